What follows belongs to an exercise in optimizing a design on an open flow for small area, a short achievable clock period and few clock cycles per item; a production flow would make more cautious choices. At most, simulation tests tie the RTL to the original design; equivalence was not proved. Order is by start time. A run may have started before the one above it ended, and the first run may already hold edits. The series may have gaps, and a smaller design here may also do less where the tests do not look. Function not checked in runs 2, 3, 5 to 7, 9 and 12: the RTL went through the layout flow alone. No activity file was given, so power comes from the tool's default toggle rates.

==> run.sh <==
#!/bin/bash
# synth_recipe.tcl (not shown) runs the flow's synth.tcl, then flattens the netlist and writes it again
# the make line also repeats each setting of config.mk as NAME=value (left out here)
make -C /OpenROAD-flow-scripts/flow DESIGN_CONFIG=/design/flow/config.mk WORK_HOME=/design/flow/orfs CLKGATE_MAP_FILE= SYNTH_SCRIPT=/design/flow/synth_recipe.tcl finish
==> config.mk <==
export PLATFORM = sky130hd
export DESIGN_NAME = preemptive_priority_scheduler
export DESIGN_NICKNAME = preemptive_priority_scheduler
export VERILOG_FILES = /design/flow/design.v
export SDC_FILE = /design/flow/constraint.sdc
export NUM_CORES = 4
export LEC_CHECK = 0
export CAP_MARGIN = 20
export CORE_MARGIN = 2
export CORE_UTILIZATION = 40
export SLEW_MARGIN = 20
==> constraint.sdc <==
create_clock -name core_clock -period 6.0 [get_ports {clock}]
set_input_delay 1.2000 -clock core_clock [delete_from_list [all_inputs] [get_ports {clock}]]
set_output_delay 1.2000 -clock core_clock [all_outputs]
set_load 0.01 [all_outputs]
==> design.v <==
`default_nettype none
package spp_pkg;
   localparam int SLOTS  = 16;
   localparam int SLOT_W = (SLOTS > 1) ? $clog2(SLOTS) : 1;
   localparam logic OP_ADMIT = 1'b0;
   localparam logic OP_TICK  = 1'b1;
   localparam logic [1:0] KIND_DONE = 2'd0;
   localparam logic [1:0] KIND_FULL = 2'd1;
   localparam logic [1:0] KIND_ZERO = 2'd2;
   typedef struct packed {
      logic        op;
      logic [7:0]  task_id;
      logic [7:0]  task_priority;
      logic [15:0] burst_len;
   } req_type;
   typedef struct packed {
      logic [1:0]  kind;
      logic [7:0]  done_id;
      logic [31:0] done_at;
      logic [31:0] turnaround;
      logic [31:0] waiting_time;
   } rsp_type;
   typedef struct packed {
      logic [7:0]  task_id;
      logic [7:0]  priority_num;
      logic [31:0] arrival;
      logic [15:0] remaining;
      logic [15:0] burst;
   } slot_type;
   typedef struct packed {
      logic [7:0]  priority_num;
      logic [31:0] arrival;
   } key_type;
endpackage
`default_nettype wire
`default_nettype none
module spp_slot_ram(
   input  wire                   clock,
   input  wire                   wr_en,
   input  wire [spp_pkg::SLOT_W-1:0] wr_addr,
   input  wire spp_pkg::slot_type wr_data,
   input  wire [spp_pkg::SLOT_W-1:0] rd_addr,
   output spp_pkg::slot_type     rd_data
);
   logic [79:0] mem [0:spp_pkg::SLOTS-1];
   logic [79:0] rd_data_ff;
   always_ff @(posedge clock) begin
      if (wr_en) begin
         mem[wr_addr] <= wr_data;
      end
      rd_data_ff <= mem[rd_addr];
   end
   assign rd_data = rd_data_ff;
endmodule
`default_nettype wire
`default_nettype none
module spp_cmp(
   input  wire spp_pkg::key_type cand_key,
   input  wire spp_pkg::key_type best_key,
   input  wire              best_found,
   output logic             take
);
   always_comb begin
      take = !best_found
          || (cand_key.priority_num < best_key.priority_num)
          || ((cand_key.priority_num == best_key.priority_num)
              && (cand_key.arrival < best_key.arrival));
   end
endmodule
`default_nettype wire
`default_nettype none
module preemptive_priority_scheduler(
   input  wire              clock,
   input  wire              reset,
   input  wire              start,
   output logic             busy,
   input  wire [32:0]       req_data,
   output logic             rsp_valid,
   output logic [105:0]     rsp_data
);
   spp_pkg::req_type           req_in_beat;
   assign req_in_beat = spp_pkg::req_type'(req_data);
   typedef enum logic [2:0] {
      ST_IDLE,
      ST_SCAN,
      ST_LAST,
      ST_APPLY,
      ST_EMIT
   } state_type;
   state_type         state_ff, state_in;
   spp_pkg::req_type           req_ff, req_in;
   logic [spp_pkg::SLOT_W-1:0] idx_ff, idx_in;
   logic              cmp_vld_ff, cmp_vld_in;
   logic [spp_pkg::SLOT_W-1:0] cmp_idx_ff, cmp_idx_in;
   logic              best_found_ff, best_found_in;
   logic [spp_pkg::SLOT_W-1:0] best_idx_ff, best_idx_in;
   spp_pkg::slot_type          best_ff, best_in;
   logic              free_found_ff, free_found_in;
   logic [spp_pkg::SLOT_W-1:0] free_idx_ff, free_idx_in;
   logic [spp_pkg::SLOTS-1:0]  valid_ff, valid_in;
   logic [31:0]       now_ff, now_in;
   logic [31:0]       tat_ff, tat_in;
   logic              rsp_valid_ff, rsp_valid_in;
   spp_pkg::rsp_type           rsp_ff, rsp_in;
   logic              wr_en;
   logic [spp_pkg::SLOT_W-1:0] wr_addr;
   spp_pkg::slot_type          wr_data;
   spp_pkg::slot_type          rd_data;
   spp_pkg::key_type           cand_key;
   spp_pkg::key_type           best_key;
   logic              take;
   logic [15:0]       rem_next;
   spp_slot_ram u_ram (
      .clock   (clock),
      .wr_en   (wr_en),
      .wr_addr (wr_addr),
      .wr_data (wr_data),
      .rd_addr (idx_ff),
      .rd_data (rd_data)
   );
   assign cand_key = {rd_data.priority_num, rd_data.arrival};
   assign best_key = {best_ff.priority_num, best_ff.arrival};
   spp_cmp u_cmp (
      .cand_key   (cand_key),
      .best_key   (best_key),
      .best_found (best_found_ff),
      .take       (take)
   );
   assign rem_next = best_ff.remaining - 16'd1;
   always_comb begin
      state_in      = state_ff;
      req_in        = req_ff;
      idx_in        = idx_ff;
      cmp_vld_in    = 1'b0;
      cmp_idx_in    = cmp_idx_ff;
      best_found_in = best_found_ff;
      best_idx_in   = best_idx_ff;
      best_in       = best_ff;
      free_found_in = free_found_ff;
      free_idx_in   = free_idx_ff;
      valid_in      = valid_ff;
      now_in        = now_ff;
      tat_in        = tat_ff;
      rsp_valid_in  = 1'b0;
      rsp_in        = rsp_ff;
      wr_en         = 1'b0;
      wr_addr       = free_idx_ff;
      wr_data.task_id      = req_ff.task_id;
      wr_data.priority_num = req_ff.task_priority;
      wr_data.arrival      = now_ff;
      wr_data.remaining    = req_ff.burst_len;
      wr_data.burst        = req_ff.burst_len;
      if (cmp_vld_ff && (req_ff.op == spp_pkg::OP_TICK) && valid_ff[cmp_idx_ff] && take) begin
         best_found_in = 1'b1;
         best_idx_in   = cmp_idx_ff;
         best_in       = rd_data;
      end
      unique case (state_ff)
         ST_IDLE: begin
            if (start) begin
               req_in        = req_in_beat;
               idx_in        = '0;
               best_found_in = 1'b0;
               free_found_in = 1'b0;
               state_in      = ST_SCAN;
            end
         end
         ST_SCAN: begin
            cmp_vld_in = 1'b1;
            cmp_idx_in = idx_ff;
            if (!valid_ff[idx_ff] && !free_found_ff) begin
               free_found_in = 1'b1;
               free_idx_in   = idx_ff;
            end
            if (idx_ff == spp_pkg::SLOT_W'(spp_pkg::SLOTS - 1)) begin
               state_in = ST_LAST;
            end else begin
               idx_in = idx_ff + spp_pkg::SLOT_W'(1);
            end
         end
         ST_LAST: begin
            state_in = ST_APPLY;
         end
         ST_APPLY: begin
            state_in = ST_IDLE;
            if (req_ff.op == spp_pkg::OP_ADMIT) begin
               rsp_in.done_id      = req_ff.task_id;
               rsp_in.done_at      = '0;
               rsp_in.turnaround   = '0;
               rsp_in.waiting_time = '0;
               if (req_ff.burst_len == 16'd0) begin
                  rsp_valid_in = 1'b1;
                  rsp_in.kind  = spp_pkg::KIND_ZERO;
               end else if (!free_found_ff) begin
                  rsp_valid_in = 1'b1;
                  rsp_in.kind  = spp_pkg::KIND_FULL;
               end else begin
                  wr_en                 = 1'b1;
                  valid_in[free_idx_ff] = 1'b1;
               end
            end else begin
               now_in = now_ff + 32'd1;
               if (best_found_ff) begin
                  wr_en     = 1'b1;
                  wr_addr   = best_idx_ff;
                  wr_data   = best_ff;
                  wr_data.remaining = rem_next;
                  if (rem_next == 16'd0) begin
                     valid_in[best_idx_ff] = 1'b0;
                     tat_in   = now_ff + 32'd1 - best_ff.arrival;
                     state_in = ST_EMIT;
                  end
               end
            end
         end
         ST_EMIT: begin
            rsp_valid_in        = 1'b1;
            rsp_in.kind         = spp_pkg::KIND_DONE;
            rsp_in.done_id      = best_ff.task_id;
            rsp_in.done_at      = now_ff;
            rsp_in.turnaround   = tat_ff;
            rsp_in.waiting_time = tat_ff - {16'd0, best_ff.burst};
            state_in            = ST_IDLE;
         end
         default: begin
            state_in = ST_IDLE;
         end
      endcase
   end
   always_ff @(posedge clock) begin
      if (reset) begin
         state_ff     <= ST_IDLE;
         cmp_vld_ff   <= 1'b0;
         valid_ff     <= '0;
         now_ff       <= '0;
         rsp_valid_ff <= 1'b0;
      end else begin
         state_ff     <= state_in;
         cmp_vld_ff   <= cmp_vld_in;
         valid_ff     <= valid_in;
         now_ff       <= now_in;
         rsp_valid_ff <= rsp_valid_in;
      end
      req_ff        <= req_in;
      idx_ff        <= idx_in;
      cmp_idx_ff    <= cmp_idx_in;
      best_found_ff <= best_found_in;
      best_idx_ff   <= best_idx_in;
      best_ff       <= best_in;
      free_found_ff <= free_found_in;
      free_idx_ff   <= free_idx_in;
      tat_ff        <= tat_in;
      rsp_ff        <= rsp_in;
   end
   assign busy      = (state_ff != ST_IDLE);
   assign rsp_valid = rsp_valid_ff;
   assign rsp_data  = 106'(rsp_ff);
endmodule
`default_nettype wire
==> results.ini, run 1 <==
[synthesis]
synth_area_mm2 = 0.0665
yosys.area_share.simple_pct = 4.36
synth_edf_count = 1548
syn_area_per_cell_um2 = 19.1
synthMuxAreaShare_pct = 13.9
synth_compound_area_share_pct = 2.85
synth_comb_area_leader = multiplexers
yosysTopAreaCell = edfxtp_1
yosysUniqueCellTypes = 78
ys_ff_latch = 1682
synth_fp_nets = 3611
synthArstFlopShare_pct = 0
yosysSeqAreaShare_pct = 73.9
synth_common_cells = edfxtp_1 (1548), mux4_2 (409), nand2_1 (200), nor2_1 (157), dfxtp_1 (134)
synthAdderAreaFrac_pct = 1.90
synthFlopType = edfxtp_1
synthTopCellsByArea = edfxtp_1 (70%), mux4_2 (14%), dfxtp_1 (4.0%)
ys_warn_count = 3
yosysMostFrequentCell = edfxtp_1
synth_top_area_share_pct = 69.9
synthXorXnorAreaFrac_pct = 1.61
syn_inst = 3475

[run_status]
status = timing/DRC/antenna clean

[clock_network]
clock_latency_ps = 810
clockBufferDepth = 3
htree_levels = 4
cts_resized = 0
cts_made_buffers = 174
cts.clk_slew.worst_paths_ps = 60
hold_buffers = 0
post-cts-setup-buffers = 0
clkSinkCount = 1682
cts_root_buffer = clkbuf_16
cts_tree = built

[detailed_routing]
drt-initial-drc-count = 3721
wl_per_cell_um = 27.5
route.detailed.drc = 0
dr.pass1.iters = 5
vias = 33896
antenna_left = 0
wl_um = 168000
via_per_inst = 5.57

[worst_hold_path]
whs_endpoint = best_ff[3]
hold_depth = 0
min-delay-start = u_ram.rd_data_ff[3]
min_path_type = flop to flop

[grt]
grt_use_total_pct = 19.7
overflow = 0
grt_max_degree = 101
grt_pass1_wl_um = 242000
grt_pass1_vias = 33708
antenna_found_initial = 8

[floorplan]
design.core.area_mm2 = 0.165
num_rows = 149
num_io_pins = 144
start_util_pct = 40.3
die_area_mm2 = 0.170
die_width_um = 412
die_h_um = 412

[timing]
rsz0062_at_grt = no
setup_slack_ps = 1490
max_slew_margin_pct = 24.3
min_period_over_period_pct = 75.2
hold_viol_final = 0
drv_slew = 0
worstMarginPinSlew_ps = 1120
setup_violations = 0
skew_ps = 36.2
fin_crit_ps = 4510
setup_tns_ps = 0
fmax_mhz = 222

[setup_path]
cp_num_buf_inv = 0
worst-r2r-cell-count = 16
r2r_slack_ps = 1490
cp_max_fo = 7
cp_data_required_time_ps = 6630
r2r_end = tat_ff[31]
worst_path_largest_cell_delay_ps = 570
crit_slowest_cell = a221oi_1
end_kind = flop
path_cells = ha_1 -> and3_1 -> and3_1 -> nand3_1 -> nor3_2 -> nand2_1 -> xnor2_1 -> ha_1 -> a211oi_1 -> o21bai_1 -> a21o_1 -> a21oi_1 -> a31oi_1 -> a221oi_1 -> o21ai_0 -> a211oi_1
critPathArrivalTime_ps = 5150
cp_top_family = compound AO/OA/AOI/OAI gates
r2r-start = now_ff[0]
worstSetupPathType = flop to flop
critPathLaunchType = flop

[finish]
syn_to_final_growth_pct = 15.8
drive_above_1_share_pct = 21.6
layout.nets = 3880

[pwr]
p_int_w = 0.0201
switching_share_pct = 21.6
power_leakage_nw = 25.3
seq_power_share_pct = 51.0
p_per_area_mw_per_mm2 = 333
pwr-share-clk_pct = 42.2
peakVddDrop_v = 0.000306
combPwrFrac_pct = 6.8
power_switching_w = 0.00554

[run]
maxCapViolations = 0

[placement]
place.gp.congestion = 0.827
hpwlAfterDp_um = 96600
pre_cts_slack_ps = 1490
port_buffers = 143

cell type report:
| type | count | area [um^2] |
|---|---|---|
| Inverter | 86 | 323 |
| Fill cell | 13888 | 88100 |
| Clock buffer | 229 | 4760 |
| Antenna cell | 3 | 7.51 |
| Multi-Input combinational cell | 1547 | 16600 |
| Tap cell | 2189 | 2740 |
| Sequential cell | 1682 | 49200 |
| Clock inverter | 95 | 987 |
| Timing Repair Buffer | 253 | 2470 |
logic make-up (layout without fill, tap and decap cells):
group / Yosys count / after routing
AO/OA/AOI/OAI: 302 / 302
XOR/XNOR: 122 / 122
adder cells (fa/ha/maj): 100 / 100
buffers and inverters: 246 / 663
flip-flops: 1682 / 1682
multiplexers: 413 / 413
other: 0 / 3
AND/OR/NAND/NOR: 610 / 610
power by group through the flow:
stage,registers [W],logic [W],clock network (W)
6_report,0.0131,0.00175,0.0108
5_1_grt,0.0131,0.00187,0.0115
4_1_cts,0.0131,0.00177,0.0110
3_5_place_dp,0.0133,0.00177,0
3_3_place_gp,0.0133,0.00177,0
2_1_floorplan,0.0133,0.00127,0
flip-flops by register name, indices dropped and copies added (netlist names):
register and flops:
rsp_ff 106, tat_ff 32, free_idx_ff 4, req_ff 33
state_ff 3, now_ff 32, rsp_valid_ff 1, idx_ff 4
free_found_ff 1, best_ff 80, u_ram.rd_data_ff 80, cmp_vld_ff 1
best_idx_ff 4, cmp_idx_ff 4, u_ram.mem 1280, valid_ff 16
best_found_ff 1
through the flow:
| stage | hold WS (ps) | instance area (um^2) | utilization [%] | std cells | total power, W |
|---|---|---|---|---|---|
| finish | 400 | 77100 | 46.7 | 6084 | 0.0256 |
| global route | 404 | 77100 | 46.7 | 6081 | 0.0264 |
| CTS | 397 | 76900 | 46.6 | 6076 | 0.0259 |
| detailed placement | 389 | 71200 | 43.1 | 5752 | 0.0151 |
| global placement | 386 | 71200 | 43.1 | 5750 | 0.0151 |
| floorplan | 386 | 66500 | - | 3475 | 0.0145 |
placed cells by master (no fill, tap or decap), drive strengths merged, types with 8 or more instances in the layout:
cell           instances
o211ai                 8
nand2                202
nand3                 44
mux4                 409
and2                  13
ha                    98
o21ai                118
edfxtp              1548
a21oi                 63
nor4                  14
nor2                 158
a31oi                 11
nand2b                11
nor2b                 18
clkinv                63
nand4                 12
inv                   95
clkdlybuf4s50        142
nor3                  28
xnor2                 64
buf                  109
a21o                  24
bufinv                16
or3                   12
dfxtp                134
xor2                  58
and3                  76
o21a                  13
a211oi                 8
clkbuf               231
layer usage:
layer  vias to the layer above  wire length (um)  global-route usage [%]
met3                       216             10800                    3.04
li1                      14535                 -                       -
met1                     17924             75700                    29.7
met5                         -                 0                       0
met4                         0              3300                    4.76
met2                      1221             77700                    30.1
worst max-delay path by stage:
stage / slack, ps / end / cells past startpoint / startpoint
global placement: 1560 / tat_ff[31] / 16 / now_ff[0]
detailed placement: 1490 / tat_ff[31] / 16 / now_ff[0]
finish: 1490 / tat_ff[31] / 16 / now_ff[0]
global route: 1180 / tat_ff[31] / 16 / now_ff[0]
CTS: 1490 / tat_ff[31] / 16 / now_ff[0]
floorplan: 130 / rsp_ff[0] / 3 / state_ff[0]
Testbench counts, summed over its fixed seeds: cycles 229,340, beats 12,000.
==> run 2, diff against run 1 <==
==> design.v (replaced) <==
`default_nettype none
module preemptive_priority_scheduler(
   input  wire              clock,
   input  wire              reset,
   input  wire              start,
   output logic             busy,
   input  wire [32:0]       req_data,
   output logic             rsp_valid,
   output logic [105:0]     rsp_data
);
   localparam int N = 16;
   logic        bv_ff;
   logic [32:0] req_ff;
   wire         op      = req_ff[32];
   wire [7:0]   r_id    = req_ff[31:24];
   wire [7:0]   r_pri   = req_ff[23:16];
   wire [15:0]  r_burst = req_ff[15:0];
   logic [N-1:0] valid_ff;
   logic [N-1:0] one_ff;            
   logic [3:0]   rank_ff  [0:N-1];
   logic [7:0]   id_ff    [0:N-1];
   logic [7:0]   pri_ff   [0:N-1];
   logic [31:0]  arr_ff   [0:N-1];
   logic [15:0]  rem_ff   [0:N-1];
   logic [15:0]  bur_ff   [0:N-1];
   logic [31:0]  now_ff;
   logic         dirty_ff;          
   logic         scan_done_ff;
   logic [3:0]   scan_idx_ff;
   logic [N-1:0] abeat_ff;          
   logic [N-1:0] win;
   logic [N-1:0] below_free;        
   logic [N-1:0] free1h;
   always_comb begin
      for (int j = 0; j < N; j++) begin
         win[j] = valid_ff[j] && (rank_ff[j] == 4'd0);
      end
      below_free[0] = 1'b0;
      for (int j = 1; j < N; j++) begin
         below_free[j] = below_free[j-1] | ~valid_ff[j-1];
      end
      free1h = ~valid_ff & ~below_free;
   end
   wire full   = &valid_ff;
   wire zero_b = (r_burst == 16'd0);
   assign busy = bv_ff & ~op & dirty_ff & ~scan_done_ff;
   wire commit = bv_ff & ~busy;
   wire do_adm = commit & ~op & ~zero_b & ~full;
   wire do_tick = commit & op;
   logic [N-1:0] rsel;
   logic [15:0]  rem_w;
   logic [7:0]   id_r;
   logic [31:0]  arr_r;
   logic [15:0]  bur_r;
   always_comb begin
      rsel = win;
      if (busy) begin
         rsel = '0;
         rsel[scan_idx_ff] = 1'b1;
      end
      rem_w = '0;
      id_r  = '0;
      arr_r = '0;
      bur_r = '0;
      for (int j = 0; j < N; j++) begin
         rem_w = rem_w | (rem_ff[j] & {16{win[j]}});
         id_r  = id_r  | (id_ff[j]  & {8{rsel[j]}});
         arr_r = arr_r | (arr_ff[j] & {32{rsel[j]}});
         bur_r = bur_r | (bur_ff[j] & {16{rsel[j]}});
      end
   end
   wire fin = do_tick & |(win & one_ff);
   logic [N-1:0] nb;                
   always_comb begin
      for (int j = 0; j < N; j++) begin
         nb[j] = (r_pri < pri_ff[j]) ||
                 ((r_pri == pri_ff[j]) && dirty_ff && abeat_ff[j]);
      end
   end
   logic [3:0] new_rank;
   always_comb begin
      new_rank = '0;
      for (int j = 0; j < N; j++) begin
         new_rank = new_rank + {3'd0, valid_ff[j] & ~nb[j]};
      end
   end
   wire [3:0] scan_k = scan_idx_ff;
   wire       scan_abeat = (now_ff < arr_r) ||
                           ((now_ff == arr_r) && below_free[scan_k]);
   wire [15:0] rem_dec = rem_w - 16'd1;
   wire [15:0] wd_rem  = op ? rem_dec : r_burst;
   wire        wd_one  = op ? (rem_w == 16'd2) : (r_burst == 16'd1);
   always_ff @(posedge clock) begin
      for (int j = 0; j < N; j++) begin
         if (do_adm && free1h[j]) begin
            id_ff[j]  <= r_id;
            pri_ff[j] <= r_pri;
            arr_ff[j] <= now_ff;
            bur_ff[j] <= r_burst;
         end
         if ((do_adm && free1h[j]) || (do_tick && win[j])) begin
            rem_ff[j] <= wd_rem;
            one_ff[j] <= wd_one;
         end
         if (do_adm) begin
            rank_ff[j] <= free1h[j] ? new_rank : rank_ff[j] + {3'd0, nb[j]};
         end else if (fin) begin
            rank_ff[j] <= rank_ff[j] - 4'd1;
         end
         if (busy && scan_k == 4'(j)) begin
            abeat_ff[j] <= scan_abeat;
         end
      end
   end
   always_ff @(posedge clock) begin
      if (reset) begin
         valid_ff     <= '0;
         now_ff       <= '0;
         dirty_ff     <= 1'b0;
         scan_done_ff <= 1'b0;
         scan_idx_ff  <= '0;
      end else begin
         if (do_adm) begin
            valid_ff <= valid_ff | free1h;
         end else if (fin) begin
            valid_ff <= valid_ff & ~win;
         end
         if (do_tick) begin
            now_ff <= now_ff + 32'd1;
         end
         if (do_tick && (&now_ff) && |valid_ff) begin
            dirty_ff <= 1'b1;
         end else if (~|valid_ff) begin
            dirty_ff <= 1'b0;
         end
         if (busy) begin
            scan_idx_ff <= scan_idx_ff + 4'd1;
            if (scan_idx_ff == 4'(N - 1)) scan_done_ff <= 1'b1;
         end else if (commit) begin
            scan_done_ff <= 1'b0;
         end
      end
   end
   always_ff @(posedge clock) begin
      if (reset) begin
         bv_ff <= 1'b0;
      end else if (!busy) begin
         bv_ff <= start;
      end
      if (!busy) begin
         req_ff <= req_data;
      end
   end
   logic        r1_v, r2_v;
   logic [1:0]  r1_kind;
   logic [7:0]  r1_id;
   logic [31:0] r1_arr;
   logic [15:0] r1_bur;
   logic [105:0] r2_data;
   wire adm_rsp = commit & ~op & (zero_b | full);
   always_ff @(posedge clock) begin
      if (reset) begin
         r1_v <= 1'b0;
         r2_v <= 1'b0;
      end else begin
         r1_v <= adm_rsp | fin;
         r2_v <= r1_v;
      end
      r1_kind <= op ? 2'd0 : (zero_b ? 2'd2 : 2'd1);
      r1_id   <= op ? id_r : r_id;
      r1_arr  <= arr_r;
      r1_bur  <= bur_r;
      if (r1_kind == 2'd0) begin
         r2_data <= {r1_kind, r1_id, now_ff, now_ff - r1_arr,
                     now_ff - r1_arr - {16'd0, r1_bur}};
      end else begin
         r2_data <= {r1_kind, r1_id, 96'd0};
      end
   end
   assign rsp_valid = r2_v;
   assign rsp_data  = r2_data;
endmodule
`default_nettype wire
==> run 2 against run 1 <==
Compared with the run above: global-route usage increased by 3.4 points; register-to-register slack got worse by 1200 ps; design area increased by 1.6%; critical path depth increased by 7; still clean; sequential power decreased by 5%; largest cell class unchanged.
==> results.ini, run 2 <==
[synthesis]
synth_fp_nets = 4955  ; +37%
yosysSeqAreaShare_pct = 70.1  ; -3.8 points
synthMuxAreaShare_pct = 0.283  ; -14 points
synthArstFlopShare_pct = 0  ; unchanged
yosysUniqueCellTypes = 80  ; +2.6%
synthAdderAreaFrac_pct = 5.69  ; +3.8 points
syn_area_per_cell_um2 = 14.4  ; -25%
synthTopCellsByArea = edfxtp_1 (63%), dfxtp_1 (6.6%), ha_1 (5.3%)
synth_common_cells = edfxtp_1 (1409), inv_1 (286), ha_1 (284), a22oi_1 (246), nor2_1 (234)
yosysMostFrequentCell = edfxtp_1
ys_warn_count = 7  ; +4
syn_inst = 4623  ; +33%
yosysTopAreaCell = edfxtp_1
synthXorXnorAreaFrac_pct = 1.63  ; +0.024 points
synth_top_area_share_pct = 63.5  ; -6.4 points
yosys.area_share.simple_pct = 7.49  ; +3.1 points
ys_ff_latch = 1630  ; -3.1%
synth_edf_count = 1409  ; -9.0%
synth_area_mm2 = 0.0667  ; +0.16%
synth_compound_area_share_pct = 12.0  ; +9.1 points
synthFlopType = edfxtp_1
synth_comb_area_leader = compound AO/OA/AOI/OAI gates

[finish]
final_common_cell = edfxtp_1
largest_register = arr_ff
largest_reg_flops = 512  ; -60%
layout.nets = 5280  ; +36%
final_cell_mix = edfxtp_1 (1409), inv_1 (285), ha_1 (284)
fin_util_pct = 47.4  ; +0.76 points
fillers = 14308  ; +3.0%
syn_to_final_growth_pct = 17.5
drive_above_1_share_pct = 11.5  ; -10 points
reg.largest.list = arr_ff (512), bur_ff (256), rem_ff (256)

[pwr]
seq_power_share_pct = 52.5  ; +1.5 points
p_per_area_mw_per_mm2 = 303  ; -9.0%
switching_share_pct = 21.3  ; -0.30 points
peakVddDrop_v = 0.000306  ; about the same
totalPowerFinal_w = 0.0237  ; -7.6%
power_leakage_nw = 27.5  ; +8.5%
p_int_w = 0.0187  ; -7.2%
combPwrFrac_pct = 3.4  ; -3.4 points
pwr-share-clk_pct = 44.1  ; +1.9 points
power_switching_w = 0.00505  ; -8.8%

[clock_network]
clock_latency_ps = 830  ; +20 ps
clockBufferDepth = 3  ; unchanged
cts_tree = built
cts.clk_slew.worst_paths_ps = 60  ; about the same
cts_made_buffers = 169  ; -2.9%
htree_levels = 4  ; unchanged
cts_root_buffer = clkbuf_16
clkSinkCount = 1630  ; -3.1%

[floorplan]
start_util_pct = 40.4  ; +0.064 points
die_width_um = 412  ; about the same
design.core.area_mm2 = 0.165  ; unchanged
num_io_pins = 144  ; unchanged
die_area_mm2 = 0.170  ; +0.16%
num_rows = 149  ; unchanged
die_h_um = 412  ; about the same

[worst_hold_path]
min_path_type = flop to flop

[detailed_routing]
route.detailed.drc = 0  ; unchanged
via_per_inst = 5.83  ; +4.6%
vias = 42416  ; +25%
drt-initial-drc-count = 5380  ; +45%
wl_um = 199000  ; +19%
antenna_left = 0  ; unchanged
dr.pass1.iters = 7  ; +2
wl_per_cell_um = 27.3  ; -0.87%

[setup_path]
end_kind = flop
critPathLaunchType = flop
critPathArrivalTime_ps = 6240  ; +1090 ps
cp_max_fo = 32  ; +25
cp_data_required_time_ps = 6520  ; -110 ps
worstSetupPathType = flop to flop

[timing]
worstMarginPinSlew_ps = 1120  ; +0.711 ps
skew_ps = 50.6  ; +14.4 ps
fin_crit_ps = 5730  ; +1210 ps
fmax_mhz = 175  ; -21%
setup_violations = 0  ; unchanged
min_period_over_period_pct = 95.4  ; +20 points
rsz0062_at_grt = no
hold_viol_final = 0  ; unchanged
drv_slew = 0  ; unchanged
max_slew_margin_pct = 25.0  ; +0.75 points

[grt]
antenna_found_initial = 5  ; -3
grt_max_degree = 65  ; -36%
grt_pass1_vias = 40919  ; +21%
overflow = 0  ; unchanged
grt_use_total_pct = 23.1  ; +3.4 points
grt_pass1_wl_um = 287000  ; +19%

[placement]
hpwlAfterDp_um = 121000  ; +25%
port_buffers = 143  ; unchanged
place.gp.congestion = 0.864  ; +4.5%

[run_status]
status = timing/DRC/antenna clean

[run]
maxCapViolations = 0  ; unchanged

==> run 2: power groups by stage <==
stage	registers, W	clock network (W)	logic (W)
after floorplan	0.0127	0	0.000417
after global placement	0.0127	0	0.000783
after detailed placement	0.0127	0	0.000795
after CTS	0.0124	0.0106	0.000799
after global routing	0.0124	0.0110	0.000882
final	0.0124	0.0105	0.000801
==> run 2: layout make-up <==
cell class	instances	area [um^2]	share of cell area [%]
Sequential cell	1630	46700	59.7
Clock buffer	220	4560	5.83
Clock inverter	90	985	1.26
Tap cell	2189	2740	3.50
Antenna cell	1	2.50	0.00320
Timing Repair Buffer	364	3460	4.42
Inverter	287	1080	1.38
Multi-Input combinational cell	2496	18800	23.9
==> run 2: logic make-up after synthesis <==
group                    count (synthesis)
AO/OA/AOI/OAI                         1079
AND/OR/NAND/NOR                        980
multiplexers                            17
flip-flops                            1630
buffers and inverters                  497
XOR/XNOR                               124
adder cells (fa/ha/maj)                296
==> run 2: worst paths after layout <==
path	startpoint	end	slack [ps]	cells past startpoint
hold reg to reg	r1_id[5]	r2_data[101]	320	0
setup / recovery	req_ff[17]	rank_ff[14][1]	270	23
hold / removal	r1_id[5]	r2_data[101]	320	0
setup reg to reg	req_ff[17]	rank_ff[14][1]	270	23
==> run 2: repair_timing <==
| item | 4_1_cts | 5_1_grt |
|---|---|---|
| setup endpoints to repair | 0 | 17 |
| setup buffers | 0 | 2 |
| resized for setup | 0 | 9 |
| hold buffers | 0 | 0 |
==> run 2: per-stage QoR <==
step / instance area [um^2] / hold slack [ps] / TNS [ps] / std cells / setup slack [ps]
global route: 78300 / 330 / 0 / 7276 / 4.30
global placement: 72700 / 312 / 0 / 6961 / 262
CTS: 78200 / 322 / 0 / 7273 / 237
detailed placement: 72700 / 312 / 0 / 6963 / 281
finish: 78300 / 321 / 0 / 7277 / 275
floorplan: 66700 / 310 / -204620 / 4623 / -293
==> run 2: layer usage <==
layer	part of all wire (%)	vias up	global-route usage, %
met5	0.010	-	0
met4	3.0	2	7.26
met3	9.6	290	4.03
met2	45	2173	36.0
met1	42	21291	32.8
li1	-	18660	-
==> run 2: worst max-delay path, cell delays in order, from the launching register on <==
cell,delay [ps]
edfxtp_1,420
buf_12,200
ha_1,310
nor2b_1,140
o21ai_0,80
nand2b_1,80
a21oi_1,70
o21ai_1,170
o31ai_2,120
or2_2,300
fa_1,500
inv_1,60
fa_1,490
inv_1,50
fa_1,570
fa_1,420
inv_1,70
ha_1,170
inv_1,60
fa_2,630
buf_12,170
nor2_1,50
a211oi_1,230
a21oi_1,70
==> run 3, diff against run 2 <==
--- a/design.v
+++ b/design.v
@@ -11,6 +11,7 @@
    localparam int N = 16;
    logic        bv_ff;
    logic [32:0] req_ff;
+   logic [N-1:0] nb_ff;             
    wire         op      = req_ff[32];
    wire [7:0]   r_id    = req_ff[31:24];
    wire [7:0]   r_pri   = req_ff[23:16];
@@ -25,8 +26,7 @@
    logic [15:0]  bur_ff   [0:N-1];
    logic [31:0]  now_ff;
    logic         dirty_ff;          
-   logic         scan_done_ff;
-   logic [3:0]   scan_idx_ff;
+   logic [4:0]   scan_ff;           
    logic [N-1:0] abeat_ff;          
    logic [N-1:0] win;
    logic [N-1:0] below_free;        
@@ -43,9 +43,9 @@
    end
    wire full   = &valid_ff;
    wire zero_b = (r_burst == 16'd0);
-   assign busy = bv_ff & ~op & dirty_ff & ~scan_done_ff;
-   wire commit = bv_ff & ~busy;
-   wire do_adm = commit & ~op & ~zero_b & ~full;
+   assign busy = bv_ff & ~op & dirty_ff & (scan_ff != 5'd17);
+   wire commit  = bv_ff & ~busy;
+   wire do_adm  = commit & ~op & ~zero_b & ~full;
    wire do_tick = commit & op;
    logic [N-1:0] rsel;
    logic [15:0]  rem_w;
@@ -56,7 +56,7 @@
       rsel = win;
       if (busy) begin
          rsel = '0;
-         rsel[scan_idx_ff] = 1'b1;
+         rsel[scan_ff[3:0]] = ~scan_ff[4];
       end
       rem_w = '0;
       id_r  = '0;
@@ -70,26 +70,26 @@
       end
    end
    wire fin = do_tick & |(win & one_ff);
-   logic [N-1:0] nb;                
-   always_comb begin
-      for (int j = 0; j < N; j++) begin
-         nb[j] = (r_pri < pri_ff[j]) ||
-                 ((r_pri == pri_ff[j]) && dirty_ff && abeat_ff[j]);
-      end
-   end
+   logic [N-1:0] lose;
+   assign lose = valid_ff & ~nb_ff;
+   logic [1:0] pc2 [0:7];
+   logic [2:0] pc4 [0:3];
+   logic [3:0] pc8 [0:1];
    logic [3:0] new_rank;
    always_comb begin
-      new_rank = '0;
-      for (int j = 0; j < N; j++) begin
-         new_rank = new_rank + {3'd0, valid_ff[j] & ~nb[j]};
-      end
+      for (int i = 0; i < 8; i++) pc2[i] = {1'b0, lose[2*i]} + {1'b0, lose[2*i+1]};
+      for (int i = 0; i < 4; i++) pc4[i] = {1'b0, pc2[2*i]} + {1'b0, pc2[2*i+1]};
+      for (int i = 0; i < 2; i++) pc8[i] = {1'b0, pc4[2*i]} + {1'b0, pc4[2*i+1]};
+      new_rank = pc8[0] + pc8[1];
    end
-   wire [3:0] scan_k = scan_idx_ff;
-   wire       scan_abeat = (now_ff < arr_r) ||
-                           ((now_ff == arr_r) && below_free[scan_k]);
    wire [15:0] rem_dec = rem_w - 16'd1;
    wire [15:0] wd_rem  = op ? rem_dec : r_burst;
    wire        wd_one  = op ? (rem_w == 16'd2) : (r_burst == 16'd1);
+   logic [31:0] r1_arr;
+   wire [3:0] scan_k = scan_ff[3:0] - 4'd1;
+   wire       scan_abeat = (now_ff < r1_arr) ||
+                           ((now_ff == r1_arr) && below_free[scan_k]);
+   wire       scan_cmp = busy && (scan_ff != 5'd0) && (scan_ff <= 5'd16);
    always_ff @(posedge clock) begin
       for (int j = 0; j < N; j++) begin
          if (do_adm && free1h[j]) begin
@@ -103,22 +103,21 @@
             one_ff[j] <= wd_one;
          end
          if (do_adm) begin
-            rank_ff[j] <= free1h[j] ? new_rank : rank_ff[j] + {3'd0, nb[j]};
+            rank_ff[j] <= free1h[j] ? new_rank : rank_ff[j] + {3'd0, nb_ff[j]};
          end else if (fin) begin
             rank_ff[j] <= rank_ff[j] - 4'd1;
          end
-         if (busy && scan_k == 4'(j)) begin
+         if (scan_cmp && scan_k == 4'(j)) begin
             abeat_ff[j] <= scan_abeat;
          end
       end
    end
    always_ff @(posedge clock) begin
       if (reset) begin
-         valid_ff     <= '0;
-         now_ff       <= '0;
-         dirty_ff     <= 1'b0;
-         scan_done_ff <= 1'b0;
-         scan_idx_ff  <= '0;
+         valid_ff <= '0;
+         now_ff   <= '0;
+         dirty_ff <= 1'b0;
+         scan_ff  <= '0;
       end else begin
          if (do_adm) begin
             valid_ff <= valid_ff | free1h;
@@ -130,17 +129,17 @@
          end
          if (do_tick && (&now_ff) && |valid_ff) begin
             dirty_ff <= 1'b1;
-         end else if (~|valid_ff) begin
+         end else if (~|valid_ff && !do_adm) begin
             dirty_ff <= 1'b0;
          end
          if (busy) begin
-            scan_idx_ff <= scan_idx_ff + 4'd1;
-            if (scan_idx_ff == 4'(N - 1)) scan_done_ff <= 1'b1;
+            scan_ff <= scan_ff + 5'd1;
          end else if (commit) begin
-            scan_done_ff <= 1'b0;
+            scan_ff <= '0;
          end
       end
    end
+   wire [7:0] c_pri = busy ? r_pri : req_data[23:16];
    always_ff @(posedge clock) begin
       if (reset) begin
          bv_ff <= 1'b0;
@@ -150,11 +149,14 @@
       if (!busy) begin
          req_ff <= req_data;
       end
+      for (int j = 0; j < N; j++) begin
+         nb_ff[j] <= {c_pri, ~(dirty_ff & abeat_ff[j] & ~(do_adm & free1h[j]))}
+                   < {((do_adm && free1h[j]) ? r_pri : pri_ff[j]), 1'b1};
+      end
    end
    logic        r1_v, r2_v;
    logic [1:0]  r1_kind;
    logic [7:0]  r1_id;
-   logic [31:0] r1_arr;
    logic [15:0] r1_bur;
    logic [105:0] r2_data;
    wire adm_rsp = commit & ~op & (zero_b | full);
==> run 3 against run 2 <==
Compared with the run above: setup slack improved by 570 ps; sequential power barely moved; sequential cell count rose by 16; clock skew fell by 4.7 ps; combinational power rose by 14%; non-clock buffer count fell by 65; core utilization fell by 0.81 points; first-iteration DRC count fell by 16%; power rose by 1.0%; sequential share of layout area fell by 0.81 points; synthesized cell count rose by 4.1%; largest cell class unchanged.
==> results.ini, run 3 <==
[detailed_routing]
wl_um = 195000  ; -2.0%
vias = 42857  ; +1.0%
route.detailed.drc = 0  ; unchanged
drt-initial-drc-count = 4519  ; -16%
via_per_inst = 5.80  ; -0.41%
dr.pass1.iters = 8  ; +1
antenna_left = 0  ; unchanged
wl_per_cell_um = 26.4  ; -3.4%

[grt]
grt_use_total_pct = 22.5  ; -0.56 points
grt_use_met1_pct = 31.5  ; -1.3 points
grt_pass1_vias = 41402  ; +1.2%
overflow = 0  ; unchanged
busiest_layer = met2
grt_pass1_wl_um = 283000  ; -1.2%
use_met3_pct = 3.22  ; -0.81 points
gr-usage-met2_pct = 36.5  ; +0.45 points
antenna_found_initial = 4  ; -1
grt_max_degree = 72  ; +11%

[run_status]
status = timing/DRC/antenna clean

[finish]
final_cell_mix = edfxtp_1 (1281), dfxtp_1 (365), ha_1 (254)
syn_to_final_growth_pct = 16.0
fillers = 14547  ; +1.7%
layout.nets = 5336  ; +1.1%
drive_above_1_share_pct = 10.2  ; -1.2 points
final_cells = 7383  ; +1.5%
largest_register = arr_ff
reg.largest.list = arr_ff (512), bur_ff (256), rem_ff (256)
largest_reg_flops = 512  ; unchanged
final_common_cell = edfxtp_1

[placement]
pre_cts_slack_ps = 986  ; +705 ps
place.gp.congestion = 0.907  ; +5.0%
port_buffers = 143  ; unchanged
placedCellCount = 7067  ; +1.5%
hpwlAfterDp_um = 116000  ; -4.0%

[timing]
hold_viol_final = 0  ; unchanged
setup_violations = 0  ; unchanged
setup_tns_ps = 0  ; unchanged
fin_crit_ps = 5150  ; -571 ps
worstMarginPinSlew_ps = 1140  ; +21.7 ps
max_slew_margin_pct = 23.8  ; -1.3 points
drv_slew = 0  ; unchanged
rsz0062_at_grt = no
skew_ps = 45.8  ; -4.75 ps
setup_slack_ps = 846  ; +571 ps
min_period_over_period_pct = 85.9  ; -9.5 points
fmax_mhz = 194  ; +11%

[synthesis]
synth_compound_area_share_pct = 11.7  ; -0.23 points
synthTopCellsByArea = edfxtp_1 (57%), dfxtp_1 (11%), ha_1 (4.7%)
ys_ff_latch = 1646  ; +0.98%
synth_edf_count = 1281  ; -9.1%
synthXorXnorAreaFrac_pct = 1.42  ; -0.21 points
yosysMostFrequentCell = edfxtp_1
synthFlopType = edfxtp_1
synth_top_area_share_pct = 57.4  ; -6.1 points
synth_common_cells = edfxtp_1 (1281), dfxtp_1 (365), inv_1 (256), ha_1 (254), a22oi_1 (242)
synthAdderAreaFrac_pct = 5.10  ; -0.59 points
synthMuxAreaShare_pct = 2.31  ; +2.0 points
yosysTopAreaCell = edfxtp_1
synth_area_mm2 = 0.0670  ; +0.55%
synth_comb_area_leader = compound AO/OA/AOI/OAI gates
ys_warn_count = 10  ; +3
synth_fp_nets = 5116  ; +3.2%
yosysUniqueCellTypes = 89  ; +11%
yosysSeqAreaShare_pct = 68.3  ; -1.8 points
syn_inst = 4814  ; +4.1%
syn_area_per_cell_um2 = 13.9  ; -3.4%
synthArstFlopShare_pct = 0  ; unchanged
yosys.area_share.simple_pct = 8.21  ; +0.73 points

[setup_path]
r2r_end = r2_data[31]
end_kind = flop
r2r-start = now_ff[3]
crit_cells = 16  ; -30%
r2r_slack_ps = 850  ; +570 ps
path_cells = buf_4 -> ha_1 -> a21o_1 -> a21oi_1 -> nand2_1 -> xor2_1 -> ha_1 -> o21a_1 -> a21oi_1 -> a211oi_1 -> or3_1 -> a311oi_1 -> nand3_1 -> nand4bb_1 -> nor4_2 -> mux2_1
cp_top_family = compound AO/OA/AOI/OAI gates
cp_max_fo = 22  ; -31%
worst-r2r-cell-count = 16  ; -30%
cp_num_buf_inv = 1  ; -5
setup.worst_path.start = now_ff[3]
cp_data_required_time_ps = 6710  ; +190 ps
critPathArrivalTime_ps = 5870  ; -370 ps
crit_slowest_cell = a311oi_1
worst_path_largest_cell_delay_ps = 680  ; +50 ps
worstSetupPathType = flop to flop
critPathLaunchType = flop

[clock_network]
cts_tree = built
htree_levels = 4  ; unchanged
cts_made_buffers = 169  ; unchanged
clock_latency_ps = 830  ; about the same
cts_root_buffer = clkbuf_16
post-cts-setup-buffers = 0  ; unchanged
clockBufferDepth = 3  ; unchanged
clkSinkCount = 1646  ; +0.98%
cts_resized = 0  ; unchanged
cts.clk_slew.worst_paths_ps = 60  ; about the same
hold_buffers = 0  ; unchanged

[floorplan]
die_area_mm2 = 0.171  ; +0.55%
die_h_um = 413  ; +0.27%
start_util_pct = 40.2  ; -0.18 points
die_width_um = 413  ; +0.27%
num_io_pins = 144  ; unchanged
design.core.area_mm2 = 0.167  ; +1.0%
num_rows = 150  ; +0.67%

[pwr]
totalPowerFinal_w = 0.0240  ; +1.0%
peakVddDrop_v = 0.000271  ; -11%
switching_share_pct = 21.8  ; +0.49 points
p_int_w = 0.0187  ; +0.39%
p_per_area_mw_per_mm2 = 308  ; +1.7%
pwr-share-clk_pct = 44.1  ; about the same
power_leakage_nw = 27.9  ; +1.6%
seq_power_share_pct = 52.1  ; -0.4 points
power_switching_w = 0.00522  ; +3.3%
combPwrFrac_pct = 3.8  ; +0.4 points

[worst_hold_path]
min-delay-start = r1_id[1]
min_path_type = flop to flop
whs_endpoint = r2_data[97]
hold_depth = 0  ; unchanged

[run]
maxCapViolations = 0  ; unchanged

run 3: cell types whose count changed in the layout (fill, tap and decap cells not counted), sizes merged, moves of 18 or more:
cell	change
a22o	-32
mux2i	+137
a221o	-18
buf	-64
a222oi	+22
edfxtp	-128
inv	-38
ha	-30
a21o	-40
dfxtp	+144
nand2	+36
run 3: cell families (layout without fill, tap and decap cells):
logic type,Yosys count,after routing
AO/OA/AOI/OAI,1066,1066
XOR/XNOR,109,109
adder cells (fa/ha/maj),266,266
buffers and inverters,507,871
flip-flops,1646,1646
multiplexers,153,153
other,0,1
AND/OR/NAND/NOR,1067,1067
run 3: area by class of cell:
| cell class | instances | area, um^2 | share of cell area, % |
|---|---|---|---|
| Multi-Input combinational cell | 2661 | 19900 | 25.6 |
| Antenna cell | 1 | 2.50 | 0.00322 |
| Tap cell | 2204 | 2760 | 3.55 |
| Clock inverter | 79 | 822 | 1.06 |
| Timing Repair Buffer | 299 | 2730 | 3.52 |
| Inverter | 257 | 975 | 1.25 |
| Sequential cell | 1646 | 45800 | 58.9 |
| Clock buffer | 236 | 4780 | 6.14 |
run 3: metal layers:
metal / routed length (um) / share of wire (%) / up-vias
met5: 13 / 0.0067 / -
met1: 82800 / 43 / 21581
met4: 5110 / 2.6 / 2
met2: 91100 / 47 / 1952
li1: - / - / 19043
met3: 15600 / 8.0 / 279
run 3: power groups by stage:
stage | sequential (W) | clock, W | combinational [W]
finish | 0.0125 | 0.0106 | 0.000916
global route | 0.0125 | 0.0111 | 0.00101
CTS | 0.0125 | 0.0107 | 0.000912
detailed placement | 0.0127 | 0 | 0.000908
global placement | 0.0127 | 0 | 0.000898
floorplan | 0.0127 | 0 | 0.000524
run 3: how the worst max path moves through the flow:
stage / end / slack, ps
2_1_floorplan: arr_ff[15][0] / -190
3_3_place_gp: rank_ff[3][1] / 1120
3_5_place_dp: r2_data[31] / 990
4_1_cts: r2_data[31] / 960
5_1_grt: r2_data[31] / 580
6_report: r2_data[31] / 850
run 3: per-stage QoR:
step | hold WS [ps] | util (%) | cell area (um^2)
detailed placement | 314 | 43.2 | 72200
floorplan | 310 | - | 67000
CTS | 333 | 46.6 | 77800
finish | 328 | 46.6 | 77800
global route | 337 | 46.6 | 77800
global placement | 318 | 43.2 | 72100
==> run 4, diff against run 3 <==
--- a/design.v
+++ b/design.v
@@ -9,6 +9,33 @@
    output logic [105:0]     rsp_data
 );
    localparam int N = 16;
+   function automatic logic [31:0] add32(input logic [31:0] a, input logic [31:0] b,
+                                         input logic cin);
+      logic [31:0] p, g, p0;
+      p0 = a ^ b;
+      p  = p0;
+      g  = a & b;
+      g[0] = g[0] | (p[0] & cin);
+      for (int d = 1; d < 32; d = d * 2) begin
+         for (int i = 31; i >= d; i--) begin
+            g[i] = g[i] | (p[i] & g[i-d]);
+            p[i] = p[i] & p[i-d];
+         end
+      end
+      add32[0] = p0[0] ^ cin;
+      for (int i = 1; i < 32; i++) add32[i] = p0[i] ^ g[i-1];
+   endfunction
+   function automatic logic [3:0] pop8(input logic [7:0] v);
+      logic [1:0] a, b, c, d;
+      logic [2:0] e, f;
+      a = {1'b0, v[0]} + {1'b0, v[1]};
+      b = {1'b0, v[2]} + {1'b0, v[3]};
+      c = {1'b0, v[4]} + {1'b0, v[5]};
+      d = {1'b0, v[6]} + {1'b0, v[7]};
+      e = {1'b0, a} + {1'b0, b};
+      f = {1'b0, c} + {1'b0, d};
+      pop8 = {1'b0, e} + {1'b0, f};
+   endfunction
    logic        bv_ff;
    logic [32:0] req_ff;
    logic [N-1:0] nb_ff;             
@@ -17,7 +44,6 @@
    wire [7:0]   r_pri   = req_ff[23:16];
    wire [15:0]  r_burst = req_ff[15:0];
    logic [N-1:0] valid_ff;
-   logic [N-1:0] one_ff;            
    logic [3:0]   rank_ff  [0:N-1];
    logic [7:0]   id_ff    [0:N-1];
    logic [7:0]   pri_ff   [0:N-1];
@@ -25,15 +51,25 @@
    logic [15:0]  rem_ff   [0:N-1];
    logic [15:0]  bur_ff   [0:N-1];
    logic [31:0]  now_ff;
+   logic [15:0]  cur_rem_ff;        
+   logic [N-1:0] pend_ff;           
+   logic [3:0]   pca_ff, pcb_ff;
    logic         dirty_ff;          
    logic [4:0]   scan_ff;           
    logic [N-1:0] abeat_ff;          
-   logic [N-1:0] win;
+   wire [3:0] pc      = pca_ff + pcb_ff;
+   wire       pc_zero = (pca_ff == 4'd0) && (pcb_ff == 4'd0);
+   wire       pc_one  = ((pca_ff == 4'd1) && (pcb_ff == 4'd0)) ||
+                        ((pca_ff == 4'd0) && (pcb_ff == 4'd1));
+   logic [N-1:0] win, sec;
    logic [N-1:0] below_free;        
    logic [N-1:0] free1h;
-   always_comb begin
-      for (int j = 0; j < N; j++) begin
-         win[j] = valid_ff[j] && (rank_ff[j] == 4'd0);
+   logic [3:0]   base [0:N-1];
+   always_comb begin
+      for (int j = 0; j < N; j++) begin
+         win[j]  = valid_ff[j] && (pend_ff[j] ? pc_zero : (rank_ff[j] == 4'd0));
+         sec[j]  = valid_ff[j] && (pend_ff[j] ? pc_one  : (rank_ff[j] == 4'd1));
+         base[j] = pend_ff[j] ? pc : rank_ff[j];
       end
       below_free[0] = 1'b0;
       for (int j = 1; j < N; j++) begin
@@ -41,14 +77,18 @@
       end
       free1h = ~valid_ff & ~below_free;
    end
+   wire any    = |valid_ff;
    wire full   = &valid_ff;
    wire zero_b = (r_burst == 16'd0);
    assign busy = bv_ff & ~op & dirty_ff & (scan_ff != 5'd17);
    wire commit  = bv_ff & ~busy;
    wire do_adm  = commit & ~op & ~zero_b & ~full;
    wire do_tick = commit & op;
+   wire run     = do_tick & any;
+   wire fin     = run & (cur_rem_ff == 16'd1);
+   wire beats_w = ~any | |(win & nb_ff);
    logic [N-1:0] rsel;
-   logic [15:0]  rem_w;
+   logic [15:0]  rem_s;
    logic [7:0]   id_r;
    logic [31:0]  arr_r;
    logic [15:0]  bur_r;
@@ -58,33 +98,25 @@
          rsel = '0;
          rsel[scan_ff[3:0]] = ~scan_ff[4];
       end
-      rem_w = '0;
+      rem_s = '0;
       id_r  = '0;
       arr_r = '0;
       bur_r = '0;
       for (int j = 0; j < N; j++) begin
-         rem_w = rem_w | (rem_ff[j] & {16{win[j]}});
+         rem_s = rem_s | (rem_ff[j] & {16{sec[j]}});
          id_r  = id_r  | (id_ff[j]  & {8{rsel[j]}});
          arr_r = arr_r | (arr_ff[j] & {32{rsel[j]}});
          bur_r = bur_r | (bur_ff[j] & {16{rsel[j]}});
       end
    end
-   wire fin = do_tick & |(win & one_ff);
-   logic [N-1:0] lose;
-   assign lose = valid_ff & ~nb_ff;
-   logic [1:0] pc2 [0:7];
-   logic [2:0] pc4 [0:3];
-   logic [3:0] pc8 [0:1];
-   logic [3:0] new_rank;
-   always_comb begin
-      for (int i = 0; i < 8; i++) pc2[i] = {1'b0, lose[2*i]} + {1'b0, lose[2*i+1]};
-      for (int i = 0; i < 4; i++) pc4[i] = {1'b0, pc2[2*i]} + {1'b0, pc2[2*i+1]};
-      for (int i = 0; i < 2; i++) pc8[i] = {1'b0, pc4[2*i]} + {1'b0, pc4[2*i+1]};
-      new_rank = pc8[0] + pc8[1];
-   end
-   wire [15:0] rem_dec = rem_w - 16'd1;
-   wire [15:0] wd_rem  = op ? rem_dec : r_burst;
-   wire        wd_one  = op ? (rem_w == 16'd2) : (r_burst == 16'd1);
+   logic [15:0] cur_dec;
+   always_comb begin
+      for (int i = 0; i < 16; i++) begin
+         cur_dec[i] = cur_rem_ff[i] ^ ~|(cur_rem_ff & ((16'd1 << i) - 16'd1));
+      end
+   end
+   wire [15:0] wd_rem = op ? cur_dec : r_burst;
+   wire [N-1:0] lose = valid_ff & ~nb_ff;
    logic [31:0] r1_arr;
    wire [3:0] scan_k = scan_ff[3:0] - 4'd1;
    wire       scan_abeat = (now_ff < r1_arr) ||
@@ -98,23 +130,38 @@
             arr_ff[j] <= now_ff;
             bur_ff[j] <= r_burst;
          end
-         if ((do_adm && free1h[j]) || (do_tick && win[j])) begin
+         if ((do_adm && free1h[j]) || (run && win[j])) begin
             rem_ff[j] <= wd_rem;
-            one_ff[j] <= wd_one;
          end
          if (do_adm) begin
-            rank_ff[j] <= free1h[j] ? new_rank : rank_ff[j] + {3'd0, nb_ff[j]};
+            rank_ff[j] <= base[j] + {3'd0, nb_ff[j]};
          end else if (fin) begin
-            rank_ff[j] <= rank_ff[j] - 4'd1;
+            rank_ff[j] <= base[j] - 4'd1;
+         end else begin
+            rank_ff[j] <= base[j];
          end
          if (scan_cmp && scan_k == 4'(j)) begin
             abeat_ff[j] <= scan_abeat;
          end
       end
+      pca_ff <= pop8(lose[7:0]);
+      pcb_ff <= pop8(lose[15:8]);
+      if (run) begin
+         cur_rem_ff <= fin ? rem_s : cur_dec;
+      end else if (do_adm && beats_w) begin
+         cur_rem_ff <= r_burst;
+      end
+   end
+   logic [31:0] now_inc;
+   always_comb begin
+      for (int i = 0; i < 32; i++) begin
+         now_inc[i] = now_ff[i] ^ &(now_ff | ~((32'd1 << i) - 32'd1));
+      end
    end
    always_ff @(posedge clock) begin
       if (reset) begin
          valid_ff <= '0;
+         pend_ff  <= '0;
          now_ff   <= '0;
          dirty_ff <= 1'b0;
          scan_ff  <= '0;
@@ -124,12 +171,13 @@
          end else if (fin) begin
             valid_ff <= valid_ff & ~win;
          end
+         pend_ff <= do_adm ? free1h : '0;
          if (do_tick) begin
-            now_ff <= now_ff + 32'd1;
-         end
-         if (do_tick && (&now_ff) && |valid_ff) begin
+            now_ff <= now_inc;
+         end
+         if (do_tick && (&now_ff) && any) begin
             dirty_ff <= 1'b1;
-         end else if (~|valid_ff && !do_adm) begin
+         end else if (!any && !do_adm) begin
             dirty_ff <= 1'b0;
          end
          if (busy) begin
@@ -160,6 +208,12 @@
    logic [15:0] r1_bur;
    logic [105:0] r2_data;
    wire adm_rsp = commit & ~op & (zero_b | full);
+   wire [31:0] nbx = ~{16'd0, r1_bur};
+   wire [31:0] na  = ~r1_arr;
+   wire [31:0] cs_s = now_ff ^ na ^ nbx;
+   wire [31:0] cs_c = (now_ff & na) | (now_ff & nbx) | (na & nbx);
+   wire [31:0] tat  = add32(now_ff, na, 1'b1);
+   wire [31:0] wt   = add32(cs_s, {cs_c[30:0], 1'b1}, 1'b1);
    always_ff @(posedge clock) begin
       if (reset) begin
          r1_v <= 1'b0;
@@ -173,8 +227,7 @@
       r1_arr  <= arr_r;
       r1_bur  <= bur_r;
       if (r1_kind == 2'd0) begin
-         r2_data <= {r1_kind, r1_id, now_ff, now_ff - r1_arr,
-                     now_ff - r1_arr - {16'd0, r1_bur}};
+         r2_data <= {r1_kind, r1_id, now_ff, tat, wt};
       end else begin
          r2_data <= {r1_kind, r1_id, 96'd0};
       end
--- a/config.mk
+++ b/config.mk
@@ -7,5 +7,7 @@
 export LEC_CHECK = 0
 export CAP_MARGIN = 20
 export CORE_MARGIN = 2
-export CORE_UTILIZATION = 40
+export CORE_UTILIZATION = 55
+export CTS_CLUSTER_DIAMETER = 100
+export CTS_CLUSTER_SIZE = 30
 export SLEW_MARGIN = 20
==> run 4 against run 3 <==
Compared with the run above: clock-buffer cell count shrank 128; sequential cell count grew 24; first-iteration DRC count grew 6.0%; still clean; synthesized cell count grew 1.8%; setup slack gained 250 ps; hold slack gained 9.9 ps; non-clock buffer count grew 3; critical endpoint is now abeat_ff[2].
==> results.ini, run 4 <==
[synthesis]
yosysTopAreaCell = edfxtp_1
synth_comb_area_leader = compound AO/OA/AOI/OAI gates
ys_ff_latch = 1670  ; +1.5%
yosysUniqueCellTypes = 83  ; -6.7%
synthTopCellsByArea = edfxtp_1 (54%), dfxtp_1 (13%), ha_1 (5.1%)
synth_area_mm2 = 0.0679  ; +1.2%
synth_fp_nets = 5241  ; +2.4%
synth_compound_area_share_pct = 12.5  ; +0.72 points
synth_edf_count = 1217  ; -5.0%
yosys.area_share.simple_pct = 6.99  ; -1.2 points
synthMuxAreaShare_pct = 2.58  ; +0.27 points
synth_common_cells = edfxtp_1 (1217), dfxtp_1 (453), inv_1 (316), ha_1 (279), nor2_1 (266)
syn_inst = 4900  ; +1.8%
synth_top_area_share_pct = 53.9  ; -3.5 points
yosysMostFrequentCell = edfxtp_1
ys_warn_count = 8  ; -2
yosysSeqAreaShare_pct = 67.2  ; -1.1 points
syn_area_per_cell_um2 = 13.8  ; -0.53%
synthFlopType = edfxtp_1
synthAdderAreaFrac_pct = 5.91  ; +0.81 points
synthXorXnorAreaFrac_pct = 1.60  ; +0.18 points
synthArstFlopShare_pct = 0  ; unchanged

[floorplan]
die_h_um = 355  ; -14%
design.core.area_mm2 = 0.122  ; -27%
num_io_pins = 144  ; unchanged
start_util_pct = 55.6  ; +15 points
die_width_um = 355  ; -14%
num_rows = 128  ; -15%
die_area_mm2 = 0.126  ; -26%

[detailed_routing]
route.detailed.drc = 0  ; unchanged
dr.pass1.iters = 6  ; -2
drt-initial-drc-count = 4792  ; +6.0%
wl_per_cell_um = 29.8  ; +13%
via_per_inst = 6.36  ; +9.6%
wl_um = 200000  ; +2.7%
antenna_left = 0  ; unchanged
vias = 42624  ; -0.54%

[placement]
place.gp.congestion = 0.888  ; -2.1%
placedCellCount = 6580  ; -6.9%
pre_cts_slack_ps = 1090  ; +105 ps
hpwlAfterDp_um = 123000  ; +5.8%
port_buffers = 143  ; unchanged

[timing]
min_period_over_period_pct = 81.8  ; -4.1 points
max_slew_margin_pct = 13.1  ; -11 points
setup_violations = 0  ; unchanged
hold_viol_final = 0  ; unchanged
worst_hold_slack_ps = 338  ; +9.87 ps
worstMarginPinSlew_ps = 1270  ; +127 ps
drv_slew = 0  ; unchanged
setup_slack_ps = 1090  ; +246 ps
fmax_mhz = 204  ; +5.0%
setup_tns_ps = 0  ; unchanged
skew_ps = 37.8  ; -8.03 ps
rsz0062_at_grt = no
fin_crit_ps = 4910  ; -246 ps

[setup_path]
path_cells = ha_1 -> o2111a_1 -> o31ai_1 -> a31oi_1 -> a221oi_1 -> o21ai_0 -> o31ai_1 -> o21a_1
critPathArrivalTime_ps = 5240  ; -630 ps
worst_path_largest_cell_delay_ps = 890  ; +210 ps
r2r_slack_ps = 1090  ; +250 ps
setup.worst_path.start = now_ff[5]
path_common_cell = o31ai_1
end_kind = flop
critPathLaunchType = flop
worstSetupPathType = flop to flop
r2r-start = now_ff[5]
cp_max_fo = 22  ; unchanged
cp_data_required_time_ps = 6330  ; -380 ps
crit_slowest_cell = dfxtp_1

[grt]
grt_use_total_pct = 31.5  ; +9.0 points
antenna_found_initial = 7  ; +3
grt_pass1_vias = 40811  ; -1.4%
overflow = 0  ; unchanged
grt_pass1_wl_um = 288000  ; +1.6%
grt_max_degree = 57  ; -21%

[clock_network]
post-cts-setup-buffers = 0  ; unchanged
cts_made_buffers = 67  ; -60%
clock_latency_ps = 700  ; -130 ps
clkSinkCount = 1670  ; +1.5%
cts.clk_slew.worst_paths_ps = 110  ; +50 ps
htree_levels = 3  ; -1
cts_resized = 0  ; unchanged
hold_buffers = 0  ; unchanged
clockBufferDepth = 3  ; unchanged
cts_root_buffer = clkbuf_16
cts_tree = built

[finish]
final_cell_mix = edfxtp_1 (1217), dfxtp_1 (453), inv_1 (308)
final_common_cell = edfxtp_1
fin_util_pct = 60.8  ; +14 points
reg.largest.list = arr_ff (512), bur_ff (256), rem_ff (256)
syn_to_final_growth_pct = 9.30
fillers = 9594  ; -34%
largest_register = arr_ff
final_cells = 6702  ; -9.2%
drive_above_1_share_pct = 6.94  ; -3.3 points
layout.nets = 5366  ; +0.56%
largest_reg_flops = 512  ; unchanged

[pwr]
p_per_area_mw_per_mm2 = 281  ; -8.8%
power_leakage_nw = 26.6  ; -4.8%
peakVddDrop_v = 0.000279  ; +2.9%

[run]
maxCapViolations = 0  ; unchanged

[worst_hold_path]
min-delay-start = r1_id[7]
min_path_type = flop to flop

[run_status]
status = timing/DRC/antenna clean

==> run 4: cells by family after synthesis <==
logic type,Yosys count
mux,170
simple gates,948
buf+inv,565
flops,1670
compound gates,1118
xor+xnor,124
fa+ha+maj,305
==> run 4: final timing paths <==
kind / to / cells after the start
max: abeat_ff[2] / 8
min: r2_data[103] / 0
max reg2reg: abeat_ff[2] / 8
min reg2reg: r2_data[103] / 0
==> run 4: layer usage <==
layer	up-vias	wire length, um	GRT usage [%]
met3	258	15300	4.19
met2	1836	96500	52.6
met1	21527	82100	43.4
met5	-	34	0
li1	18997	-	-
met4	6	6020	8.61
==> run 4: layout make-up <==
type	instances	area (um^2)	area share, %
timing repair buffer	302	2840	3.83
inverter	319	1210	1.63
tap	1625	2030	2.74
sequential	1670	45600	61.5
clock buffer	108	1900	2.57
antenna	2	5.00	0.00675
clock inverter	11	103	0.138
multi-input combinational	2665	20500	27.6
==> run 4: critical path: cells and delay by family, from the launching register on <==
kind | cells | cell delay (ps)
compound gates | 7 | 3070
flops | 1 | 890
fa+ha+maj | 1 | 540
==> run 4: per-stage QoR <==
stage               total power [W]  cell area (um^2)
finish                       0.0208             74200
global route                 0.0215             74200
CTS                          0.0209             74100
detailed placement           0.0153             72100
global placement             0.0152             72000
floorplan                    0.0145             67900
==> run 4: power by group <==
part / total, W / switching (W) / internal (W)
clock: 0.00580 / 0.00354 / 0.00226
sequential: 0.0130 / 0.000258 / 0.0127
combinational: 0.00207 / 0.00114 / 0.000926
total: 0.0208 / 0.00494 / 0.0159
Testbench counts for the RTL of run 4, summed over its fixed seeds: cycles 12,018, beats 12,000.
==> run 5, diff against run 4 <==
==> design.v (replaced) <==
`default_nettype none
module preemptive_priority_scheduler(
   input  wire              clock,
   input  wire              reset,
   input  wire              start,
   output logic             busy,
   input  wire [32:0]       req_data,
   output logic             rsp_valid,
   output logic [105:0]     rsp_data
);
   localparam int N = 16;
   function automatic logic [31:0] add32(input logic [31:0] a, input logic [31:0] b,
                                         input logic cin);
      logic [31:0] p, g, p0;
      p0 = a ^ b;
      p  = p0;
      g  = a & b;
      g[0] = g[0] | (p[0] & cin);
      for (int d = 1; d < 32; d = d * 2) begin
         for (int i = 31; i >= d; i--) begin
            g[i] = g[i] | (p[i] & g[i-d]);
            p[i] = p[i] & p[i-d];
         end
      end
      add32[0] = p0[0] ^ cin;
      for (int i = 1; i < 32; i++) add32[i] = p0[i] ^ g[i-1];
   endfunction
   function automatic logic [1:0] cmp8(input logic [7:0] a, input logic [7:0] b);
      logic [7:0] lt, eq;
      lt = ~a & b;
      eq = ~(a ^ b);
      for (int d = 1; d < 8; d = d * 2) begin
         for (int i = 0; i < 8; i += 2 * d) begin
            lt[i] = lt[i+d] | (eq[i+d] & lt[i]);
            eq[i] = eq[i+d] & eq[i];
         end
      end
      cmp8 = {lt[0], eq[0]};
   endfunction
   logic        adm_ff;             
   logic        zb_ff;              
   logic        tk_ff;              
   logic [31:0] req_ff;
   logic [N-1:0] nb_ff;             
   wire [7:0]   r_id    = req_ff[31:24];
   wire [7:0]   r_pri   = req_ff[23:16];
   wire [15:0]  r_burst = req_ff[15:0];
   logic [N-1:0] valid_ff;
   logic         m_ff     [0:N-1][0:N-1];
   logic [7:0]   id_ff    [0:N-1];
   logic [7:0]   pri_ff   [0:N-1];
   logic [31:0]  arr_ff   [0:N-1];
   logic [15:0]  rem_ff   [0:N-1];
   logic [15:0]  bur_ff   [0:N-1];
   logic [31:0]  now_ff;
   logic [15:0]  cur_rem_ff;        
   logic         dirty_ff;          
   logic [4:0]   scan_ff;           
   logic         scan_done_ff;
   logic [N-1:0] abeat_ff;          
   logic         bt [0:N-1][0:N-1];     
   logic [N-1:0] win, sec;
   logic [N-1:0] below_free;            
   logic [N-1:0] free1h;
   always_comb begin
      for (int i = 0; i < N; i++) begin
         for (int j = 0; j < N; j++) begin
            bt[i][j] = (i < j) ? m_ff[i][j] : (i > j) ? ~m_ff[j][i] : 1'b1;
         end
      end
      for (int i = 0; i < N; i++) begin
         win[i] = valid_ff[i];
         for (int j = 0; j < N; j++) begin
            if (j != i) win[i] = win[i] & (~valid_ff[j] | bt[i][j]);
         end
      end
      for (int i = 0; i < N; i++) begin
         sec[i] = valid_ff[i] & ~win[i];
         for (int j = 0; j < N; j++) begin
            if (j != i) sec[i] = sec[i] & (~valid_ff[j] | win[j] | bt[i][j]);
         end
      end
      below_free[0] = 1'b0;
      for (int j = 1; j < N; j++) begin
         below_free[j] = below_free[j-1] | ~valid_ff[j-1];
      end
      free1h = ~valid_ff & ~below_free;
   end
   wire any  = |valid_ff;
   wire full = &valid_ff;
   assign busy = adm_ff & dirty_ff & ~scan_done_ff;
   wire do_adm  = adm_ff & ~full & ~busy;
   wire do_tick = tk_ff;
   wire run     = do_tick & any;
   wire fin     = run & (cur_rem_ff == 16'd1);
   wire beats_w = ~any | |(win & nb_ff);
   logic [N-1:0] rsel;
   logic [15:0]  rem_s;
   logic [7:0]   id_r;
   logic [31:0]  arr_r;
   logic [15:0]  bur_r;
   always_comb begin
      rsel = win;
      if (busy) begin
         rsel = '0;
         rsel[scan_ff[3:0]] = ~scan_ff[4];
      end
      rem_s = '0;
      id_r  = '0;
      arr_r = '0;
      bur_r = '0;
      for (int j = 0; j < N; j++) begin
         rem_s = rem_s | (rem_ff[j] & {16{sec[j]}});
         id_r  = id_r  | (id_ff[j]  & {8{rsel[j]}});
         arr_r = arr_r | (arr_ff[j] & {32{rsel[j]}});
         bur_r = bur_r | (bur_ff[j] & {16{rsel[j]}});
      end
   end
   logic [15:0] cur_dec;
   always_comb begin
      for (int i = 0; i < 16; i++) begin
         cur_dec[i] = cur_rem_ff[i] ^ ~|(cur_rem_ff & ((16'd1 << i) - 16'd1));
      end
   end
   wire [15:0] wd_rem = tk_ff ? cur_dec : r_burst;
   logic [31:0] r1_arr;
   wire [3:0] scan_k = scan_ff[3:0] - 4'd1;
   wire       scan_abeat = (now_ff < r1_arr) ||
                           ((now_ff == r1_arr) && below_free[scan_k]);
   wire       scan_cmp = busy && (scan_ff != 5'd0) && (scan_ff <= 5'd16);
   always_ff @(posedge clock) begin
      for (int j = 0; j < N; j++) begin
         if (do_adm && free1h[j]) begin
            id_ff[j]  <= r_id;
            pri_ff[j] <= r_pri;
            arr_ff[j] <= now_ff;
            bur_ff[j] <= r_burst;
         end
         if ((do_adm && free1h[j]) || (run && win[j])) begin
            rem_ff[j] <= wd_rem;
         end
         if (scan_cmp && scan_k == 4'(j)) begin
            abeat_ff[j] <= scan_abeat;
         end
      end
      for (int i = 0; i < N; i++) begin
         for (int j = i + 1; j < N; j++) begin
            if (do_adm && free1h[i]) begin
               m_ff[i][j] <= nb_ff[j];
            end else if (do_adm && free1h[j]) begin
               m_ff[i][j] <= ~nb_ff[i];
            end
         end
      end
      if (run) begin
         cur_rem_ff <= fin ? rem_s : cur_dec;
      end else if (do_adm && beats_w) begin
         cur_rem_ff <= r_burst;
      end
   end
   logic [31:0] now_inc;
   always_comb begin
      for (int i = 0; i < 32; i++) begin
         now_inc[i] = now_ff[i] ^ &(now_ff | ~((32'd1 << i) - 32'd1));
      end
   end
   always_ff @(posedge clock) begin
      if (reset) begin
         valid_ff     <= '0;
         now_ff       <= '0;
         dirty_ff     <= 1'b0;
         scan_ff      <= '0;
         scan_done_ff <= 1'b0;
      end else begin
         if (do_adm) begin
            valid_ff <= valid_ff | free1h;
         end else if (fin) begin
            valid_ff <= valid_ff & ~win;
         end
         if (do_tick) begin
            now_ff <= now_inc;
         end
         if (do_tick && (&now_ff) && any) begin
            dirty_ff <= 1'b1;
         end else if (!any && !do_adm) begin
            dirty_ff <= 1'b0;
         end
         if (busy) begin
            scan_ff      <= scan_ff + 5'd1;
            scan_done_ff <= (scan_ff == 5'd17);
         end else begin
            scan_ff      <= '0;
            scan_done_ff <= 1'b0;
         end
      end
   end
   wire [7:0] c_pri = busy ? r_pri : req_data[23:16];
   wire [1:0] c_new  = cmp8(c_pri, r_pri);
   wire       nb_new = c_new[1];
   logic [1:0] c_slot [0:N-1];
   always_comb begin
      for (int j = 0; j < N; j++) c_slot[j] = cmp8(c_pri, pri_ff[j]);
   end
   always_ff @(posedge clock) begin
      if (reset) begin
         adm_ff <= 1'b0;
         zb_ff  <= 1'b0;
         tk_ff  <= 1'b0;
      end else if (!busy) begin
         adm_ff <= start & ~req_data[32] & (req_data[15:0] != 16'd0);
         zb_ff  <= start & ~req_data[32] & (req_data[15:0] == 16'd0);
         tk_ff  <= start & req_data[32];
      end
      if (!busy) begin
         req_ff <= req_data[31:0];
      end
      for (int j = 0; j < N; j++) begin
         nb_ff[j] <= free1h[j] ? nb_new :
                     (c_slot[j][1] | (c_slot[j][0] & dirty_ff & abeat_ff[j]));
      end
   end
   logic        r1_v, r2_v;
   logic [1:0]  r1_kind;
   logic [7:0]  r1_id;
   logic [15:0] r1_bur;
   logic [105:0] r2_data;
   wire adm_rsp = zb_ff | (adm_ff & full & ~busy);
   wire [31:0] nbx = ~{16'd0, r1_bur};
   wire [31:0] na  = ~r1_arr;
   wire [31:0] cs_s = now_ff ^ na ^ nbx;
   wire [31:0] cs_c = (now_ff & na) | (now_ff & nbx) | (na & nbx);
   wire [31:0] tat  = add32(now_ff, na, 1'b1);
   wire [31:0] wt   = add32(cs_s, {cs_c[30:0], 1'b1}, 1'b1);
   always_ff @(posedge clock) begin
      if (reset) begin
         r1_v <= 1'b0;
         r2_v <= 1'b0;
      end else begin
         r1_v <= adm_rsp | fin;
         r2_v <= r1_v;
      end
      r1_kind <= tk_ff ? 2'd0 : (zb_ff ? 2'd2 : 2'd1);
      r1_id   <= tk_ff ? id_r : r_id;
      r1_arr  <= arr_r;
      r1_bur  <= bur_r;
      if (r1_kind == 2'd0) begin
         r2_data <= {r1_kind, r1_id, now_ff, tat, wt};
      end else begin
         r2_data <= {r1_kind, r1_id, 96'd0};
      end
   end
   assign rsp_valid = r2_v;
   assign rsp_data  = r2_data;
endmodule
`default_nettype wire
--- a/config.mk
+++ b/config.mk
@@ -8,6 +8,7 @@
 export CAP_MARGIN = 20
 export CORE_MARGIN = 2
 export CORE_UTILIZATION = 55
-export CTS_CLUSTER_DIAMETER = 100
-export CTS_CLUSTER_SIZE = 30
+export CTS_CLUSTER_DIAMETER = 80
+export CTS_CLUSTER_SIZE = 25
+export SETUP_SLACK_MARGIN = 2.5
 export SLEW_MARGIN = 20
==> run 5 against run 4 <==
Compared with the run above: design area increased by 9.1%; sequential cell count increased by 34; final cell count grew 3.9%; critical path type unchanged; largest power group unchanged.
==> results.ini, run 5 <==
[run_status]
status = timing/DRC/antenna clean

[setup_path]
cp_max_fo = 17  ; -23%
path_common_cell = nor2_1
path_cells = buf_6 -> nor4_1 -> nand4_1 -> buf_4 -> nand2_2 -> nor2_1 -> a211oi_1 -> nor2_1
worst-r2r-cell-count = 8  ; unchanged
critPathLaunchType = flop
r2r-start = valid_ff[12]
r2r_slack_ps = 2230  ; +1140 ps
worst_path_largest_cell_delay_ps = 1040  ; +150 ps
crit_slowest_cell = a211oi_1
cp_data_required_time_ps = 6590  ; +260 ps
end_kind = flop
r2r_end = r1_v
critPathArrivalTime_ps = 4360  ; -880 ps
worstSetupPathType = flop to flop

[detailed_routing]
wl_per_cell_um = 34.4  ; +15%
wl_um = 240000  ; +20%
route.detailed.drc = 0  ; unchanged
dr.pass1.iters = 10  ; +4
vias = 47132  ; +11%
antenna_left = 0  ; unchanged
drt-initial-drc-count = 7142  ; +49%
via_per_inst = 6.77  ; +6.4%

[worst_hold_path]
min-delay-start = r1_id[6]
min_path_type = flop to flop
hold_depth = 0  ; unchanged
whs_endpoint = r2_data[102]

[timing]
skew_ps = 41.8  ; +3.95 ps
fmax_mhz = 265  ; +30%
max_slew_margin_pct = 20.7  ; +7.6 points
min_period_over_period_pct = 62.9  ; -19 points
setup_tns_ps = 0  ; unchanged
hold_viol_final = 0  ; unchanged
rsz0062_at_grt = yes
drv_slew = 0  ; unchanged
worstMarginPinSlew_ps = 1180  ; -88.6 ps
setup_violations = 0  ; unchanged
fin_crit_ps = 3770  ; -1140 ps

[pwr]
pwr-share-clk_pct = 32.5  ; +4.7 points
seq_power_share_pct = 61.8  ; -0.4 points
peakVddDrop_v = 0.000270  ; -3.3%
p_int_w = 0.0163  ; +2.8%
p_per_area_mw_per_mm2 = 261  ; -7.2%
switching_share_pct = 22.5  ; -1.2 points
combPwrFrac_pct = 5.7  ; -4.2 points
power_leakage_nw = 28.5  ; +7.2%
power_switching_w = 0.00475  ; -3.8%

[clock_network]
cts_made_buffers = 87  ; +30%
clkSinkCount = 1704  ; +2.0%
clockBufferDepth = 3  ; unchanged
cts.clk_slew.worst_paths_ps = 90  ; -20 ps
htree_levels = 3  ; unchanged
cts_root_buffer = clkbuf_16
cts_tree = built
clock_latency_ps = 750  ; +50 ps

[synthesis]
yosysTopAreaCell = edfxtp_1
ys_ff_latch = 1704  ; +2.0%
syn_area_per_cell_um2 = 14.3  ; +3.5%
yosysSeqAreaShare_pct = 69.6  ; +2.4 points
synthTopCellsByArea = edfxtp_1 (63%), dfxtp_1 (6.9%), ha_1 (4.1%)
yosysUniqueCellTypes = 90  ; +8.4%
syn_inst = 4886  ; -0.29%
synth_fp_nets = 5169  ; -1.4%
synth_edf_count = 1464  ; +20%
ys_warn_count = 9  ; +1
synth_top_area_share_pct = 62.8  ; +8.9 points
synthArstFlopShare_pct = 0  ; unchanged
synth_area_mm2 = 0.0700  ; +3.2%
synth_common_cells = edfxtp_1 (1464), nand2_1 (344), nor2_1 (255), dfxtp_1 (240), a22oi_1 (235)
synthFlopType = edfxtp_1
yosysMostFrequentCell = edfxtp_1

[floorplan]
design.core.area_mm2 = 0.126  ; +3.3%
num_rows = 130  ; +1.6%
start_util_pct = 55.6  ; about the same
num_io_pins = 144  ; unchanged
die_h_um = 361  ; +1.6%
die_area_mm2 = 0.130  ; +3.2%
die_width_um = 361  ; +1.6%

[finish]
largest_register = arr_ff
seq_area_mm2 = 0.0489  ; +7.2%
final_common_cell = edfxtp_1
drive_above_1_share_pct = 16.2  ; +9.3 points
fillers = 9245  ; -3.6%
multiInputGateArea_mm2 = 0.0211  ; +3.0%
layout.nets = 5532  ; +3.1%
final_cell_mix = edfxtp_1 (1464), nand2_1 (325), buf_4 (278)
syn_to_final_growth_pct = 15.5
reg.largest.list = arr_ff (512), bur_ff (256), rem_ff (256)
fin_util_pct = 64.2  ; +3.4 points
largest_reg_flops = 512  ; unchanged

[placement]
place.gp.congestion = 1.08  ; +21%
port_buffers = 143  ; unchanged
hpwlAfterDp_um = 149000  ; +21%

[grt]
grt_use_total_pct = 36.3  ; +4.8 points
overflow = 0  ; unchanged
grt_pass1_vias = 45143  ; +11%
grt_max_degree = 77  ; +35%
grt_pass1_wl_um = 336000  ; +17%
antenna_found_initial = 7  ; unchanged

[run]
maxCapViolations = 0  ; unchanged

## run 5: changes by cell type after synthesis, sizes merged, moves of 138 or more
| cell | delta |
|---|---|
| a21o | +138 |
| dfxtp | -213 |
| inv | -165 |
| a221oi | -146 |
| edfxtp | +247 |
| nand2 | +157 |
## run 5: area by class of cell
cell class | instances | area share, %
multi-input cells | 2765 | 26.1
repair inverters | 3 | 0.0217
inverters | 158 | 0.882
clock buffers | 123 | 2.94
flip-flops and latches | 1704 | 60.5
clock inverters | 30 | 0.504
diodes | 3 | 0.00928
well taps | 1650 | 2.55
repair buffers | 530 | 6.58
## run 5: metal layers
metal  up-vias  share of wire, %  wire [um]  GRT usage, %
met4         8               5.6      13500          17.3
met3       671                10      23900          7.02
met5         -             0.023         56             0
met1     23636                38      92100          49.0
met2      2899                46     110000          57.1
li1      19918                 -          -             -
## run 5: worst max-delay path by stage
stage                      start             end  slack [ps]
floorplan            valid_ff[2]       m_ff[190]        2490
global placement     valid_ff[1]  arr_ff[10][23]        1150
detailed placement      dirty_ff        nb_ff[9]        1340
CTS                    now_ff[0]     abeat_ff[2]        2390
global route           m_ff[154]   cur_rem_ff[0]        2270
finish              valid_ff[12]            r1_v        2230
## run 5: cell families after synthesis
logic type / synth area share [%]
AO/OA/AOI/OAI: 13.7
XOR/XNOR: 1.16
adder cells (fa/ha/maj): 4.59
buffers and inverters: 2.45
flip-flops: 69.6
multiplexers: 0.202
AND/OR/NAND/NOR: 8.22
## run 5: power groups by stage
stage / clock [W] / combinational (W) / sequential, W
floorplan: 0 / 0.000663 / 0.0132
global placement: 0 / 0.00106 / 0.0133
detailed placement: 0 / 0.00107 / 0.0133
CTS: 0.00693 / 0.00116 / 0.0130
global route: 0.00732 / 0.00131 / 0.0130
finish: 0.00686 / 0.00121 / 0.0130
## run 5: critical path, delay by kind of cell, from the launching register on
| kind | cells | cell delay (ps) |
|---|---|---|
| compound gates | 1 | 1040 |
| buf+inv | 2 | 530 |
| flops | 1 | 390 |
| simple gates | 5 | 1640 |
## run 5: timing repair
action                                  4_1_cts  5_1_grt
endpoints found under the setup margin     1696      379
resized for setup                           271      147
gates cloned                                 13        3
pin swaps                                    52       59
hold buffers                                  0        0
setup buffers                               145       45
hold endpoints to repair                      0        0
## run 5: metrics by stage
stage	total power (W)	std cells	area [um^2]	setup WS [ps]	hold slack, ps
2_1_floorplan	0.0139	4886	70200	2490	310
3_3_place_gp	0.0144	6601	74500	1150	312
3_5_place_dp	0.0144	6604	74600	1340	314
4_1_cts	0.0211	6915	79800	2390	338
5_1_grt	0.0217	6963	80900	2270	344
6_report	0.0211	6966	80900	2230	337
==> run 6, diff against run 5 <==
--- a/design.v
+++ b/design.v
@@ -37,6 +37,18 @@
       end
       cmp8 = {lt[0], eq[0]};
    endfunction
+   function automatic logic [1:0] cmp32(input logic [31:0] a, input logic [31:0] b);
+      logic [31:0] lt, eq;
+      lt = ~a & b;
+      eq = ~(a ^ b);
+      for (int d = 1; d < 32; d = d * 2) begin
+         for (int i = 0; i < 32; i += 2 * d) begin
+            lt[i] = lt[i+d] | (eq[i+d] & lt[i]);
+            eq[i] = eq[i+d] & eq[i];
+         end
+      end
+      cmp32 = {lt[0], eq[0]};
+   endfunction
    logic        adm_ff;             
    logic        zb_ff;              
    logic        tk_ff;              
@@ -46,6 +58,8 @@
    wire [7:0]   r_pri   = req_ff[23:16];
    wire [15:0]  r_burst = req_ff[15:0];
    logic [N-1:0] valid_ff;
+   logic [N-1:0] free_ff;           
+   logic         full_ff;
    logic         m_ff     [0:N-1][0:N-1];
    logic [7:0]   id_ff    [0:N-1];
    logic [7:0]   pri_ff   [0:N-1];
@@ -53,15 +67,17 @@
    logic [15:0]  rem_ff   [0:N-1];
    logic [15:0]  bur_ff   [0:N-1];
    logic [31:0]  now_ff;
-   logic [15:0]  cur_rem_ff;        
    logic         dirty_ff;          
    logic [4:0]   scan_ff;           
    logic         scan_done_ff;
    logic [N-1:0] abeat_ff;          
    logic         bt [0:N-1][0:N-1];     
-   logic [N-1:0] win, sec;
+   logic [N-1:0] win, one;
    logic [N-1:0] below_free;            
    logic [N-1:0] free1h;
+   logic [N-1:0] below_free2;           
+   logic [N-1:0] free2;                 
+   logic [N-1:0] above_free;            
    always_comb begin
       for (int i = 0; i < N; i++) begin
          for (int j = 0; j < N; j++) begin
@@ -75,27 +91,32 @@
          end
       end
       for (int i = 0; i < N; i++) begin
-         sec[i] = valid_ff[i] & ~win[i];
-         for (int j = 0; j < N; j++) begin
-            if (j != i) sec[i] = sec[i] & (~valid_ff[j] | win[j] | bt[i][j]);
-         end
+         one[i] = (rem_ff[i] == 16'd1);
       end
       below_free[0] = 1'b0;
       for (int j = 1; j < N; j++) begin
          below_free[j] = below_free[j-1] | ~valid_ff[j-1];
       end
-      free1h = ~valid_ff & ~below_free;
+      free1h = free_ff;
+      below_free2[0] = 1'b0;
+      for (int j = 1; j < N; j++) begin
+         below_free2[j] = below_free2[j-1] | ~(valid_ff[j-1] | free_ff[j-1]);
+      end
+      free2 = ~(valid_ff | free_ff) & ~below_free2;
+      above_free[N-1] = 1'b0;
+      for (int j = N - 2; j >= 0; j--) begin
+         above_free[j] = above_free[j+1] | free_ff[j+1];
+      end
    end
    wire any  = |valid_ff;
-   wire full = &valid_ff;
+   wire full = full_ff;
+   wire win_below_free = |(win & above_free);
    assign busy = adm_ff & dirty_ff & ~scan_done_ff;
    wire do_adm  = adm_ff & ~full & ~busy;
    wire do_tick = tk_ff;
    wire run     = do_tick & any;
-   wire fin     = run & (cur_rem_ff == 16'd1);
-   wire beats_w = ~any | |(win & nb_ff);
+   wire fin     = run & |(win & one);
    logic [N-1:0] rsel;
-   logic [15:0]  rem_s;
    logic [7:0]   id_r;
    logic [31:0]  arr_r;
    logic [15:0]  bur_r;
@@ -105,28 +126,27 @@
          rsel = '0;
          rsel[scan_ff[3:0]] = ~scan_ff[4];
       end
-      rem_s = '0;
       id_r  = '0;
       arr_r = '0;
       bur_r = '0;
       for (int j = 0; j < N; j++) begin
-         rem_s = rem_s | (rem_ff[j] & {16{sec[j]}});
          id_r  = id_r  | (id_ff[j]  & {8{rsel[j]}});
          arr_r = arr_r | (arr_ff[j] & {32{rsel[j]}});
          bur_r = bur_r | (bur_ff[j] & {16{rsel[j]}});
       end
    end
-   logic [15:0] cur_dec;
-   always_comb begin
-      for (int i = 0; i < 16; i++) begin
-         cur_dec[i] = cur_rem_ff[i] ^ ~|(cur_rem_ff & ((16'd1 << i) - 16'd1));
-      end
-   end
-   wire [15:0] wd_rem = tk_ff ? cur_dec : r_burst;
+   logic [15:0] rem_dec [0:N-1];
+   always_comb begin
+      for (int j = 0; j < N; j++) begin
+         for (int i = 0; i < 16; i++) begin
+            rem_dec[j][i] = rem_ff[j][i] ^ ~|(rem_ff[j] & ((16'd1 << i) - 16'd1));
+         end
+      end
+   end
    logic [31:0] r1_arr;
    wire [3:0] scan_k = scan_ff[3:0] - 4'd1;
-   wire       scan_abeat = (now_ff < r1_arr) ||
-                           ((now_ff == r1_arr) && below_free[scan_k]);
+   wire [1:0] scan_c = cmp32(now_ff, r1_arr);
+   wire       scan_abeat = scan_c[1] | (scan_c[0] & below_free[scan_k]);
    wire       scan_cmp = busy && (scan_ff != 5'd0) && (scan_ff <= 5'd16);
    always_ff @(posedge clock) begin
       for (int j = 0; j < N; j++) begin
@@ -136,8 +156,10 @@
             arr_ff[j] <= now_ff;
             bur_ff[j] <= r_burst;
          end
-         if ((do_adm && free1h[j]) || (run && win[j])) begin
-            rem_ff[j] <= wd_rem;
+         if (do_adm && free1h[j]) begin
+            rem_ff[j] <= r_burst;
+         end else if (run && win[j]) begin
+            rem_ff[j] <= rem_dec[j];
          end
          if (scan_cmp && scan_k == 4'(j)) begin
             abeat_ff[j] <= scan_abeat;
@@ -152,11 +174,6 @@
             end
          end
       end
-      if (run) begin
-         cur_rem_ff <= fin ? rem_s : cur_dec;
-      end else if (do_adm && beats_w) begin
-         cur_rem_ff <= r_burst;
-      end
    end
    logic [31:0] now_inc;
    always_comb begin
@@ -167,6 +184,8 @@
    always_ff @(posedge clock) begin
       if (reset) begin
          valid_ff     <= '0;
+         free_ff      <= 16'd1;
+         full_ff      <= 1'b0;
          now_ff       <= '0;
          dirty_ff     <= 1'b0;
          scan_ff      <= '0;
@@ -174,8 +193,12 @@
       end else begin
          if (do_adm) begin
             valid_ff <= valid_ff | free1h;
+            free_ff  <= free2;
+            full_ff  <= ~|free2;
          end else if (fin) begin
             valid_ff <= valid_ff & ~win;
+            free_ff  <= (full_ff | win_below_free) ? win : free_ff;
+            full_ff  <= 1'b0;
          end
          if (do_tick) begin
             now_ff <= now_inc;
==> run 6 against run 5 <==
Compared with the run above: via count up 3.7%; sequential power about the same; combinational power rose by 15%; non-clock buffer count down 99; power increased by 0.99%; global-route usage shrank 5.3 points; critical path type unchanged; largest power group unchanged; highest routed layer is now met4.
==> results.ini, run 6 <==
[grt]
overflow = 0  ; unchanged
grt_pass1_wl_um = 313000  ; -7.0%
antenna_found_initial = 2  ; -5
grt_pass1_vias = 46676  ; +3.4%
grt_max_degree = 64  ; -17%
grt_use_total_pct = 31.0  ; -5.3 points

[clock_network]
htree_levels = 3  ; unchanged
cts.clk_slew.worst_paths_ps = 100  ; about the same
cts_made_buffers = 87  ; unchanged
cts_root_buffer = clkbuf_16
cts_tree = built
clockBufferDepth = 3  ; unchanged
clkSinkCount = 1705  ; +0.059%
hold_buffers = 0  ; unchanged
clock_latency_ps = 730  ; -20 ps

[detailed_routing]
vias = 48861  ; +3.7%
route.detailed.drc = 0  ; unchanged
via_per_inst = 6.33  ; -6.4%
dr.pass1.iters = 9  ; -1
wl_per_cell_um = 27.9  ; -19%
antenna_left = 0  ; unchanged
wl_um = 215000  ; -10%
drt-initial-drc-count = 6125  ; -14%

[timing]
max_slew_margin_pct = 24.1  ; +3.4 points
min_period_over_period_pct = 62.5  ; -0.35 points
hold_viol_final = 0  ; unchanged
worstMarginPinSlew_ps = 1140  ; -44.1 ps
fmax_mhz = 266  ; +0.56%
drv_slew = 0  ; unchanged
skew_ps = 27.3  ; -14.5 ps
fin_crit_ps = 3750  ; -21.1 ps
setup_violations = 0  ; unchanged
setup_tns_ps = 0  ; unchanged
rsz0062_at_grt = yes

[finish]
reg.largest.list = arr_ff (512), bur_ff (256), rem_ff (256)
largest_register = arr_ff
largest_reg_flops = 512  ; unchanged
syn_to_final_growth_pct = 11.9
fin_util_pct = 62.0  ; -2.2 points
final_common_cell = edfxtp_1
drive_above_1_share_pct = 10.7  ; -5.5 points
layout.nets = 6263  ; +13%
final_cell_mix = edfxtp_1 (1448), nor2_1 (578), a21oi_1 (347)

[setup_path]
worstSetupPathType = flop to flop
path_cells = inv_2 -> ha_4 -> nand2b_2 -> o21ai_2 -> a21oi_2 -> buf_6 -> a2111o_1 -> nand4_1 -> o211ai_1 -> a221o_1 -> a21oi_4 -> o41ai_4 -> buf_12 -> buf_12
path_common_cell = buf_12
r2r-start = scan_ff[1]
crit_slowest_cell = a221o_1
critPathLaunchType = flop
end_kind = flop
critPathArrivalTime_ps = 4230  ; -130 ps
r2r_slack_ps = 2250  ; +20 ps
worst-r2r-cell-count = 14  ; +6
r2r_end = abeat_ff[3]
cp_top_family = compound AO/OA/AOI/OAI gates
cp_max_fo = 8  ; -9
cp_data_required_time_ps = 6480  ; -110 ps
cp_num_buf_inv = 4  ; +2
worst_path_largest_cell_delay_ps = 440  ; -600 ps

[synthesis]
ys_ff_latch = 1705  ; +0.059%
synth_top_area_share_pct = 58.8  ; -3.9 points
yosysTopAreaCell = edfxtp_1
yosysUniqueCellTypes = 84  ; -6.7%
syn_inst = 5690  ; +16%
syn_area_per_cell_um2 = 13.0  ; -9.4%
synth_fp_nets = 6079  ; +18%
synthFlopType = edfxtp_1
synth_common_cells = edfxtp_1 (1448), nor2_1 (580), a21oi_1 (355), ha_1 (336), nand2_1 (319)
synth_edf_count = 1448  ; -1.1%
ys_warn_count = 10  ; +1
synthArstFlopShare_pct = 0  ; unchanged
yosysSeqAreaShare_pct = 65.8  ; -3.8 points
synth_area_mm2 = 0.0739  ; +5.5%
synthTopCellsByArea = edfxtp_1 (59%), dfxtp_1 (7.0%), ha_1 (5.7%)
yosysMostFrequentCell = edfxtp_1

[floorplan]
die_width_um = 371  ; +2.7%
num_io_pins = 144  ; unchanged
die_h_um = 371  ; +2.7%
design.core.area_mm2 = 0.133  ; +5.9%
die_area_mm2 = 0.137  ; +5.5%
num_rows = 134  ; +3.1%
start_util_pct = 55.4  ; -0.18 points

[placement]
port_buffers = 143  ; unchanged
place.gp.congestion = 0.961  ; -11%
hpwlAfterDp_um = 128000  ; -14%

[pwr]
peakVddDrop_v = 0.000217  ; -20%
p_per_area_mw_per_mm2 = 258  ; -1.2%
power_leakage_nw = 29.3  ; +3.1%

[worst_hold_path]
whs_endpoint = r2_data[102]
min_path_type = flop to flop
hold_depth = 0  ; unchanged
min-delay-start = r1_id[6]

[run]
maxCapViolations = 0  ; unchanged

[run_status]
status = timing/DRC/antenna clean

run 6: changes by cell type in the layout (fill, tap and decap cells not counted), moves of 52 or more:
| cell | before | now |
|---|---|---|
| ha_1 | 220 | 317 |
| o21a_1 | 10 | 164 |
| inv_1 | 123 | 218 |
| a21o_1 | 185 | 48 |
| xnor2_1 | 55 | 151 |
| nor2_1 | 242 | 578 |
| nor3_1 | 34 | 90 |
| buf_4 | 278 | 226 |
| a21oi_1 | 129 | 347 |
| and4_1 | 53 | 0 |
| a22oi_1 | 231 | 162 |
run 6: worst max path at each step:
stage	startpoint	end	depth (start not counted)	slack, ps
2_1_floorplan	dirty_ff	rem_ff[0][0]	8	2550
3_3_place_gp	now_ff[9]	abeat_ff[1]	12	610
3_5_place_dp	now_ff[9]	abeat_ff[9]	12	450
4_1_cts	now_ff[5]	abeat_ff[3]	12	2330
5_1_grt	scan_ff[0]	abeat_ff[3]	15	2180
6_report	scan_ff[1]	abeat_ff[3]	14	2250
run 6: layer usage:
metal	vias up	wire, um	part of all wire, %	track usage (%)
li1	21812	-	-	-
met1	24399	87900	41	42.8
met2	2232	102000	47	51.1
met3	418	17900	8.3	4.45
met4	0	7460	3.5	9.64
met5	-	0	0	0
run 6: cell type report:
class | instances | area [um^2]
fillers | 10399 | 50800
flip-flops and latches | 1705 | 48700
multi-input cells | 3400 | 23800
repair buffers | 431 | 4090
clock buffers | 125 | 2390
well taps | 1768 | 2210
inverters | 249 | 1010
clock inverters | 36 | 430
diodes | 2 | 5.00
run 6: kinds of logic after synthesis:
kind of cell    share of synthesized area [%]
flops                                    65.8
simple gates                             9.09
mux                                     0.340
xor+xnor                                 2.51
fa+ha+maj                                6.15
compound gates                           13.0
buf+inv                                  3.15
run 6: timing repair:
item / in CTS / in global routing
endpoints found under the setup margin: 184 / 127
resized for setup: 139 / 60
setup buffers: 90 / 25
gates cloned: 4 / 2
pin swaps: 32 / 20
run 6: power by group:
part           total, W  switching, W  leakage [nW]  internal (W)
sequential       0.0129     0.0000949          15.3        0.0128
combinational   0.00139      0.000813          12.7      0.000575
clock           0.00697       0.00394          1.36       0.00303
run 6: through the flow:
stage	setup WS (ps)	area, um^2	power (W)	hold slack, ps	cells
after floorplan	2550	74000	0.0139	310	5690
after global placement	610	78000	0.0144	312	7430
after detailed placement	451	78100	0.0144	314	7432
after CTS	2330	82200	0.0213	336	7687
after global routing	2180	82700	0.0219	346	7714
final	2250	82700	0.0213	334	7716
run 6: worst reg2reg max path: stages, from the launching register on:
cell and delay, ps:
dfxtp_2 430, inv_2 110, ha_4 190, nand2b_2 220
o21ai_2 120, a21oi_2 100, buf_6 170, a2111o_1 300
nand4_1 390, o211ai_1 370, a221o_1 450, a21oi_4 190
o41ai_4 90, buf_12 180, buf_12 160
==> run 7, diff against run 6 <==
--- a/design.v
+++ b/design.v
@@ -53,7 +53,9 @@
    logic        zb_ff;              
    logic        tk_ff;              
    logic [31:0] req_ff;
-   logic [N-1:0] nb_ff;             
+   logic [N-1:0] lt_ff;             
+   logic [N-1:0] eq_ff;             
+   logic         busy_ff;
    wire [7:0]   r_id    = req_ff[31:24];
    wire [7:0]   r_pri   = req_ff[23:16];
    wire [15:0]  r_burst = req_ff[15:0];
@@ -111,7 +113,8 @@
    wire any  = |valid_ff;
    wire full = full_ff;
    wire win_below_free = |(win & above_free);
-   assign busy = adm_ff & dirty_ff & ~scan_done_ff;
+   assign busy = busy_ff;
+   wire [N-1:0] nb_ff = lt_ff | (eq_ff & abeat_ff & {N{dirty_ff}});
    wire do_adm  = adm_ff & ~full & ~busy;
    wire do_tick = tk_ff;
    wire run     = do_tick & any;
@@ -143,9 +146,9 @@
          end
       end
    end
-   logic [31:0] r1_arr;
+   logic [31:0] r1_na;
    wire [3:0] scan_k = scan_ff[3:0] - 4'd1;
-   wire [1:0] scan_c = cmp32(now_ff, r1_arr);
+   wire [1:0] scan_c = cmp32(now_ff, ~r1_na);
    wire       scan_abeat = scan_c[1] | (scan_c[0] & below_free[scan_k]);
    wire       scan_cmp = busy && (scan_ff != 5'd0) && (scan_ff <= 5'd16);
    always_ff @(posedge clock) begin
@@ -181,6 +184,11 @@
          now_inc[i] = now_ff[i] ^ &(now_ff | ~((32'd1 << i) - 32'd1));
       end
    end
+   wire dirty_d = (do_tick && (&now_ff) && any) ? 1'b1 :
+                  (!any && !do_adm) ? 1'b0 : dirty_ff;
+   wire scan_done_d = busy && (scan_ff == 5'd17);
+   wire adm_d = busy ? adm_ff :
+                (start & ~req_data[32] & (req_data[15:0] != 16'd0));
    always_ff @(posedge clock) begin
       if (reset) begin
          valid_ff     <= '0;
@@ -203,57 +211,57 @@
          if (do_tick) begin
             now_ff <= now_inc;
          end
-         if (do_tick && (&now_ff) && any) begin
-            dirty_ff <= 1'b1;
-         end else if (!any && !do_adm) begin
-            dirty_ff <= 1'b0;
-         end
+         dirty_ff     <= dirty_d;
+         scan_done_ff <= scan_done_d;
          if (busy) begin
-            scan_ff      <= scan_ff + 5'd1;
-            scan_done_ff <= (scan_ff == 5'd17);
+            scan_ff <= scan_ff + 5'd1;
          end else begin
-            scan_ff      <= '0;
-            scan_done_ff <= 1'b0;
-         end
-      end
-   end
-   wire [7:0] c_pri = busy ? r_pri : req_data[23:16];
+            scan_ff <= '0;
+         end
+      end
+   end
+   wire [7:0] c_pri = req_data[23:16];
    wire [1:0] c_new  = cmp8(c_pri, r_pri);
-   wire       nb_new = c_new[1];
    logic [1:0] c_slot [0:N-1];
    always_comb begin
       for (int j = 0; j < N; j++) c_slot[j] = cmp8(c_pri, pri_ff[j]);
    end
    always_ff @(posedge clock) begin
       if (reset) begin
-         adm_ff <= 1'b0;
-         zb_ff  <= 1'b0;
-         tk_ff  <= 1'b0;
-      end else if (!busy) begin
-         adm_ff <= start & ~req_data[32] & (req_data[15:0] != 16'd0);
+         adm_ff  <= 1'b0;
+         zb_ff   <= 1'b0;
+         tk_ff   <= 1'b0;
+         busy_ff <= 1'b0;
+      end else begin
+         adm_ff  <= adm_d;
+         busy_ff <= adm_d & dirty_d & ~scan_done_d;
+      end
+      if (!reset && !busy) begin
          zb_ff  <= start & ~req_data[32] & (req_data[15:0] == 16'd0);
          tk_ff  <= start & req_data[32];
       end
       if (!busy) begin
          req_ff <= req_data[31:0];
       end
-      for (int j = 0; j < N; j++) begin
-         nb_ff[j] <= free1h[j] ? nb_new :
-                     (c_slot[j][1] | (c_slot[j][0] & dirty_ff & abeat_ff[j]));
+      if (!busy) begin
+         for (int j = 0; j < N; j++) begin
+            lt_ff[j] <= free1h[j] ? c_new[1] : c_slot[j][1];
+            eq_ff[j] <= free1h[j] ? c_new[0] : c_slot[j][0];
+         end
       end
    end
    logic        r1_v, r2_v;
    logic [1:0]  r1_kind;
    logic [7:0]  r1_id;
-   logic [15:0] r1_bur;
+   logic [31:0] r1_s, r1_c;
    logic [105:0] r2_data;
    wire adm_rsp = zb_ff | (adm_ff & full & ~busy);
-   wire [31:0] nbx = ~{16'd0, r1_bur};
-   wire [31:0] na  = ~r1_arr;
-   wire [31:0] cs_s = now_ff ^ na ^ nbx;
-   wire [31:0] cs_c = (now_ff & na) | (now_ff & nbx) | (na & nbx);
-   wire [31:0] tat  = add32(now_ff, na, 1'b1);
-   wire [31:0] wt   = add32(cs_s, {cs_c[30:0], 1'b1}, 1'b1);
+   wire [31:0] nbx  = ~{16'd0, bur_r};
+   wire [31:0] na   = ~arr_r;
+   wire [31:0] cs_s = now_inc ^ na ^ nbx;
+   wire [31:0] cs_c = (now_inc & na) | (now_inc & nbx) | (na & nbx);
+   wire [31:0] tat  = add32(now_ff, r1_na, 1'b1);
+   wire [31:0] wt   = add32(r1_s, {r1_c[30:0], 1'b1}, 1'b1);
    always_ff @(posedge clock) begin
       if (reset) begin
          r1_v <= 1'b0;
@@ -264,8 +272,9 @@
       end
       r1_kind <= tk_ff ? 2'd0 : (zb_ff ? 2'd2 : 2'd1);
       r1_id   <= tk_ff ? id_r : r_id;
-      r1_arr  <= arr_r;
-      r1_bur  <= bur_r;
+      r1_na   <= na;
+      r1_s    <= cs_s;
+      r1_c    <= cs_c;
       if (r1_kind == 2'd0) begin
          r2_data <= {r1_kind, r1_id, now_ff, tat, wt};
       end else begin
==> run 7 against run 6 <==
Compared with the run above: synthesized cell count increased by 5.1%; wire length increased by 9.1%; register-to-register slack improved by 220 ps; clock skew increased by 5.9 ps; sequential share of layout area decreased by 0.13 points; clock power increased by 6.2%; sequential cell count increased by 63; core utilization increased by 0.14 points; critical path depth decreased by 2.
==> results.ini, run 7 <==
[clock_network]
cts_made_buffers = 92  ; +5.7%
clkSinkCount = 1768  ; +3.7%
cts.clk_slew.worst_paths_ps = 100  ; about the same
hold_buffers = 0  ; unchanged
clockBufferDepth = 3  ; unchanged
cts_tree = built
cts_root_buffer = clkbuf_16
clock_latency_ps = 760  ; +30 ps
htree_levels = 3  ; unchanged

[setup_path]
r2r_slack_ps = 2470  ; +220 ps
r2r_end = abeat_ff[4]
worst_path_largest_cell_delay_ps = 460  ; +20 ps
cp_top_family = compound AO/OA/AOI/OAI gates
crit_cells = 12  ; -2
worstSetupPathType = flop to flop
critPathArrivalTime_ps = 4010  ; -220 ps
path_cells = buf_4 -> buf_4 -> nor2_4 -> nand2_1 -> a2bb2oi_4 -> buf_4 -> a2111o_1 -> a41oi_2 -> o211ai_1 -> a31oi_2 -> o21ai_1 -> buf_4
cp_data_required_time_ps = 6480  ; about the same
worst-r2r-cell-count = 12  ; -2
path_common_cell = buf_4
critPathLaunchType = flop
cp_max_fo = 16  ; +8
cp_num_buf_inv = 4  ; unchanged
end_kind = flop
r2r-start = scan_ff[0]
crit_slowest_cell = a2111o_1

[grt]
grt_max_degree = 89  ; +39%
grt_pass1_vias = 49023  ; +5.0%
overflow = 0  ; unchanged
antenna_found_initial = 6  ; +4
grt_pass1_wl_um = 339000  ; +8.3%
grt_use_total_pct = 32.7  ; +1.6 points

[timing]
rsz0062_at_grt = yes
worst_hold_slack_ps = 332  ; -1.42 ps
worstMarginPinSlew_ps = 1060  ; -81.7 ps
drv_slew = 0  ; unchanged
skew_ps = 33.2  ; +5.91 ps
fin_crit_ps = 3530  ; -222 ps
min_period_over_period_pct = 58.8  ; -3.7 points
fmax_mhz = 283  ; +6.3%
setup_tns_ps = 0  ; unchanged
max_slew_margin_pct = 29.4  ; +5.2 points
hold_viol_final = 0  ; unchanged
setup_violations = 0  ; unchanged

[detailed_routing]
dr_wl_met2_um = 106000  ; +3.7%
wl_um = 235000  ; +9.1%
maxUsedRoutingLayer = met4
dr.pass1.iters = 8  ; -1
met3RoutedLength_um = 20900  ; +17%
antenna_left = 0  ; unchanged
drt-initial-drc-count = 6929  ; +13%
vias = 51536  ; +5.5%
wl_per_cell_um = 29.2  ; +4.8%
route.detailed.drc = 0  ; unchanged
wl_met1_um = 100000  ; +14%
via_per_inst = 6.42  ; +1.4%

[synthesis]
ys_ff_latch = 1768  ; +3.7%
synthFlopType = edfxtp_1
synth_edf_count = 1482  ; +2.3%
synthMuxAreaShare_pct = 0.422  ; +0.081 points
yosysUniqueCellTypes = 93  ; +11%
synth_comb_area_leader = compound AO/OA/AOI/OAI gates
synth_common_cells = edfxtp_1 (1482), nor2_1 (551), nand2_1 (398), ha_1 (337), a21oi_1 (319)
synthAdderAreaFrac_pct = 5.95  ; -0.20 points
synth_top_area_share_pct = 58.1  ; -0.71 points
synthXorXnorAreaFrac_pct = 2.39  ; -0.12 points
synth_fp_nets = 6373  ; +4.8%
yosysSeqAreaShare_pct = 65.6  ; -0.19 points
yosys.area_share.simple_pct = 9.92  ; +0.83 points
syn_inst = 5983  ; +5.1%
synthTopCellsByArea = edfxtp_1 (58%), dfxtp_1 (7.5%), ha_1 (5.5%)
synth_compound_area_share_pct = 12.5  ; -0.45 points
synth_area_mm2 = 0.0766  ; +3.6%
yosysTopAreaCell = edfxtp_1
syn_area_per_cell_um2 = 12.8  ; -1.5%
ys_warn_count = 10  ; unchanged
yosysMostFrequentCell = edfxtp_1
synthArstFlopShare_pct = 0  ; unchanged

[worst_hold_path]
hold_depth = 0  ; unchanged
min-delay-start = r1_id[0]
min_path_type = flop to flop
whs_endpoint = r2_data[96]

[pwr]
power_leakage_nw = 31.2  ; +6.2%
p_per_area_mw_per_mm2 = 257  ; -0.22%
peakVddDrop_v = 0.000284  ; +31%

[finish]
largest_reg_flops = 512  ; unchanged
final_cell_mix = edfxtp_1 (1482), nor2_1 (548), nand2_1 (380)
layout.nets = 6549  ; +4.6%
largest_register = arr_ff
drive_above_1_share_pct = 9.99  ; -0.69 points
final_common_cell = edfxtp_1
reg.largest.list = arr_ff (512), bur_ff (256), rem_ff (256)
final_cells = 8028  ; +4.0%
diodes = 0  ; -2
syn_to_final_growth_pct = 11.8  ; about the same

[run_status]
status = timing/DRC/antenna clean

[placement]
place.gp.congestion = 0.990  ; +3.0%
placedCellCount = 7762  ; +4.4%
hpwlAfterDp_um = 147000  ; +15%
port_buffers = 143  ; unchanged

[floorplan]
die_area_mm2 = 0.142  ; +3.6%
design.core.area_mm2 = 0.138  ; +3.3%
start_util_pct = 55.5  ; +0.17 points
die_width_um = 377  ; +1.8%
num_rows = 136  ; +1.5%
num_io_pins = 144  ; unchanged
die_h_um = 377  ; +1.8%

[run]
maxCapViolations = 0  ; unchanged

## run 7: cell types whose count changed in the layout (fill, tap and decap cells not counted), sizes merged, moves of 34 or more
cell / previous run / this run
o21a: 164 / 42
edfxtp: 1448 / 1482
a22oi: 164 / 288
a21o: 48 / 114
nand4: 43 / 83
a221oi: 108 / 40
o21ai: 125 / 207
inv: 257 / 307
a21oi: 355 / 319
nand2: 319 / 399
## run 7: layout make-up
class                   instances  area [um^2]
multi-input cells            3589        24900
clock buffers                 126         2460
well taps                    1794         2240
clock inverters                43          584
flip-flops and latches       1768        50300
fillers                     10747        52200
inverters                     299         1210
repair buffers                409         3910
## run 7: worst max path at each step
| stage | startpoint | endpoint | slack (ps) |
|---|---|---|---|
| floorplan | scan_ff[0] | r1_s[14] | 2510 |
| global placement | scan_ff[0] | r1_s[5] | 1230 |
| detailed placement | scan_ff[0] | r1_s[7] | 1120 |
| CTS | scan_ff[0] | r1_s[6] | 2440 |
| global route | scan_ff[0] | r1_s[10] | 2390 |
| finish | scan_ff[0] | abeat_ff[4] | 2470 |
## run 7: report_power, final
group	internal [W]	switching (W)	leakage, nW	total (W)
combinational	0.000445	0.000771	13.7	0.00122
clock	0.00315	0.00425	1.45	0.00740
sequential	0.0133	0.0000904	16.0	0.0134
## run 7: repair_timing
| action | in CTS | in global routing |
|---|---|---|
| resized for setup | 97 | 93 |
| setup endpoints to repair | 386 | 185 |
| setup buffers | 59 | 31 |
| cloned | 4 | 3 |
| pin swaps | 32 | 51 |
## run 7: routing by layer
layer / vias to the layer above / track usage (%)
met5: - / 0
met4: 0 / 10.2
met3: 384 / 4.24
met2: 2599 / 50.0
met1: 25718 / 48.7
li1: 22835 / -
## run 7: per-stage QoR
stage	utilization (%)	power (W)	setup slack, ps	instance area (um^2)
2_1_floorplan	-	0.0143	2510	76600
3_3_place_gp	58.7	0.0148	1230	80900
3_5_place_dp	58.7	0.0148	1120	80900
4_1_cts	61.6	0.0220	2440	84900
5_1_grt	62.1	0.0226	2390	85600
6_report	62.1	0.0220	2470	85600
## run 7: cells by family (layout without fill, tap and decap cells)
logic type / after synthesis / after routing
AO/OA/AOI/OAI: 1393 / 1397
XOR/XNOR: 209 / 209
adder cells (fa/ha/maj): 354 / 354
buffers and inverters: 630 / 877
flip-flops: 1768 / 1768
multiplexers: 28 / 28
AND/OR/NAND/NOR: 1601 / 1601
## run 7: worst reg2reg max path, delay by kind of cell, from the launching register on
kind                   cells  cell delay [ps]
flip-flops                 1              370
AO/OA/AOI/OAI              6             1810
AND/OR/NAND/NOR            2              390
buffers and inverters      4              680
==> run 8, diff against run 7 <==
--- a/design.v
+++ b/design.v
@@ -53,15 +53,11 @@
    logic        zb_ff;              
    logic        tk_ff;              
    logic [31:0] req_ff;
-   logic [N-1:0] lt_ff;             
-   logic [N-1:0] eq_ff;             
-   logic         busy_ff;
+   logic [N-1:0] nb_ff;             
    wire [7:0]   r_id    = req_ff[31:24];
    wire [7:0]   r_pri   = req_ff[23:16];
    wire [15:0]  r_burst = req_ff[15:0];
    logic [N-1:0] valid_ff;
-   logic [N-1:0] free_ff;           
-   logic         full_ff;
    logic         m_ff     [0:N-1][0:N-1];
    logic [7:0]   id_ff    [0:N-1];
    logic [7:0]   pri_ff   [0:N-1];
@@ -77,9 +73,6 @@
    logic [N-1:0] win, one;
    logic [N-1:0] below_free;            
    logic [N-1:0] free1h;
-   logic [N-1:0] below_free2;           
-   logic [N-1:0] free2;                 
-   logic [N-1:0] above_free;            
    always_comb begin
       for (int i = 0; i < N; i++) begin
          for (int j = 0; j < N; j++) begin
@@ -99,22 +92,11 @@
       for (int j = 1; j < N; j++) begin
          below_free[j] = below_free[j-1] | ~valid_ff[j-1];
       end
-      free1h = free_ff;
-      below_free2[0] = 1'b0;
-      for (int j = 1; j < N; j++) begin
-         below_free2[j] = below_free2[j-1] | ~(valid_ff[j-1] | free_ff[j-1]);
-      end
-      free2 = ~(valid_ff | free_ff) & ~below_free2;
-      above_free[N-1] = 1'b0;
-      for (int j = N - 2; j >= 0; j--) begin
-         above_free[j] = above_free[j+1] | free_ff[j+1];
-      end
+      free1h = ~valid_ff & ~below_free;
    end
    wire any  = |valid_ff;
-   wire full = full_ff;
-   wire win_below_free = |(win & above_free);
-   assign busy = busy_ff;
-   wire [N-1:0] nb_ff = lt_ff | (eq_ff & abeat_ff & {N{dirty_ff}});
+   wire full = &valid_ff;
+   assign busy = adm_ff & dirty_ff & ~scan_done_ff;
    wire do_adm  = adm_ff & ~full & ~busy;
    wire do_tick = tk_ff;
    wire run     = do_tick & any;
@@ -146,9 +128,9 @@
          end
       end
    end
-   logic [31:0] r1_na;
+   logic [31:0] r1_arr;
    wire [3:0] scan_k = scan_ff[3:0] - 4'd1;
-   wire [1:0] scan_c = cmp32(now_ff, ~r1_na);
+   wire [1:0] scan_c = cmp32(now_ff, r1_arr);
    wire       scan_abeat = scan_c[1] | (scan_c[0] & below_free[scan_k]);
    wire       scan_cmp = busy && (scan_ff != 5'd0) && (scan_ff <= 5'd16);
    always_ff @(posedge clock) begin
@@ -184,16 +166,9 @@
          now_inc[i] = now_ff[i] ^ &(now_ff | ~((32'd1 << i) - 32'd1));
       end
    end
-   wire dirty_d = (do_tick && (&now_ff) && any) ? 1'b1 :
-                  (!any && !do_adm) ? 1'b0 : dirty_ff;
-   wire scan_done_d = busy && (scan_ff == 5'd17);
-   wire adm_d = busy ? adm_ff :
-                (start & ~req_data[32] & (req_data[15:0] != 16'd0));
    always_ff @(posedge clock) begin
       if (reset) begin
          valid_ff     <= '0;
-         free_ff      <= 16'd1;
-         full_ff      <= 1'b0;
          now_ff       <= '0;
          dirty_ff     <= 1'b0;
          scan_ff      <= '0;
@@ -201,67 +176,63 @@
       end else begin
          if (do_adm) begin
             valid_ff <= valid_ff | free1h;
-            free_ff  <= free2;
-            full_ff  <= ~|free2;
          end else if (fin) begin
             valid_ff <= valid_ff & ~win;
-            free_ff  <= (full_ff | win_below_free) ? win : free_ff;
-            full_ff  <= 1'b0;
          end
          if (do_tick) begin
             now_ff <= now_inc;
          end
-         dirty_ff     <= dirty_d;
-         scan_done_ff <= scan_done_d;
+         if (do_tick && (&now_ff) && any) begin
+            dirty_ff <= 1'b1;
+         end else if (!any && !do_adm) begin
+            dirty_ff <= 1'b0;
+         end
          if (busy) begin
-            scan_ff <= scan_ff + 5'd1;
+            scan_ff      <= scan_ff + 5'd1;
+            scan_done_ff <= (scan_ff == 5'd17);
          end else begin
-            scan_ff <= '0;
-         end
-      end
-   end
-   wire [7:0] c_pri = req_data[23:16];
+            scan_ff      <= '0;
+            scan_done_ff <= 1'b0;
+         end
+      end
+   end
+   wire [7:0] c_pri = busy ? r_pri : req_data[23:16];
    wire [1:0] c_new  = cmp8(c_pri, r_pri);
+   wire       nb_new = c_new[1];
    logic [1:0] c_slot [0:N-1];
    always_comb begin
       for (int j = 0; j < N; j++) c_slot[j] = cmp8(c_pri, pri_ff[j]);
    end
    always_ff @(posedge clock) begin
       if (reset) begin
-         adm_ff  <= 1'b0;
-         zb_ff   <= 1'b0;
-         tk_ff   <= 1'b0;
-         busy_ff <= 1'b0;
-      end else begin
-         adm_ff  <= adm_d;
-         busy_ff <= adm_d & dirty_d & ~scan_done_d;
-      end
-      if (!reset && !busy) begin
+         adm_ff <= 1'b0;
+         zb_ff  <= 1'b0;
+         tk_ff  <= 1'b0;
+      end else if (!busy) begin
+         adm_ff <= start & ~req_data[32] & (req_data[15:0] != 16'd0);
          zb_ff  <= start & ~req_data[32] & (req_data[15:0] == 16'd0);
          tk_ff  <= start & req_data[32];
       end
       if (!busy) begin
          req_ff <= req_data[31:0];
       end
-      if (!busy) begin
-         for (int j = 0; j < N; j++) begin
-            lt_ff[j] <= free1h[j] ? c_new[1] : c_slot[j][1];
-            eq_ff[j] <= free1h[j] ? c_new[0] : c_slot[j][0];
-         end
+      for (int j = 0; j < N; j++) begin
+         nb_ff[j] <= free1h[j] ? nb_new :
+                     (c_slot[j][1] | (c_slot[j][0] & dirty_ff & abeat_ff[j]));
       end
    end
    logic        r1_v, r2_v;
    logic [1:0]  r1_kind;
    logic [7:0]  r1_id;
-   logic [31:0] r1_s, r1_c;
+   logic [15:0] r1_bur;
    logic [105:0] r2_data;
    wire adm_rsp = zb_ff | (adm_ff & full & ~busy);
-   wire [31:0] nbx  = ~{16'd0, bur_r};
-   wire [31:0] na   = ~arr_r;
-   wire [31:0] cs_s = now_inc ^ na ^ nbx;
-   wire [31:0] cs_c = (now_inc & na) | (now_inc & nbx) | (na & nbx);
-   wire [31:0] tat  = add32(now_ff, r1_na, 1'b1);
-   wire [31:0] wt   = add32(r1_s, {r1_c[30:0], 1'b1}, 1'b1);
+   wire [31:0] nbx = ~{16'd0, r1_bur};
+   wire [31:0] na  = ~r1_arr;
+   wire [31:0] cs_s = now_ff ^ na ^ nbx;
+   wire [31:0] cs_c = (now_ff & na) | (now_ff & nbx) | (na & nbx);
+   wire [31:0] tat  = add32(now_ff, na, 1'b1);
+   wire [31:0] wt   = add32(cs_s, {cs_c[30:0], 1'b1}, 1'b1);
    always_ff @(posedge clock) begin
       if (reset) begin
          r1_v <= 1'b0;
@@ -272,9 +243,8 @@
       end
       r1_kind <= tk_ff ? 2'd0 : (zb_ff ? 2'd2 : 2'd1);
       r1_id   <= tk_ff ? id_r : r_id;
-      r1_na   <= na;
-      r1_s    <= cs_s;
-      r1_c    <= cs_c;
+      r1_arr  <= arr_r;
+      r1_bur  <= bur_r;
       if (r1_kind == 2'd0) begin
          r2_data <= {r1_kind, r1_id, now_ff, tat, wt};
       end else begin
==> run 8 against run 7 <==
Compared with the run above: still clean; setup slack improved by 40 ps; combinational power barely moved; hold slack got worse by 9.3 ps; critical endpoint is now r2_data[31].
==> results.ini, run 8 <==
[worst_hold_path]
hold_depth = 0  ; unchanged
min_path_type = flop to flop

[clock_network]
cts_tree = built
cts_root_buffer = clkbuf_16
htree_levels = 3  ; unchanged
cts.clk_slew.worst_paths_ps = 100  ; about the same
cts_made_buffers = 90  ; -2.2%
clockBufferDepth = 3  ; unchanged
clock_latency_ps = 750  ; about the same
hold_buffers = 0  ; unchanged
clkSinkCount = 1688  ; -4.5%

[finish]
fillers = 10308  ; -4.1%
fin_util_pct = 62.6  ; +0.52 points
reg.largest.list = arr_ff (512), bur_ff (256), rem_ff (256)
final_cell_mix = edfxtp_1 (1448), nor2_1 (501), nand2_1 (320)
largest_reg_flops = 512  ; unchanged
final_cells = 7571  ; -5.7%
largest_register = arr_ff
design_area_mm2 = 0.0825  ; -3.6%
layout.nets = 6128  ; -6.4%
drive_above_1_share_pct = 11.3  ; +1.3 points
syn_to_final_growth_pct = 12.7
final_common_cell = edfxtp_1

[detailed_routing]
wl_per_cell_um = 27.9  ; -4.3%
route.detailed.drc = 0  ; unchanged
vias = 47322  ; -8.2%
antenna_left = 0  ; unchanged
wl_um = 212000  ; -9.8%
dr.pass1.iters = 6  ; -2
drt-initial-drc-count = 5419  ; -22%
via_per_inst = 6.25  ; -2.6%

[synthesis]
synth_fp_nets = 5924  ; -7.0%
synth_area_mm2 = 0.0732  ; -4.4%
synth_edf_count = 1448  ; -2.3%
ys_ff_latch = 1688  ; -4.5%
syn_area_per_cell_um2 = 13.2  ; +3.4%
yosysMostFrequentCell = edfxtp_1
syn_inst = 5535  ; -7.5%
synthTopCellsByArea = edfxtp_1 (59%), dfxtp_1 (6.6%), ha_1 (5.7%)
synth_top_area_share_pct = 59.4  ; +1.3 points
synthFlopType = edfxtp_1
yosysUniqueCellTypes = 79  ; -15%
yosysTopAreaCell = edfxtp_1
synth_common_cells = edfxtp_1 (1448), nor2_1 (506), ha_1 (336), nand2_1 (336), a21oi_1 (311)
yosysSeqAreaShare_pct = 65.9  ; +0.34 points
synthArstFlopShare_pct = 0  ; unchanged
ys_warn_count = 10  ; unchanged

[timing]
drv_slew = 0  ; unchanged
rsz0062_at_grt = yes
skew_ps = 37.0  ; +3.79 ps
min_period_over_period_pct = 58.2  ; -0.67 points
max_slew_margin_pct = 23.7  ; -5.7 points
fmax_mhz = 287  ; +1.1%
worstMarginPinSlew_ps = 1140  ; +87.4 ps
hold_viol_final = 0  ; unchanged
fin_crit_ps = 3490  ; -40.1 ps
setup_violations = 0  ; unchanged

[pwr]
totalPowerFinal_w = 0.0214  ; -2.7%
p_per_area_mw_per_mm2 = 259  ; +0.96%
peakVddDrop_v = 0.000244  ; -14%
power_leakage_nw = 29.8  ; -4.5%

[placement]
port_buffers = 143  ; unchanged
hpwlAfterDp_um = 125000  ; -15%
place.gp.congestion = 0.973  ; -1.7%
placedCellCount = 7294  ; -6.0%
placed_area_mm2 = 0.0775  ; -4.1%

[setup_path]
crit_slowest_cell = fa_1
cp_data_required_time_ps = 6670  ; +190 ps
path_cells = inv_2 -> fa_1 -> ha_4 -> o21a_1 -> o21a_1 -> o2111a_2 -> or4b_4 -> a21oi_4 -> o311ai_4 -> o21ai_4 -> o2111a_1 -> a21o_1
worst-r2r-cell-count = 12  ; unchanged
path_common_cell = o21a_1
cp_top_family = compound AO/OA/AOI/OAI gates
crit_cells = 12  ; unchanged
cp_num_buf_inv = 1  ; -3
worst_path_largest_cell_delay_ps = 590  ; +130 ps
worstSetupPathType = flop to flop
critPathLaunchType = flop
critPathArrivalTime_ps = 4160  ; +150 ps
cp_max_fo = 4  ; -12
end_kind = flop

[grt]
grt_use_total_pct = 30.9  ; -1.8 points
grt_pass1_vias = 45729  ; -6.7%
overflow = 0  ; unchanged
grt_pass1_wl_um = 308000  ; -9.2%
grt_max_degree = 89  ; unchanged
antenna_found_initial = 4  ; -2

[floorplan]
num_rows = 133  ; -2.2%
start_util_pct = 55.6  ; about the same
die_area_mm2 = 0.136  ; -4.3%
die_h_um = 369  ; -2.2%
num_io_pins = 144  ; unchanged
design.core.area_mm2 = 0.132  ; -4.4%
die_width_um = 369  ; -2.2%

[run_status]
status = timing/DRC/antenna clean

[run]
maxCapViolations = 0  ; unchanged

## run 8: per-layer routing
layer  vias to the layer above  share of wire (%)  GRT usage (%)
met1                     23838                 42           43.0
met5                         -              0.013              0
met2                      1830                 48           50.3
met3                       336                7.1           4.59
met4                         4                3.2           9.22
li1                      21314                  -              -
## run 8: repair_timing
action                      CTS  global route
resized for setup           195            51
setup endpoints to repair  1802           658
hold endpoints to repair      0             0
pin swaps                    21            19
cloned                        4             1
setup buffers                82            20
## run 8: metrics by stage
stage | setup TNS, ps | worst slack (ps) | hold slack, ps
final | 0 | 2510 | 323
after global routing | 0 | 2430 | 343
after CTS | 0 | 2390 | 316
after detailed placement | 0 | 1360 | 313
after global placement | -614 | -38.9 | 311
after floorplan | 0 | 2470 | 310
## run 8: where the power goes
group	total (W)	internal [W]	switching, W	leakage [nW]
Combinational	0.00124	0.000511	0.000730	13.0
Clock	0.00736	0.00329	0.00408	1.48
Sequential	0.0128	0.0127	0.0000944	15.2
Total	0.0214	0.0165	0.00490	29.8
## run 8: area by class of cell
class	count	area, um^2	area share [%]
clock inverters	51	712	0.863
flip-flops and latches	1688	48400	58.7
repair inverters	3	20.0	0.0243
clock buffers	117	2380	2.89
repair buffers	421	4170	5.05
well taps	1755	2200	2.66
multi-input cells	3286	23600	28.6
diodes	1	2.50	0.00303
inverters	249	1040	1.26
## run 8: worst paths after layout
path	start	to	slack [ps]
max	r1_arr[1]	r2_data[31]	2510
min	r1_id[1]	r2_data[97]	320
max reg2reg	r1_arr[1]	r2_data[31]	2510
min reg2reg	r1_id[1]	r2_data[97]	320
## run 8: worst reg2reg max path, delay by kind of cell (launching register included)
family                   cells  cell delay [ps]
flip-flops                   1              360
AO/OA/AOI/OAI                8             1630
buffers and inverters        1               50
AND/OR/NAND/NOR              1              570
adder cells (fa/ha/maj)      2              810
## run 8: cells by family (layout without fill, tap and decap cells)
family          Yosys count  in the layout  synth area share [%]
buf+inv                 561            841                  3.11
mux                      21             21                 0.289
flops                  1688           1688                  65.9
xor+xnor                205            205                  2.45
other cells               0              1                     0
compound gates         1387           1387                  13.6
simple gates           1320           1320                  8.36
fa+ha+maj               353            353                  6.21
Testbench counts for the RTL of run 8, summed over its fixed seeds: cycles 12,018, beats 12,000.
==> run 9, diff against run 8 <==
--- a/design.v
+++ b/design.v
@@ -53,11 +53,15 @@
    logic        zb_ff;              
    logic        tk_ff;              
    logic [31:0] req_ff;
-   logic [N-1:0] nb_ff;             
+   logic [N-1:0] lt_ff;             
+   logic [N-1:0] eq_ff;             
+   logic         busy_ff;
    wire [7:0]   r_id    = req_ff[31:24];
    wire [7:0]   r_pri   = req_ff[23:16];
    wire [15:0]  r_burst = req_ff[15:0];
    logic [N-1:0] valid_ff;
+   logic [N-1:0] free_ff;           
+   logic         full_ff;
    logic         m_ff     [0:N-1][0:N-1];
    logic [7:0]   id_ff    [0:N-1];
    logic [7:0]   pri_ff   [0:N-1];
@@ -66,13 +70,16 @@
    logic [15:0]  bur_ff   [0:N-1];
    logic [31:0]  now_ff;
    logic         dirty_ff;          
-   logic [4:0]   scan_ff;           
+   logic [N-1:0] scan_ff;           
    logic         scan_done_ff;
    logic [N-1:0] abeat_ff;          
    logic         bt [0:N-1][0:N-1];     
    logic [N-1:0] win, one;
    logic [N-1:0] below_free;            
    logic [N-1:0] free1h;
+   logic [N-1:0] below_free2;           
+   logic [N-1:0] free2;                 
+   logic [N-1:0] above_free;            
    always_comb begin
       for (int i = 0; i < N; i++) begin
          for (int j = 0; j < N; j++) begin
@@ -92,11 +99,22 @@
       for (int j = 1; j < N; j++) begin
          below_free[j] = below_free[j-1] | ~valid_ff[j-1];
       end
-      free1h = ~valid_ff & ~below_free;
+      free1h = free_ff;
+      below_free2[0] = 1'b0;
+      for (int j = 1; j < N; j++) begin
+         below_free2[j] = below_free2[j-1] | ~(valid_ff[j-1] | free_ff[j-1]);
+      end
+      free2 = ~(valid_ff | free_ff) & ~below_free2;
+      above_free[N-1] = 1'b0;
+      for (int j = N - 2; j >= 0; j--) begin
+         above_free[j] = above_free[j+1] | free_ff[j+1];
+      end
    end
    wire any  = |valid_ff;
-   wire full = &valid_ff;
-   assign busy = adm_ff & dirty_ff & ~scan_done_ff;
+   wire full = full_ff;
+   wire win_below_free = |(win & above_free);
+   assign busy = busy_ff;
+   wire [N-1:0] nb_ff = lt_ff | (eq_ff & abeat_ff & {N{dirty_ff}});
    wire do_adm  = adm_ff & ~full & ~busy;
    wire do_tick = tk_ff;
    wire run     = do_tick & any;
@@ -108,8 +126,7 @@
    always_comb begin
       rsel = win;
       if (busy) begin
-         rsel = '0;
-         rsel[scan_ff[3:0]] = ~scan_ff[4];
+         rsel = scan_ff;
       end
       id_r  = '0;
       arr_r = '0;
@@ -128,11 +145,9 @@
          end
       end
    end
-   logic [31:0] r1_arr;
-   wire [3:0] scan_k = scan_ff[3:0] - 4'd1;
-   wire [1:0] scan_c = cmp32(now_ff, r1_arr);
-   wire       scan_abeat = scan_c[1] | (scan_c[0] & below_free[scan_k]);
-   wire       scan_cmp = busy && (scan_ff != 5'd0) && (scan_ff <= 5'd16);
+   logic [31:0] r1_na;
+   wire [1:0] scan_c = cmp32(now_ff, arr_r);
+   wire       scan_abeat = scan_c[1] | (scan_c[0] & |(scan_ff & below_free));
    always_ff @(posedge clock) begin
       for (int j = 0; j < N; j++) begin
          if (do_adm && free1h[j]) begin
@@ -146,7 +161,7 @@
          end else if (run && win[j]) begin
             rem_ff[j] <= rem_dec[j];
          end
-         if (scan_cmp && scan_k == 4'(j)) begin
+         if (busy && scan_ff[j]) begin
             abeat_ff[j] <= scan_abeat;
          end
       end
@@ -166,73 +181,84 @@
          now_inc[i] = now_ff[i] ^ &(now_ff | ~((32'd1 << i) - 32'd1));
       end
    end
+   wire dirty_d = (do_tick && (&now_ff) && any) ? 1'b1 :
+                  (!any && !do_adm) ? 1'b0 : dirty_ff;
+   wire scan_done_d = busy && scan_ff[N-1];
+   wire adm_d = busy ? adm_ff :
+                (start & ~req_data[32] & (req_data[15:0] != 16'd0));
    always_ff @(posedge clock) begin
       if (reset) begin
          valid_ff     <= '0;
+         free_ff      <= 16'd1;
+         full_ff      <= 1'b0;
          now_ff       <= '0;
          dirty_ff     <= 1'b0;
-         scan_ff      <= '0;
+         scan_ff      <= 16'd1;
          scan_done_ff <= 1'b0;
       end else begin
          if (do_adm) begin
             valid_ff <= valid_ff | free1h;
+            free_ff  <= free2;
+            full_ff  <= ~|free2;
          end else if (fin) begin
             valid_ff <= valid_ff & ~win;
+            free_ff  <= (full_ff | win_below_free) ? win : free_ff;
+            full_ff  <= 1'b0;
          end
          if (do_tick) begin
             now_ff <= now_inc;
          end
-         if (do_tick && (&now_ff) && any) begin
-            dirty_ff <= 1'b1;
-         end else if (!any && !do_adm) begin
-            dirty_ff <= 1'b0;
-         end
+         dirty_ff     <= dirty_d;
+         scan_done_ff <= scan_done_d;
          if (busy) begin
-            scan_ff      <= scan_ff + 5'd1;
-            scan_done_ff <= (scan_ff == 5'd17);
+            scan_ff <= scan_ff << 1;
          end else begin
-            scan_ff      <= '0;
-            scan_done_ff <= 1'b0;
-         end
-      end
-   end
-   wire [7:0] c_pri = busy ? r_pri : req_data[23:16];
+            scan_ff <= 16'd1;
+         end
+      end
+   end
+   wire [7:0] c_pri = req_data[23:16];
    wire [1:0] c_new  = cmp8(c_pri, r_pri);
-   wire       nb_new = c_new[1];
    logic [1:0] c_slot [0:N-1];
    always_comb begin
       for (int j = 0; j < N; j++) c_slot[j] = cmp8(c_pri, pri_ff[j]);
    end
    always_ff @(posedge clock) begin
       if (reset) begin
-         adm_ff <= 1'b0;
-         zb_ff  <= 1'b0;
-         tk_ff  <= 1'b0;
-      end else if (!busy) begin
-         adm_ff <= start & ~req_data[32] & (req_data[15:0] != 16'd0);
+         adm_ff  <= 1'b0;
+         zb_ff   <= 1'b0;
+         tk_ff   <= 1'b0;
+         busy_ff <= 1'b0;
+      end else begin
+         adm_ff  <= adm_d;
+         busy_ff <= adm_d & dirty_d & ~scan_done_d;
+      end
+      if (!reset && !busy) begin
          zb_ff  <= start & ~req_data[32] & (req_data[15:0] == 16'd0);
          tk_ff  <= start & req_data[32];
       end
       if (!busy) begin
          req_ff <= req_data[31:0];
       end
-      for (int j = 0; j < N; j++) begin
-         nb_ff[j] <= free1h[j] ? nb_new :
-                     (c_slot[j][1] | (c_slot[j][0] & dirty_ff & abeat_ff[j]));
+      if (!busy) begin
+         for (int j = 0; j < N; j++) begin
+            lt_ff[j] <= free1h[j] ? c_new[1] : c_slot[j][1];
+            eq_ff[j] <= free1h[j] ? c_new[0] : c_slot[j][0];
+         end
       end
    end
    logic        r1_v, r2_v;
    logic [1:0]  r1_kind;
    logic [7:0]  r1_id;
-   logic [15:0] r1_bur;
+   logic [31:0] r1_s, r1_c;
    logic [105:0] r2_data;
    wire adm_rsp = zb_ff | (adm_ff & full & ~busy);
-   wire [31:0] nbx = ~{16'd0, r1_bur};
-   wire [31:0] na  = ~r1_arr;
-   wire [31:0] cs_s = now_ff ^ na ^ nbx;
-   wire [31:0] cs_c = (now_ff & na) | (now_ff & nbx) | (na & nbx);
-   wire [31:0] tat  = add32(now_ff, na, 1'b1);
-   wire [31:0] wt   = add32(cs_s, {cs_c[30:0], 1'b1}, 1'b1);
+   wire [31:0] nbx  = ~{16'd0, bur_r};
+   wire [31:0] na   = ~arr_r;
+   wire [31:0] cs_s = now_inc ^ na ^ nbx;
+   wire [31:0] cs_c = (now_inc & na) | (now_inc & nbx) | (na & nbx);
+   wire [31:0] tat  = add32(now_ff, r1_na, 1'b1);
+   wire [31:0] wt   = add32(r1_s, {r1_c[30:0], 1'b1}, 1'b1);
    always_ff @(posedge clock) begin
       if (reset) begin
          r1_v <= 1'b0;
@@ -243,8 +269,9 @@
       end
       r1_kind <= tk_ff ? 2'd0 : (zb_ff ? 2'd2 : 2'd1);
       r1_id   <= tk_ff ? id_r : r_id;
-      r1_arr  <= arr_r;
-      r1_bur  <= bur_r;
+      r1_na   <= na;
+      r1_s    <= cs_s;
+      r1_c    <= cs_c;
       if (r1_kind == 2'd0) begin
          r2_data <= {r1_kind, r1_id, now_ff, tat, wt};
       end else begin
==> flow/run.sh (new file) <==
#!/bin/bash
# The standard layout (standard.sh, standard synthesis included), with
# one change: buffer_ports makes the input and output port buffers of buf_2
# cells instead of the delay buffers it picks on its own.
set -o pipefail
export BUFFER_PORTS_ARGS="-buffer_cell sky130_fd_sc_hd__buf_2"
bash standard.sh finish > standard.log 2>&1
==> standard.sh (new file) <==
#!/bin/bash
# synth_recipe.tcl (not shown) runs the flow's synth.tcl, then flattens the netlist and writes it again
# the make line also repeats each setting of config.mk as NAME=value (left out here)
make -C /OpenROAD-flow-scripts/flow DESIGN_CONFIG=/design/flow/config.mk WORK_HOME=/design/flow/orfs CLKGATE_MAP_FILE= SYNTH_SCRIPT=/design/flow/synth_recipe.tcl "${@:-finish}"
removed: run.sh
==> run 9 against run 8 <==
Compared with the run above: wire length increased by 13%; synthesized area grew 4.4%; core utilization decreased by 0.31 points; highest routed layer is now met4; largest cell class unchanged; still clean on timing, DRC and antenna; clock skew up 11 ps; design area increased by 3.9%; non-clock buffer count grew 78; clock-buffer cell count is the same; first-iteration DRC count rose by 17%; die area is 4.3% higher; via count grew 9.1%; combinational power increased by 32%; critical path depth increased by 4.
==> results.ini, run 9 <==
[detailed_routing]
vias = 51635  ; +9.1%
dr.pass1.iters = 6  ; unchanged
antenna_left = 0  ; unchanged
route.detailed.drc = 0  ; unchanged
drt-initial-drc-count = 6345  ; +17%
wl_um = 238000  ; +13%
wl_per_cell_um = 29.5  ; +5.5%
via_per_inst = 6.39  ; +2.2%

[timing]
max_slew_margin_pct = 19.7  ; -4.0 points
min_period_over_period_pct = 78.5  ; +20 points
setup_tns_ps = 0  ; unchanged
setup_violations = 0  ; unchanged
drv_slew = 0  ; unchanged
fin_crit_ps = 4710  ; +1220 ps
rsz0062_at_grt = yes
skew_ps = 48.1  ; +11.1 ps
worstMarginPinSlew_ps = 1200  ; +61.3 ps
hold_viol_final = 0  ; unchanged
fmax_mhz = 212  ; -26%

[synthesis]
syn_area_per_cell_um2 = 12.8  ; -2.9%
ys_warn_count = 10  ; unchanged
synth_comb_area_leader = compound AO/OA/AOI/OAI gates
synthMuxAreaShare_pct = 0.144  ; -0.14 points
synth_compound_area_share_pct = 12.7  ; -0.90 points
yosysTopAreaCell = edfxtp_1
synthArstFlopShare_pct = 0  ; unchanged
synth_common_cells = edfxtp_1 (1482), nor2_1 (558), nand2_1 (427), a21oi_1 (335), ha_1 (330)
yosysMostFrequentCell = edfxtp_1
synth_area_mm2 = 0.0764  ; +4.4%
synthAdderAreaFrac_pct = 5.85  ; -0.36 points
synthXorXnorAreaFrac_pct = 2.68  ; +0.23 points
synth_edf_count = 1482  ; +2.3%
syn_inst = 5950  ; +7.5%
yosys.area_share.simple_pct = 9.39  ; +1.0 points
yosysSeqAreaShare_pct = 66.0  ; about the same
synthFlopType = edfxtp_1
synth_fp_nets = 6333  ; +6.9%
yosysUniqueCellTypes = 81  ; +2.5%
ys_ff_latch = 1779  ; +5.4%
synth_top_area_share_pct = 58.2  ; -1.2 points
synthTopCellsByArea = edfxtp_1 (58%), dfxtp_1 (7.8%), ha_1 (5.4%)

[worst_hold_path]
min-delay-start = r1_id[4]
whs_endpoint = r2_data[100]
min_path_type = flop to flop
hold_depth = 0  ; unchanged

[clock_network]
cts_root_buffer = clkbuf_16
clock_latency_ps = 780  ; +30 ps
clockBufferDepth = 3  ; unchanged
clkSinkCount = 1779  ; +5.4%
hold_buffers = 0  ; unchanged
cts_tree = built
htree_levels = 3  ; unchanged
cts.clk_slew.worst_paths_ps = 100  ; about the same
cts_made_buffers = 95  ; +5.6%

[grt]
grt_use_total_pct = 33.5  ; +2.6 points
grt_max_degree = 90  ; +1.1%
overflow = 0  ; unchanged
antenna_found_initial = 6  ; +2
grt_pass1_wl_um = 343000  ; +11%
grt_pass1_vias = 49050  ; +7.3%

[floorplan]
num_rows = 136  ; +2.3%
start_util_pct = 55.5  ; about the same
num_io_pins = 144  ; unchanged
die_area_mm2 = 0.142  ; +4.3%
die_h_um = 377  ; +2.1%
design.core.area_mm2 = 0.138  ; +4.5%
die_width_um = 377  ; +2.1%

[finish]
syn_to_final_growth_pct = 12.2
fillers = 10715  ; +3.9%
final_common_cell = edfxtp_1
drive_above_1_share_pct = 14.2  ; +2.9 points
reg.largest.list = arr_ff (512), bur_ff (256), rem_ff (256)
fin_util_pct = 62.3  ; -0.31 points
largest_reg_flops = 512  ; unchanged
final_cell_mix = edfxtp_1 (1482), nor2_1 (554), nand2_1 (411)
layout.nets = 6601  ; +7.7%
largest_register = arr_ff

[setup_path]
crit_slowest_cell = or4_4
critPathArrivalTime_ps = 5220  ; +1060 ps
r2r_slack_ps = 1290  ; -1220 ps
r2r-start = m_ff[56]
setup.worst_path.start = m_ff[56]
cp_top_family = compound AO/OA/AOI/OAI gates
end_kind = flop
worstSetupPathType = flop to flop
cp_num_buf_inv = 2  ; +1
critPathLaunchType = flop
worst-r2r-cell-count = 16  ; +4
path_cells = a22oi_1 -> o221ai_1 -> or4_4 -> o21ai_2 -> buf_4 -> a22oi_1 -> nand4_1 -> or3_1 -> ha_1 -> nor3_1 -> a211o_1 -> o21ai_1 -> or4_4 -> a31oi_4 -> o21ai_4 -> buf_12
r2r_end = abeat_ff[6]
cp_max_fo = 8  ; +4
cp_data_required_time_ps = 6510  ; -160 ps
worst_path_largest_cell_delay_ps = 620  ; +30 ps

[placement]
port_buffers = 143  ; unchanged
place.gp.congestion = 0.987  ; +1.4%
hpwlAfterDp_um = 152000  ; +22%

[pwr]
p_per_area_mw_per_mm2 = 265  ; +2.1%
peakVddDrop_v = 0.000297  ; +22%
power_leakage_nw = 31.7  ; +6.7%
totalPowerFinal_w = 0.0227  ; +6.1%

[run_status]
status = timing/DRC/antenna clean

[run]
maxCapViolations = 0  ; unchanged

-- run 9: changes by cell type after synthesis, sizes merged, moves of 57 or more --
cell	before	now
a221oi	224	68
a22o	221	88
a22oi	56	308
dfxtp	240	297
nand2	336	427
o21a	137	43
o21ai	128	255
-- run 9: logic make-up after synthesis --
| group | Yosys count |
|---|---|
| AO/OA/AOI/OAI | 1437 |
| XOR/XNOR | 234 |
| adder cells (fa/ha/maj) | 347 |
| buffers and inverters | 604 |
| flip-flops | 1779 |
| multiplexers | 11 |
| AND/OR/NAND/NOR | 1538 |
-- run 9: area by class of cell --
| cell class | count | area, um^2 | share of cell area (%) |
|---|---|---|---|
| Multi-Input combinational cell | 3569 | 24400 | 28.5 |
| Timing Repair inverter | 1 | 7.51 | 0.00875 |
| Clock inverter | 50 | 606 | 0.706 |
| Sequential cell | 1779 | 50500 | 58.9 |
| Antenna cell | 2 | 5.00 | 0.00583 |
| Tap cell | 1794 | 2240 | 2.62 |
| Clock buffer | 117 | 2540 | 2.97 |
| Timing Repair Buffer | 499 | 4280 | 4.99 |
| Inverter | 273 | 1100 | 1.29 |
-- run 9: how the worst max path moves through the flow --
stage               cells past startpoint  slack [ps]           to
floorplan                              23        1920  abeat_ff[0]
finish                                 16        1290  abeat_ff[6]
global placement                       17         500  abeat_ff[8]
CTS                                    21        1360  abeat_ff[8]
global route                           22        1230  abeat_ff[8]
detailed placement                     17         460  abeat_ff[5]
-- run 9: worst register-to-register path: stages (launching register included) --
cell and delay (ps):
edfxtp_1 480, a22oi_1 230, o221ai_1 190, or4_4 620
o21ai_2 550, buf_4 250, a22oi_1 90, nand4_1 90
or3_1 260, ha_1 310, nor3_1 190, a211o_1 170
o21ai_1 70, or4_4 440, a31oi_4 260, o21ai_4 90
buf_12 150
-- run 9: report_power, final --
part           switching (W)  total [W]  internal [W]  leakage (nW)
logic                0.00102    0.00164      0.000621          14.2
clock network        0.00431    0.00757       0.00327          1.51
registers          0.0000767     0.0135        0.0134          16.1
-- run 9: timing repair --
item,in CTS,in global routing
pin swaps,49,45
setup buffers,110,16
gates cloned,6,0
resized for setup,160,75
setup endpoints to repair,382,70
-- run 9: layer usage --
metal  part of all wire [%]  GRT usage, %  wire [um]  vias up
met5                      0             0          0        -
met4                    3.7          11.0       8750        0
met3                    9.2          4.71      22000      420
met2                     44          50.7     106000     2622
met1                     43          49.9     102000    25808
li1                       -             -          -    22785
-- run 9: metrics by stage --
step                      cells  setup WS, ps  hold WS (ps)  instance area [um^2]
after floorplan            5950          1920           310                 76600
final                      8084          1290           336                 85800
after global routing       8082          1230           343                 85800
after detailed placement   7783           461           314                 80400
after CTS                  8066          1360           337                 85300
after global placement     7783           505           310                 80400
==> run 10, diff against run 9 <==
--- a/design.v
+++ b/design.v
@@ -53,15 +53,11 @@
    logic        zb_ff;              
    logic        tk_ff;              
    logic [31:0] req_ff;
-   logic [N-1:0] lt_ff;             
-   logic [N-1:0] eq_ff;             
-   logic         busy_ff;
+   logic [N-1:0] nb_ff;             
    wire [7:0]   r_id    = req_ff[31:24];
    wire [7:0]   r_pri   = req_ff[23:16];
    wire [15:0]  r_burst = req_ff[15:0];
    logic [N-1:0] valid_ff;
-   logic [N-1:0] free_ff;           
-   logic         full_ff;
    logic         m_ff     [0:N-1][0:N-1];
    logic [7:0]   id_ff    [0:N-1];
    logic [7:0]   pri_ff   [0:N-1];
@@ -71,15 +67,13 @@
    logic [31:0]  now_ff;
    logic         dirty_ff;          
    logic [N-1:0] scan_ff;           
+   logic [N-1:0] scanp_ff;          
    logic         scan_done_ff;
    logic [N-1:0] abeat_ff;          
    logic         bt [0:N-1][0:N-1];     
    logic [N-1:0] win, one;
    logic [N-1:0] below_free;            
    logic [N-1:0] free1h;
-   logic [N-1:0] below_free2;           
-   logic [N-1:0] free2;                 
-   logic [N-1:0] above_free;            
    always_comb begin
       for (int i = 0; i < N; i++) begin
          for (int j = 0; j < N; j++) begin
@@ -99,22 +93,11 @@
       for (int j = 1; j < N; j++) begin
          below_free[j] = below_free[j-1] | ~valid_ff[j-1];
       end
-      free1h = free_ff;
-      below_free2[0] = 1'b0;
-      for (int j = 1; j < N; j++) begin
-         below_free2[j] = below_free2[j-1] | ~(valid_ff[j-1] | free_ff[j-1]);
-      end
-      free2 = ~(valid_ff | free_ff) & ~below_free2;
-      above_free[N-1] = 1'b0;
-      for (int j = N - 2; j >= 0; j--) begin
-         above_free[j] = above_free[j+1] | free_ff[j+1];
-      end
+      free1h = ~valid_ff & ~below_free;
    end
    wire any  = |valid_ff;
-   wire full = full_ff;
-   wire win_below_free = |(win & above_free);
-   assign busy = busy_ff;
-   wire [N-1:0] nb_ff = lt_ff | (eq_ff & abeat_ff & {N{dirty_ff}});
+   wire full = &valid_ff;
+   assign busy = adm_ff & dirty_ff & ~scan_done_ff;
    wire do_adm  = adm_ff & ~full & ~busy;
    wire do_tick = tk_ff;
    wire run     = do_tick & any;
@@ -145,9 +128,9 @@
          end
       end
    end
-   logic [31:0] r1_na;
-   wire [1:0] scan_c = cmp32(now_ff, arr_r);
-   wire       scan_abeat = scan_c[1] | (scan_c[0] & |(scan_ff & below_free));
+   logic [31:0] r1_arr;
+   wire [1:0] scan_c = cmp32(now_ff, r1_arr);
+   wire       scan_abeat = scan_c[1] | (scan_c[0] & |(scanp_ff & below_free));
    always_ff @(posedge clock) begin
       for (int j = 0; j < N; j++) begin
          if (do_adm && free1h[j]) begin
@@ -161,7 +144,7 @@
          end else if (run && win[j]) begin
             rem_ff[j] <= rem_dec[j];
          end
-         if (busy && scan_ff[j]) begin
+         if (busy && scanp_ff[j]) begin
             abeat_ff[j] <= scan_abeat;
          end
       end
@@ -181,84 +164,76 @@
          now_inc[i] = now_ff[i] ^ &(now_ff | ~((32'd1 << i) - 32'd1));
       end
    end
-   wire dirty_d = (do_tick && (&now_ff) && any) ? 1'b1 :
-                  (!any && !do_adm) ? 1'b0 : dirty_ff;
-   wire scan_done_d = busy && scan_ff[N-1];
-   wire adm_d = busy ? adm_ff :
-                (start & ~req_data[32] & (req_data[15:0] != 16'd0));
    always_ff @(posedge clock) begin
       if (reset) begin
          valid_ff     <= '0;
-         free_ff      <= 16'd1;
-         full_ff      <= 1'b0;
          now_ff       <= '0;
          dirty_ff     <= 1'b0;
          scan_ff      <= 16'd1;
+         scanp_ff     <= '0;
          scan_done_ff <= 1'b0;
       end else begin
          if (do_adm) begin
             valid_ff <= valid_ff | free1h;
-            free_ff  <= free2;
-            full_ff  <= ~|free2;
          end else if (fin) begin
             valid_ff <= valid_ff & ~win;
-            free_ff  <= (full_ff | win_below_free) ? win : free_ff;
-            full_ff  <= 1'b0;
          end
          if (do_tick) begin
             now_ff <= now_inc;
          end
-         dirty_ff     <= dirty_d;
-         scan_done_ff <= scan_done_d;
+         if (do_tick && (&now_ff) && any) begin
+            dirty_ff <= 1'b1;
+         end else if (!any && !do_adm) begin
+            dirty_ff <= 1'b0;
+         end
          if (busy) begin
-            scan_ff <= scan_ff << 1;
+            scan_ff      <= scan_ff << 1;
+            scanp_ff     <= scan_ff;
+            scan_done_ff <= ~|scan_ff & ~|scanp_ff;
          end else begin
-            scan_ff <= 16'd1;
-         end
-      end
-   end
-   wire [7:0] c_pri = req_data[23:16];
+            scan_ff      <= 16'd1;
+            scanp_ff     <= '0;
+            scan_done_ff <= 1'b0;
+         end
+      end
+   end
+   wire [7:0] c_pri = busy ? r_pri : req_data[23:16];
    wire [1:0] c_new  = cmp8(c_pri, r_pri);
+   wire       nb_new = c_new[1];
    logic [1:0] c_slot [0:N-1];
    always_comb begin
       for (int j = 0; j < N; j++) c_slot[j] = cmp8(c_pri, pri_ff[j]);
    end
    always_ff @(posedge clock) begin
       if (reset) begin
-         adm_ff  <= 1'b0;
-         zb_ff   <= 1'b0;
-         tk_ff   <= 1'b0;
-         busy_ff <= 1'b0;
-      end else begin
-         adm_ff  <= adm_d;
-         busy_ff <= adm_d & dirty_d & ~scan_done_d;
-      end
-      if (!reset && !busy) begin
+         adm_ff <= 1'b0;
+         zb_ff  <= 1'b0;
+         tk_ff  <= 1'b0;
+      end else if (!busy) begin
+         adm_ff <= start & ~req_data[32] & (req_data[15:0] != 16'd0);
          zb_ff  <= start & ~req_data[32] & (req_data[15:0] == 16'd0);
          tk_ff  <= start & req_data[32];
       end
       if (!busy) begin
          req_ff <= req_data[31:0];
       end
-      if (!busy) begin
-         for (int j = 0; j < N; j++) begin
-            lt_ff[j] <= free1h[j] ? c_new[1] : c_slot[j][1];
-            eq_ff[j] <= free1h[j] ? c_new[0] : c_slot[j][0];
-         end
+      for (int j = 0; j < N; j++) begin
+         nb_ff[j] <= free1h[j] ? nb_new :
+                     (c_slot[j][1] | (c_slot[j][0] & dirty_ff & abeat_ff[j]));
       end
    end
    logic        r1_v, r2_v;
    logic [1:0]  r1_kind;
    logic [7:0]  r1_id;
-   logic [31:0] r1_s, r1_c;
+   logic [15:0] r1_bur;
    logic [105:0] r2_data;
    wire adm_rsp = zb_ff | (adm_ff & full & ~busy);
-   wire [31:0] nbx  = ~{16'd0, bur_r};
-   wire [31:0] na   = ~arr_r;
-   wire [31:0] cs_s = now_inc ^ na ^ nbx;
-   wire [31:0] cs_c = (now_inc & na) | (now_inc & nbx) | (na & nbx);
-   wire [31:0] tat  = add32(now_ff, r1_na, 1'b1);
-   wire [31:0] wt   = add32(r1_s, {r1_c[30:0], 1'b1}, 1'b1);
+   wire [31:0] nbx = ~{16'd0, r1_bur};
+   wire [31:0] na  = ~r1_arr;
+   wire [31:0] cs_s = now_ff ^ na ^ nbx;
+   wire [31:0] cs_c = (now_ff & na) | (now_ff & nbx) | (na & nbx);
+   wire [31:0] tat  = add32(now_ff, na, 1'b1);
+   wire [31:0] wt   = add32(cs_s, {cs_c[30:0], 1'b1}, 1'b1);
    always_ff @(posedge clock) begin
       if (reset) begin
          r1_v <= 1'b0;
@@ -269,9 +244,8 @@
       end
       r1_kind <= tk_ff ? 2'd0 : (zb_ff ? 2'd2 : 2'd1);
       r1_id   <= tk_ff ? id_r : r_id;
-      r1_na   <= na;
-      r1_s    <= cs_s;
-      r1_c    <= cs_c;
+      r1_arr  <= arr_r;
+      r1_bur  <= bur_r;
       if (r1_kind == 2'd0) begin
          r2_data <= {r1_kind, r1_id, now_ff, tat, wt};
       end else begin
==> run.sh (new file) <==
#!/bin/bash
# synth_recipe.tcl (not shown) runs the flow's synth.tcl, then flattens the netlist and writes it again
# the make line also repeats each setting of config.mk as NAME=value (left out here)
make -C /OpenROAD-flow-scripts/flow DESIGN_CONFIG=/design/flow/config.mk WORK_HOME=/design/flow/orfs CLKGATE_MAP_FILE= SYNTH_SCRIPT=/design/flow/synth_recipe.tcl finish
removed: flow/run.sh
removed: standard.sh
==> run 10 against run 9 <==
Compared with the run above: highest routed layer unchanged; core utilization fell by 1.1 points; critical path type unchanged; critical endpoint is now r1_arr[12]; still clean; combinational power decreased by 27%; synthesized area shrank 3.9%; first-iteration DRC count is 14% lower; global-route usage fell by 1.6 points; synthesized cell count decreased by 5.9%; hold slack got worse by 32 ps; largest cell class unchanged.
==> results.ini, run 10 <==
[finish]
layout.nets = 6100  ; -7.6%
reg.largest.list = arr_ff (512), bur_ff (256), rem_ff (256)
largest_register = arr_ff
final_common_cell = edfxtp_1
final_cells = 7559  ; -6.5%
largest_reg_flops = 512  ; unchanged
fin_util_pct = 61.2  ; -1.1 points
drive_above_1_share_pct = 9.00  ; -5.2 points
final_cell_mix = edfxtp_1 (1448), nor2_1 (509), nand2_1 (386)
syn_to_final_growth_pct = 10.7

[timing]
min_period_over_period_pct = 58.4  ; -20 points
setup_tns_ps = 0  ; unchanged
rsz0062_at_grt = yes
setup_violations = 0  ; unchanged
worstMarginPinSlew_ps = 1220  ; +17.0 ps
max_slew_margin_pct = 18.4  ; -1.2 points
skew_ps = 46.1  ; -2.04 ps
drv_slew = 0  ; unchanged
hold_viol_final = 0  ; unchanged
fin_crit_ps = 3500  ; -1210 ps
fmax_mhz = 285  ; +34%

[synthesis]
yosysTopAreaCell = edfxtp_1
synthTopCellsByArea = edfxtp_1 (59%), dfxtp_1 (6.9%), ha_1 (5.6%)
synthArstFlopShare_pct = 0  ; unchanged
yosysUniqueCellTypes = 83  ; +2.5%
synth_area_mm2 = 0.0735  ; -3.9%
yosysMostFrequentCell = edfxtp_1
synth_edf_count = 1448  ; -2.3%
syn_inst = 5600  ; -5.9%
synth_common_cells = edfxtp_1 (1448), nor2_1 (511), nand2_1 (391), a21oi_1 (339), ha_1 (329)
syn_area_per_cell_um2 = 13.1  ; +2.1%
synth_top_area_share_pct = 59.2  ; +0.96 points
yosysSeqAreaShare_pct = 66.1  ; about the same
synth_fp_nets = 5982  ; -5.5%
ys_warn_count = 10  ; unchanged
synthFlopType = edfxtp_1
ys_ff_latch = 1700  ; -4.4%

[pwr]
power_leakage_nw = 28.9  ; -8.9%
seq_power_share_pct = 60.9  ; +1.4 points
pwr-share-clk_pct = 33.5  ; +0.2 points
switching_share_pct = 22.9  ; -0.82 points
p_int_w = 0.0163  ; -5.6%
p_per_area_mw_per_mm2 = 261  ; -1.5%
combPwrFrac_pct = 5.6  ; -1.6 points
peakVddDrop_v = 0.000259  ; -13%
power_switching_w = 0.00487  ; -9.9%

[detailed_routing]
route.detailed.drc = 0  ; unchanged
vias = 47475  ; -8.1%
antenna_left = 0  ; unchanged
wl_um = 219000  ; -8.2%
dr.pass1.iters = 6  ; unchanged
via_per_inst = 6.28  ; -1.7%
drt-initial-drc-count = 5435  ; -14%
wl_per_cell_um = 29.0  ; -1.8%

[clock_network]
cts_root_buffer = clkbuf_16
cts_tree = built
clkSinkCount = 1700  ; -4.4%
cts_made_buffers = 88  ; -7.4%
htree_levels = 3  ; unchanged
clockBufferDepth = 3  ; unchanged
cts.clk_slew.worst_paths_ps = 100  ; about the same
clock_latency_ps = 760  ; -20 ps

[setup_path]
end_kind = flop
critPathArrivalTime_ps = 4120  ; -1100 ps
critPathLaunchType = flop
worstSetupPathType = flop to flop
cp_data_required_time_ps = 6620  ; +110 ps
cp_max_fo = 22  ; +14

[grt]
grt_pass1_vias = 46025  ; -6.2%
grt_pass1_wl_um = 317000  ; -7.6%
grt_max_degree = 71  ; -21%
grt_use_total_pct = 31.9  ; -1.6 points
antenna_found_initial = 6  ; unchanged
overflow = 0  ; unchanged

[placement]
port_buffers = 143  ; unchanged
place.gp.congestion = 0.980  ; -0.70%
placedCellCount = 7345  ; -5.6%
hpwlAfterDp_um = 134000  ; -12%

[floorplan]
num_io_pins = 144  ; unchanged
num_rows = 134  ; -1.5%
die_area_mm2 = 0.137  ; -3.8%
design.core.area_mm2 = 0.133  ; -3.4%
die_width_um = 369  ; -1.9%
die_h_um = 369  ; -1.9%
start_util_pct = 55.3  ; -0.26 points

[run]
maxCapViolations = 0  ; unchanged

[run_status]
status = timing/DRC/antenna clean

[worst_hold_path]
min_path_type = flop to flop

run 10: cell count changes after synthesis, sizes merged, moves of 36 or more:
| cell | previous run | this run |
|---|---|---|
| nor2 | 558 | 512 |
| a22o | 88 | 220 |
| a22oi | 308 | 51 |
| dfxtp | 297 | 252 |
| a221oi | 68 | 219 |
| o21a | 43 | 132 |
| o21ai | 255 | 181 |
| xnor2 | 171 | 134 |
| clkbuf | 171 | 135 |
run 10: metal layers:
metal	up-vias	track usage, %	share of wire (%)
met5	-	0	0
met2	1931	52.9	48
met3	388	4.30	7.0
met1	23893	43.3	41
li1	21263	-	-
met4	0	11.1	4.0
run 10: worst paths after layout:
check	from	end	slack, ps	cells past startpoint
min reg2reg	r1_id[3]	r2_data[99]	300	0
max	valid_ff[15]	r1_arr[12]	2500	7
min	r1_id[3]	r2_data[99]	300	0
max reg2reg	valid_ff[15]	r1_arr[12]	2500	7
run 10: cell type report:
| class | count | area, um^2 |
|---|---|---|
| fillers | 10451 | 51600 |
| flip-flops and latches | 1700 | 48600 |
| multi-input cells | 3326 | 23100 |
| repair buffers | 332 | 3250 |
| clock buffers | 125 | 2430 |
| well taps | 1768 | 2210 |
| inverters | 268 | 1180 |
| clock inverters | 37 | 497 |
| repair inverters | 2 | 16.3 |
| diodes | 1 | 2.50 |
run 10: logic make-up (layout without fill, tap and decap cells):
group | count (synthesis) | count (layout) | synth area share (%)
flops | 1700 | 1700 | 66.1
simple gates | 1387 | 1389 | 8.71
xor+xnor | 201 | 201 | 2.40
other cells | 0 | 1 | 0
compound gates | 1369 | 1369 | 13.2
buf+inv | 576 | 764 | 3.27
mux | 21 | 21 | 0.286
fa+ha+maj | 346 | 346 | 6.07
run 10: stage by stage:
stage | hold slack (ps) | total power, W | cell area (um^2) | setup WS, ps
finish | 304 | 0.0212 | 81400 | 2500
global placement | 312 | 0.0143 | 77200 | 1670
detailed placement | 312 | 0.0143 | 77300 | 1600
CTS | 301 | 0.0213 | 81000 | 2290
global route | 312 | 0.0218 | 81300 | 2430
floorplan | 310 | 0.0138 | 73500 | 2510
run 10: worst max-delay path, stage by stage (launching register included):
cell and delay, ps:
dfxtp_1 510, inv_4 330, o2111ai_1 200, or4_1 790
o21ai_4 610, buf_4 480, a221oi_1 180, nand4_1 260
run 10: repair_timing:
action,4_1_cts,5_1_grt
setup endpoints to repair,1503,851
hold endpoints to repair,0,0
gates resized for setup,130,68
setup buffers,41,5
pin swaps,15,3
gates cloned,3,2
hold buffers,0,0
run 10: power by group through the flow:
stage	combinational, W	clock, W	sequential (W)
4_1_cts	0.00116	0.00720	0.0129
3_3_place_gp	0.00112	0	0.0132
5_1_grt	0.00129	0.00758	0.0129
3_5_place_dp	0.00113	0	0.0132
2_1_floorplan	0.000663	0	0.0132
6_report	0.00119	0.00711	0.0129
Testbench counts for the RTL of run 10, summed over its fixed seeds: cycles 12,018, beats 12,000.
==> run 11, diff against run 10 <==
==> flow/run.sh (new file) <==
#!/bin/bash
# The standard layout (standard.sh, standard synthesis included), with
# one change: buffer_ports makes the input and output port buffers of buf_2
# cells instead of the delay buffers it picks on its own.
set -o pipefail
export BUFFER_PORTS_ARGS="-buffer_cell sky130_fd_sc_hd__buf_2"
bash standard.sh finish > standard.log 2>&1
==> standard.sh (new file) <==
#!/bin/bash
# synth_recipe.tcl (not shown) runs the flow's synth.tcl, then flattens the netlist and writes it again
# the make line also repeats each setting of config.mk as NAME=value (left out here)
make -C /OpenROAD-flow-scripts/flow DESIGN_CONFIG=/design/flow/config.mk WORK_HOME=/design/flow/orfs CLKGATE_MAP_FILE= SYNTH_SCRIPT=/design/flow/synth_recipe.tcl "${@:-finish}"
removed: run.sh
==> run 11 against run 10 <==
Compared with the run above: synthesized cell count is the same; clock skew is 2.3 ps higher; power decreased by 0.22%; wire length grew 1.2%; hold slack better by 14 ps; clock-buffer cell count fell by 3; core utilization decreased by 0.43 points; final cell count increased by 0.11%; fmax decreased by 2.9%; combinational power is 4% lower; critical path depth grew 2; critical path type unchanged; largest power group unchanged.
==> results.ini, run 11 <==
[timing]
setup_tns_ps = 0  ; unchanged
skew_ps = 48.4  ; +2.29 ps
rsz0062_at_grt = yes
max_slew_margin_pct = 24.3  ; +5.8 points
fin_crit_ps = 3610  ; +104 ps
hold_viol_final = 0  ; unchanged
fmax_mhz = 277  ; -2.9%
min_period_over_period_pct = 60.1  ; +1.7 points
setup_violations = 0  ; unchanged
worstMarginPinSlew_ps = 1130  ; -87.5 ps
drv_slew = 0  ; unchanged

[setup_path]
r2r_slack_ps = 2390  ; -100 ps
crit_slowest_cell = dfxtp_1
r2r_end = valid_ff[3]
critPathArrivalTime_ps = 4280  ; +160 ps
end_kind = flop
cp_data_required_time_ps = 6670  ; +50 ps
path_cells = inv_4 -> o2111a_1 -> nand4_1 -> nor3_2 -> nor4_1 -> a41o_1 -> nand2b_4 -> o21ai_0 -> a21oi_1
cp_max_fo = 16  ; -27%
worstSetupPathType = flop to flop
critPathLaunchType = flop
worst-r2r-cell-count = 9  ; +2
r2r-start = valid_ff[15]
worst_path_largest_cell_delay_ps = 720  ; -70 ps

[placement]
hpwlAfterDp_um = 134000  ; -0.57%
port_buffers = 143  ; unchanged
place.gp.congestion = 1.00  ; +2.0%

[run_status]
status = timing/DRC/antenna clean

[run]
maxCapViolations = 0  ; unchanged

[finish]
syn_to_final_growth_pct = 9.96
largest_reg_flops = 512  ; unchanged
final_cell_mix = edfxtp_1 (1448), nor2_1 (510), nand2_1 (381)
reg.largest.list = arr_ff (512), bur_ff (256), rem_ff (256)
layout.nets = 6109  ; +0.15%
largest_register = arr_ff
drive_above_1_share_pct = 11.6  ; +2.6 points
fillers = 10388  ; -0.60%
fin_util_pct = 60.8  ; -0.43 points
final_common_cell = edfxtp_1

[synthesis]
yosysMostFrequentCell = edfxtp_1
ys_warn_count = 10  ; unchanged
ys_ff_latch = 1700  ; unchanged
synth_common_cells = edfxtp_1 (1448), nor2_1 (511), nand2_1 (391), a21oi_1 (339), ha_1 (329)
synthTopCellsByArea = edfxtp_1 (59%), dfxtp_1 (6.9%), ha_1 (5.6%)
yosysTopAreaCell = edfxtp_1
synthFlopType = edfxtp_1
synthArstFlopShare_pct = 0  ; unchanged
synth_top_area_share_pct = 59.2  ; unchanged
syn_area_per_cell_um2 = 13.1  ; unchanged
yosysSeqAreaShare_pct = 66.1  ; unchanged
synth_fp_nets = 5982  ; unchanged
syn_inst = 5600  ; unchanged
synth_area_mm2 = 0.0735  ; unchanged
yosysUniqueCellTypes = 83  ; unchanged
synth_edf_count = 1448  ; unchanged

[pwr]
pwr-share-clk_pct = 33.6  ; about the same
seq_power_share_pct = 61.0  ; about the same
p_int_w = 0.0164  ; +0.15%
p_per_area_mw_per_mm2 = 262  ; +0.48%
power_switching_w = 0.00480  ; -1.5%
combPwrFrac_pct = 5.4  ; -0.2 points
peakVddDrop_v = 0.000253  ; -2.4%
switching_share_pct = 22.7  ; -0.29 points
power_leakage_nw = 29.2  ; +0.91%

[grt]
grt_use_total_pct = 32.0  ; +0.15 points
grt_pass1_wl_um = 317000  ; about the same
grt_pass1_vias = 45670  ; -0.77%
grt_max_degree = 89  ; +25%
overflow = 0  ; unchanged
antenna_found_initial = 14  ; +8

[floorplan]
design.core.area_mm2 = 0.133  ; unchanged
die_width_um = 369  ; unchanged
die_h_um = 369  ; unchanged
num_rows = 134  ; unchanged
start_util_pct = 55.3  ; unchanged
die_area_mm2 = 0.137  ; unchanged
num_io_pins = 144  ; unchanged

[detailed_routing]
vias = 47452  ; -0.048%
wl_um = 221000  ; +1.2%
dr.pass1.iters = 5  ; -1
wl_per_cell_um = 29.3  ; +1.0%
via_per_inst = 6.27  ; -0.15%
route.detailed.drc = 0  ; unchanged
antenna_left = 0  ; unchanged
drt-initial-drc-count = 5806  ; +6.8%

[clock_network]
clkSinkCount = 1700  ; unchanged
hold_buffers = 0  ; unchanged
cts_root_buffer = clkbuf_16
cts.clk_slew.worst_paths_ps = 100  ; about the same
cts_tree = built
cts_made_buffers = 86  ; -2.3%
clock_latency_ps = 760  ; about the same
clockBufferDepth = 3  ; unchanged
htree_levels = 3  ; unchanged

[worst_hold_path]
whs_endpoint = r2_data[99]
min_path_type = flop to flop
hold_depth = 0  ; unchanged
min-delay-start = r1_id[3]

-- run 11: stage by stage --
stage | setup WS, ps | instances | total power [W] | hold slack, ps | cell area, um^2
after detailed placement | 1430 | 7353 | 0.0143 | 314 | 76600
after global routing | 2410 | 7566 | 0.0218 | 334 | 80800
after global placement | 1480 | 7351 | 0.0143 | 310 | 76600
after CTS | 2500 | 7550 | 0.0212 | 330 | 80400
final | 2390 | 7567 | 0.0212 | 318 | 80800
after floorplan | 2510 | 5600 | 0.0138 | 310 | 73500
-- run 11: logic make-up (layout without fill, tap and decap cells) --
| kind of cell | count (synthesis) | count (layout) | synth area share [%] |
|---|---|---|---|
| compound gates | 1369 | 1372 | 13.2 |
| xor+xnor | 201 | 201 | 2.40 |
| fa+ha+maj | 346 | 346 | 6.07 |
| buf+inv | 576 | 771 | 3.27 |
| flops | 1700 | 1700 | 66.1 |
| mux | 21 | 21 | 0.286 |
| other cells | 0 | 1 | 0 |
| simple gates | 1387 | 1387 | 8.71 |
-- run 11: how the worst max path moves through the flow --
stage / from / endpoint / slack, ps / depth (start not counted)
2_1_floorplan: valid_ff[6] / arr_ff[7][0] / 2510 / 12
3_3_place_gp: valid_ff[2] / abeat_ff[12] / 1480 / 8
3_5_place_dp: valid_ff[2] / pri_ff[14][0] / 1430 / 10
4_1_cts: valid_ff[14] / r1_arr[19] / 2500 / 8
5_1_grt: valid_ff[6] / rem_ff[2][2] / 2410 / 11
6_report: valid_ff[15] / valid_ff[3] / 2390 / 9
-- run 11: area by class of cell --
cell class,count,area [um^2],share of cell area [%]
diodes,1,2.50,0.00310
clock buffers,122,2330,2.88
clock inverters,37,541,0.669
inverters,268,1170,1.45
multi-input cells,3327,23100,28.6
flip-flops and latches,1700,48600,60.2
well taps,1768,2210,2.74
repair buffers,343,2780,3.44
repair inverters,1,7.51,0.00929
-- run 11: per-layer routing --
layer  up-vias  track usage (%)  share of wire [%]
met2      1933             53.3                 48
li1      21259                -                  -
met3       349             3.78                7.0
met4         4             11.4                3.6
met5         -                0              0.012
met1     23907             43.6                 41
-- run 11: critical path, delay by kind of cell, from the launching register on --
kind                   cells  cell delay (ps)
AOI/OAI and AO/OA          4              920
and+or+nand+nor            4             1620
buffers and inverters      1              250
DFF                        1              720
-- run 11: what timing repair did --
action / 4_1_cts / 5_1_grt
endpoints found under the setup margin: 1755 / 603
gates resized for setup: 126 / 70
setup buffers: 32 / 14
cloned: 6 / 2
pin swaps: 9 / 6
-- run 11: power groups by stage --
stage / sequential (W) / combinational (W) / clock (W)
floorplan: 0.0132 / 0.000663 / 0
global placement: 0.0132 / 0.00108 / 0
detailed placement: 0.0132 / 0.00109 / 0
CTS: 0.0129 / 0.00112 / 0.00720
global route: 0.0129 / 0.00124 / 0.00761
finish: 0.0129 / 0.00114 / 0.00712
==> run 12, diff against run 11 <==
--- a/design.v
+++ b/design.v
@@ -58,6 +58,8 @@
    wire [7:0]   r_pri   = req_ff[23:16];
    wire [15:0]  r_burst = req_ff[15:0];
    logic [N-1:0] valid_ff;
+   logic [N-1:0] free_ff;           
+   logic         full_ff;
    logic         m_ff     [0:N-1][0:N-1];
    logic [7:0]   id_ff    [0:N-1];
    logic [7:0]   pri_ff   [0:N-1];
@@ -74,6 +76,9 @@
    logic [N-1:0] win, one;
    logic [N-1:0] below_free;            
    logic [N-1:0] free1h;
+   logic [N-1:0] below_free2;           
+   logic [N-1:0] free2;                 
+   logic [N-1:0] above_free;            
    always_comb begin
       for (int i = 0; i < N; i++) begin
          for (int j = 0; j < N; j++) begin
@@ -93,10 +98,20 @@
       for (int j = 1; j < N; j++) begin
          below_free[j] = below_free[j-1] | ~valid_ff[j-1];
       end
-      free1h = ~valid_ff & ~below_free;
+      free1h = free_ff;
+      below_free2[0] = 1'b0;
+      for (int j = 1; j < N; j++) begin
+         below_free2[j] = below_free2[j-1] | ~(valid_ff[j-1] | free_ff[j-1]);
+      end
+      free2 = ~(valid_ff | free_ff) & ~below_free2;
+      above_free[N-1] = 1'b0;
+      for (int j = N - 2; j >= 0; j--) begin
+         above_free[j] = above_free[j+1] | free_ff[j+1];
+      end
    end
    wire any  = |valid_ff;
-   wire full = &valid_ff;
+   wire full = full_ff;
+   wire win_below_free = |(win & above_free);
    assign busy = adm_ff & dirty_ff & ~scan_done_ff;
    wire do_adm  = adm_ff & ~full & ~busy;
    wire do_tick = tk_ff;
@@ -167,6 +182,8 @@
    always_ff @(posedge clock) begin
       if (reset) begin
          valid_ff     <= '0;
+         free_ff      <= 16'd1;
+         full_ff      <= 1'b0;
          now_ff       <= '0;
          dirty_ff     <= 1'b0;
          scan_ff      <= 16'd1;
@@ -175,8 +192,12 @@
       end else begin
          if (do_adm) begin
             valid_ff <= valid_ff | free1h;
+            free_ff  <= free2;
+            full_ff  <= ~|free2;
          end else if (fin) begin
             valid_ff <= valid_ff & ~win;
+            free_ff  <= (full_ff | win_below_free) ? win : free_ff;
+            full_ff  <= 1'b0;
          end
          if (do_tick) begin
             now_ff <= now_inc;
==> run.sh (new file) <==
#!/bin/bash
# synth_recipe.tcl (not shown) runs the flow's synth.tcl, then flattens the netlist and writes it again
# the make line also repeats each setting of config.mk as NAME=value (left out here)
make -C /OpenROAD-flow-scripts/flow DESIGN_CONFIG=/design/flow/config.mk WORK_HOME=/design/flow/orfs CLKGATE_MAP_FILE= SYNTH_SCRIPT=/design/flow/synth_recipe.tcl finish
--- a/config.mk
+++ b/config.mk
@@ -10,5 +10,5 @@
 export CORE_UTILIZATION = 55
 export CTS_CLUSTER_DIAMETER = 80
 export CTS_CLUSTER_SIZE = 25
-export SETUP_SLACK_MARGIN = 2.5
+export SETUP_SLACK_MARGIN = 2.8
 export SLEW_MARGIN = 20
removed: flow/run.sh
removed: standard.sh
==> run 12 against run 11 <==
Compared with the run above: core utilization rose by 1.9 points; sequential power barely moved; critical endpoint is now r2_data[30]; final cell count rose by 1.7%.
==> results.ini, run 12 <==
[run_status]
status = timing/DRC/antenna clean

[finish]
largest_register = arr_ff
final_cells = 7696  ; +1.7%
syn_to_final_growth_pct = 12.9
fillers = 10195  ; -1.9%
largest_reg_flops = 512  ; unchanged
layout.nets = 6234  ; +2.0%
reg.largest.list = arr_ff (512), bur_ff (256), rem_ff (256)
final_common_cell = edfxtp_1
final_cell_mix = edfxtp_1 (1448), nor2_1 (564), a21oi_1 (347)
drive_above_1_share_pct = 12.9  ; +1.3 points
fin_util_pct = 62.6  ; +1.9 points

[timing]
setup_slack_ps = 2640  ; +244 ps
max_slew_margin_pct = 20.3  ; -4.0 points
min_period_over_period_pct = 56.1  ; -4.1 points
worstMarginPinSlew_ps = 1190  ; +56.5 ps
drv_slew = 0  ; unchanged
setup_tns_ps = 0  ; unchanged
setup_violations = 0  ; unchanged
skew_ps = 42.6  ; -5.71 ps
fmax_mhz = 297  ; +7.2%
fin_crit_ps = 3360  ; -244 ps
rsz0062_at_grt = yes
worst_hold_slack_ps = 339  ; +20.4 ps
hold_viol_final = 0  ; unchanged

[worst_hold_path]
hold_depth = 0  ; unchanged
min_path_type = flop to flop
min-delay-start = r1_id[2]
whs_endpoint = r2_data[98]

[synthesis]
ys_warn_count = 10  ; unchanged
synth_common_cells = edfxtp_1 (1448), nor2_1 (576), a21oi_1 (352), ha_1 (329), nand2_1 (296)
synthTopCellsByArea = edfxtp_1 (59%), dfxtp_1 (7.3%), ha_1 (5.6%)
synth_edf_count = 1448  ; unchanged
yosysTopAreaCell = edfxtp_1
synth_area_mm2 = 0.0741  ; +0.90%
synth_fp_nets = 6044  ; +1.0%
yosysMostFrequentCell = edfxtp_1
synthArstFlopShare_pct = 0  ; unchanged
syn_area_per_cell_um2 = 13.1  ; -0.21%
ys_ff_latch = 1717  ; +1.0%
yosysSeqAreaShare_pct = 65.9  ; -0.13 points
syn_inst = 5662  ; +1.1%
yosysUniqueCellTypes = 80  ; -3.6%
synth_top_area_share_pct = 58.7  ; -0.53 points
synthFlopType = edfxtp_1

[clock_network]
cts_tree = built
cts_made_buffers = 91  ; +5.8%
hold_buffers = 0  ; unchanged
clockBufferDepth = 3  ; unchanged
clock_latency_ps = 740  ; -20 ps
cts_root_buffer = clkbuf_16
htree_levels = 3  ; unchanged
clkSinkCount = 1717  ; +1.0%
cts.clk_slew.worst_paths_ps = 100  ; about the same

[pwr]
p_per_area_mw_per_mm2 = 267  ; +1.8%
peakVddDrop_v = 0.000262  ; +3.8%
switching_share_pct = 23.7  ; +1.0 points
p_int_w = 0.0170  ; +4.1%
power_switching_w = 0.00529  ; +10%
pwr-share-clk_pct = 33.2  ; -0.4 points
power_leakage_nw = 29.7  ; +1.9%
combPwrFrac_pct = 8.2  ; +2.8 points
seq_power_share_pct = 58.6  ; -2.4 points

[grt]
grt_pass1_vias = 47393  ; +3.8%
grt_max_degree = 88  ; -1.1%
use_met3_pct = 4.29  ; +0.51 points
overflow = 0  ; unchanged
grt_use_total_pct = 33.0  ; +0.97 points
busiest_layer = met2
grt_pass1_wl_um = 330000  ; +4.0%
grt_use_met1_pct = 44.7  ; +1.0 points
gr-usage-met2_pct = 55.0  ; +1.7 points
antenna_found_initial = 3  ; -11

[floorplan]
num_rows = 134  ; unchanged
die_width_um = 371  ; +0.44%
die_area_mm2 = 0.138  ; +0.89%
die_h_um = 371  ; +0.44%
design.core.area_mm2 = 0.134  ; +0.50%
start_util_pct = 55.5  ; +0.22 points
num_io_pins = 144  ; unchanged

[detailed_routing]
via_per_inst = 6.37  ; +1.6%
wl_per_cell_um = 29.7  ; +1.6%
vias = 49050  ; +3.4%
dr.pass1.iters = 6  ; +1
drt-initial-drc-count = 5925  ; +2.0%
antenna_left = 0  ; unchanged
route.detailed.drc = 0  ; unchanged
wl_um = 229000  ; +3.3%

[setup_path]
r2r_end = r2_data[30]
end_kind = flop
worst-r2r-cell-count = 11  ; +2
cp_data_required_time_ps = 6640  ; -30 ps
r2r_slack_ps = 2640  ; +240 ps
critPathLaunchType = flop
worstSetupPathType = flop to flop
cp_max_fo = 2  ; -14
critPathArrivalTime_ps = 4000  ; -280 ps
r2r-start = r1_arr[6]

[placement]
pre_cts_slack_ps = 1330  ; -98.8 ps
hpwlAfterDp_um = 137000  ; +2.9%
placedCellCount = 7382  ; +0.39%
port_buffers = 143  ; unchanged
place.gp.congestion = 0.977  ; -2.2%

[run]
maxCapViolations = 0  ; unchanged

## run 12: cell types whose count changed after synthesis, sizes merged, moves of 33 or more
cell / before / now
o21a: 132 / 165
nand2: 396 / 296
buf: 173 / 74
nor2: 512 / 576
o21ai: 181 / 143
clkbuf: 135 / 263
## run 12: power groups by stage
stage	clock [W]	combinational (W)	sequential (W)
2_1_floorplan	0	0.000948	0.0133
3_3_place_gp	0	0.00151	0.0134
3_5_place_dp	0	0.00153	0.0134
4_1_cts	0.00750	0.00174	0.0131
5_1_grt	0.00789	0.00198	0.0131
6_report	0.00741	0.00182	0.0131
## run 12: cell type report
cell class,instances,area (um^2),share of cell area (%)
sequential,1717,49100,58.6
multi-input combinational,3363,24300,29.1
timing repair buffer,428,3940,4.70
clock buffer,127,2540,3.03
tap,1768,2210,2.64
inverter,251,1050,1.25
clock inverter,41,569,0.680
antenna,1,2.50,0.00299
## run 12: critical path, cell delays in order, from the launching register on
cell      delay (ps)
dfxtp_4          420
inv_2             60
fa_1             480
ha_4             180
or4_4            520
o21ai_4          210
and3b_2          250
or4_4            150
a31oi_4          100
o211ai_1         290
or4b_4           500
o211ai_1          90
## run 12: logic make-up (layout without fill, tap and decap cells)
logic type / count (synthesis) / count (layout) / synth area share [%]
muxes: 17 / 17 / 0.230
AOI/OAI and AO/OA: 1424 / 1429 / 13.8
adders and majority gates: 346 / 346 / 6.01
other: 0 / 1 / 0
DFF: 1717 / 1717 / 65.9
xor gates and xnor gates: 199 / 199 / 2.35
buffers and inverters: 588 / 847 / 3.03
and+or+nand+nor: 1371 / 1372 / 8.66
## run 12: timing repair
action,CTS,global route
cloned,6,0
pin swaps,60,38
setup buffers,112,27
setup endpoints to repair,759,87
resized for setup,249,92
## run 12: through the flow
stage | power [W] | instance area [um^2]
finish | 0.0223 | 83700
global route | 0.0230 | 83700
floorplan | 0.0143 | 74300
detailed placement | 0.0149 | 78100
global placement | 0.0149 | 78100
CTS | 0.0223 | 83100
## run 12: per-layer routing
layer / vias up / share of wire, %
met5: - / 0.013
met4: 4 / 3.8
met3: 427 / 7.5
met2: 2132 / 48
met1: 24723 / 40
li1: 21764 / -
## run 12: how the worst max path moves through the flow
stage | from | end | slack [ps] | cells after the start
detailed placement | valid_ff[11] | abeat_ff[8] | 1330 | 9
global placement | dirty_ff | r1_arr[15] | 1490 | 10
global route | r1_arr[2] | r2_data[30] | 2580 | 12
floorplan | dirty_ff | nb_ff[8] | 2660 | 18
CTS | r1_arr[2] | r2_data[30] | 2620 | 12
finish | r1_arr[6] | r2_data[30] | 2640 | 11
==> run 13, diff against run 12 <==
--- a/design.v
+++ b/design.v
@@ -58,8 +58,6 @@
    wire [7:0]   r_pri   = req_ff[23:16];
    wire [15:0]  r_burst = req_ff[15:0];
    logic [N-1:0] valid_ff;
-   logic [N-1:0] free_ff;           
-   logic         full_ff;
    logic         m_ff     [0:N-1][0:N-1];
    logic [7:0]   id_ff    [0:N-1];
    logic [7:0]   pri_ff   [0:N-1];
@@ -76,9 +74,6 @@
    logic [N-1:0] win, one;
    logic [N-1:0] below_free;            
    logic [N-1:0] free1h;
-   logic [N-1:0] below_free2;           
-   logic [N-1:0] free2;                 
-   logic [N-1:0] above_free;            
    always_comb begin
       for (int i = 0; i < N; i++) begin
          for (int j = 0; j < N; j++) begin
@@ -98,20 +93,10 @@
       for (int j = 1; j < N; j++) begin
          below_free[j] = below_free[j-1] | ~valid_ff[j-1];
       end
-      free1h = free_ff;
-      below_free2[0] = 1'b0;
-      for (int j = 1; j < N; j++) begin
-         below_free2[j] = below_free2[j-1] | ~(valid_ff[j-1] | free_ff[j-1]);
-      end
-      free2 = ~(valid_ff | free_ff) & ~below_free2;
-      above_free[N-1] = 1'b0;
-      for (int j = N - 2; j >= 0; j--) begin
-         above_free[j] = above_free[j+1] | free_ff[j+1];
-      end
+      free1h = ~valid_ff & ~below_free;
    end
    wire any  = |valid_ff;
-   wire full = full_ff;
-   wire win_below_free = |(win & above_free);
+   wire full = &valid_ff;
    assign busy = adm_ff & dirty_ff & ~scan_done_ff;
    wire do_adm  = adm_ff & ~full & ~busy;
    wire do_tick = tk_ff;
@@ -182,8 +167,6 @@
    always_ff @(posedge clock) begin
       if (reset) begin
          valid_ff     <= '0;
-         free_ff      <= 16'd1;
-         full_ff      <= 1'b0;
          now_ff       <= '0;
          dirty_ff     <= 1'b0;
          scan_ff      <= 16'd1;
@@ -192,12 +175,8 @@
       end else begin
          if (do_adm) begin
             valid_ff <= valid_ff | free1h;
-            free_ff  <= free2;
-            full_ff  <= ~|free2;
          end else if (fin) begin
             valid_ff <= valid_ff & ~win;
-            free_ff  <= (full_ff | win_below_free) ? win : free_ff;
-            full_ff  <= 1'b0;
          end
          if (do_tick) begin
             now_ff <= now_inc;
==> run 13 against run 12 <==
Compared with the run above: still clean; power decreased by 4.9%; via count decreased by 2.1%; sequential power about the same; wire length decreased by 3.3%; final cell count decreased by 1.0%; first-iteration DRC count decreased by 3.2%; critical path type is now flop to primary output; critical endpoint is now busy; highest routed layer unchanged.
==> results.ini, run 13 <==
[synthesis]
syn_inst = 5600  ; -1.1%
yosysSeqAreaShare_pct = 66.1  ; +0.13 points
yosysMostFrequentCell = edfxtp_1
yosys.area_share.simple_pct = 8.71  ; +0.056 points
ys_ff_latch = 1700  ; -0.99%
synthAdderAreaFrac_pct = 6.07  ; +0.054 points
ys_warn_count = 10  ; unchanged
synthArstFlopShare_pct = 0  ; unchanged
yosysUniqueCellTypes = 83  ; +3.8%
synth_common_cells = edfxtp_1 (1448), nor2_1 (511), nand2_1 (391), a21oi_1 (339), ha_1 (329)
synthFlopType = edfxtp_1
synth_top_area_share_pct = 59.2  ; +0.53 points
synth_compound_area_share_pct = 13.2  ; -0.58 points
syn_area_per_cell_um2 = 13.1  ; +0.21%
yosysTopAreaCell = edfxtp_1
synth_comb_area_leader = compound AO/OA/AOI/OAI gates
synth_area_mm2 = 0.0735  ; -0.89%
synth_edf_count = 1448  ; unchanged
synth_fp_nets = 5982  ; -1.0%
synthTopCellsByArea = edfxtp_1 (59%), dfxtp_1 (6.9%), ha_1 (5.6%)
synthMuxAreaShare_pct = 0.286  ; +0.057 points
synthXorXnorAreaFrac_pct = 2.40  ; +0.045 points

[timing]
rsz0062_at_grt = yes
worstMarginPinSlew_ps = 1020  ; -170 ps
fin_crit_ps = 3340  ; -22.1 ps
max_slew_margin_pct = 31.9  ; +12 points
fmax_mhz = 299  ; +0.66%
setup_slack_ps = 2660  ; +22.1 ps
setup_violations = 0  ; unchanged
skew_ps = 31.4  ; -11.3 ps
min_period_over_period_pct = 55.7  ; -0.37 points
setup_tns_ps = 0  ; unchanged
hold_viol_final = 0  ; unchanged
drv_slew = 0  ; unchanged

[setup_path]
cp_data_required_time_ps = 4800  ; -1840 ps
worst-r2r-cell-count = 8  ; -3
worstSetupPathType = flop to primary output
path_common_cell = buf_12
crit_slowest_cell = dfxtp_4
cp_max_fo = 17  ; +15
path_cells = nand3b_1 -> buf_12 -> inv_2 -> buf_12 -> clkdlybuf4s15_2
worst_path_largest_cell_delay_ps = 410  ; -110 ps
r2r-start = valid_ff[13]
setup.worst_path.start = dirty_ff
end_kind = primary output
r2r_slack_ps = 2730  ; +90 ps
critPathLaunchType = flop
r2r_end = r1_arr[3]
critPathArrivalTime_ps = 2140  ; -1860 ps

[placement]
pre_cts_slack_ps = 1700  ; +375 ps
hpwlAfterDp_um = 131000  ; -4.9%
port_buffers = 143  ; unchanged
place.gp.congestion = 0.988  ; +1.1%

[grt]
antenna_found_initial = 4  ; +1
overflow = 0  ; unchanged
grt_pass1_wl_um = 316000  ; -4.1%
grt_pass1_vias = 45852  ; -3.3%
grt_max_degree = 71  ; -19%
grt_use_total_pct = 31.8  ; -1.2 points

[clock_network]
cts_made_buffers = 89  ; -2.2%
cts.clk_slew.worst_paths_ps = 100  ; about the same
clkSinkCount = 1700  ; -0.99%
cts_root_buffer = clkbuf_16
cts_tree = built
htree_levels = 3  ; unchanged
clock_latency_ps = 740  ; about the same
clockBufferDepth = 3  ; unchanged

[floorplan]
num_io_pins = 144  ; unchanged
design.core.area_mm2 = 0.133  ; -0.50%
die_area_mm2 = 0.137  ; -0.88%
die_width_um = 369  ; -0.44%
start_util_pct = 55.3  ; -0.22 points
num_rows = 134  ; unchanged
die_h_um = 369  ; -0.44%

[pwr]
p_per_area_mw_per_mm2 = 258  ; -3.4%
peakVddDrop_v = 0.000226  ; -14%
power_leakage_nw = 29.3  ; -1.5%

[finish]
drive_above_1_share_pct = 11.5  ; -1.4 points
largest_reg_flops = 512  ; unchanged
final_common_cell = edfxtp_1
fillers = 10307  ; +1.1%
layout.nets = 6160  ; -1.2%
final_cell_mix = edfxtp_1 (1448), nor2_1 (507), nand2_1 (383)
syn_to_final_growth_pct = 12.2
reg.largest.list = arr_ff (512), bur_ff (256), rem_ff (256)
largest_register = arr_ff

[detailed_routing]
vias = 48038  ; -2.1%
wl_um = 221000  ; -3.3%
route.detailed.drc = 0  ; unchanged
via_per_inst = 6.31  ; -1.1%
wl_per_cell_um = 29.0  ; -2.3%
antenna_left = 0  ; unchanged
dr.pass1.iters = 7  ; +1
drt-initial-drc-count = 5733  ; -3.2%

[worst_hold_path]
hold_depth = 0  ; unchanged
min_path_type = flop to flop
whs_endpoint = r2_data[102]
min-delay-start = r1_id[6]

[run_status]
status = timing/DRC/antenna clean

[run]
maxCapViolations = 0  ; unchanged

==> run 13: cell types whose count changed in the layout (fill, tap and decap cells not counted), moves of 17 or more <==
cell	before	now
o21ai_1	38	21
o21a_1	165	132
o21ai_0	84	131
inv_1	210	239
or4_1	34	4
buf_4	244	168
a22oi_1	64	47
nor3_1	79	59
a21oi_1	347	319
nand2_1	279	383
nor2_1	564	507
nor4_1	32	54
==> run 13: per-stage QoR <==
stage,cells,hold WS [ps],instance area (um^2),util (%),power (W)
3_3_place_gp,7331,313,77300,58.1,0.0143
4_1_cts,7568,336,81500,61.3,0.0212
2_1_floorplan,5600,310,73700,-,0.0138
3_5_place_dp,7332,315,77300,58.1,0.0143
6_report,7619,335,82500,62.0,0.0212
5_1_grt,7618,344,82400,62.0,0.0218
==> run 13: worst max-delay path by stage <==
stage	end	slack (ps)	cells past startpoint
3_3_place_gp	r1_arr[3]	1690	9
3_5_place_dp	r1_arr[3]	1700	9
4_1_cts	busy	2510	5
6_report	busy	2660	5
5_1_grt	busy	2600	5
2_1_floorplan	arr_ff[7][0]	2650	12
==> run 13: timing repair <==
action / CTS / global route
hold buffers: 0 / 0
pin swaps: 31 / 38
cloned: 9 / 2
resized for setup: 182 / 132
endpoints found under the setup margin: 1584 / 761
setup buffers: 64 / 48
hold endpoints to repair: 0 / 0
==> run 13: power breakdown <==
part           leakage [nW]  internal [W]  switching (W)
Clock                  1.39       0.00304        0.00404
Sequential             15.3        0.0128       0.000104
Combinational          12.6      0.000514       0.000749
==> run 13: area by class of cell <==
type                            instances  area (um^2)  area share [%]
Timing Repair Buffer                  388         4020            4.87
Multi-Input combinational cell       3328        23500            28.5
Clock buffer                          123         2390            2.89
Clock inverter                         40          503           0.610
Tap cell                             1768         2210            2.68
Antenna cell                            1         2.50         0.00304
Sequential cell                      1700        48700            59.0
Inverter                              268         1100            1.33
Timing Repair inverter                  3         22.5          0.0273
==> run 13: metal layers <==
metal  up-vias  wire length [um]  track usage (%)
li1      21372                 -                -
met1     24260             89100             43.3
met2      2014            108000             53.4
met3       388             15800             3.85
met4         4              8500             10.4
met5         -                27                0
==> run 13: critical path, delay by kind of cell (launching register included) <==
| kind | cells | cell delay, ps |
|---|---|---|
| buffers and inverters | 4 | 770 |
| DFF | 1 | 410 |
| and+or+nand+nor | 1 | 220 |
==> run 13: cells by family (layout without fill, tap and decap cells) <==
kind of cell,after synthesis,after routing
xor+xnor,201,201
simple gates,1387,1389
fa+ha+maj,346,346
buf+inv,576,822
mux,21,21
compound gates,1369,1371
flops,1700,1700
other cells,0,1
Testbench counts for the RTL of run 13, summed over its fixed seeds: cycles 12,018, beats 12,000.
==> run 14, diff against run 13 <==
--- a/config.mk
+++ b/config.mk
@@ -10,5 +10,5 @@
 export CORE_UTILIZATION = 55
 export CTS_CLUSTER_DIAMETER = 80
 export CTS_CLUSTER_SIZE = 25
-export SETUP_SLACK_MARGIN = 2.8
+export SETUP_SLACK_MARGIN = 3.1
 export SLEW_MARGIN = 20
==> run 14 against run 13 <==
Compared with the run above: still clean; register-to-register slack got worse by 80 ps; sequential power about the same; power increased by 1.5%; setup slack got worse by 5.5 ps; clock skew increased by 12 ps; critical path type is now flop to flop; critical endpoint is now r2_data[21]; largest cell class unchanged.
==> results.ini, run 14 <==
[grt]
grt_max_degree = 71  ; unchanged
grt_use_total_pct = 34.1  ; +2.3 points
busiest_layer = met2
use_met3_pct = 4.63  ; +0.78 points
antenna_found_initial = 1  ; -3
grt_pass1_vias = 46922  ; +2.3%
grt_pass1_wl_um = 334000  ; +5.7%
overflow = 0  ; unchanged
grt_use_met1_pct = 45.9  ; +2.6 points
gr-usage-met2_pct = 56.6  ; +3.1 points

[pwr]
power_leakage_nw = 31.1  ; +6.3%
peakVddDrop_v = 0.000265  ; +18%
p_int_w = 0.0165  ; +1.0%
p_per_area_mw_per_mm2 = 250  ; -3.1%
switching_share_pct = 23.4  ; +0.37 points
combPwrFrac_pct = 6.8  ; +0.9 points
power_switching_w = 0.00504  ; +3.2%
pwr-share-clk_pct = 33.3  ; about the same
seq_power_share_pct = 59.8  ; -1.0 points

[timing]
min_period_over_period_pct = 55.8  ; +0.091 points
worstMarginPinSlew_ps = 1050  ; +33.6 ps
fin_crit_ps = 3350  ; +5.45 ps
setup_tns_ps = 0  ; unchanged
fmax_mhz = 299  ; -0.16%
max_slew_margin_pct = 29.6  ; -2.3 points
hold_viol_final = 0  ; unchanged
setup_violations = 0  ; unchanged
skew_ps = 43.4  ; +12.0 ps
drv_slew = 0  ; unchanged
rsz0062_at_grt = yes

[setup_path]
end_kind = flop
critPathLaunchType = flop
critPathArrivalTime_ps = 4000  ; +1860 ps
worstSetupPathType = flop to flop
path_common_cell = a21oi_2
cp_top_family = compound AO/OA/AOI/OAI gates
cp_data_required_time_ps = 6660  ; +1860 ps
worst_path_largest_cell_delay_ps = 580  ; +170 ps
path_cells = fa_2 -> inv_1 -> ha_4 -> o211ai_1 -> a21oi_2 -> nor3_4 -> o31ai_2 -> a31o_2 -> a211o_1 -> a21oi_2 -> o21a_1 -> mux2i_1
crit_slowest_cell = dfxtp_1
cp_num_buf_inv = 1  ; -3
cp_max_fo = 3  ; -14

[detailed_routing]
dr.pass1.iters = 5  ; -2
drt-initial-drc-count = 5988  ; +4.4%
wl_per_cell_um = 30.8  ; +6.1%
route.detailed.drc = 0  ; unchanged
wl_um = 241000  ; +8.9%
via_per_inst = 6.37  ; +1.1%
vias = 49830  ; +3.7%
antenna_left = 0  ; unchanged

[clock_network]
cts_root_buffer = clkbuf_16
clkSinkCount = 1700  ; unchanged
htree_levels = 3  ; unchanged
clockBufferDepth = 3  ; unchanged
clock_latency_ps = 770  ; +30 ps
cts.clk_slew.worst_paths_ps = 100  ; about the same
cts_made_buffers = 89  ; unchanged
hold_buffers = 0  ; unchanged
cts_tree = built

[finish]
drive_above_1_share_pct = 16.9  ; +5.4 points
largest_register = arr_ff
reg.largest.list = arr_ff (512), bur_ff (256), rem_ff (256)
final_common_cell = edfxtp_1
final_cell_mix = edfxtp_1 (1448), nor2_1 (501), nand2_1 (375)
final_cells = 7821  ; +2.7%
largest_reg_flops = 512  ; unchanged
syn_to_final_growth_pct = 17.5
layout.nets = 6359  ; +3.2%

[synthesis]
synthFlopType = edfxtp_1
synth_top_area_share_pct = 59.2  ; unchanged
syn_inst = 5600  ; unchanged
synth_fp_nets = 5982  ; unchanged
synth_area_mm2 = 0.0735  ; unchanged
synthArstFlopShare_pct = 0  ; unchanged
synth_common_cells = edfxtp_1 (1448), nor2_1 (511), nand2_1 (391), a21oi_1 (339), ha_1 (329)
yosysMostFrequentCell = edfxtp_1
syn_area_per_cell_um2 = 13.1  ; unchanged
ys_ff_latch = 1700  ; unchanged
yosysSeqAreaShare_pct = 66.1  ; unchanged
ys_warn_count = 10  ; unchanged
synthTopCellsByArea = edfxtp_1 (59%), dfxtp_1 (6.9%), ha_1 (5.6%)
synth_edf_count = 1448  ; unchanged
yosysUniqueCellTypes = 83  ; unchanged
yosysTopAreaCell = edfxtp_1

[placement]
place.gp.congestion = 0.991  ; +0.29%
hpwlAfterDp_um = 132000  ; +0.89%
placedCellCount = 7337  ; +0.068%
port_buffers = 143  ; unchanged

[floorplan]
start_util_pct = 55.3  ; unchanged
design.core.area_mm2 = 0.133  ; unchanged
die_h_um = 369  ; unchanged
die_area_mm2 = 0.137  ; unchanged
num_io_pins = 144  ; unchanged
num_rows = 134  ; unchanged
die_width_um = 369  ; unchanged

[run_status]
status = timing/DRC/antenna clean

[worst_hold_path]
min_path_type = flop to flop

[run]
maxCapViolations = 0  ; unchanged

==> run 14: cell counts after synthesis <==
No cell type changed its count.
==> run 14: power groups by stage <==
| stage | Combinational (W) | Clock (W) | Sequential [W] |
|---|---|---|---|
| after floorplan | 0.000681 | 0 | 0.0132 |
| after global placement | 0.00112 | 0 | 0.0132 |
| after detailed placement | 0.00113 | 0 | 0.0132 |
| after CTS | 0.00130 | 0.00725 | 0.0129 |
| after global routing | 0.00157 | 0.00766 | 0.0129 |
| final | 0.00147 | 0.00719 | 0.0129 |
==> run 14: cell families (layout without fill, tap and decap cells) <==
family / after synthesis / in the layout / share of synthesized area (%)
AND/OR/NAND/NOR: 1387 / 1393 / 8.71
buffers and inverters: 576 / 1018 / 3.27
flip-flops: 1700 / 1700 / 66.1
other: 0 / 3 / 0
multiplexers: 21 / 21 / 0.286
adder cells (fa/ha/maj): 346 / 346 / 6.07
AO/OA/AOI/OAI: 1369 / 1371 / 13.2
XOR/XNOR: 201 / 201 / 2.40
==> run 14: what timing repair did <==
action | 4_1_cts | 5_1_grt
endpoints found under the hold margin | 0 | 0
setup buffers | 172 | 97
endpoints found under the setup margin | 1931 | 618
gates resized for setup | 390 | 274
pin swaps | 78 | 120
cloned | 34 | 14
==> run 14: path summary, 6_finish.rpt <==
check / start / end / slack [ps] / cells past startpoint
hold reg to reg: r1_id[5] / r2_data[101] / 340 / 0
hold / removal: r1_id[5] / r2_data[101] / 340 / 0
setup reg to reg: r1_bur[0] / r2_data[21] / 2650 / 12
setup / recovery: r1_bur[0] / r2_data[21] / 2650 / 12
==> run 14: area by class of cell <==
cell class,count,area [um^2]
diodes,3,7.51
fillers,9906,46600
well taps,1768,2210
inverters,268,1200
repair inverters,2,18.8
flip-flops and latches,1700,48700
multi-input cells,3332,24500
clock inverters,37,531
clock buffers,127,2440
repair buffers,584,6690
==> run 14: per-layer routing <==
metal,wire length [um],vias up,part of all wire [%]
li1,-,21815,-
met1,94600,25061,39
met2,115000,2467,48
met3,19500,487,8.1
met4,11500,0,4.8
met5,0,-,0
==> run 14: per-stage QoR <==
stage          hold slack (ps)  setup slack [ps]  util [%]  cell area [um^2]  total power, W
4_1_cts                    348              2810      63.3             84200          0.0215
2_1_floorplan              310              2650         -             73800          0.0138
3_3_place_gp               327              1010      58.2             77400          0.0143
5_1_grt                    348              2590      64.9             86300          0.0221
6_report                   342              2650      64.9             86300          0.0216
3_5_place_dp               327              1420      58.2             77400          0.0143
==> run 15, diff against run 14 <==
--- a/config.mk
+++ b/config.mk
@@ -7,8 +7,8 @@
 export LEC_CHECK = 0
 export CAP_MARGIN = 20
 export CORE_MARGIN = 2
-export CORE_UTILIZATION = 55
+export CORE_UTILIZATION = 62
 export CTS_CLUSTER_DIAMETER = 80
 export CTS_CLUSTER_SIZE = 25
-export SETUP_SLACK_MARGIN = 3.1
+export SETUP_SLACK_MARGIN = 2.8
 export SLEW_MARGIN = 20
==> run 15 against run 14 <==
Compared with the run above: power decreased by 3.4%; sequential share of layout area increased by 2.9 points; global-route usage increased by 1.7 points; core utilization increased by 4.8 points; sequential power about the same.
==> results.ini, run 15 <==
[setup_path]
path_common_cell = a21oi_2
crit_slowest_cell = fa_2
r2r-start = now_ff[1]
cp_data_required_time_ps = 6640  ; -20 ps
worst_path_largest_cell_delay_ps = 600  ; +20 ps
r2r_end = r2_data[21]
path_cells = buf_6 -> fa_2 -> ha_4 -> o211ai_1 -> a21oi_2 -> nor3_4 -> o31ai_2 -> a31o_2 -> a211o_1 -> a21oi_2 -> o21a_1 -> mux2i_1
end_kind = flop
worst-r2r-cell-count = 12  ; unchanged
r2r_slack_ps = 2790  ; +140 ps
critPathLaunchType = flop
cp_max_fo = 5  ; +2
worstSetupPathType = flop to flop
critPathArrivalTime_ps = 3850  ; -150 ps

[finish]
final_cells = 7393  ; -5.5%
reg.largest.list = arr_ff (512), bur_ff (256), rem_ff (256)
diodes = 0  ; -3
final_common_cell = edfxtp_1
largest_reg_flops = 512  ; unchanged
largest_register = arr_ff
final_cell_mix = edfxtp_1 (1448), nor2_1 (508), nand2_1 (381)
layout.nets = 6173  ; -2.9%
multiInputGateArea_mm2 = 0.0235  ; -4.0%
syn_to_final_growth_pct = 11.7
seq_area_mm2 = 0.0487  ; about the same
design_area_mm2 = 0.0821  ; -4.9%
fillers = 8242  ; -17%
drive_above_1_share_pct = 11.6  ; -5.4 points

[pwr]
power_leakage_nw = 29.3  ; -6.0%
peakVddDrop_v = 0.000221  ; -17%
p_per_area_mw_per_mm2 = 254  ; +1.7%

[timing]
setup_tns_ps = 0  ; unchanged
skew_ps = 27.5  ; -15.8 ps
max_slew_margin_pct = 18.5  ; -11 points
setup_violations = 0  ; unchanged
rsz0062_at_grt = yes
worstMarginPinSlew_ps = 1220  ; +168 ps
fmax_mhz = 311  ; +4.2%
hold_viol_final = 0  ; unchanged
min_period_over_period_pct = 53.5  ; -2.3 points
fin_crit_ps = 3210  ; -136 ps
drv_slew = 0  ; unchanged

[placement]
placedCellCount = 7106  ; -3.1%
hpwlAfterDp_um = 128000  ; -2.8%
placed_area_mm2 = 0.0770  ; -0.56%
port_buffers = 143  ; unchanged
place.gp.congestion = 1.03  ; +3.6%

[clock_network]
cts.clk_slew.worst_paths_ps = 100  ; about the same
hold_buffers = 0  ; unchanged
clock_latency_ps = 730  ; -40 ps
clkSinkCount = 1700  ; unchanged
cts_made_buffers = 83  ; -6.7%
cts_root_buffer = clkbuf_16
clockBufferDepth = 3  ; unchanged
htree_levels = 3  ; unchanged
cts_tree = built

[detailed_routing]
dr.pass1.iters = 6  ; +1
via_per_inst = 6.65  ; +4.4%
wl_um = 220000  ; -8.5%
drt-initial-drc-count = 6057  ; +1.2%
route.detailed.drc = 0  ; unchanged
antenna_left = 0  ; unchanged
vias = 49162  ; -1.3%
wl_per_cell_um = 29.8  ; -3.2%

[grt]
overflow = 0  ; unchanged
grt_pass1_vias = 46878  ; -0.094%
grt_use_total_pct = 35.8  ; +1.7 points
antenna_found_initial = 2  ; +1
grt_pass1_wl_um = 316000  ; -5.5%
grt_max_degree = 85  ; +20%

[synthesis]
synthFlopType = edfxtp_1
syn_inst = 5600  ; unchanged
ys_warn_count = 10  ; unchanged
synth_common_cells = edfxtp_1 (1448), nor2_1 (511), nand2_1 (391), a21oi_1 (339), ha_1 (329)
synthTopCellsByArea = edfxtp_1 (59%), dfxtp_1 (6.9%), ha_1 (5.6%)
synth_area_mm2 = 0.0735  ; unchanged
synth_edf_count = 1448  ; unchanged
ys_ff_latch = 1700  ; unchanged
yosysUniqueCellTypes = 83  ; unchanged
synth_fp_nets = 5982  ; unchanged
yosysTopAreaCell = edfxtp_1
synth_top_area_share_pct = 59.2  ; unchanged
yosysSeqAreaShare_pct = 66.1  ; unchanged
yosysMostFrequentCell = edfxtp_1
synthArstFlopShare_pct = 0  ; unchanged
syn_area_per_cell_um2 = 13.1  ; unchanged

[worst_hold_path]
hold_depth = 0  ; unchanged
min_path_type = flop to flop
min-delay-start = r1_id[6]
whs_endpoint = r2_data[102]

[floorplan]
die_area_mm2 = 0.121  ; -11%
design.core.area_mm2 = 0.118  ; -11%
num_rows = 126  ; -6.0%
start_util_pct = 62.4  ; +7.1 points
die_width_um = 348  ; -5.8%
die_h_um = 348  ; -5.8%
num_io_pins = 144  ; unchanged

[run_status]
status = timing/DRC/antenna clean

[run]
maxCapViolations = 0  ; unchanged

## run 15: per-layer routing
| metal | track usage (%) | wire length [um] |
|---|---|---|
| met1 | 48.6 | 84200 |
| met2 | 59.1 | 105000 |
| met3 | 4.86 | 20700 |
| met4 | 14.0 | 10600 |
| met5 | 0 | 13 |
## run 15: report_power, final
| group | total [W] | internal, W | switching, W |
|---|---|---|---|
| Clock | 0.00668 | 0.00281 | 0.00387 |
| Sequential | 0.0129 | 0.0128 | 0.0000946 |
| Combinational | 0.00126 | 0.000501 | 0.000764 |
| Total | 0.0208 | 0.0161 | 0.00473 |
## run 15: worst max-delay path, delay by kind of cell (launching register included)
family                   cells  cell delay, ps
AO/OA/AOI/OAI                7            1410
flip-flops                   1             360
AND/OR/NAND/NOR              1             260
multiplexers                 1             170
adder cells (fa/ha/maj)      2             810
buffers and inverters        1             130
## run 15: worst max path at each step
stage,start,to,cells past startpoint,slack [ps]
final,now_ff[1],r2_data[21],12,2790
after global routing,now_ff[1],r2_data[29],13,2690
after CTS,valid_ff[1],abeat_ff[1],10,2730
after detailed placement,valid_ff[2],pri_ff[8][7],5,1310
after global placement,valid_ff[2],pri_ff[8][7],5,1440
after floorplan,valid_ff[8],arr_ff[7][0],12,2650
## run 15: logic make-up after synthesis
kind of cell	synth area share [%]
DFF	66.1
muxes	0.286
adders and majority gates	6.07
AOI/OAI and AO/OA	13.2
buffers and inverters	3.27
and+or+nand+nor	8.71
xor gates and xnor gates	2.40
## run 15: area by class of cell
class | instances | share of cell area [%]
Sequential cell | 1700 | 59.4
Multi-Input combinational cell | 3332 | 28.7
Timing Repair Buffer | 402 | 5.07
Clock buffer | 124 | 2.74
Tap cell | 1536 | 2.34
Inverter | 268 | 1.37
Clock inverter | 27 | 0.427
Timing Repair inverter | 4 | 0.0381
## run 15: metrics by stage
| step | total power [W] | hold WS, ps | setup WS (ps) | util, % |
|---|---|---|---|---|
| 2_1_floorplan | 0.0138 | 310 | 2650 | - |
| 3_3_place_gp | 0.0143 | 314 | 1440 | 65.3 |
| 3_5_place_dp | 0.0143 | 321 | 1310 | 65.4 |
| 4_1_cts | 0.0208 | 331 | 2730 | 69.0 |
| 5_1_grt | 0.0214 | 339 | 2690 | 69.7 |
| 6_report | 0.0208 | 328 | 2790 | 69.7 |
## run 15: timing repair
item / in CTS / in global routing
setup buffers: 80 / 32
resized for setup: 225 / 103
endpoints found under the setup margin: 1869 / 947
pin swaps: 31 / 27
cloned: 16 / 8

## port drivers added, routing unchanged
How much do the figures lean on ideal ports? The routed layouts below were timed once more, with nothing changed but the port constraints. Step 1: set_driving_cell puts a clkbuf_16 on clock and a buf_2 on each other input, an assumption about the parent block. Step 2 also shifts input and output timing later by t, the mid clock arrival at the registers, as if the neighbouring blocks saw the same clock. Three values: no drivers, after step 1, after step 2; two values: the first two.
run	t (ns)	setup WS [ns]	clock arrival spread, ns	worst data-port slew with drivers (ns)
run 1	0.876	1.487 / 1.487 / 1.487	0.036 / 0.036	0.06
run 2	0.889	0.275 / 0.275 / 0.275	0.052 / 0.051	0.06
run 3	0.897	0.846 / 0.846 / 0.846	0.047 / 0.047	0.05
run 4	0.750	1.091 / 1.091 / 1.091	0.038 / 0.038	0.05
run 5	0.805	2.226 / 2.226 / 1.897	0.046 / 0.045	0.06
run 6	0.806	2.247 / 2.247 / 2.066	0.030 / 0.030	0.11
run 7	0.830	2.470 / 2.453 / 1.852	0.039 / 0.039	0.07
run 8	0.818	2.510 / 2.510 / 1.871	0.044 / 0.043	0.08
run 9	0.828	1.290 / 1.290 / 1.290	0.048 / 0.048	0.11
run 10	0.811	2.496 / 2.496 / 2.098	0.046 / 0.047	0.05
run 11	0.825	2.392 / 2.392 / 2.392	0.050 / 0.049	0.05
run 12	0.807	2.636 / 2.636 / 2.177	0.046 / 0.045	0.08
run 13	0.806	2.658 / 2.576 / 2.299	0.033 / 0.033	0.05
run 14	0.830	2.653 / 2.653 / 2.379	0.045 / 0.045	0.09
run 15	0.794	2.789 / 2.782 / 2.195	0.032 / 0.032	0.05
After both steps every run listed still meets setup and hold. For run 8, which loses most, drivers alone change the setup slack by 0.000 ns; drivers and shift together by -0.639 ns.
